Background: an optimization exercise with open tools, aiming at small area and a short achievable clock period. Do not read the settings as production practice.
The RTL was checked by simulation tests, not by an equivalence proof against the original design.
Order is by start time. A run may have started before the one above it ended, and the first run may already hold edits.
Not every run is shown, and edits may drop behaviour that the tests do not exercise.
No driver is modelled on the clock port, so clocking that relies on it looks cheaper here than on a real chip.
No activity file was given, so power comes from the tool's default toggle rates.

`flow/run.sh`:
```
#!/bin/bash
# synth_recipe.tcl (not shown) runs the flow's synth.tcl, then flattens the netlist and writes it again
# the make line also repeats each setting of config.mk as NAME=value (left out here)
make -C /OpenROAD-flow-scripts/flow DESIGN_CONFIG=/design/flow/config.mk WORK_HOME=/design/flow/orfs CLKGATE_MAP_FILE= SYNTH_SCRIPT=/design/flow/synth_recipe.tcl finish
```
`flow/config.mk`:
```
export PLATFORM = sky130hd
export DESIGN_NAME = circular_deque_top
export DESIGN_NICKNAME = circular_deque_top
export VERILOG_FILES = /design/flow/design.v
export SDC_FILE = /design/flow/constraint.sdc
export NUM_CORES = 4
export LEC_CHECK = 0
export CAP_MARGIN = 20
export CORE_MARGIN = 2
export CORE_UTILIZATION = 55
export SETUP_SLACK_MARGIN = 2.0
export SLEW_MARGIN = 20
```
`flow/constraint.sdc`:
```
create_clock -name core_clock -period 4.2 [get_ports {clock}]
set_input_delay 0.8400 -clock core_clock [delete_from_list [all_inputs] [get_ports {clock}]]
set_output_delay 0.8400 -clock core_clock [all_outputs]
set_load 0.01 [all_outputs]
```
`flow/design.v`:
```
`default_nettype none
package cdq_pkg;
   localparam int DEPTH     = 32;
   localparam int WORD_BITS = 32;
   localparam int PTR_BITS  = 5;
   localparam logic [2:0] OP_PUSH_REAR  = 3'd0;
   localparam logic [2:0] OP_PUSH_FRONT = 3'd1;
   localparam logic [2:0] OP_POP_REAR   = 3'd2;
   localparam logic [2:0] OP_POP_FRONT  = 3'd3;
   localparam logic [2:0] OP_CLEAR      = 3'd4;
   localparam logic [1:0] ST_DONE  = 2'd0;
   localparam logic [1:0] ST_FULL  = 2'd1;
   localparam logic [1:0] ST_EMPTY = 2'd2;
   typedef logic signed [WORD_BITS-1:0] word_type;
   typedef struct packed {
      logic [2:0] opcode;
      word_type   value_in;
   } req_payload_type;
   typedef struct packed {
      word_type   value_out;
      logic [1:0] status;
      logic       now_empty;
      logic       now_full;
   } rsp_payload_type;
endpackage : cdq_pkg
`default_nettype wire
`default_nettype none
module cdq_cell (
   input  wire logic               clock,
   input  wire logic               write,
   input  wire cdq_pkg::word_type  push_word,
   output cdq_pkg::word_type       data
);
   cdq_pkg::word_type data_ff;
   always_ff @(posedge clock) begin
      if (write) begin
         data_ff <= push_word;
      end
   end
   assign data = data_ff;
endmodule
`default_nettype wire
`default_nettype none
module circular_deque_top (
   input  wire logic                     clock,
   input  wire logic                     reset,
   input  wire logic                     req_valid,
   output logic                          req_ready,
   input  wire logic [34:0]              req_payload,
   output logic                          rsp_valid,
   input  wire logic                     rsp_ready,
   output logic [35:0]                   rsp_payload
);
   localparam int D = cdq_pkg::DEPTH;
   localparam int P = cdq_pkg::PTR_BITS;
   cdq_pkg::req_payload_type req_p;
   assign req_p = req_payload;
   logic [P-1:0]      head_ff, tail_ff;
   logic [P:0]        count_ff;
   logic              rsp_valid_ff;
   cdq_pkg::rsp_payload_type rsp_ff;
   logic              is_empty, is_full, is_one, is_almost_full;
   logic              accept;
   logic              op_push_rear, op_push_front, op_pop_rear, op_pop_front, op_clear;
   logic              do_push_rear, do_push_front, do_pop_rear, do_pop_front;
   logic [D-1:0]      head_oh, tail_oh, head_m1_oh, tail_m1_oh;
   logic [D-1:0]      write, sel;
   cdq_pkg::word_type slot_data [D];
   cdq_pkg::word_type popped;
   assign is_empty       = (count_ff == '0);
   assign is_full        = count_ff[P];
   assign is_one         = (count_ff == (P+1)'(1));
   assign is_almost_full = (count_ff == (P+1)'(D-1));
   assign req_ready = !rsp_valid_ff || rsp_ready;
   assign accept    = req_valid && req_ready;
   assign op_push_rear  = (req_p.opcode == cdq_pkg::OP_PUSH_REAR);
   assign op_push_front = (req_p.opcode == cdq_pkg::OP_PUSH_FRONT);
   assign op_pop_rear   = (req_p.opcode == cdq_pkg::OP_POP_REAR);
   assign op_pop_front  = (req_p.opcode == cdq_pkg::OP_POP_FRONT);
   assign op_clear      = (req_p.opcode == cdq_pkg::OP_CLEAR);
   assign do_push_rear  = accept && op_push_rear  && !is_full;
   assign do_push_front = accept && op_push_front && !is_full;
   assign do_pop_rear   = accept && op_pop_rear   && !is_empty;
   assign do_pop_front  = accept && op_pop_front  && !is_empty;
   always_comb begin
      for (int i = 0; i < D; i++) begin
         head_oh[i]    = (head_ff == P'(i));
         tail_oh[i]    = (tail_ff == P'(i));
         head_m1_oh[i] = (head_ff == P'((i + 1) % D));
         tail_m1_oh[i] = (tail_ff == P'((i + 1) % D));
      end
   end
   for (genvar i = 0; i < D; i++) begin : g_slot
      assign write[i] = !is_full && (tail_oh[i] || head_m1_oh[i]);
      cdq_cell u_cell (
         .clock     (clock),
         .write     (write[i]),
         .push_word (req_p.value_in),
         .data      (slot_data[i])
      );
   end
   always_ff @(posedge clock) begin
      if (reset) begin
         head_ff  <= '0;
         tail_ff  <= '0;
         count_ff <= '0;
      end else if (accept) begin
         if (op_clear) begin
            tail_ff  <= head_ff;
            count_ff <= '0;
         end
         if (do_push_rear) begin
            tail_ff  <= tail_ff + 1'b1;
            count_ff <= count_ff + 1'b1;
         end
         if (do_push_front) begin
            head_ff  <= head_ff - 1'b1;
            count_ff <= count_ff + 1'b1;
         end
         if (do_pop_rear) begin
            tail_ff  <= tail_ff - 1'b1;
            count_ff <= count_ff - 1'b1;
         end
         if (do_pop_front) begin
            head_ff  <= head_ff + 1'b1;
            count_ff <= count_ff - 1'b1;
         end
      end
   end
   always_comb begin
      popped = '0;
      for (int i = 0; i < D; i++) begin
         sel[i] = (op_pop_front && !is_empty && head_oh[i])
               || (op_pop_rear && !is_empty && tail_m1_oh[i]);
         popped = popped | (slot_data[i] & {cdq_pkg::WORD_BITS{sel[i]}});
      end
   end
   always_ff @(posedge clock) begin
      if (reset) begin
         rsp_valid_ff <= 1'b0;
      end else if (accept) begin
         rsp_valid_ff <= 1'b1;
      end else if (rsp_ready) begin
         rsp_valid_ff <= 1'b0;
      end
   end
   always_ff @(posedge clock) begin
      if (accept) begin
         rsp_ff.value_out <= popped;
         rsp_ff.status    <= cdq_pkg::ST_DONE;
         rsp_ff.now_empty <= is_empty;
         rsp_ff.now_full  <= is_full;
         if (op_push_rear || op_push_front) begin
            if (is_full) begin
               rsp_ff.status <= cdq_pkg::ST_FULL;
            end else begin
               rsp_ff.now_empty <= 1'b0;
               rsp_ff.now_full  <= is_almost_full;
            end
         end
         if (op_pop_rear || op_pop_front) begin
            if (is_empty) begin
               rsp_ff.status <= cdq_pkg::ST_EMPTY;
            end else begin
               rsp_ff.now_empty <= is_one;
               rsp_ff.now_full  <= 1'b0;
            end
         end
         if (op_clear) begin
            rsp_ff.now_empty <= 1'b1;
            rsp_ff.now_full  <= 1'b0;
         end
      end
   end
   assign rsp_valid   = rsp_valid_ff;
   assign rsp_payload = rsp_ff;
endmodule
`default_nettype wire
```
==> flow_summary.html, run 1 <==
<table>
<tr><th>Metric</th><th>Value</th></tr>
<tr><th colspan="2">Outcome</th></tr>
<tr><td>Run status</td><td>no timing/DRC/antenna violations</td></tr>
<tr><th colspan="2">Clock network</th></tr>
<tr><td>Sinks on Clock Net</td><td>~1100</td></tr>
<tr><td>Clk latency of the worst-skew pair</td><td>0.67 ns</td></tr>
<tr><td>Number of buffers created by CTS</td><td>107</td></tr>
<tr><td>CTS tree</td><td>done</td></tr>
<tr><td>H-tree level count</td><td>3</td></tr>
<tr><td>CTS clk-pin slew, worst paths</td><td>0.06 ns</td></tr>
<tr><td>Maximum clock path buffer count</td><td>3</td></tr>
<tr><td>Cell chosen for the clock root</td><td>sky130_fd_sc_hd__clkbuf_16</td></tr>
<tr><th colspan="2">Floorplan</th></tr>
<tr><td>Die height</td><td>273 µm</td></tr>
<tr><td>Die footprint</td><td>0.0748 mm²</td></tr>
<tr><td>Initial cell density of the core</td><td>0.557</td></tr>
<tr><td>Horiz. Die Dim</td><td>roughly 270 µm</td></tr>
<tr><td>Core Rows</td><td>between 90 and 100</td></tr>
<tr><td>Core area</td><td>0.0717 mm²</td></tr>
<tr><td>Ports placed on the boundary</td><td>between 70 and 80</td></tr>
<tr><th colspan="2">Drt</th></tr>
<tr><td>Number of vias after detailed routing</td><td>approximately 25000</td></tr>
<tr><td>TritonRoute pass-1 iters</td><td>6</td></tr>
<tr><td>Number of vias per cell</td><td>6.96</td></tr>
<tr><td>DRC Markers</td><td>0</td></tr>
<tr><td>Iteration-0 DRC Markers</td><td>between 3000 and 4000</td></tr>
<tr><td>Wire length per cell after detailed routing</td><td>35.6 µm</td></tr>
<tr><td>Number of nets still failing antenna checks after routing</td><td>0</td></tr>
<tr><td>Wirelength, routed</td><td>~130000 µm</td></tr>
<tr><th colspan="2">Yosys</th></tr>
<tr><td>Yosys warnings</td><td>3</td></tr>
<tr><td>Post-Syn Nets</td><td>2315</td></tr>
<tr><td>Count of flip-flops with a built-in enable after synthesis</td><td>1060</td></tr>
<tr><td>Avg Inst Size Synth</td><td>17.7 µm²</td></tr>
<tr><td>Seq/Total Area, Yosys</td><td>0.806</td></tr>
<tr><td>Primary FF master, synth</td><td>sky130_fd_sc_hd__edfxtp_1</td></tr>
<tr><td>Synthesized area</td><td>about 0.04 mm²</td></tr>
<tr><td>Number of instances in the synthesized netlist</td><td>2259</td></tr>
<tr><td>Flops &amp; latches, synth</td><td>roughly 1100</td></tr>
<tr><td>Yosys cell types</td><td>60</td></tr>
<tr><td>Post-synthesis async set-or-reset flop share</td><td>0</td></tr>
<tr><th colspan="2">Cells and area</th></tr>
<tr><td>Post-layout util</td><td>0.692</td></tr>
<tr><td>Leading cell type in the layout, fill and taps excluded</td><td>sky130_fd_sc_hd__edfxtp_1</td></tr>
<tr><td>Most frequent cells in the layout</td><td>1060 x sky130_fd_sc_hd__edfxtp_1, 269 x sky130_fd_sc_hd__a22oi_1, 171 x sky130_fd_sc_hd__buf_4</td></tr>
<tr><td>NumNets Final</td><td>approximately 2700</td></tr>
<tr><td>Reg area</td><td>0.0322 mm²</td></tr>
<tr><td>Number of non-filler instances in the completed layout</td><td>3633</td></tr>
<tr><td>Layout area overhead</td><td>24.3%</td></tr>
<tr><td>Layout cell share with drive strength beyond 1</td><td>0.274</td></tr>
<tr><td>Count of fill cells added during filler insertion</td><td>between 4000 and 5000</td></tr>
<tr><td>Combined area of the multi-input logic cells</td><td>just under 0.009 mm²</td></tr>
<tr><th colspan="2">Power</th></tr>
<tr><td>Peak ir drop on the vdd network</td><td>about 0.00041 V</td></tr>
<tr><td>Net switching power figure</td><td>about 4.7 mW</td></tr>
<tr><td>Static Leakage</td><td>16.2 nW</td></tr>
<tr><td>Clock share of power</td><td>0.417</td></tr>
<tr><td>Power per standard cell area</td><td>451 mW/mm²</td></tr>
<tr><td>Switch share</td><td>0.209</td></tr>
<tr><td>Design internal power</td><td>17.7 mW</td></tr>
<tr><td>Fraction of power consumed by combinational cells</td><td>0.042</td></tr>
<tr><td>Share of power burned in registers</td><td>0.542</td></tr>
<tr><th colspan="2">Placement</th></tr>
<tr><td>Final estimated routing congestion in global placement</td><td>0.915</td></tr>
<tr><td># port buffers</td><td>76</td></tr>
<tr><td>HPWL after detailed placement</td><td>70500 µm</td></tr>
<tr><td>Pre-CTS setup slack</td><td>0.0180 ns</td></tr>
<tr><td>Number of placed instances, taps included</td><td>3288</td></tr>
<tr><th colspan="2">GRT</th></tr>
<tr><td>Number of antenna violations at the first check in global routing</td><td>3</td></tr>
<tr><td>Gr usage total</td><td>0.347</td></tr>
<tr><td>First-pass GRT wire length</td><td>180000 µm</td></tr>
<tr><td>Sum of overflow across all layers after global routing</td><td>0</td></tr>
<tr><td>Vias in the first global route</td><td>23900</td></tr>
<tr><td>Pin count of the biggest net entering global routing</td><td>39</td></tr>
<tr><th colspan="2">Critical path</th></tr>
<tr><td>Critical path's largest stage delay</td><td>roughly 0.63 ns</td></tr>
<tr><td>Ordered cell list for the critical path</td><td>or4_4 -&gt; o21ai_4 -&gt; buf_4 -&gt; buf_12 -&gt; a21oi_4 -&gt; buf_12 -&gt; buf_4 -&gt; a22oi_1 -&gt; nand4_1 -&gt; or4_4</td></tr>
<tr><td>Worst endpoint required time</td><td>4.59 ns</td></tr>
<tr><td>Type of origin of the critical path</td><td>flop</td></tr>
<tr><td>Crit end category</td><td>flop</td></tr>
<tr><td>Critical-path cell with the highest stage delay</td><td>sky130_fd_sc_hd__or4_4</td></tr>
<tr><td>Arrival time of data at the critical path endpoint</td><td>3.69 ns</td></tr>
<tr><td>Cell family with the largest share of critical-path delay</td><td>simple AND/OR/NAND/NOR gates</td></tr>
<tr><td>Worst-path fanout max</td><td>7</td></tr>
<tr><td>Buffers and inverters on the worst path</td><td>4</td></tr>
<tr><td>Category of the most critical setup path</td><td>reg -&gt; reg</td></tr>
<tr><th colspan="2">Timing</th></tr>
<tr><td>Final period utilization</td><td>0.784</td></tr>
<tr><td>Total negative slack for setup checks</td><td>0 ns</td></tr>
<tr><td>Worst slack on hold paths</td><td>0.520 ns</td></tr>
<tr><td>Slew margin rel.</td><td>0.260</td></tr>
<tr><td>Transition time at the pin with the least slew margin</td><td>1.11 ns</td></tr>
<tr><td>Unrepaired setup endpoints after global routing</td><td>true</td></tr>
<tr><td>Final slew viol count</td><td>0</td></tr>
<tr><td>Worst-case setup margin in the final layout</td><td>0.906 ns</td></tr>
<tr><td>Max Fclk</td><td>between 0.3 and 0.4 GHz</td></tr>
<tr><td>Worst clock skew</td><td>slightly below 0.04 ns</td></tr>
<tr><td>Tmin final</td><td>3.29 ns</td></tr>
<tr><td>Setup Viol. Count Final</td><td>0</td></tr>
<tr><td>Number of hold violations in the final report</td><td>0</td></tr>
<tr><th colspan="2">Hold path</th></tr>
<tr><td>Worst min-delay path class</td><td>reg -&gt; reg</td></tr>
<tr><th colspan="2">Flow run</th></tr>
<tr><td>Total of max-cap violations</td><td>0</td></tr>
</table>
metal layers:
| layer | share of wire | GRT usage |
|---|---|---|
| met3 | 0.12 | 0.0792 |
| met5 | 0 | 0 |
| met4 | 0.037 | 0.112 |
| met1 | 0.39 | 0.511 |
| met2 | 0.45 | 0.520 |
power groups by stage:
stage          clock (mW)  combinational [mW]  sequential, mW
5_1_grt              9.80               0.965            12.1
6_report             9.33               0.933            12.1
2_1_floorplan           0               0.290            12.3
3_5_place_dp            0               0.754            12.4
3_3_place_gp            0               0.740            12.3
4_1_cts              9.39               0.899            12.1
worst reg2reg max path: cells and delay by family (launching register included):
| kind | cells | cell delay, ns |
|---|---|---|
| AND/OR/NAND/NOR | 3 | 1.53 |
| buffers and inverters | 4 | 0.64 |
| AO/OA/AOI/OAI | 3 | 0.53 |
| flip-flops | 1 | 0.34 |
worst paths after layout:
check                                 start    endpoint  slack (ns)  cells after the start
worst max-delay path            count_ff[2]  rsp_ff[26]        0.91                     10
worst min-delay path             tail_ff[0]  tail_ff[0]        0.52                      1
worst max register to register  count_ff[2]  rsp_ff[26]        0.91                     10
worst min register to register   tail_ff[0]  tail_ff[0]        0.52                      1
synth_stat cells, types with 17 or more instances:
library cell,count,area (µm²)
sky130_fd_sc_hd__buf_1,20,75.1
sky130_fd_sc_hd__a222oi_1,39,390
sky130_fd_sc_hd__nand4_1,69,432
sky130_fd_sc_hd__ha_1,17,213
sky130_fd_sc_hd__edfxtp_1,1060,31800
sky130_fd_sc_hd__a21oi_1,54,270
sky130_fd_sc_hd__nand2_1,84,315
sky130_fd_sc_hd__a22o_1,80,701
sky130_fd_sc_hd__nor2_1,43,161
sky130_fd_sc_hd__nand3_1,88,440
sky130_fd_sc_hd__dfxtp_1,17,340
sky130_fd_sc_hd__a22oi_1,282,2120
sky130_fd_sc_hd__clkbuf_1,111,417
sky130_fd_sc_hd__a221oi_1,85,744
cell families (layout without fill, tap and decap cells):
| family | Yosys count | in the layout | share of synthesized area |
|---|---|---|---|
| other | 0 | 2 | 0 |
| DFF | 1077 | 1077 | 0.806 |
| xor gates and xnor gates | 5 | 5 | 0.00110 |
| adders and majority gates | 17 | 17 | 0.00533 |
| AOI/OAI and AO/OA | 593 | 595 | 0.116 |
| and+or+nand+nor | 394 | 398 | 0.0526 |
| buffers and inverters | 162 | 578 | 0.0162 |
| muxes | 11 | 11 | 0.00304 |
repair_timing:
item,in CTS,in global routing
gates resized for setup,325,85
pin swaps,102,46
endpoints found under the setup margin,1068,644
hold buffers,0,0
setup buffers,116,16
gates cloned,16,1
through the flow:
stage,power (mW),cell area (µm²)
CTS,22.4,49300
global placement,13.1,43500
detailed placement,13.1,43500
floorplan,12.6,40700
global route,22.9,49600
finish,22.4,49600
layout make-up:
cell class	count	share of cell area
flip-flops and latches	1077	0.649
multi-input cells	1026	0.178
well taps	950	0.0240
repair buffers	367	0.0780
diodes	2	0.000101
inverters	17	0.00141
clock buffers	136	0.0570
clock inverters	58	0.0119
sequential cells by signal (all words and copies together) (netlist names):
signal and count:
count_ff 6, g_slot.u_cell.data_ff 1024, head_ff 5, rsp_ff 36, rsp_valid_ff 1, tail_ff 5
==> inputs of run 2 (changes only) <==
--- a/flow/design.v
+++ b/flow/design.v
@@ -58,3 +58,5 @@
    logic [P-1:0]      head_ff, tail_ff;
-   logic [P:0]        count_ff;
+   logic [P:0]        count_ff, count_next;
+   logic [P-1:0]      head_next, tail_next;
+   logic              empty_ff, full_ff, one_ff, almost_full_ff;
    logic              rsp_valid_ff;
@@ -69,6 +71,6 @@
    cdq_pkg::word_type popped;
-   assign is_empty       = (count_ff == '0);
-   assign is_full        = count_ff[P];
-   assign is_one         = (count_ff == (P+1)'(1));
-   assign is_almost_full = (count_ff == (P+1)'(D-1));
+   assign is_empty       = empty_ff;
+   assign is_full        = full_ff;
+   assign is_one         = one_ff;
+   assign is_almost_full = almost_full_ff;
    assign req_ready = !rsp_valid_ff || rsp_ready;
@@ -101,28 +103,44 @@
    end
+   always_comb begin
+      head_next  = head_ff;
+      tail_next  = tail_ff;
+      count_next = count_ff;
+      if (op_clear) begin
+         tail_next  = head_ff;
+         count_next = '0;
+      end
+      if (do_push_rear) begin
+         tail_next  = tail_ff + 1'b1;
+         count_next = count_ff + 1'b1;
+      end
+      if (do_push_front) begin
+         head_next  = head_ff - 1'b1;
+         count_next = count_ff + 1'b1;
+      end
+      if (do_pop_rear) begin
+         tail_next  = tail_ff - 1'b1;
+         count_next = count_ff - 1'b1;
+      end
+      if (do_pop_front) begin
+         head_next  = head_ff + 1'b1;
+         count_next = count_ff - 1'b1;
+      end
+   end
    always_ff @(posedge clock) begin
       if (reset) begin
-         head_ff  <= '0;
-         tail_ff  <= '0;
-         count_ff <= '0;
+         head_ff        <= '0;
+         tail_ff        <= '0;
+         count_ff       <= '0;
+         empty_ff       <= 1'b1;
+         full_ff        <= 1'b0;
+         one_ff         <= 1'b0;
+         almost_full_ff <= 1'b0;
       end else if (accept) begin
-         if (op_clear) begin
-            tail_ff  <= head_ff;
-            count_ff <= '0;
-         end
-         if (do_push_rear) begin
-            tail_ff  <= tail_ff + 1'b1;
-            count_ff <= count_ff + 1'b1;
-         end
-         if (do_push_front) begin
-            head_ff  <= head_ff - 1'b1;
-            count_ff <= count_ff + 1'b1;
-         end
-         if (do_pop_rear) begin
-            tail_ff  <= tail_ff - 1'b1;
-            count_ff <= count_ff - 1'b1;
-         end
-         if (do_pop_front) begin
-            head_ff  <= head_ff + 1'b1;
-            count_ff <= count_ff - 1'b1;
-         end
+         head_ff        <= head_next;
+         tail_ff        <= tail_next;
+         count_ff       <= count_next;
+         empty_ff       <= (count_next == '0);
+         full_ff        <= (count_next == (P+1)'(D));
+         one_ff         <= (count_next == (P+1)'(1));
+         almost_full_ff <= (count_next == (P+1)'(D-1));
       end
==> flow_summary.html, run 2 <==
<table>
<tr><th>Metric</th><th>Value</th></tr>
<tr><th colspan="2">Outcome</th></tr>
<tr><td>Run status</td><td>no timing/DRC/antenna violations</td></tr>
<tr><th colspan="2">Power</th></tr>
<tr><td>Design internal power</td><td>18.0 mW (+1.9%)</td></tr>
<tr><td>Net switching power figure</td><td>4.74 mW (+1.2%)</td></tr>
<tr><td>Fraction of power consumed by combinational cells</td><td>0.037 (-0.005)</td></tr>
<tr><td>Share of power burned in registers</td><td>0.534 (-0.008)</td></tr>
<tr><td>Switch share</td><td>0.208 (-0.00115)</td></tr>
<tr><td>Clock share of power</td><td>0.429 (+0.012)</td></tr>
<tr><td>Static Leakage</td><td>17.0 nW (+5.0%)</td></tr>
<tr><td>Power per standard cell area</td><td>444 mW/mm² (-1.5%)</td></tr>
<tr><td>Peak ir drop on the vdd network</td><td>0.000398 V (-3.1%)</td></tr>
<tr><th colspan="2">Timing</th></tr>
<tr><td>Unrepaired setup endpoints after global routing</td><td>true</td></tr>
<tr><td>Worst slack on hold paths</td><td>0.518 ns (-0.00228 ns)</td></tr>
<tr><td>Setup Viol. Count Final</td><td>0 (unchanged)</td></tr>
<tr><td>Tmin final</td><td>2.90 ns (-0.394 ns)</td></tr>
<tr><td>Number of hold violations in the final report</td><td>0 (unchanged)</td></tr>
<tr><td>Final slew viol count</td><td>0 (unchanged)</td></tr>
<tr><td>Total negative slack for setup checks</td><td>0 ns (unchanged)</td></tr>
<tr><td>Worst clock skew</td><td>0.0225 ns (-0.0163 ns)</td></tr>
<tr><td>Max Fclk</td><td>0.345 GHz (+14%)</td></tr>
<tr><td>Slew margin rel.</td><td>0.286 (+0.0262)</td></tr>
<tr><td>Final period utilization</td><td>0.691 (-0.0937)</td></tr>
<tr><td>Transition time at the pin with the least slew margin</td><td>1.07 ns (-0.0392 ns)</td></tr>
<tr><th colspan="2">Yosys</th></tr>
<tr><td>Cell taking the most area after synthesis</td><td>sky130_fd_sc_hd__edfxtp_1</td></tr>
<tr><td>Number of instances in the synthesized netlist</td><td>2228 (-1.4%)</td></tr>
<tr><td>Count leader, synth</td><td>sky130_fd_sc_hd__edfxtp_1</td></tr>
<tr><td>Post-Syn Nets</td><td>2283 (-1.4%)</td></tr>
<tr><td>Avg Inst Size Synth</td><td>18.0 µm² (+2.1%)</td></tr>
<tr><td>Seq/Total Area, Yosys</td><td>0.802 (-0.00363)</td></tr>
<tr><td>Fraction of synthesized cell area taken by the top area cell type</td><td>0.792 (-0.00556)</td></tr>
<tr><td>Top post-synthesis cells by area</td><td>sky130_fd_sc_hd__edfxtp_1 79%, sky130_fd_sc_hd__a22oi_1 6.1%, sky130_fd_sc_hd__a221oi_1 2.2%</td></tr>
<tr><td>Yosys cell types</td><td>69 (+15%)</td></tr>
<tr><td>Count of flip-flops with a built-in enable after synthesis</td><td>1060 (unchanged)</td></tr>
<tr><td>Ranking of synthesized cells by instance count</td><td>1060 x sky130_fd_sc_hd__edfxtp_1, 324 x sky130_fd_sc_hd__a22oi_1, 101 x sky130_fd_sc_hd__a221oi_1</td></tr>
<tr><td>Flops &amp; latches, synth</td><td>1081 (+0.37%)</td></tr>
<tr><td>Primary FF master, synth</td><td>sky130_fd_sc_hd__edfxtp_1</td></tr>
<tr><td>Post-synthesis async set-or-reset flop share</td><td>0 (unchanged)</td></tr>
<tr><td>Synthesized area</td><td>0.0402 mm² (+0.70%)</td></tr>
<tr><td>Yosys warnings</td><td>3 (unchanged)</td></tr>
<tr><th colspan="2">Drt</th></tr>
<tr><td>Number of vias after detailed routing</td><td>26500 (+4.8%)</td></tr>
<tr><td>Number of nets still failing antenna checks after routing</td><td>0 (unchanged)</td></tr>
<tr><td>DRC Markers</td><td>0 (unchanged)</td></tr>
<tr><td>Wirelength, routed</td><td>144000 µm (+12%)</td></tr>
<tr><td>Wire length per cell after detailed routing</td><td>39.0 µm (+9.5%)</td></tr>
<tr><td>TritonRoute pass-1 iters</td><td>5 (-1)</td></tr>
<tr><td>Iteration-0 DRC Markers</td><td>4433 (+14%)</td></tr>
<tr><td>Number of vias per cell</td><td>7.15 (+2.8%)</td></tr>
<tr><th colspan="2">Clock network</th></tr>
<tr><td>Sinks on Clock Net</td><td>1081 (+0.37%)</td></tr>
<tr><td>H-tree level count</td><td>3 (unchanged)</td></tr>
<tr><td>Cell chosen for the clock root</td><td>sky130_fd_sc_hd__clkbuf_16</td></tr>
<tr><td>Number of buffers created by CTS</td><td>107 (unchanged)</td></tr>
<tr><td>CTS clk-pin slew, worst paths</td><td>0.06 ns (about the same)</td></tr>
<tr><td>CTS tree</td><td>done</td></tr>
<tr><td>Maximum clock path buffer count</td><td>3 (unchanged)</td></tr>
<tr><td>Clk latency of the worst-skew pair</td><td>0.68 ns (about the same)</td></tr>
<tr><th colspan="2">Cells and area</th></tr>
<tr><td>NumNets Final</td><td>2713 (+2.3%)</td></tr>
<tr><td>Layout area overhead</td><td>27.5%</td></tr>
<tr><td>Post-Layout Inst Area</td><td>0.0513 mm² (+3.3%)</td></tr>
<tr><td>Leading registers by flop count</td><td>g_slot.u_cell.data_ff x1024, rsp_ff x36, count_ff x6</td></tr>
<tr><td>Most frequent cells in the layout</td><td>1060 x sky130_fd_sc_hd__edfxtp_1, 301 x sky130_fd_sc_hd__a22oi_1, 225 x sky130_fd_sc_hd__buf_4</td></tr>
<tr><td>Leading cell type in the layout, fill and taps excluded</td><td>sky130_fd_sc_hd__edfxtp_1</td></tr>
<tr><td>Reg with most FFs</td><td>g_slot.u_cell.data_ff</td></tr>
<tr><td>Layout cell share with drive strength beyond 1</td><td>0.310 (+0.0355)</td></tr>
<tr><td>Flip-flop count of the largest register after layout</td><td>1024 (unchanged)</td></tr>
<tr><th colspan="2">Floorplan</th></tr>
<tr><td>Initial cell density of the core</td><td>0.553 (-0.00364)</td></tr>
<tr><td>Core area</td><td>0.0727 mm² (+1.4%)</td></tr>
<tr><td>Die footprint</td><td>0.0753 mm² (+0.69%)</td></tr>
<tr><td>Ports placed on the boundary</td><td>77 (unchanged)</td></tr>
<tr><td>Core Rows</td><td>99 (+1.0%)</td></tr>
<tr><td>Die height</td><td>274 µm (+0.35%)</td></tr>
<tr><td>Horiz. Die Dim</td><td>274 µm (+0.35%)</td></tr>
<tr><th colspan="2">GRT</th></tr>
<tr><td>Sum of overflow across all layers after global routing</td><td>0 (unchanged)</td></tr>
<tr><td>Vias in the first global route</td><td>25100 (+4.8%)</td></tr>
<tr><td>Pin count of the biggest net entering global routing</td><td>33 (-15%)</td></tr>
<tr><td>Gr usage total</td><td>0.383 (+0.0358)</td></tr>
<tr><td>First-pass GRT wire length</td><td>197000 µm (+9.5%)</td></tr>
<tr><td>Number of antenna violations at the first check in global routing</td><td>2 (-1)</td></tr>
<tr><th colspan="2">Critical path</th></tr>
<tr><td>Arrival time of data at the critical path endpoint</td><td>3.31 ns (-0.38 ns)</td></tr>
<tr><td>Type of origin of the critical path</td><td>flop</td></tr>
<tr><td>Reg2Reg Setup Slack</td><td>1.30 ns (+0.39 ns)</td></tr>
<tr><td>Worst-path fanout max</td><td>8 (+1)</td></tr>
<tr><td>Worst endpoint required time</td><td>4.61 ns (+0.02 ns)</td></tr>
<tr><td>Category of the most critical setup path</td><td>reg -&gt; reg</td></tr>
<tr><td>Crit end category</td><td>flop</td></tr>
<tr><th colspan="2">Hold path</th></tr>
<tr><td>Worst min-delay path class</td><td>reg -&gt; reg</td></tr>
<tr><th colspan="2">Placement</th></tr>
<tr><td>Placement Cell Area</td><td>0.0442 mm² (+1.6%)</td></tr>
<tr><td># port buffers</td><td>76 (unchanged)</td></tr>
<tr><td>Final estimated routing congestion in global placement</td><td>0.844 (-7.8%)</td></tr>
<tr><td>HPWL after detailed placement</td><td>75800 µm (+7.5%)</td></tr>
<tr><th colspan="2">Flow run</th></tr>
<tr><td>Total of max-cap violations</td><td>0 (unchanged)</td></tr>
</table>
==> run 2: changes by cell type after synthesis, sizes merged, moves of 13 or more <==
cell	delta
or4	+15
nand2	-61
a22o	+20
a21oi	-25
a22oi	+42
clkbuf	-48
nor3	-13
a221oi	+16
buf	+44
a222oi	-39
==> run 2: logic make-up (layout without fill, tap and decap cells) <==
group,count (synthesis),count (layout),share of synthesized area
flops,1081,1081,0.802
compound gates,641,643,0.126
fa+ha+maj,16,16,0.00498
xor+xnor,4,4,0.000872
buf+inv,157,669,0.0172
other cells,0,2,0
simple gates,329,329,0.0485
==> run 2: cell type report <==
| cell class | instances | area [µm²] |
|---|---|---|
| multi-input combinational | 992 | 9110 |
| timing repair buffer | 460 | 5020 |
| clock inverter | 72 | 831 |
| fill | 4453 | 21400 |
| clock buffer | 121 | 2730 |
| tap | 959 | 1200 |
| sequential | 1081 | 32300 |
| antenna | 2 | 5.00 |
| inverter | 16 | 66.3 |
==> run 2: per-layer routing <==
| layer | up-vias | global-route usage | wire length (µm) |
|---|---|---|---|
| met5 | - | 0 | 10 |
| met4 | 2 | 0.166 | 7910 |
| met3 | 437 | 0.0765 | 18300 |
| met2 | 2162 | 0.601 | 66200 |
| met1 | 13500 | 0.527 | 51900 |
| li1 | 10400 | - | - |
==> run 2: power by group through the flow <==
| stage | Combinational, mW | Sequential (mW) | Clock [mW] |
|---|---|---|---|
| 2_1_floorplan | 0.270 | 12.4 | 0 |
| 3_3_place_gp | 0.689 | 12.4 | 0 |
| 3_5_place_dp | 0.699 | 12.4 | 0 |
| 4_1_cts | 0.793 | 12.2 | 9.81 |
| 5_1_grt | 0.865 | 12.2 | 10.2 |
| 6_report | 0.839 | 12.2 | 9.77 |
==> run 2: final timing paths <==
check,to,depth (start not counted),from
worst min-delay path,almost_full_ff,2,almost_full_ff
worst max-delay path,rsp_ff[26],10,tail_ff[0]
worst max register to register,rsp_ff[26],10,tail_ff[0]
worst min register to register,almost_full_ff,2,almost_full_ff
==> run 2: through the flow <==
| step | total power [mW] | utilization | worst slack, ns | std cells |
|---|---|---|---|---|
| after floorplan | 12.6 | - | 1.45 | 2228 |
| after global placement | 13.1 | 0.607 | 0.0492 | 3270 |
| after detailed placement | 13.1 | 0.608 | 0.00231 | 3271 |
| after CTS | 22.8 | 0.696 | 1.37 | 3665 |
| after global routing | 23.3 | 0.705 | 1.28 | 3701 |
| final | 22.8 | 0.705 | 1.30 | 3703 |
==> run 2: repair_timing <==
action,CTS,global route
setup endpoints to repair,1148,386
hold buffers,0,0
setup buffers,194,29
hold endpoints to repair,0,0
pin swaps,102,52
gates cloned,7,5
resized for setup,298,81
==> run 2: critical path, cell delays in order, from the launching register on <==
cell	delay, ns
sky130_fd_sc_hd__dfxtp_4	0.38
sky130_fd_sc_hd__clkinvlp_4	0.14
sky130_fd_sc_hd__ha_4	0.20
sky130_fd_sc_hd__or4bb_4	0.21
sky130_fd_sc_hd__buf_12	0.15
sky130_fd_sc_hd__o32ai_4	0.21
sky130_fd_sc_hd__buf_6	0.21
sky130_fd_sc_hd__a22o_1	0.20
sky130_fd_sc_hd__a221oi_2	0.24
sky130_fd_sc_hd__nand3_1	0.14
sky130_fd_sc_hd__or4_4	0.55
==> inputs of run 3 (changes only) <==
--- a/flow/design.v
+++ b/flow/design.v
@@ -57,5 +57,5 @@
    assign req_p = req_payload;
-   logic [P-1:0]      head_ff, tail_ff;
+   logic [D-1:0]      head_oh, tail_oh, head_m1_oh, tail_m1_oh;
+   logic [D-1:0]      head_p1_oh, tail_p1_oh;
    logic [P:0]        count_ff, count_next;
-   logic [P-1:0]      head_next, tail_next;
    logic              empty_ff, full_ff, one_ff, almost_full_ff;
@@ -63,3 +63,2 @@
    cdq_pkg::rsp_payload_type rsp_ff;
-   logic              is_empty, is_full, is_one, is_almost_full;
    logic              accept;
@@ -67,3 +66,2 @@
    logic              do_push_rear, do_push_front, do_pop_rear, do_pop_front;
-   logic [D-1:0]      head_oh, tail_oh, head_m1_oh, tail_m1_oh;
    logic [D-1:0]      write, sel;
@@ -71,6 +69,2 @@
    cdq_pkg::word_type popped;
-   assign is_empty       = empty_ff;
-   assign is_full        = full_ff;
-   assign is_one         = one_ff;
-   assign is_almost_full = almost_full_ff;
    assign req_ready = !rsp_valid_ff || rsp_ready;
@@ -82,16 +76,12 @@
    assign op_clear      = (req_p.opcode == cdq_pkg::OP_CLEAR);
-   assign do_push_rear  = accept && op_push_rear  && !is_full;
-   assign do_push_front = accept && op_push_front && !is_full;
-   assign do_pop_rear   = accept && op_pop_rear   && !is_empty;
-   assign do_pop_front  = accept && op_pop_front  && !is_empty;
-   always_comb begin
-      for (int i = 0; i < D; i++) begin
-         head_oh[i]    = (head_ff == P'(i));
-         tail_oh[i]    = (tail_ff == P'(i));
-         head_m1_oh[i] = (head_ff == P'((i + 1) % D));
-         tail_m1_oh[i] = (tail_ff == P'((i + 1) % D));
-      end
-   end
+   assign do_push_rear  = accept && op_push_rear  && !full_ff;
+   assign do_push_front = accept && op_push_front && !full_ff;
+   assign do_pop_rear   = accept && op_pop_rear   && !empty_ff;
+   assign do_pop_front  = accept && op_pop_front  && !empty_ff;
+   assign head_m1_oh = {head_oh[0], head_oh[D-1:1]};
+   assign tail_m1_oh = {tail_oh[0], tail_oh[D-1:1]};
+   assign head_p1_oh = {head_oh[D-2:0], head_oh[D-1]};
+   assign tail_p1_oh = {tail_oh[D-2:0], tail_oh[D-1]};
    for (genvar i = 0; i < D; i++) begin : g_slot
-      assign write[i] = !is_full && (tail_oh[i] || head_m1_oh[i]);
+      assign write[i] = !full_ff && (tail_oh[i] || head_m1_oh[i]);
       cdq_cell u_cell (
@@ -103,26 +93,19 @@
    end
+   always_ff @(posedge clock) begin
+      if (reset) begin
+         head_oh <= D'(1);
+         tail_oh <= D'(1);
+      end else begin
+         if (do_push_front) head_oh <= head_m1_oh;
+         if (do_pop_front)  head_oh <= head_p1_oh;
+         if (accept && op_clear) tail_oh <= head_oh;
+         if (do_push_rear)  tail_oh <= tail_p1_oh;
+         if (do_pop_rear)   tail_oh <= tail_m1_oh;
+      end
+   end
    always_comb begin
-      head_next  = head_ff;
-      tail_next  = tail_ff;
       count_next = count_ff;
-      if (op_clear) begin
-         tail_next  = head_ff;
-         count_next = '0;
-      end
-      if (do_push_rear) begin
-         tail_next  = tail_ff + 1'b1;
-         count_next = count_ff + 1'b1;
-      end
-      if (do_push_front) begin
-         head_next  = head_ff - 1'b1;
-         count_next = count_ff + 1'b1;
-      end
-      if (do_pop_rear) begin
-         tail_next  = tail_ff - 1'b1;
-         count_next = count_ff - 1'b1;
-      end
-      if (do_pop_front) begin
-         head_next  = head_ff + 1'b1;
-         count_next = count_ff - 1'b1;
-      end
+      if (op_clear)                      count_next = '0;
+      if (do_push_rear || do_push_front) count_next = count_ff + 1'b1;
+      if (do_pop_rear || do_pop_front)   count_next = count_ff - 1'b1;
    end
@@ -130,4 +113,2 @@
       if (reset) begin
-         head_ff        <= '0;
-         tail_ff        <= '0;
          count_ff       <= '0;
@@ -138,4 +119,2 @@
       end else if (accept) begin
-         head_ff        <= head_next;
-         tail_ff        <= tail_next;
          count_ff       <= count_next;
@@ -150,4 +129,4 @@
       for (int i = 0; i < D; i++) begin
-         sel[i] = (op_pop_front && !is_empty && head_oh[i])
-               || (op_pop_rear && !is_empty && tail_m1_oh[i]);
+         sel[i] = (op_pop_front && !empty_ff && head_oh[i])
+               || (op_pop_rear && !empty_ff && tail_m1_oh[i]);
          popped = popped | (slot_data[i] & {cdq_pkg::WORD_BITS{sel[i]}});
@@ -168,6 +147,6 @@
          rsp_ff.status    <= cdq_pkg::ST_DONE;
-         rsp_ff.now_empty <= is_empty;
-         rsp_ff.now_full  <= is_full;
+         rsp_ff.now_empty <= empty_ff;
+         rsp_ff.now_full  <= full_ff;
          if (op_push_rear || op_push_front) begin
-            if (is_full) begin
+            if (full_ff) begin
                rsp_ff.status <= cdq_pkg::ST_FULL;
@@ -175,3 +154,3 @@
                rsp_ff.now_empty <= 1'b0;
-               rsp_ff.now_full  <= is_almost_full;
+               rsp_ff.now_full  <= almost_full_ff;
             end
@@ -179,6 +158,6 @@
          if (op_pop_rear || op_pop_front) begin
-            if (is_empty) begin
+            if (empty_ff) begin
                rsp_ff.status <= cdq_pkg::ST_EMPTY;
             end else begin
-               rsp_ff.now_empty <= is_one;
+               rsp_ff.now_empty <= one_ff;
                rsp_ff.now_full  <= 1'b0;
--- a/flow/config.mk
+++ b/flow/config.mk
@@ -10,3 +10,3 @@
 export CORE_UTILIZATION = 55
-export SETUP_SLACK_MARGIN = 2.0
+export SETUP_SLACK_MARGIN = 1.9
 export SLEW_MARGIN = 20
==> flow_summary.html, run 3 <==
<table>
<tr><th>Metric</th><th>Value</th></tr>
<tr><th colspan="2">Floorplan</th></tr>
<tr><td>Initial cell density of the core</td><td>0.554 (+0.000689)</td></tr>
<tr><td>Die footprint</td><td>0.0783 mm² (+4.0%)</td></tr>
<tr><td>Ports placed on the boundary</td><td>77 (unchanged)</td></tr>
<tr><td>Core Rows</td><td>101 (+2.0%)</td></tr>
<tr><td>Core area</td><td>0.0756 mm² (+3.9%)</td></tr>
<tr><td>Die height</td><td>280 µm (+2.0%)</td></tr>
<tr><td>Horiz. Die Dim</td><td>280 µm (+2.0%)</td></tr>
<tr><th colspan="2">Critical path</th></tr>
<tr><td>Ordered cell list for the critical path</td><td>buf_4 -&gt; or3b_4 -&gt; buf_6 -&gt; buf_12 -&gt; buf_16 -&gt; nor2_4 -&gt; buf_12 -&gt; a22oi_2 -&gt; nand4_1 -&gt; or4_1</td></tr>
<tr><td>Critical path's largest stage delay</td><td>0.52 ns (-0.03 ns)</td></tr>
<tr><td>Category of the most critical setup path</td><td>in -&gt; reg</td></tr>
<tr><td>Arrival time of data at the critical path endpoint</td><td>2.96 ns (-0.35 ns)</td></tr>
<tr><td>Crit. path cell count</td><td>10 (unchanged)</td></tr>
<tr><td>Cell family with the largest share of critical-path delay</td><td>simple AND/OR/NAND/NOR gates</td></tr>
<tr><td>Buffers and inverters on the worst path</td><td>5 (+2)</td></tr>
<tr><td>Critical-path cell with the highest stage delay</td><td>sky130_fd_sc_hd__or4_1</td></tr>
<tr><td>Crit end category</td><td>flop</td></tr>
<tr><td>Crit-path most repeated cell</td><td>sky130_fd_sc_hd__buf_12</td></tr>
<tr><td>Worst R2R Path Depth</td><td>9 (-1)</td></tr>
<tr><td>Worst endpoint required time</td><td>4.62 ns (about the same)</td></tr>
<tr><td>Type of origin of the critical path</td><td>input port</td></tr>
<tr><td>Worst-path fanout max</td><td>11 (+3)</td></tr>
<tr><th colspan="2">Drt</th></tr>
<tr><td>Wire length per cell after detailed routing</td><td>38.2 µm (-1.9%)</td></tr>
<tr><td>Iteration-0 DRC Markers</td><td>4293 (-3.2%)</td></tr>
<tr><td>Number of nets still failing antenna checks after routing</td><td>0 (unchanged)</td></tr>
<tr><td>DRC Markers</td><td>0 (unchanged)</td></tr>
<tr><td>TritonRoute pass-1 iters</td><td>8 (+3)</td></tr>
<tr><td>Wirelength, routed</td><td>147000 µm (+1.9%)</td></tr>
<tr><td>Number of vias per cell</td><td>7.09 (-0.83%)</td></tr>
<tr><td>Number of vias after detailed routing</td><td>27300 (+3.0%)</td></tr>
<tr><th colspan="2">GRT</th></tr>
<tr><td>Number of antenna violations at the first check in global routing</td><td>3 (+1)</td></tr>
<tr><td>Vias in the first global route</td><td>25500 (+1.7%)</td></tr>
<tr><td>Gr usage total</td><td>0.377 (-0.00583)</td></tr>
<tr><td>Pin count of the biggest net entering global routing</td><td>54 (+64%)</td></tr>
<tr><td>First-pass GRT wire length</td><td>202000 µm (+2.5%)</td></tr>
<tr><td>Sum of overflow across all layers after global routing</td><td>0 (unchanged)</td></tr>
<tr><th colspan="2">Yosys</th></tr>
<tr><td>Yosys cell types</td><td>58 (-16%)</td></tr>
<tr><td>Count of flip-flops with a built-in enable after synthesis</td><td>1060 (unchanged)</td></tr>
<tr><td>Count leader, synth</td><td>sky130_fd_sc_hd__edfxtp_1</td></tr>
<tr><td>Yosys warnings</td><td>3 (unchanged)</td></tr>
<tr><td>Primary FF master, synth</td><td>sky130_fd_sc_hd__edfxtp_1</td></tr>
<tr><td>Post-synthesis async set-or-reset flop share</td><td>0 (unchanged)</td></tr>
<tr><td>Avg Inst Size Synth</td><td>17.3 µm² (-4.1%)</td></tr>
<tr><td>Cell taking the most area after synthesis</td><td>sky130_fd_sc_hd__edfxtp_1</td></tr>
<tr><td>Ranking of synthesized cells by instance count</td><td>1060 x sky130_fd_sc_hd__edfxtp_1, 498 x sky130_fd_sc_hd__a22oi_1, 181 x sky130_fd_sc_hd__nor2_1</td></tr>
<tr><td>Flops &amp; latches, synth</td><td>1135 (+5.0%)</td></tr>
<tr><td>Seq/Total Area, Yosys</td><td>0.797 (-0.00547)</td></tr>
<tr><td>Post-Syn Nets</td><td>2459 (+7.7%)</td></tr>
<tr><td>Fraction of synthesized cell area taken by the top area cell type</td><td>0.761 (-0.0309)</td></tr>
<tr><td>Number of instances in the synthesized netlist</td><td>2418 (+8.5%)</td></tr>
<tr><td>Synthesized area</td><td>0.0418 mm² (+4.1%)</td></tr>
<tr><td>Top post-synthesis cells by area</td><td>sky130_fd_sc_hd__edfxtp_1 76%, sky130_fd_sc_hd__a22oi_1 8.9%, sky130_fd_sc_hd__dfxtp_1 3.6%</td></tr>
<tr><th colspan="2">Placement</th></tr>
<tr><td>HPWL after detailed placement</td><td>76300 µm (+0.60%)</td></tr>
<tr><td># port buffers</td><td>76 (unchanged)</td></tr>
<tr><td>Final estimated routing congestion in global placement</td><td>0.849 (+0.63%)</td></tr>
<tr><td>Pre-CTS setup slack</td><td>0.316 ns (+0.314 ns)</td></tr>
<tr><th colspan="2">Power</th></tr>
<tr><td>Design internal power</td><td>18.2 mW (+0.79%)</td></tr>
<tr><td>Clock share of power</td><td>0.418 (-0.011)</td></tr>
<tr><td>Net switching power figure</td><td>4.90 mW (+3.3%)</td></tr>
<tr><td>Power per standard cell area</td><td>440 mW/mm² (-0.90%)</td></tr>
<tr><td>Switch share</td><td>0.212 (+0.00413)</td></tr>
<tr><td>Static Leakage</td><td>17.0 nW (-0.25%)</td></tr>
<tr><td>Share of power burned in registers</td><td>0.549 (+0.015)</td></tr>
<tr><td>Fraction of power consumed by combinational cells</td><td>0.033 (-0.004)</td></tr>
<tr><td>Peak ir drop on the vdd network</td><td>0.000511 V (+28%)</td></tr>
<tr><th colspan="2">Clock network</th></tr>
<tr><td>Maximum clock path buffer count</td><td>3 (unchanged)</td></tr>
<tr><td>Clk latency of the worst-skew pair</td><td>0.69 ns (about the same)</td></tr>
<tr><td>CTS tree</td><td>done</td></tr>
<tr><td>CTS clk-pin slew, worst paths</td><td>0.06 ns (about the same)</td></tr>
<tr><td>Number of buffers created by CTS</td><td>114 (+6.5%)</td></tr>
<tr><td>Sinks on Clock Net</td><td>1135 (+5.0%)</td></tr>
<tr><td>Cell chosen for the clock root</td><td>sky130_fd_sc_hd__clkbuf_16</td></tr>
<tr><td>Number of hold buffers added after cts</td><td>0 (unchanged)</td></tr>
<tr><td>H-tree level count</td><td>3 (unchanged)</td></tr>
<tr><th colspan="2">Timing</th></tr>
<tr><td>Final period utilization</td><td>0.605 (-0.0858)</td></tr>
<tr><td>Setup Viol. Count Final</td><td>0 (unchanged)</td></tr>
<tr><td>Worst-case setup margin in the final layout</td><td>1.66 ns (+0.360 ns)</td></tr>
<tr><td>Number of hold violations in the final report</td><td>0 (unchanged)</td></tr>
<tr><td>Transition time at the pin with the least slew margin</td><td>1.22 ns (+0.149 ns)</td></tr>
<tr><td>Total negative slack for setup checks</td><td>0 ns (unchanged)</td></tr>
<tr><td>Unrepaired setup endpoints after global routing</td><td>true</td></tr>
<tr><td>Max Fclk</td><td>0.394 GHz (+14%)</td></tr>
<tr><td>Final slew viol count</td><td>0 (unchanged)</td></tr>
<tr><td>Tmin final</td><td>2.54 ns (-0.360 ns)</td></tr>
<tr><td>Slew margin rel.</td><td>0.187 (-0.0992)</td></tr>
<tr><td>Worst clock skew</td><td>0.0132 ns (-0.00927 ns)</td></tr>
<tr><th colspan="2">Cells and area</th></tr>
<tr><td>Reg with most FFs</td><td>g_slot.u_cell.data_ff</td></tr>
<tr><td>Leading registers by flop count</td><td>g_slot.u_cell.data_ff x1024, rsp_ff x36</td></tr>
<tr><td>Flip-flop count of the largest register after layout</td><td>1024 (unchanged)</td></tr>
<tr><td>Layout cell share with drive strength beyond 1</td><td>0.292 (-0.0176)</td></tr>
<tr><td>Leading cell type in the layout, fill and taps excluded</td><td>sky130_fd_sc_hd__edfxtp_1</td></tr>
<tr><td>NumNets Final</td><td>2816 (+3.8%)</td></tr>
<tr><td>Layout area overhead</td><td>25.3%</td></tr>
<tr><td>Most frequent cells in the layout</td><td>1060 x sky130_fd_sc_hd__edfxtp_1, 302 x sky130_fd_sc_hd__a22oi_1, 196 x sky130_fd_sc_hd__a22oi_2</td></tr>
<tr><th colspan="2">Hold path</th></tr>
<tr><td>Worst min-delay path class</td><td>reg -&gt; reg</td></tr>
<tr><td>Hold path depth</td><td>2 (unchanged)</td></tr>
<tr><th colspan="2">Flow run</th></tr>
<tr><td>Total of max-cap violations</td><td>0 (unchanged)</td></tr>
<tr><th colspan="2">Outcome</th></tr>
<tr><td>Run status</td><td>no timing/DRC/antenna violations</td></tr>
</table>
-- run 3: what timing repair did --
action                     4_1_cts  5_1_grt
pin swaps                      104       92
cloned                          19        1
setup endpoints to repair      300       70
gates resized for setup        192       50
setup buffers                  147       13
-- run 3: stage by stage --
step	util	hold slack [ns]	cells	area [µm²]	total power, mW
CTS	0.689	0.479	3828	52100	23.1
finish	0.694	0.485	3846	52400	23.1
global route	0.693	0.495	3844	52400	23.6
global placement	0.607	0.447	3452	45900	13.6
floorplan	-	0.419	2418	43500	13.1
detailed placement	0.608	0.470	3455	45900	13.6
-- run 3: path summary, 6_finish.rpt --
check	from	slack, ns	to
worst max-delay path	req_payload[33]	1.66	rsp_ff[19]
worst min-delay path	one_ff	0.49	one_ff
worst max register to register	empty_ff	1.67	rsp_ff[19]
worst min register to register	one_ff	0.49	one_ff
-- run 3: cells by family (layout without fill, tap and decap cells) --
family / after synthesis / in the layout / synth area share
AOI/OAI and AO/OA: 609 / 609 / 0.112
adders and majority gates: 2 / 2 / 0.000598
buffers and inverters: 154 / 596 / 0.0164
DFF: 1135 / 1135 / 0.797
muxes: 66 / 66 / 0.0194
other: 0 / 2 / 0
and+or+nand+nor: 452 / 458 / 0.0546
-- run 3: power by group through the flow --
stage / clock network [mW] / logic [mW] / registers, mW
2_1_floorplan: 0 / 0.246 / 12.9
3_3_place_gp: 0 / 0.641 / 12.9
3_5_place_dp: 0 / 0.658 / 12.9
4_1_cts: 9.67 / 0.735 / 12.7
5_1_grt: 10.1 / 0.794 / 12.7
6_report: 9.64 / 0.766 / 12.7
-- run 3: layout make-up --
class	instances	area, µm²
Sequential cell	1135	33300
Fill cell	4900	23200
Multi-Input combinational cell	1135	9660
Timing Repair Buffer	385	4660
Clock buffer	137	2960
Tap cell	978	1220
Clock inverter	70	538
Inverter	4	20.0
Antenna cell	2	5.00
-- run 3: metal layers --
layer | GRT usage | up-vias | share of wire
li1 | - | 10800 | -
met1 | 0.545 | 14100 | 0.38
met2 | 0.573 | 1983 | 0.45
met3 | 0.0841 | 342 | 0.13
met4 | 0.128 | 4 | 0.041
met5 | 0 | - | 0.00018
-- run 3: worst min-delay path, delay by kind of cell, from the launching register on --
| family | cells | cell delay (ns) |
|---|---|---|
| and+or+nand+nor | 1 | 0.06 |
| AOI/OAI and AO/OA | 1 | 0.06 |
| DFF | 1 | 0.31 |
==> inputs of run 4 (changes only) <==
--- a/flow/design.v
+++ b/flow/design.v
@@ -62,3 +62,4 @@
    logic              rsp_valid_ff;
-   cdq_pkg::rsp_payload_type rsp_ff;
+   cdq_pkg::rsp_payload_type rsp_ff, rsp_in;
+   logic              rsp_held_ff, rsp_hold;
    logic              accept;
@@ -68,3 +69,4 @@
    cdq_pkg::word_type slot_data [D];
-   cdq_pkg::word_type popped;
+   cdq_pkg::word_type popped, read_word;
+   logic              pop_ok;
    assign req_ready = !rsp_valid_ff || rsp_ready;
@@ -126,9 +128,10 @@
    end
+   assign pop_ok = (req_p.opcode[2:1] == 2'b01) && !empty_ff;
    always_comb begin
-      popped = '0;
+      read_word = '0;
       for (int i = 0; i < D; i++) begin
-         sel[i] = (op_pop_front && !empty_ff && head_oh[i])
-               || (op_pop_rear && !empty_ff && tail_m1_oh[i]);
-         popped = popped | (slot_data[i] & {cdq_pkg::WORD_BITS{sel[i]}});
+         sel[i]    = req_p.opcode[0] ? head_oh[i] : tail_m1_oh[i];
+         read_word = read_word | (slot_data[i] & {cdq_pkg::WORD_BITS{sel[i]}});
       end
+      popped = read_word & {cdq_pkg::WORD_BITS{pop_ok}};
    end
@@ -144,28 +147,39 @@
    always_ff @(posedge clock) begin
-      if (accept) begin
-         rsp_ff.value_out <= popped;
-         rsp_ff.status    <= cdq_pkg::ST_DONE;
-         rsp_ff.now_empty <= empty_ff;
-         rsp_ff.now_full  <= full_ff;
-         if (op_push_rear || op_push_front) begin
-            if (full_ff) begin
-               rsp_ff.status <= cdq_pkg::ST_FULL;
-            end else begin
-               rsp_ff.now_empty <= 1'b0;
-               rsp_ff.now_full  <= almost_full_ff;
-            end
-         end
-         if (op_pop_rear || op_pop_front) begin
-            if (empty_ff) begin
-               rsp_ff.status <= cdq_pkg::ST_EMPTY;
-            end else begin
-               rsp_ff.now_empty <= one_ff;
-               rsp_ff.now_full  <= 1'b0;
-            end
-         end
-         if (op_clear) begin
-            rsp_ff.now_empty <= 1'b1;
-            rsp_ff.now_full  <= 1'b0;
+      if (reset) begin
+         rsp_held_ff <= 1'b0;
+      end else if (req_valid && (!rsp_held_ff || rsp_ready)) begin
+         rsp_held_ff <= 1'b1;
+      end else if (rsp_ready) begin
+         rsp_held_ff <= 1'b0;
+      end
+   end
+   assign rsp_hold = !req_valid || (rsp_held_ff && !rsp_ready);
+   always_comb begin
+      rsp_in.value_out = popped;
+      rsp_in.status    = cdq_pkg::ST_DONE;
+      rsp_in.now_empty = empty_ff;
+      rsp_in.now_full  = full_ff;
+      if (op_push_rear || op_push_front) begin
+         if (full_ff) begin
+            rsp_in.status = cdq_pkg::ST_FULL;
+         end else begin
+            rsp_in.now_empty = 1'b0;
+            rsp_in.now_full  = almost_full_ff;
          end
       end
+      if (op_pop_rear || op_pop_front) begin
+         if (empty_ff) begin
+            rsp_in.status = cdq_pkg::ST_EMPTY;
+         end else begin
+            rsp_in.now_empty = one_ff;
+            rsp_in.now_full  = 1'b0;
+         end
+      end
+      if (op_clear) begin
+         rsp_in.now_empty = 1'b1;
+         rsp_in.now_full  = 1'b0;
+      end
+   end
+   always_ff @(posedge clock) begin
+      rsp_ff <= (rsp_in & {36{accept}}) | (rsp_ff & {36{rsp_hold}});
    end
==> flow_summary.html, run 4 <==
<table>
<tr><th>Metric</th><th>Value</th></tr>
<tr><th colspan="2">Yosys</th></tr>
<tr><td>Post-Syn Nets</td><td>2514 (+2.2%)</td></tr>
<tr><td>Flops &amp; latches, synth</td><td>1136 (+0.088%)</td></tr>
<tr><td>Number of instances in the synthesized netlist</td><td>2473 (+2.3%)</td></tr>
<tr><td>Avg Inst Size Synth</td><td>17.0 µm² (-1.5%)</td></tr>
<tr><td>Yosys warnings</td><td>3 (unchanged)</td></tr>
<tr><td>Post-synthesis async set-or-reset flop share</td><td>0 (unchanged)</td></tr>
<tr><td>Synthesized area</td><td>0.0421 mm² (+0.73%)</td></tr>
<tr><td>Primary FF master, synth</td><td>sky130_fd_sc_hd__edfxtp_1</td></tr>
<tr><td>Cell taking the most area after synthesis</td><td>sky130_fd_sc_hd__edfxtp_1</td></tr>
<tr><td>Fraction of synthesized cell area taken by the top area cell type</td><td>0.730 (-0.0312)</td></tr>
<tr><td>Seq/Total Area, Yosys</td><td>0.783 (-0.0139)</td></tr>
<tr><td>Yosys cell types</td><td>61 (+5.2%)</td></tr>
<tr><td>Ranking of synthesized cells by instance count</td><td>1024 x sky130_fd_sc_hd__edfxtp_1, 260 x sky130_fd_sc_hd__a22oi_1, 141 x sky130_fd_sc_hd__nor2_1</td></tr>
<tr><td>Top post-synthesis cells by area</td><td>sky130_fd_sc_hd__edfxtp_1 73%, sky130_fd_sc_hd__dfxtp_1 5.3%, sky130_fd_sc_hd__a22oi_1 4.6%</td></tr>
<tr><td>Count of flip-flops with a built-in enable after synthesis</td><td>1024 (-3.4%)</td></tr>
<tr><td>Count leader, synth</td><td>sky130_fd_sc_hd__edfxtp_1</td></tr>
<tr><th colspan="2">Critical path</th></tr>
<tr><td>Worst-path fanout max</td><td>22 (+11)</td></tr>
<tr><td>Type of origin of the critical path</td><td>flop</td></tr>
<tr><td>Arrival time of data at the critical path endpoint</td><td>2.71 ns (-0.25 ns)</td></tr>
<tr><td>Worst endpoint required time</td><td>4.53 ns (-0.09 ns)</td></tr>
<tr><td>Crit end category</td><td>flop</td></tr>
<tr><td>Category of the most critical setup path</td><td>reg -&gt; reg</td></tr>
<tr><th colspan="2">Timing</th></tr>
<tr><td>Tmin final</td><td>2.38 ns (-0.158 ns)</td></tr>
<tr><td>Final period utilization</td><td>0.567 (-0.0375)</td></tr>
<tr><td>Final slew viol count</td><td>0 (unchanged)</td></tr>
<tr><td>Worst clock skew</td><td>0.0218 ns (+0.00856 ns)</td></tr>
<tr><td>Transition time at the pin with the least slew margin</td><td>1.13 ns (-0.0836 ns)</td></tr>
<tr><td>Unrepaired setup endpoints after global routing</td><td>true</td></tr>
<tr><td>Max Fclk</td><td>0.420 GHz (+6.6%)</td></tr>
<tr><td>Number of hold violations in the final report</td><td>0 (unchanged)</td></tr>
<tr><td>Setup Viol. Count Final</td><td>0 (unchanged)</td></tr>
<tr><td>Slew margin rel.</td><td>0.242 (+0.0553)</td></tr>
<tr><td>Total negative slack for setup checks</td><td>0 ns (unchanged)</td></tr>
<tr><th colspan="2">Clock network</th></tr>
<tr><td>Clk latency of the worst-skew pair</td><td>0.69 ns (about the same)</td></tr>
<tr><td>Number of hold buffers added after cts</td><td>0 (unchanged)</td></tr>
<tr><td>Number of buffers created by CTS</td><td>111 (-2.6%)</td></tr>
<tr><td>Cell chosen for the clock root</td><td>sky130_fd_sc_hd__clkbuf_16</td></tr>
<tr><td>CTS clk-pin slew, worst paths</td><td>0.06 ns (about the same)</td></tr>
<tr><td>Sinks on Clock Net</td><td>1136 (+0.088%)</td></tr>
<tr><td>CTS tree</td><td>done</td></tr>
<tr><td>Maximum clock path buffer count</td><td>3 (unchanged)</td></tr>
<tr><td>H-tree level count</td><td>3 (unchanged)</td></tr>
<tr><th colspan="2">Power</th></tr>
<tr><td>Power per standard cell area</td><td>462 mW/mm² (+5.0%)</td></tr>
<tr><td>Static Leakage</td><td>16.7 nW (-1.7%)</td></tr>
<tr><td>Design internal power</td><td>18.4 mW (+1.1%)</td></tr>
<tr><td>Share of power burned in registers</td><td>0.537 (-0.012)</td></tr>
<tr><td>Clock share of power</td><td>0.409 (-0.009)</td></tr>
<tr><td>Switch share</td><td>0.223 (+0.0104)</td></tr>
<tr><td>Fraction of power consumed by combinational cells</td><td>0.054 (+0.021)</td></tr>
<tr><td>Net switching power figure</td><td>5.26 mW (+7.5%)</td></tr>
<tr><td>Peak ir drop on the vdd network</td><td>0.000376 V (-26%)</td></tr>
<tr><th colspan="2">Drt</th></tr>
<tr><td>Number of vias after detailed routing</td><td>28100 (+3.1%)</td></tr>
<tr><td>Number of vias per cell</td><td>7.26 (+2.4%)</td></tr>
<tr><td>Number of nets still failing antenna checks after routing</td><td>0 (unchanged)</td></tr>
<tr><td>Wirelength, routed</td><td>162000 µm (+10%)</td></tr>
<tr><td>TritonRoute pass-1 iters</td><td>8 (unchanged)</td></tr>
<tr><td>DRC Markers</td><td>0 (unchanged)</td></tr>
<tr><td>Iteration-0 DRC Markers</td><td>5286 (+23%)</td></tr>
<tr><td>Wire length per cell after detailed routing</td><td>41.7 µm (+9.2%)</td></tr>
<tr><th colspan="2">Cells and area</th></tr>
<tr><td>NumNets Final</td><td>2785 (-1.1%)</td></tr>
<tr><td>Leading cell type in the layout, fill and taps excluded</td><td>sky130_fd_sc_hd__edfxtp_1</td></tr>
<tr><td>Flip-flop count of the largest register after layout</td><td>1024 (unchanged)</td></tr>
<tr><td>Most frequent cells in the layout</td><td>1024 x sky130_fd_sc_hd__edfxtp_1, 231 x sky130_fd_sc_hd__a22oi_1, 145 x sky130_fd_sc_hd__buf_4</td></tr>
<tr><td>Leading registers by flop count</td><td>g_slot.u_cell.data_ff x1024, rsp_ff x36</td></tr>
<tr><td>Post-layout util</td><td>0.673 (-0.0203)</td></tr>
<tr><td>Layout cell share with drive strength beyond 1</td><td>0.228 (-0.0639)</td></tr>
<tr><td>Reg with most FFs</td><td>g_slot.u_cell.data_ff</td></tr>
<tr><td>Layout area overhead</td><td>21.3%</td></tr>
<tr><th colspan="2">GRT</th></tr>
<tr><td>Pin count of the biggest net entering global routing</td><td>65 (+20%)</td></tr>
<tr><td>First-pass GRT wire length</td><td>212000 µm (+5.0%)</td></tr>
<tr><td>Vias in the first global route</td><td>25700 (+0.87%)</td></tr>
<tr><td>Number of antenna violations at the first check in global routing</td><td>8 (+5)</td></tr>
<tr><td>Gr usage total</td><td>0.402 (+0.0247)</td></tr>
<tr><td>Sum of overflow across all layers after global routing</td><td>0 (unchanged)</td></tr>
<tr><th colspan="2">Flow run</th></tr>
<tr><td>Total of max-cap violations</td><td>0 (unchanged)</td></tr>
<tr><th colspan="2">Hold path</th></tr>
<tr><td>Worst min-delay path class</td><td>reg -&gt; reg</td></tr>
<tr><th colspan="2">Floorplan</th></tr>
<tr><td>Ports placed on the boundary</td><td>77 (unchanged)</td></tr>
<tr><td>Die footprint</td><td>0.0789 mm² (+0.72%)</td></tr>
<tr><td>Core area</td><td>0.0759 mm² (+0.50%)</td></tr>
<tr><td>Horiz. Die Dim</td><td>281 µm (+0.36%)</td></tr>
<tr><td>Die height</td><td>281 µm (+0.36%)</td></tr>
<tr><td>Initial cell density of the core</td><td>0.555 (+0.00127)</td></tr>
<tr><td>Core Rows</td><td>101 (unchanged)</td></tr>
<tr><th colspan="2">Placement</th></tr>
<tr><td>HPWL after detailed placement</td><td>68500 µm (-10%)</td></tr>
<tr><td>Final estimated routing congestion in global placement</td><td>0.806 (-5.1%)</td></tr>
<tr><td># port buffers</td><td>76 (unchanged)</td></tr>
<tr><th colspan="2">Outcome</th></tr>
<tr><td>Run status</td><td>no timing/DRC/antenna violations</td></tr>
</table>
[run 4: changes by cell type after synthesis, moves of 30 or more]
cell                       before   now
sky130_fd_sc_hd__a22oi_1      498   260
sky130_fd_sc_hd__a22o_1         7   138
sky130_fd_sc_hd__a221oi_1       9   127
sky130_fd_sc_hd__clkbuf_1     122    68
sky130_fd_sc_hd__nand4_1      122    71
sky130_fd_sc_hd__nor2_1       181   141
sky130_fd_sc_hd__a21oi_1        7    45
sky130_fd_sc_hd__dfxtp_1       75   112
sky130_fd_sc_hd__edfxtp_1    1060  1024
sky130_fd_sc_hd__a211o_1        0    32
sky130_fd_sc_hd__o21ai_1        1    33
sky130_fd_sc_hd__a222oi_1      31     0
sky130_fd_sc_hd__a311oi_1      31     1
[run 4: worst paths after layout]
path         startpoint                      endpoint  slack (ns)  cells past startpoint
max          tail_oh[9]  g_slot[9].u_cell.data_ff[14]        1.82                      3
min          rsp_ff[31]                    rsp_ff[31]        0.44                      2
max reg2reg  tail_oh[9]  g_slot[9].u_cell.data_ff[14]        1.82                      3
min reg2reg  rsp_ff[31]                    rsp_ff[31]        0.44                      2
[run 4: repair_timing]
action                                  CTS  global route
endpoints found under the setup margin  275           101
gates cloned                             23             7
gates resized for setup                 137            67
setup buffers                            86            52
pin swaps                                21            31
[run 4: critical path: stages, from the launching register on]
cell and delay (ns):
sky130_fd_sc_hd__dfxtp_1 0.71, sky130_fd_sc_hd__nor2_1 0.21, sky130_fd_sc_hd__nor2_4 0.59, sky130_fd_sc_hd__buf_6 0.47
[run 4: final cells by class]
cell class,instances,area [µm²]
Sequential cell,1136,33000
Fill cell,5074,24800
Multi-Input combinational cell,1201,10300
Clock buffer,151,3020
Timing Repair Buffer,286,2970
Tap cell,1030,1290
Clock inverter,54,460
Inverter,8,32.5
Antenna cell,7,17.5
[run 4: routing by layer]
metal  vias up  GRT usage  wire length, µm
met5         -          0               57
met4         8      0.169             8280
met3       427      0.109            24800
met2      2517      0.595            71000
met1     14400      0.567            57600
li1      10800          -                -
[run 4: through the flow]
stage	instances	instance area (µm²)	worst slack (ns)	total power, mW	hold WS (ns)
5_1_grt	3868	51100	1.82	24.1	0.465
3_5_place_dp	3492	44900	0.570	13.9	0.440
6_report	3873	51100	1.82	23.6	0.442
2_1_floorplan	2473	43200	1.68	13.4	0.422
3_3_place_gp	3492	44900	0.713	13.9	0.440
4_1_cts	3806	50100	1.73	23.5	0.446
[run 4: cell families after synthesis]
logic type	after synthesis	share of synthesized area
compound gates	700	0.130
mux	77	0.0219
flops	1136	0.783
simple gates	396	0.0454
buf+inv	162	0.0191
fa+ha+maj	2	0.000594
[run 4: power by group through the flow]
stage / sequential (mW) / clock, mW / combinational (mW)
floorplan: 12.9 / 0 / 0.500
global route: 12.7 / 10.1 / 1.31
detailed placement: 12.9 / 0 / 1.03
finish: 12.7 / 9.67 / 1.28
CTS: 12.7 / 9.65 / 1.16
global placement: 12.9 / 0 / 1.01
==> inputs of run 5 (changes only) <==
==> flow/flow/run.sh (new file) <==
#!/bin/bash
# Standard ORFS layout, run stage by stage: no setup margin before clock tree
# synthesis (with ideal clocks the margin only oversizes gates), then the
# setup margin for the repairs after clock tree synthesis and global routing.
set -euo pipefail
MARGIN=$(cat flow/margin.txt)
bash standard.sh synth > log_synth.txt 2>&1
bash standard.sh SETUP_SLACK_MARGIN=0 floorplan > log_floorplan.txt 2>&1
bash standard.sh SETUP_SLACK_MARGIN=0 place > log_place.txt 2>&1
bash standard.sh SETUP_SLACK_MARGIN=$MARGIN cts > log_cts.txt 2>&1
bash standard.sh SETUP_SLACK_MARGIN=$MARGIN finish > log_finish.txt 2>&1
test -f out/final.def
==> flow/flow/margin.txt (new file) <==
1.9
==> flow/standard.sh (new file) <==
#!/bin/bash
# synth_recipe.tcl (not shown) runs the flow's synth.tcl, then flattens the netlist and writes it again
# the make line also repeats each setting of config.mk as NAME=value (left out here)
make -C /OpenROAD-flow-scripts/flow DESIGN_CONFIG=/design/flow/config.mk WORK_HOME=/design/flow/orfs CLKGATE_MAP_FILE= SYNTH_SCRIPT=/design/flow/synth_recipe.tcl "${@:-finish}"
--- a/flow/config.mk
+++ b/flow/config.mk
@@ -10,3 +10,2 @@
 export CORE_UTILIZATION = 55
-export SETUP_SLACK_MARGIN = 1.9
 export SLEW_MARGIN = 20
removed: flow/run.sh
==> flow_summary.html, run 5 <==
<table>
<tr><th>Metric</th><th>Value</th></tr>
<tr><th colspan="2">Outcome</th></tr>
<tr><td>Run status</td><td>no timing/DRC/antenna violations</td></tr>
<tr><th colspan="2">Yosys</th></tr>
<tr><td>Ranking of synthesized cells by instance count</td><td>1024 x sky130_fd_sc_hd__edfxtp_1, 260 x sky130_fd_sc_hd__a22oi_1, 141 x sky130_fd_sc_hd__nor2_1</td></tr>
<tr><td>Primary FF master, synth</td><td>sky130_fd_sc_hd__edfxtp_1</td></tr>
<tr><td>Complex-gate fraction of the synthesized area</td><td>0.130 (unchanged)</td></tr>
<tr><td>Synthesized area</td><td>0.0421 mm² (unchanged)</td></tr>
<tr><td>Yosys cell types</td><td>61 (unchanged)</td></tr>
<tr><td>Flops &amp; latches, synth</td><td>1136 (unchanged)</td></tr>
<tr><td>Simple-gate share of the synthesized area</td><td>0.0454 (unchanged)</td></tr>
<tr><td>Number of instances in the synthesized netlist</td><td>2473 (unchanged)</td></tr>
<tr><td>XOR/XNOR share of the synthesized area</td><td>0 (unchanged)</td></tr>
<tr><td>Multiplexer share of the synthesized area</td><td>0.0219 (unchanged)</td></tr>
<tr><td>Cell taking the most area after synthesis</td><td>sky130_fd_sc_hd__edfxtp_1</td></tr>
<tr><td>Post-synthesis async set-or-reset flop share</td><td>0 (unchanged)</td></tr>
<tr><td>Count leader, synth</td><td>sky130_fd_sc_hd__edfxtp_1</td></tr>
<tr><td>Post-Syn Nets</td><td>2514 (unchanged)</td></tr>
<tr><td>Yosys warnings</td><td>3 (unchanged)</td></tr>
<tr><td>Combinational family with the most area after synthesis</td><td>compound AO/OA/AOI/OAI gates</td></tr>
<tr><td>Fraction of synthesized cell area taken by the top area cell type</td><td>0.730 (unchanged)</td></tr>
<tr><td>Top post-synthesis cells by area</td><td>sky130_fd_sc_hd__edfxtp_1 73%, sky130_fd_sc_hd__dfxtp_1 5.3%, sky130_fd_sc_hd__a22oi_1 4.6%</td></tr>
<tr><td>Adder and majority cell fraction of the synthesized area</td><td>0.000594 (unchanged)</td></tr>
<tr><td>Seq/Total Area, Yosys</td><td>0.783 (unchanged)</td></tr>
<tr><td>Avg Inst Size Synth</td><td>17.0 µm² (unchanged)</td></tr>
<tr><td>Count of flip-flops with a built-in enable after synthesis</td><td>1024 (unchanged)</td></tr>
<tr><th colspan="2">Timing</th></tr>
<tr><td>Transition time at the pin with the least slew margin</td><td>1.19 ns (+0.0558 ns)</td></tr>
<tr><td>Worst clock skew</td><td>0.0203 ns (-0.00156 ns)</td></tr>
<tr><td>Final slew viol count</td><td>0 (unchanged)</td></tr>
<tr><td>Total negative slack for setup checks</td><td>0 ns (unchanged)</td></tr>
<tr><td>Unrepaired setup endpoints after global routing</td><td>true</td></tr>
<tr><td>Tmin final</td><td>2.34 ns (-0.0391 ns)</td></tr>
<tr><td>Final period utilization</td><td>0.558 (-0.00931)</td></tr>
<tr><td>Max Fclk</td><td>0.427 GHz (+1.7%)</td></tr>
<tr><td>Slew margin rel.</td><td>0.205 (-0.0373)</td></tr>
<tr><td>Worst-case setup margin in the final layout</td><td>1.86 ns (+0.0391 ns)</td></tr>
<tr><td>Setup Viol. Count Final</td><td>0 (unchanged)</td></tr>
<tr><td>Number of hold violations in the final report</td><td>0 (unchanged)</td></tr>
<tr><th colspan="2">Clock network</th></tr>
<tr><td>H-tree level count</td><td>3 (unchanged)</td></tr>
<tr><td>Maximum clock path buffer count</td><td>3 (unchanged)</td></tr>
<tr><td>CTS tree</td><td>done</td></tr>
<tr><td>Number of buffers created by CTS</td><td>113 (+1.8%)</td></tr>
<tr><td>Clk latency of the worst-skew pair</td><td>0.69 ns (about the same)</td></tr>
<tr><td>Sinks on Clock Net</td><td>1136 (unchanged)</td></tr>
<tr><td>Number of hold buffers added after cts</td><td>0 (unchanged)</td></tr>
<tr><td>Cell chosen for the clock root</td><td>sky130_fd_sc_hd__clkbuf_16</td></tr>
<tr><td>CTS clk-pin slew, worst paths</td><td>0.06 ns (about the same)</td></tr>
<tr><th colspan="2">Critical path</th></tr>
<tr><td>Type of origin of the critical path</td><td>input port</td></tr>
<tr><td>Crit end category</td><td>flop</td></tr>
<tr><td>Arrival time of data at the critical path endpoint</td><td>2.88 ns (+0.17 ns)</td></tr>
<tr><td>Category of the most critical setup path</td><td>in -&gt; reg</td></tr>
<tr><td>Ordered cell list for the critical path</td><td>buf_16 -&gt; buf_4 -&gt; mux2_4 -&gt; a22oi_1 -&gt; nand4_1 -&gt; nor4_2 -&gt; o21ai_0</td></tr>
<tr><td>End of the worst register-to-register path</td><td>rsp_ff[14]</td></tr>
<tr><td>Reg2Reg Setup Slack</td><td>1.87 ns (+0.05 ns)</td></tr>
<tr><td>Worst endpoint required time</td><td>4.74 ns (+0.21 ns)</td></tr>
<tr><td>Critical path's largest stage delay</td><td>0.52 ns (-0.19 ns)</td></tr>
<tr><td>Origin of the critical flop-to-flop path</td><td>tail_oh[17]</td></tr>
<tr><td>Worst-path fanout max</td><td>23 (+4.5%)</td></tr>
<tr><td>Worst R2R Path Depth</td><td>6 (+3)</td></tr>
<tr><td>Critical-path cell with the highest stage delay</td><td>sky130_fd_sc_hd__mux2_4</td></tr>
<tr><th colspan="2">Cells and area</th></tr>
<tr><td>Count of fill cells added during filler insertion</td><td>5136 (+1.2%)</td></tr>
<tr><td>Number of non-filler instances in the completed layout</td><td>3874 (+0.026%)</td></tr>
<tr><td>Layout cell share with drive strength beyond 1</td><td>0.208 (-0.0197)</td></tr>
<tr><td>Post-layout util</td><td>0.664 (-0.00954)</td></tr>
<tr><td>Layout area overhead</td><td>19.6%</td></tr>
<tr><td>Reg with most FFs</td><td>g_slot.u_cell.data_ff</td></tr>
<tr><td>Flip-flop count of the largest register after layout</td><td>1024 (unchanged)</td></tr>
<tr><td>Most frequent cells in the layout</td><td>1024 x sky130_fd_sc_hd__edfxtp_1, 255 x sky130_fd_sc_hd__a22oi_1, 159 x sky130_fd_sc_hd__buf_4</td></tr>
<tr><td>Leading registers by flop count</td><td>g_slot.u_cell.data_ff x1024, rsp_ff x36</td></tr>
<tr><td>NumNets Final</td><td>2780 (-0.18%)</td></tr>
<tr><td>Leading cell type in the layout, fill and taps excluded</td><td>sky130_fd_sc_hd__edfxtp_1</td></tr>
<tr><th colspan="2">Power</th></tr>
<tr><td>Switch share</td><td>0.220 (-0.00278)</td></tr>
<tr><td>Fraction of power consumed by combinational cells</td><td>0.051 (-0.003)</td></tr>
<tr><td>Peak ir drop on the vdd network</td><td>0.000361 V (-4.0%)</td></tr>
<tr><td>Power per standard cell area</td><td>475 mW/mm² (+2.8%)</td></tr>
<tr><td>Final Power</td><td>24.0 mW (+1.3%)</td></tr>
<tr><td>Clock share of power</td><td>0.420 (+0.011)</td></tr>
<tr><td>Share of power burned in registers</td><td>0.530 (-0.007)</td></tr>
<tr><td>Design internal power</td><td>18.7 mW (+1.7%)</td></tr>
<tr><td>Static Leakage</td><td>16.5 nW (-0.90%)</td></tr>
<tr><td>Net switching power figure</td><td>5.26 mW (about the same)</td></tr>
<tr><th colspan="2">Placement</th></tr>
<tr><td>Pre-CTS setup slack</td><td>0.499 ns (-0.0716 ns)</td></tr>
<tr><td>Final estimated routing congestion in global placement</td><td>0.856 (+6.3%)</td></tr>
<tr><td># port buffers</td><td>76 (unchanged)</td></tr>
<tr><td>HPWL after detailed placement</td><td>72500 µm (+5.9%)</td></tr>
<tr><td>Number of placed instances, taps included</td><td>3519 (+0.77%)</td></tr>
<tr><th colspan="2">Drt</th></tr>
<tr><td>Wirelength, routed</td><td>159000 µm (-1.6%)</td></tr>
<tr><td>TritonRoute pass-1 iters</td><td>6 (-2)</td></tr>
<tr><td>DRC Markers</td><td>0 (unchanged)</td></tr>
<tr><td>Number of nets still failing antenna checks after routing</td><td>0 (unchanged)</td></tr>
<tr><td>Number of vias after detailed routing</td><td>28000 (-0.26%)</td></tr>
<tr><td>Wire length per cell after detailed routing</td><td>41.1 µm (-1.6%)</td></tr>
<tr><td>Number of vias per cell</td><td>7.24 (-0.29%)</td></tr>
<tr><td>Iteration-0 DRC Markers</td><td>5028 (-4.9%)</td></tr>
<tr><th colspan="2">GRT</th></tr>
<tr><td>Vias in the first global route</td><td>26000 (+1.1%)</td></tr>
<tr><td>Sum of overflow across all layers after global routing</td><td>0 (unchanged)</td></tr>
<tr><td>Pin count of the biggest net entering global routing</td><td>65 (unchanged)</td></tr>
<tr><td>Gr usage total</td><td>0.403 (+0.000632)</td></tr>
<tr><td>Number of antenna violations at the first check in global routing</td><td>9 (+1)</td></tr>
<tr><td>First-pass GRT wire length</td><td>214000 µm (+0.76%)</td></tr>
<tr><th colspan="2">Hold path</th></tr>
<tr><td>Worst min-delay path class</td><td>in -&gt; reg</td></tr>
<tr><td>End of the worst hold path</td><td>head_oh[6]</td></tr>
<tr><td>Hold path depth</td><td>2 (unchanged)</td></tr>
<tr><td>Hold_sp</td><td>req_payload[32]</td></tr>
<tr><th colspan="2">Floorplan</th></tr>
<tr><td>Core Rows</td><td>101 (unchanged)</td></tr>
<tr><td>Initial cell density of the core</td><td>0.555 (unchanged)</td></tr>
<tr><td>Horiz. Die Dim</td><td>281 µm (unchanged)</td></tr>
<tr><td>Core area</td><td>0.0759 mm² (unchanged)</td></tr>
<tr><td>Ports placed on the boundary</td><td>77 (unchanged)</td></tr>
<tr><td>Die height</td><td>281 µm (unchanged)</td></tr>
<tr><td>Die footprint</td><td>0.0789 mm² (unchanged)</td></tr>
<tr><th colspan="2">Flow run</th></tr>
<tr><td>Total of max-cap violations</td><td>0 (unchanged)</td></tr>
</table>
[run 5: cell types whose count changed in the layout (fill, tap and decap cells not counted), moves of 18 or more]
cell	delta
sky130_fd_sc_hd__clkdlybuf4s50_1	-18
sky130_fd_sc_hd__a221oi_1	+55
sky130_fd_sc_hd__buf_2	+18
sky130_fd_sc_hd__a221oi_2	-56
sky130_fd_sc_hd__a22oi_2	-24
sky130_fd_sc_hd__a22oi_1	+24
[run 5: cell families (layout without fill, tap and decap cells)]
logic type,after synthesis,in the layout
AO/OA/AOI/OAI,700,701
adder cells (fa/ha/maj),2,2
buffers and inverters,162,494
flip-flops,1136,1136
multiplexers,77,106
other,0,9
AND/OR/NAND/NOR,396,396
[run 5: worst max-delay path by stage]
stage	startpoint	end	cells after the start
after floorplan	full_ff	g_slot[10].u_cell.data_ff[0]	3
after global placement	req_payload[32]	rsp_ff[10]	8
after detailed placement	req_payload[32]	rsp_ff[30]	8
after CTS	rsp_ready	req_ready	4
after global routing	req_payload[32]	rsp_ff[29]	11
final	req_payload[32]	rsp_ff[14]	7
[run 5: layout make-up]
type / instances / area (µm²) / area share
well taps: 1030 / 1290 / 0.0256
flip-flops and latches: 1136 / 33000 / 0.655
diodes: 9 / 22.5 / 0.000447
repair buffers: 275 / 2550 / 0.0505
multi-input cells: 1205 / 9850 / 0.195
inverters: 8 / 32.5 / 0.000645
clock inverters: 56 / 617 / 0.0122
clock buffers: 155 / 3050 / 0.0604
[run 5: stage by stage]
step | cell area [µm²] | hold slack [ns]
floorplan | 42100 | 0.422
global placement | 44400 | 0.443
detailed placement | 44400 | 0.451
CTS | 49700 | 0.460
global route | 50400 | 0.427
finish | 50400 | 0.430
[run 5: power by group through the flow]
stage	registers [mW]	logic, mW	clock network, mW
CTS	12.7	1.14	10.0
finish	12.7	1.22	10.1
global route	12.7	1.24	10.5
floorplan	12.9	0.452	0
detailed placement	12.9	1.03	0
global placement	12.9	1.02	0
[run 5: timing repair]
item,in CTS,in global routing
endpoints found under the setup margin,257,135
hold endpoints to repair,0,0
pin swaps,10,32
resized for setup,135,62
setup buffers,59,43
cloned,27,6
[run 5: metal layers]
metal	share of wire	up-vias	track usage
met1	0.35	14200	0.536
met4	0.069	8	0.223
met2	0.44	2466	0.600
li1	-	10800	-
met5	0.00034	-	0
met3	0.14	604	0.116
[run 5: worst max-delay path: cells and delay by family]
| kind | cells | cell delay [ns] |
|---|---|---|
| buffers and inverters | 2 | 0.28 |
| AOI/OAI and AO/OA | 2 | 0.52 |
| and+or+nand+nor | 2 | 0.64 |
| muxes | 1 | 0.52 |
==> inputs of run 6 (changes only) <==
--- a/flow/config.mk
+++ b/flow/config.mk
@@ -10,2 +10,4 @@
 export CORE_UTILIZATION = 55
+export CTS_CLUSTER_DIAMETER = 80
+export CTS_CLUSTER_SIZE = 30
 export SLEW_MARGIN = 20
==> flow_summary.html, run 6 <==
<table>
<tr><th>Metric</th><th>Value</th></tr>
<tr><th colspan="2">Outcome</th></tr>
<tr><td>Run status</td><td>no timing/DRC/antenna violations</td></tr>
<tr><th colspan="2">Floorplan</th></tr>
<tr><td>Initial cell density of the core</td><td>0.555 (unchanged)</td></tr>
<tr><td>Core area</td><td>0.0759 mm² (unchanged)</td></tr>
<tr><td>Die height</td><td>281 µm (unchanged)</td></tr>
<tr><td>Ports placed on the boundary</td><td>77 (unchanged)</td></tr>
<tr><td>Die footprint</td><td>0.0789 mm² (unchanged)</td></tr>
<tr><td>Core Rows</td><td>101 (unchanged)</td></tr>
<tr><td>Horiz. Die Dim</td><td>281 µm (unchanged)</td></tr>
<tr><th colspan="2">Critical path</th></tr>
<tr><td>Cell family with the largest share of critical-path delay</td><td>buffers and inverters</td></tr>
<tr><td>Ordered cell list for the critical path</td><td>buf_16 -&gt; buf_16 -&gt; mux2_8 -&gt; buf_4 -&gt; a22o_1 -&gt; a221oi_1 -&gt; nand4_1 -&gt; nor3_1 -&gt; o21ai_1</td></tr>
<tr><td>Critical path's largest stage delay</td><td>0.53 ns (about the same)</td></tr>
<tr><td>Crit. path cell count</td><td>9 (+2)</td></tr>
<tr><td>Reg2Reg Setup Slack</td><td>1.85 ns (-0.02 ns)</td></tr>
<tr><td>Buffers and inverters on the worst path</td><td>3 (+1)</td></tr>
<tr><td>End of the worst register-to-register path</td><td>g_slot[1].u_cell.data_ff[27]</td></tr>
<tr><td>Category of the most critical setup path</td><td>in -&gt; reg</td></tr>
<tr><td>Worst R2R Path Depth</td><td>3 (-3)</td></tr>
<tr><td>Arrival time of data at the critical path endpoint</td><td>2.87 ns (about the same)</td></tr>
<tr><td>Crit end category</td><td>flop</td></tr>
<tr><td>Origin of the critical flop-to-flop path</td><td>full_ff</td></tr>
<tr><td>Startpoint of the worst setup timing path</td><td>req_payload[32]</td></tr>
<tr><td>Worst-path fanout max</td><td>23 (unchanged)</td></tr>
<tr><td>Type of origin of the critical path</td><td>input port</td></tr>
<tr><td>Crit-path most repeated cell</td><td>sky130_fd_sc_hd__buf_16</td></tr>
<tr><td>Worst endpoint required time</td><td>4.71 ns (-0.03 ns)</td></tr>
<tr><td>Critical Path End</td><td>rsp_ff[34]</td></tr>
<tr><td>Critical-path cell with the highest stage delay</td><td>sky130_fd_sc_hd__mux2_8</td></tr>
<tr><th colspan="2">Yosys</th></tr>
<tr><td>Yosys cell types</td><td>61 (unchanged)</td></tr>
<tr><td>Number of instances in the synthesized netlist</td><td>2473 (unchanged)</td></tr>
<tr><td>Count of flip-flops with a built-in enable after synthesis</td><td>1024 (unchanged)</td></tr>
<tr><td>Primary FF master, synth</td><td>sky130_fd_sc_hd__edfxtp_1</td></tr>
<tr><td>Seq/Total Area, Yosys</td><td>0.783 (unchanged)</td></tr>
<tr><td>Top post-synthesis cells by area</td><td>sky130_fd_sc_hd__edfxtp_1 73%, sky130_fd_sc_hd__dfxtp_1 5.3%, sky130_fd_sc_hd__a22oi_1 4.6%</td></tr>
<tr><td>Cell taking the most area after synthesis</td><td>sky130_fd_sc_hd__edfxtp_1</td></tr>
<tr><td>Post-synthesis async set-or-reset flop share</td><td>0 (unchanged)</td></tr>
<tr><td>Synthesized area</td><td>0.0421 mm² (unchanged)</td></tr>
<tr><td>Yosys warnings</td><td>3 (unchanged)</td></tr>
<tr><td>Fraction of synthesized cell area taken by the top area cell type</td><td>0.730 (unchanged)</td></tr>
<tr><td>Post-Syn Nets</td><td>2514 (unchanged)</td></tr>
<tr><td>Ranking of synthesized cells by instance count</td><td>1024 x sky130_fd_sc_hd__edfxtp_1, 260 x sky130_fd_sc_hd__a22oi_1, 141 x sky130_fd_sc_hd__nor2_1</td></tr>
<tr><td>Avg Inst Size Synth</td><td>17.0 µm² (unchanged)</td></tr>
<tr><td>Flops &amp; latches, synth</td><td>1136 (unchanged)</td></tr>
<tr><td>Count leader, synth</td><td>sky130_fd_sc_hd__edfxtp_1</td></tr>
<tr><th colspan="2">Drt</th></tr>
<tr><td>Number of vias per cell</td><td>7.37 (+1.8%)</td></tr>
<tr><td>Wirelength, routed</td><td>154000 µm (-3.4%)</td></tr>
<tr><td>TritonRoute pass-1 iters</td><td>5 (-1)</td></tr>
<tr><td>Wire length per cell after detailed routing</td><td>41.3 µm (+0.60%)</td></tr>
<tr><td>Number of vias after detailed routing</td><td>27400 (-2.2%)</td></tr>
<tr><td>Number of nets still failing antenna checks after routing</td><td>0 (unchanged)</td></tr>
<tr><td>DRC Markers</td><td>0 (unchanged)</td></tr>
<tr><td>Iteration-0 DRC Markers</td><td>5076 (+0.95%)</td></tr>
<tr><th colspan="2">Power</th></tr>
<tr><td>Design internal power</td><td>15.4 mW (-18%)</td></tr>
<tr><td>Net switching power figure</td><td>4.53 mW (-14%)</td></tr>
<tr><td>Switch share</td><td>0.228 (+0.00807)</td></tr>
<tr><td>Power per standard cell area</td><td>416 mW/mm² (-13%)</td></tr>
<tr><td>Peak ir drop on the vdd network</td><td>0.000374 V (+3.6%)</td></tr>
<tr><td>Fraction of power consumed by combinational cells</td><td>0.059 (+0.008)</td></tr>
<tr><td>Clock share of power</td><td>0.304 (-0.116)</td></tr>
<tr><td>Static Leakage</td><td>15.3 nW (-7.3%)</td></tr>
<tr><td>Share of power burned in registers</td><td>0.636 (+0.106)</td></tr>
<tr><th colspan="2">Timing</th></tr>
<tr><td>Slew margin rel.</td><td>0.158 (-0.0462)</td></tr>
<tr><td>Final period utilization</td><td>0.562 (+0.00450)</td></tr>
<tr><td>Setup Viol. Count Final</td><td>0 (unchanged)</td></tr>
<tr><td>Final slew viol count</td><td>0 (unchanged)</td></tr>
<tr><td>Tmin final</td><td>2.36 ns (+0.0189 ns)</td></tr>
<tr><td>Unrepaired setup endpoints after global routing</td><td>true</td></tr>
<tr><td>Worst clock skew</td><td>0.0379 ns (+0.0177 ns)</td></tr>
<tr><td>Max Fclk</td><td>0.423 GHz (-0.80%)</td></tr>
<tr><td>Total negative slack for setup checks</td><td>0 ns (unchanged)</td></tr>
<tr><td>Transition time at the pin with the least slew margin</td><td>1.26 ns (+0.0700 ns)</td></tr>
<tr><td>Number of hold violations in the final report</td><td>0 (unchanged)</td></tr>
<tr><th colspan="2">Cells and area</th></tr>
<tr><td>Flip-flop count of the largest register after layout</td><td>1024 (unchanged)</td></tr>
<tr><td>Leading registers by flop count</td><td>g_slot.u_cell.data_ff x1024, rsp_ff x36</td></tr>
<tr><td>Post-Layout Inst Area</td><td>0.0479 mm² (-5.0%)</td></tr>
<tr><td>Most frequent cells in the layout</td><td>1024 x sky130_fd_sc_hd__edfxtp_1, 256 x sky130_fd_sc_hd__a22oi_1, 159 x sky130_fd_sc_hd__buf_4</td></tr>
<tr><td>Number of non-filler instances in the completed layout</td><td>3721 (-3.9%)</td></tr>
<tr><td>Reg with most FFs</td><td>g_slot.u_cell.data_ff</td></tr>
<tr><td>Leading cell type in the layout, fill and taps excluded</td><td>sky130_fd_sc_hd__edfxtp_1</td></tr>
<tr><td>Count of fill cells added during filler insertion</td><td>5408 (+5.3%)</td></tr>
<tr><td>Layout cell share with drive strength beyond 1</td><td>0.175 (-0.0332)</td></tr>
<tr><td>NumNets Final</td><td>2695 (-3.1%)</td></tr>
<tr><td>Layout area overhead</td><td>13.6%</td></tr>
<tr><th colspan="2">Clock network</th></tr>
<tr><td>H-tree level count</td><td>2 (-1)</td></tr>
<tr><td>CTS clk-pin slew, worst paths</td><td>0.11 ns (+0.05 ns)</td></tr>
<tr><td>Clk latency of the worst-skew pair</td><td>0.67 ns (-0.02 ns)</td></tr>
<tr><td>Number of hold buffers added after cts</td><td>0 (unchanged)</td></tr>
<tr><td>Cell chosen for the clock root</td><td>sky130_fd_sc_hd__clkbuf_16</td></tr>
<tr><td>Number of buffers created by CTS</td><td>49 (-57%)</td></tr>
<tr><td>Maximum clock path buffer count</td><td>3 (unchanged)</td></tr>
<tr><td>CTS tree</td><td>done</td></tr>
<tr><td>Sinks on Clock Net</td><td>1136 (unchanged)</td></tr>
<tr><th colspan="2">GRT</th></tr>
<tr><td>Sum of overflow across all layers after global routing</td><td>0 (unchanged)</td></tr>
<tr><td>Gr usage total</td><td>0.386 (-0.0169)</td></tr>
<tr><td>Pin count of the biggest net entering global routing</td><td>65 (unchanged)</td></tr>
<tr><td>Number of antenna violations at the first check in global routing</td><td>9 (unchanged)</td></tr>
<tr><td>Vias in the first global route</td><td>25100 (-3.5%)</td></tr>
<tr><td>First-pass GRT wire length</td><td>206000 µm (-3.7%)</td></tr>
<tr><th colspan="2">Placement</th></tr>
<tr><td>Placement Cell Area</td><td>0.0444 mm² (unchanged)</td></tr>
<tr><td>Number of placed instances, taps included</td><td>3519 (unchanged)</td></tr>
<tr><td># port buffers</td><td>76 (unchanged)</td></tr>
<tr><td>HPWL after detailed placement</td><td>72500 µm (unchanged)</td></tr>
<tr><td>Final estimated routing congestion in global placement</td><td>0.856 (unchanged)</td></tr>
<tr><th colspan="2">Flow run</th></tr>
<tr><td>Total of max-cap violations</td><td>0 (unchanged)</td></tr>
<tr><th colspan="2">Hold path</th></tr>
<tr><td>Worst min-delay path class</td><td>reg -&gt; reg</td></tr>
</table>
## run 6: cell count changes in the layout (fill, tap and decap cells not counted), moves of 10 or more
cell | previous run | this run
sky130_fd_sc_hd__clkbuf_1 | 36 | 15
sky130_fd_sc_hd__clkinv_1 | 12 | 0
sky130_fd_sc_hd__dfxtp_2 | 7 | 17
sky130_fd_sc_hd__clkinv_2 | 21 | 1
sky130_fd_sc_hd__dfxtp_1 | 103 | 93
sky130_fd_sc_hd__a221oi_1 | 88 | 98
sky130_fd_sc_hd__buf_12 | 22 | 11
sky130_fd_sc_hd__clkbuf_16 | 114 | 49
## run 6: worst min path at each step
stage	start	end	slack, ns	depth (start not counted)
floorplan	one_ff	one_ff	0.42	2
global route	rsp_ff[24]	rsp_ff[24]	0.49	2
global placement	rsp_ff[0]	rsp_ff[0]	0.44	2
CTS	rsp_ff[12]	rsp_ff[12]	0.46	2
finish	rsp_ff[12]	rsp_ff[12]	0.46	2
detailed placement	rsp_ff[24]	rsp_ff[24]	0.45	2
## run 6: power groups by stage
stage	Clock [mW]	Combinational [mW]	Sequential [mW]
final	6.06	1.18	12.7
after global routing	6.43	1.21	12.7
after CTS	6.05	1.12	12.7
after detailed placement	0	1.03	12.9
after global placement	0	1.02	12.9
after floorplan	0	0.452	12.9
## run 6: repair_timing
action,4_1_cts,5_1_grt
gates cloned,22,6
resized for setup,137,46
endpoints found under the setup margin,262,114
setup buffers,50,36
pin swaps,13,18
## run 6: logic make-up after synthesis
group	after synthesis	share of synthesized area
simple gates	396	0.0454
buf+inv	162	0.0191
fa+ha+maj	2	0.000594
compound gates	700	0.130
flops	1136	0.783
mux	77	0.0219
## run 6: routing by layer
metal  track usage  share of wire  vias up
met1         0.527           0.35    14000
met3        0.0843           0.14      483
met5             0       0.000085        -
met4         0.189          0.062        2
li1              -              -    10500
met2         0.593           0.45     2436
## run 6: tightest hold or removal path, stage by stage (launching register included)
cell and delay, ns:
sky130_fd_sc_hd__dfxtp_1 0.32, sky130_fd_sc_hd__nand2_1 0.05, sky130_fd_sc_hd__o21ai_1 0.05
## run 6: final cells by class
type                            count  area (µm²)  area share
Clock inverter                     20         304     0.00635
Sequential cell                  1136       33000       0.690
Antenna cell                        4        10.0    0.000209
Timing Repair Buffer              260        2310      0.0483
Inverter                            8        32.5    0.000679
Tap cell                         1030        1290      0.0269
Clock buffer                       64        1280      0.0268
Multi-Input combinational cell   1199        9630       0.201
## run 6: through the flow
stage	utilization	hold WS, ns	setup slack (ns)	total power, mW
after floorplan	-	0.422	1.68	13.3
after global placement	0.585	0.443	0.521	13.9
after detailed placement	0.585	0.451	0.499	13.9
after CTS	0.624	0.465	1.77	19.8
after global routing	0.630	0.487	1.79	20.3
final	0.630	0.461	1.84	19.9
==> inputs of run 7 (changes only) <==
==> flow/flow/run.sh (replaced) <==
#!/bin/bash
# Standard ORFS layout, run stage by stage:
# - no setup margin before clock tree synthesis (with ideal clocks the margin
#   only oversizes gates), then the setup margin for the repairs after clock
#   tree synthesis and global routing;
# - ports buffered with plain buffers instead of the delay cells buffer_ports
#   picks on its own, and sizing not held to each cell's footprint, so the
#   repairs may swap a delay cell for a buffer.
set -euo pipefail
MARGIN=$(cat flow/margin.txt)
COMMON=(MATCH_CELL_FOOTPRINT=0 "BUFFER_PORTS_ARGS=-buffer_cell sky130_fd_sc_hd__buf_4")
bash standard.sh "${COMMON[@]}" synth > log_synth.txt 2>&1
bash standard.sh "${COMMON[@]}" SETUP_SLACK_MARGIN=0 floorplan > log_floorplan.txt 2>&1
bash standard.sh "${COMMON[@]}" SETUP_SLACK_MARGIN=0 place > log_place.txt 2>&1
bash standard.sh "${COMMON[@]}" SETUP_SLACK_MARGIN=$MARGIN cts > log_cts.txt 2>&1
bash standard.sh "${COMMON[@]}" SETUP_SLACK_MARGIN=$MARGIN finish > log_finish.txt 2>&1
test -f out/final.def
--- a/flow/config.mk
+++ b/flow/config.mk
@@ -10,4 +10,2 @@
 export CORE_UTILIZATION = 55
-export CTS_CLUSTER_DIAMETER = 80
-export CTS_CLUSTER_SIZE = 30
 export SLEW_MARGIN = 20
==> flow_summary.html, run 7 <==
<table>
<tr><th>Metric</th><th>Value</th></tr>
<tr><th colspan="2">Cells and area</th></tr>
<tr><td>Number of non-filler instances in the completed layout</td><td>3884 (+4.4%)</td></tr>
<tr><td>Leading cell type in the layout, fill and taps excluded</td><td>sky130_fd_sc_hd__edfxtp_1</td></tr>
<tr><td>Layout cell share with drive strength beyond 1</td><td>0.226 (+0.0506)</td></tr>
<tr><td>NumNets Final</td><td>2790 (+3.5%)</td></tr>
<tr><td>Leading registers by flop count</td><td>g_slot.u_cell.data_ff x1024, rsp_ff x36</td></tr>
<tr><td>Most frequent cells in the layout</td><td>1024 x sky130_fd_sc_hd__edfxtp_1, 256 x sky130_fd_sc_hd__a22oi_1, 242 x sky130_fd_sc_hd__buf_4</td></tr>
<tr><td>Flip-flop count of the largest register after layout</td><td>1024 (unchanged)</td></tr>
<tr><td>Layout area overhead</td><td>19.6%</td></tr>
<tr><td>Reg with most FFs</td><td>g_slot.u_cell.data_ff</td></tr>
<tr><th colspan="2">Yosys</th></tr>
<tr><td>Count leader, synth</td><td>sky130_fd_sc_hd__edfxtp_1</td></tr>
<tr><td>Top post-synthesis cells by area</td><td>sky130_fd_sc_hd__edfxtp_1 73%, sky130_fd_sc_hd__dfxtp_1 5.3%, sky130_fd_sc_hd__a22oi_1 4.6%</td></tr>
<tr><td>Cell taking the most area after synthesis</td><td>sky130_fd_sc_hd__edfxtp_1</td></tr>
<tr><td>Synthesized area</td><td>0.0421 mm² (unchanged)</td></tr>
<tr><td>Yosys warnings</td><td>3 (unchanged)</td></tr>
<tr><td>Avg Inst Size Synth</td><td>17.0 µm² (unchanged)</td></tr>
<tr><td>Count of flip-flops with a built-in enable after synthesis</td><td>1024 (unchanged)</td></tr>
<tr><td>Ranking of synthesized cells by instance count</td><td>1024 x sky130_fd_sc_hd__edfxtp_1, 260 x sky130_fd_sc_hd__a22oi_1, 141 x sky130_fd_sc_hd__nor2_1</td></tr>
<tr><td>Primary FF master, synth</td><td>sky130_fd_sc_hd__edfxtp_1</td></tr>
<tr><td>Post-synthesis async set-or-reset flop share</td><td>0 (unchanged)</td></tr>
<tr><td>Post-Syn Nets</td><td>2514 (unchanged)</td></tr>
<tr><td>Seq/Total Area, Yosys</td><td>0.783 (unchanged)</td></tr>
<tr><td>Yosys cell types</td><td>61 (unchanged)</td></tr>
<tr><td>Flops &amp; latches, synth</td><td>1136 (unchanged)</td></tr>
<tr><td>Number of instances in the synthesized netlist</td><td>2473 (unchanged)</td></tr>
<tr><td>Fraction of synthesized cell area taken by the top area cell type</td><td>0.730 (unchanged)</td></tr>
<tr><th colspan="2">Floorplan</th></tr>
<tr><td>Die height</td><td>281 µm (unchanged)</td></tr>
<tr><td>Die footprint</td><td>0.0789 mm² (unchanged)</td></tr>
<tr><td>Horiz. Die Dim</td><td>281 µm (unchanged)</td></tr>
<tr><td>Core area</td><td>0.0759 mm² (unchanged)</td></tr>
<tr><td>Initial cell density of the core</td><td>0.555 (unchanged)</td></tr>
<tr><td>Ports placed on the boundary</td><td>77 (unchanged)</td></tr>
<tr><td>Core Rows</td><td>101 (unchanged)</td></tr>
<tr><th colspan="2">Drt</th></tr>
<tr><td>Number of vias per cell</td><td>7.24 (-1.8%)</td></tr>
<tr><td>DRC Markers</td><td>0 (unchanged)</td></tr>
<tr><td>Wire length per cell after detailed routing</td><td>41.3 µm (about the same)</td></tr>
<tr><td>Iteration-0 DRC Markers</td><td>5052 (-0.47%)</td></tr>
<tr><td>Wirelength, routed</td><td>161000 µm (+4.4%)</td></tr>
<tr><td>TritonRoute pass-1 iters</td><td>6 (+1)</td></tr>
<tr><td>Number of vias after detailed routing</td><td>28100 (+2.5%)</td></tr>
<tr><td>Number of nets still failing antenna checks after routing</td><td>0 (unchanged)</td></tr>
<tr><th colspan="2">Clock network</th></tr>
<tr><td>Cell chosen for the clock root</td><td>sky130_fd_sc_hd__clkbuf_16</td></tr>
<tr><td>Maximum clock path buffer count</td><td>3 (unchanged)</td></tr>
<tr><td>CTS clk-pin slew, worst paths</td><td>0.06 ns (-0.05 ns)</td></tr>
<tr><td>Sinks on Clock Net</td><td>1136 (unchanged)</td></tr>
<tr><td>Clk latency of the worst-skew pair</td><td>0.69 ns (+0.02 ns)</td></tr>
<tr><td>CTS tree</td><td>done</td></tr>
<tr><td>Number of buffers created by CTS</td><td>113 (+130%)</td></tr>
<tr><td>H-tree level count</td><td>3 (+1)</td></tr>
<tr><th colspan="2">Critical path</th></tr>
<tr><td>Origin of the critical flop-to-flop path</td><td>tail_oh[23]</td></tr>
<tr><td>Arrival time of data at the critical path endpoint</td><td>2.95 ns (+0.08 ns)</td></tr>
<tr><td>Reg2Reg Setup Slack</td><td>1.84 ns (about the same)</td></tr>
<tr><td>End of the worst register-to-register path</td><td>g_slot[23].u_cell.data_ff[27]</td></tr>
<tr><td>Type of origin of the critical path</td><td>input port</td></tr>
<tr><td>Category of the most critical setup path</td><td>in -&gt; reg</td></tr>
<tr><td>Crit end category</td><td>flop</td></tr>
<tr><td>Critical path's largest stage delay</td><td>0.51 ns (-0.02 ns)</td></tr>
<tr><td>Ordered cell list for the critical path</td><td>buf_16 -&gt; buf_8 -&gt; mux2_4 -&gt; a22o_1 -&gt; a221oi_1 -&gt; nand3_1 -&gt; nor4_2 -&gt; o21ai_1</td></tr>
<tr><td>Worst endpoint required time</td><td>4.76 ns (+0.05 ns)</td></tr>
<tr><td>Worst R2R Path Depth</td><td>3 (unchanged)</td></tr>
<tr><td>Worst-path fanout max</td><td>22 (-4.3%)</td></tr>
<tr><td>Critical-path cell with the highest stage delay</td><td>sky130_fd_sc_hd__mux2_4</td></tr>
<tr><th colspan="2">GRT</th></tr>
<tr><td>Gr usage total</td><td>0.397 (+0.0118)</td></tr>
<tr><td>Sum of overflow across all layers after global routing</td><td>0 (unchanged)</td></tr>
<tr><td>Number of antenna violations at the first check in global routing</td><td>5 (-4)</td></tr>
<tr><td>First-pass GRT wire length</td><td>212000 µm (+2.7%)</td></tr>
<tr><td>Vias in the first global route</td><td>25900 (+3.3%)</td></tr>
<tr><td>Pin count of the biggest net entering global routing</td><td>78 (+20%)</td></tr>
<tr><th colspan="2">Placement</th></tr>
<tr><td>Number of placed instances, taps included</td><td>3523 (+0.11%)</td></tr>
<tr><td>HPWL after detailed placement</td><td>74200 µm (+2.4%)</td></tr>
<tr><td>Final estimated routing congestion in global placement</td><td>0.827 (-3.5%)</td></tr>
<tr><td># port buffers</td><td>76 (unchanged)</td></tr>
<tr><th colspan="2">Timing</th></tr>
<tr><td>Number of hold violations in the final report</td><td>0 (unchanged)</td></tr>
<tr><td>Final period utilization</td><td>0.568 (+0.00502)</td></tr>
<tr><td>Unrepaired setup endpoints after global routing</td><td>true</td></tr>
<tr><td>Transition time at the pin with the least slew margin</td><td>1.14 ns (-0.124 ns)</td></tr>
<tr><td>Max Fclk</td><td>0.420 GHz (-0.88%)</td></tr>
<tr><td>Setup Viol. Count Final</td><td>0 (unchanged)</td></tr>
<tr><td>Worst clock skew</td><td>0.0173 ns (-0.0206 ns)</td></tr>
<tr><td>Tmin final</td><td>2.38 ns (+0.0211 ns)</td></tr>
<tr><td>Final slew viol count</td><td>0 (unchanged)</td></tr>
<tr><td>Slew margin rel.</td><td>0.241 (+0.0826)</td></tr>
<tr><td>Total negative slack for setup checks</td><td>0 ns (unchanged)</td></tr>
<tr><th colspan="2">Hold path</th></tr>
<tr><td>Hold_sp</td><td>req_valid</td></tr>
<tr><td>End of the worst hold path</td><td>rsp_valid_ff</td></tr>
<tr><td>Hold path depth</td><td>3 (+1)</td></tr>
<tr><td>Worst min-delay path class</td><td>in -&gt; reg</td></tr>
<tr><th colspan="2">Outcome</th></tr>
<tr><td>Run status</td><td>no timing/DRC/antenna violations</td></tr>
<tr><th colspan="2">Power</th></tr>
<tr><td>Power per standard cell area</td><td>475 mW/mm² (+14%)</td></tr>
<tr><td>Static Leakage</td><td>16.5 nW (+7.6%)</td></tr>
<tr><td>Peak ir drop on the vdd network</td><td>0.000370 V (-1.1%)</td></tr>
<tr><th colspan="2">Flow run</th></tr>
<tr><td>Total of max-cap violations</td><td>0 (unchanged)</td></tr>
</table>
[run 7: cell counts after synthesis]
Identical to the previous run, type by type.
[run 7: per-stage QoR]
| stage | utilization | hold slack [ns] | area, µm² | setup WS, ns | total power [mW] |
|---|---|---|---|---|---|
| after global placement | 0.583 | 0.439 | 44300 | 0.746 | 13.9 |
| after floorplan | - | 0.422 | 42100 | 1.68 | 13.3 |
| after detailed placement | 0.584 | 0.442 | 44400 | 0.734 | 13.9 |
| final | 0.664 | 0.432 | 50400 | 1.82 | 24.0 |
| after global routing | 0.663 | 0.463 | 50400 | 1.78 | 24.4 |
| after CTS | 0.649 | 0.427 | 49300 | 1.72 | 23.8 |
[run 7: critical path: cells and delay by family]
family | cells | cell delay, ns
AND/OR/NAND/NOR | 2 | 0.53
multiplexers | 1 | 0.51
buffers and inverters | 2 | 0.31
AO/OA/AOI/OAI | 3 | 0.64
[run 7: repair_timing]
item | 4_1_cts | 5_1_grt
gates resized for setup | 57 | 74
setup endpoints to repair | 247 | 116
cloned | 18 | 6
setup buffers | 57 | 60
pin swaps | 8 | 23
hold buffers | 0 | 0
[run 7: layer usage]
metal / part of all wire / global-route usage / wire [µm]
met5: 0.00024 / 0 / 38
met2: 0.45 / 0.623 / 72700
met3: 0.13 / 0.0878 / 21300
met4: 0.069 / 0.211 / 11100
met1: 0.34 / 0.524 / 55400
[run 7: worst max path at each step]
stage,startpoint,endpoint,cells after the start
floorplan,full_ff,g_slot[10].u_cell.data_ff[0],3
global placement,req_payload[32],rsp_ff[14],8
detailed placement,req_payload[32],rsp_ff[14],8
CTS,head_oh[16],g_slot[15].u_cell.data_ff[16],3
global route,req_payload[32],full_ff,9
finish,req_payload[32],rsp_ff[24],8
[run 7: final cells by class]
| cell class | count | area [µm²] |
|---|---|---|
| Tap cell | 1030 | 1290 |
| Multi-Input combinational cell | 1199 | 9640 |
| Antenna cell | 8 | 20.0 |
| Clock buffer | 139 | 3010 |
| Timing Repair Buffer | 291 | 2730 |
| Fill cell | 5177 | 25500 |
| Inverter | 8 | 32.5 |
| Clock inverter | 73 | 679 |
| Sequential cell | 1136 | 33000 |
[run 7: cell families after synthesis]
logic type / after synthesis / synth area share
AO/OA/AOI/OAI: 700 / 0.130
adder cells (fa/ha/maj): 2 / 0.000594
buffers and inverters: 162 / 0.0191
AND/OR/NAND/NOR: 396 / 0.0454
multiplexers: 77 / 0.0219
flip-flops: 1136 / 0.783
[run 7: report_power, final]
group | leakage (nW) | total [mW] | switching (mW) | internal, mW
registers | 10.2 | 12.7 | 0.102 | 12.6
clock network | 1.78 | 10.1 | 4.36 | 5.72
logic | 4.47 | 1.20 | 0.847 | 0.355
total | 16.5 | 24.0 | 5.31 | 18.6
==> inputs of run 8 (changes only) <==
--- a/flow/config.mk
+++ b/flow/config.mk
@@ -10,2 +10,4 @@
 export CORE_UTILIZATION = 55
+export CTS_CLUSTER_DIAMETER = 80
+export CTS_CLUSTER_SIZE = 30
 export SLEW_MARGIN = 20
==> flow_summary.html, run 8 <==
<table>
<tr><th>Metric</th><th>Value</th></tr>
<tr><th colspan="2">Outcome</th></tr>
<tr><td>Run status</td><td>no timing/DRC/antenna violations</td></tr>
<tr><th colspan="2">Clock network</th></tr>
<tr><td>Cell chosen for the clock root</td><td>sky130_fd_sc_hd__clkbuf_16</td></tr>
<tr><td>Clk latency of the worst-skew pair</td><td>0.66 ns (-0.03 ns)</td></tr>
<tr><td>Number of buffers created by CTS</td><td>49 (-57%)</td></tr>
<tr><td>H-tree level count</td><td>2 (-1)</td></tr>
<tr><td>CTS tree</td><td>done</td></tr>
<tr><td>CTS clk-pin slew, worst paths</td><td>0.10 ns (+0.04 ns)</td></tr>
<tr><td>Maximum clock path buffer count</td><td>3 (unchanged)</td></tr>
<tr><td>Sinks on Clock Net</td><td>1136 (unchanged)</td></tr>
<tr><td>Number of hold buffers added after cts</td><td>0 (unchanged)</td></tr>
<tr><th colspan="2">Timing</th></tr>
<tr><td>Setup Viol. Count Final</td><td>0 (unchanged)</td></tr>
<tr><td>Slew margin rel.</td><td>0.294 (+0.0529)</td></tr>
<tr><td>Worst-case setup margin in the final layout</td><td>1.85 ns (+0.0303 ns)</td></tr>
<tr><td>Max Fclk</td><td>0.425 GHz (+1.3%)</td></tr>
<tr><td>Tmin final</td><td>2.35 ns (-0.0303 ns)</td></tr>
<tr><td>Worst slack on hold paths</td><td>0.456 ns (+0.0238 ns)</td></tr>
<tr><td>Total negative slack for setup checks</td><td>0 ns (unchanged)</td></tr>
<tr><td>Final slew viol count</td><td>0 (unchanged)</td></tr>
<tr><td>Final period utilization</td><td>0.560 (-0.00721)</td></tr>
<tr><td>Unrepaired setup endpoints after global routing</td><td>true</td></tr>
<tr><td>Worst clock skew</td><td>0.0310 ns (+0.0137 ns)</td></tr>
<tr><td>Number of hold violations in the final report</td><td>0 (unchanged)</td></tr>
<tr><td>Transition time at the pin with the least slew margin</td><td>1.06 ns (-0.0792 ns)</td></tr>
<tr><th colspan="2">Yosys</th></tr>
<tr><td>Yosys warnings</td><td>3 (unchanged)</td></tr>
<tr><td>Post-Syn Nets</td><td>2514 (unchanged)</td></tr>
<tr><td>Fraction of synthesized cell area taken by the top area cell type</td><td>0.730 (unchanged)</td></tr>
<tr><td>Count of flip-flops with a built-in enable after synthesis</td><td>1024 (unchanged)</td></tr>
<tr><td>Number of instances in the synthesized netlist</td><td>2473 (unchanged)</td></tr>
<tr><td>Yosys cell types</td><td>61 (unchanged)</td></tr>
<tr><td>Cell taking the most area after synthesis</td><td>sky130_fd_sc_hd__edfxtp_1</td></tr>
<tr><td>Primary FF master, synth</td><td>sky130_fd_sc_hd__edfxtp_1</td></tr>
<tr><td>Top post-synthesis cells by area</td><td>sky130_fd_sc_hd__edfxtp_1 73%, sky130_fd_sc_hd__dfxtp_1 5.3%, sky130_fd_sc_hd__a22oi_1 4.6%</td></tr>
<tr><td>Seq/Total Area, Yosys</td><td>0.783 (unchanged)</td></tr>
<tr><td>Post-synthesis async set-or-reset flop share</td><td>0 (unchanged)</td></tr>
<tr><td>Synthesized area</td><td>0.0421 mm² (unchanged)</td></tr>
<tr><td>Count leader, synth</td><td>sky130_fd_sc_hd__edfxtp_1</td></tr>
<tr><td>Avg Inst Size Synth</td><td>17.0 µm² (unchanged)</td></tr>
<tr><td>Ranking of synthesized cells by instance count</td><td>1024 x sky130_fd_sc_hd__edfxtp_1, 260 x sky130_fd_sc_hd__a22oi_1, 141 x sky130_fd_sc_hd__nor2_1</td></tr>
<tr><td>Flops &amp; latches, synth</td><td>1136 (unchanged)</td></tr>
<tr><th colspan="2">Critical path</th></tr>
<tr><td>Crit end category</td><td>flop</td></tr>
<tr><td>Worst-path fanout max</td><td>13 (-41%)</td></tr>
<tr><td>Critical path's largest stage delay</td><td>0.71 ns (+0.20 ns)</td></tr>
<tr><td>Ordered cell list for the critical path</td><td>nor2_1 -&gt; nor2_4 -&gt; buf_4</td></tr>
<tr><td>Worst endpoint required time</td><td>4.52 ns (-0.24 ns)</td></tr>
<tr><td>Cell family with the largest share of critical-path delay</td><td>simple AND/OR/NAND/NOR gates</td></tr>
<tr><td>Startpoint of the worst setup timing path</td><td>tail_oh[24]</td></tr>
<tr><td>Category of the most critical setup path</td><td>reg -&gt; reg</td></tr>
<tr><td>Arrival time of data at the critical path endpoint</td><td>2.67 ns (-0.28 ns)</td></tr>
<tr><td>Type of origin of the critical path</td><td>flop</td></tr>
<tr><td>End of the worst register-to-register path</td><td>g_slot[24].u_cell.data_ff[2]</td></tr>
<tr><td>Buffers and inverters on the worst path</td><td>1 (-1)</td></tr>
<tr><td>Critical-path cell with the highest stage delay</td><td>sky130_fd_sc_hd__dfxtp_1</td></tr>
<tr><td>Reg2Reg Setup Slack</td><td>1.85 ns (about the same)</td></tr>
<tr><td>Worst R2R Path Depth</td><td>3 (unchanged)</td></tr>
<tr><td>Origin of the critical flop-to-flop path</td><td>tail_oh[24]</td></tr>
<tr><th colspan="2">Floorplan</th></tr>
<tr><td>Die footprint</td><td>0.0789 mm² (unchanged)</td></tr>
<tr><td>Initial cell density of the core</td><td>0.555 (unchanged)</td></tr>
<tr><td>Ports placed on the boundary</td><td>77 (unchanged)</td></tr>
<tr><td>Core area</td><td>0.0759 mm² (unchanged)</td></tr>
<tr><td>Horiz. Die Dim</td><td>281 µm (unchanged)</td></tr>
<tr><td>Die height</td><td>281 µm (unchanged)</td></tr>
<tr><td>Core Rows</td><td>101 (unchanged)</td></tr>
<tr><th colspan="2">Power</th></tr>
<tr><td>Power per standard cell area</td><td>413 mW/mm² (-13%)</td></tr>
<tr><td>Clock share of power</td><td>0.300 (-0.121)</td></tr>
<tr><td>Fraction of power consumed by combinational cells</td><td>0.061 (+0.011)</td></tr>
<tr><td>Peak ir drop on the vdd network</td><td>0.000470 V (+27%)</td></tr>
<tr><td>Share of power burned in registers</td><td>0.639 (+0.110)</td></tr>
<tr><td>Switch share</td><td>0.231 (+0.00911)</td></tr>
<tr><td>Final Power</td><td>19.8 mW (-17%)</td></tr>
<tr><td>Net switching power figure</td><td>4.57 mW (-14%)</td></tr>
<tr><td>Design internal power</td><td>15.2 mW (-18%)</td></tr>
<tr><td>Static Leakage</td><td>15.3 nW (-7.1%)</td></tr>
<tr><th colspan="2">Drt</th></tr>
<tr><td>Wirelength, routed</td><td>158000 µm (-1.6%)</td></tr>
<tr><td>Wire length per cell after detailed routing</td><td>42.3 µm (+2.2%)</td></tr>
<tr><td>Iteration-0 DRC Markers</td><td>4914 (-2.7%)</td></tr>
<tr><td>Number of vias after detailed routing</td><td>27300 (-3.0%)</td></tr>
<tr><td>DRC Markers</td><td>0 (unchanged)</td></tr>
<tr><td>TritonRoute pass-1 iters</td><td>6 (unchanged)</td></tr>
<tr><td>Number of vias per cell</td><td>7.29 (+0.74%)</td></tr>
<tr><td>Number of nets still failing antenna checks after routing</td><td>0 (unchanged)</td></tr>
<tr><th colspan="2">Cells and area</th></tr>
<tr><td>Flip-flop count of the largest register after layout</td><td>1024 (unchanged)</td></tr>
<tr><td>Post-Layout Inst Area</td><td>0.0480 mm² (-4.8%)</td></tr>
<tr><td>Leading registers by flop count</td><td>g_slot.u_cell.data_ff x1024, rsp_ff x36</td></tr>
<tr><td>Reg with most FFs</td><td>g_slot.u_cell.data_ff</td></tr>
<tr><td>NumNets Final</td><td>2708 (-2.9%)</td></tr>
<tr><td>Most frequent cells in the layout</td><td>1024 x sky130_fd_sc_hd__edfxtp_1, 257 x sky130_fd_sc_hd__a22oi_1, 233 x sky130_fd_sc_hd__buf_4</td></tr>
<tr><td>Number of non-filler instances in the completed layout</td><td>3740 (-3.7%)</td></tr>
<tr><td>Post-layout util</td><td>0.632 (-0.0318)</td></tr>
<tr><td>Leading cell type in the layout, fill and taps excluded</td><td>sky130_fd_sc_hd__edfxtp_1</td></tr>
<tr><td>Layout area overhead</td><td>13.9%</td></tr>
<tr><td>Layout cell share with drive strength beyond 1</td><td>0.192 (-0.0336)</td></tr>
<tr><th colspan="2">GRT</th></tr>
<tr><td>First-pass GRT wire length</td><td>211000 µm (-0.35%)</td></tr>
<tr><td>Pin count of the biggest net entering global routing</td><td>78 (unchanged)</td></tr>
<tr><td>Gr usage total</td><td>0.397 (-0.000618)</td></tr>
<tr><td>Number of antenna violations at the first check in global routing</td><td>7 (+2)</td></tr>
<tr><td>Vias in the first global route</td><td>25500 (-1.7%)</td></tr>
<tr><td>Sum of overflow across all layers after global routing</td><td>0 (unchanged)</td></tr>
<tr><th colspan="2">Hold path</th></tr>
<tr><td>End of the worst hold path</td><td>one_ff</td></tr>
<tr><td>Worst min-delay path class</td><td>reg -&gt; reg</td></tr>
<tr><td>Hold path depth</td><td>2 (-1)</td></tr>
<tr><td>Hold_sp</td><td>one_ff</td></tr>
<tr><th colspan="2">Placement</th></tr>
<tr><td>Final estimated routing congestion in global placement</td><td>0.827 (unchanged)</td></tr>
<tr><td>HPWL after detailed placement</td><td>74200 µm (unchanged)</td></tr>
<tr><td>Placement Cell Area</td><td>0.0444 mm² (unchanged)</td></tr>
<tr><td>Number of placed instances, taps included</td><td>3523 (unchanged)</td></tr>
<tr><td># port buffers</td><td>76 (unchanged)</td></tr>
<tr><td>Pre-CTS setup slack</td><td>0.734 ns (unchanged)</td></tr>
<tr><th colspan="2">Flow run</th></tr>
<tr><td>Total of max-cap violations</td><td>0 (unchanged)</td></tr>
</table>
## run 8: cell counts after synthesis
No cell type changed its count.
## run 8: tightest hold or removal path: stages (launching register included)
cell and delay, ns:
sky130_fd_sc_hd__dfxtp_1 0.33, sky130_fd_sc_hd__nand2_1 0.05, sky130_fd_sc_hd__o21ai_1 0.05
## run 8: logic make-up (layout without fill, tap and decap cells)
logic type	after synthesis	in the layout	share of synthesized area
other cells	0	6	0
compound gates	700	702	0.130
simple gates	396	396	0.0454
buf+inv	162	369	0.0191
fa+ha+maj	2	2	0.000594
flops	1136	1136	0.783
mux	77	99	0.0219
## run 8: power groups by stage
stage | sequential (mW) | clock [mW] | combinational (mW)
after global routing | 12.7 | 6.28 | 1.24
after global placement | 12.9 | 0 | 0.994
final | 12.7 | 5.95 | 1.21
after detailed placement | 12.9 | 0 | 1.01
after CTS | 12.7 | 5.93 | 1.11
after floorplan | 12.9 | 0 | 0.452
## run 8: how the worst max path moves through the flow
stage | endpoint | cells after the start | slack, ns
finish | g_slot[24].u_cell.data_ff[2] | 3 | 1.85
global placement | rsp_ff[14] | 8 | 0.75
global route | rsp_ff[14] | 9 | 1.83
detailed placement | rsp_ff[14] | 8 | 0.73
CTS | g_slot[22].u_cell.data_ff[25] | 3 | 1.68
floorplan | g_slot[10].u_cell.data_ff[0] | 3 | 1.68
## run 8: what timing repair did
item,4_1_cts,5_1_grt
cloned,21,4
pin swaps,12,17
setup endpoints to repair,245,158
setup buffers,64,34
gates resized for setup,73,52
## run 8: layer usage
layer	routed length, µm	up-vias	track usage
li1	-	10600	-
met1	54500	13900	0.520
met2	71700	2217	0.619
met3	20400	559	0.0880
met4	11400	6	0.224
met5	46	-	0
## run 8: final cells by class
| class | instances | area, µm² |
|---|---|---|
| clock buffers | 71 | 1320 |
| fillers | 5396 | 28000 |
| inverters | 8 | 30.0 |
| flip-flops and latches | 1136 | 33000 |
| repair buffers | 273 | 2510 |
| multi-input cells | 1199 | 9610 |
| well taps | 1030 | 1290 |
| clock inverters | 17 | 214 |
| diodes | 6 | 15.0 |
==> inputs of run 9 (changes only) <==
==> flow/flow/run.sh (replaced) <==
#!/bin/bash
# Standard ORFS layout, run stage by stage: no setup margin before clock tree
# synthesis (with ideal clocks the margin only oversizes gates), then the
# setup margin for the repairs after clock tree synthesis and global routing.
set -euo pipefail
MARGIN=$(cat flow/margin.txt)
bash standard.sh synth > log_synth.txt 2>&1
bash standard.sh SETUP_SLACK_MARGIN=0 floorplan > log_floorplan.txt 2>&1
bash standard.sh SETUP_SLACK_MARGIN=0 place > log_place.txt 2>&1
bash standard.sh SETUP_SLACK_MARGIN=$MARGIN cts > log_cts.txt 2>&1
bash standard.sh SETUP_SLACK_MARGIN=$MARGIN finish > log_finish.txt 2>&1
test -f out/final.def
--- a/flow/config.mk
+++ b/flow/config.mk
@@ -10,4 +10,4 @@
 export CORE_UTILIZATION = 55
-export CTS_CLUSTER_DIAMETER = 80
-export CTS_CLUSTER_SIZE = 30
+export CTS_CLUSTER_DIAMETER = 70
+export CTS_CLUSTER_SIZE = 24
 export SLEW_MARGIN = 20
==> flow_summary.html, run 9 <==
<table>
<tr><th>Metric</th><th>Value</th></tr>
<tr><th colspan="2">Floorplan</th></tr>
<tr><td>Initial cell density of the core</td><td>0.555 (unchanged)</td></tr>
<tr><td>Core area</td><td>0.0759 mm² (unchanged)</td></tr>
<tr><td>Horiz. Die Dim</td><td>281 µm (unchanged)</td></tr>
<tr><td>Die height</td><td>281 µm (unchanged)</td></tr>
<tr><td>Core Rows</td><td>101 (unchanged)</td></tr>
<tr><td>Die footprint</td><td>0.0789 mm² (unchanged)</td></tr>
<tr><td>Ports placed on the boundary</td><td>77 (unchanged)</td></tr>
<tr><th colspan="2">Timing</th></tr>
<tr><td>Total negative slack for setup checks</td><td>0 ns (unchanged)</td></tr>
<tr><td>Final period utilization</td><td>0.579 (+0.0183)</td></tr>
<tr><td>Worst-case setup margin in the final layout</td><td>1.77 ns (-0.0770 ns)</td></tr>
<tr><td>Tmin final</td><td>2.43 ns (+0.0770 ns)</td></tr>
<tr><td>Worst clock skew</td><td>0.0230 ns (-0.00807 ns)</td></tr>
<tr><td>Final slew viol count</td><td>0 (unchanged)</td></tr>
<tr><td>Unrepaired setup endpoints after global routing</td><td>true</td></tr>
<tr><td>Setup Viol. Count Final</td><td>0 (unchanged)</td></tr>
<tr><td>Transition time at the pin with the least slew margin</td><td>1.25 ns (+0.196 ns)</td></tr>
<tr><td>Number of hold violations in the final report</td><td>0 (unchanged)</td></tr>
<tr><td>Max Fclk</td><td>0.411 GHz (-3.2%)</td></tr>
<tr><td>Slew margin rel.</td><td>0.163 (-0.131)</td></tr>
<tr><th colspan="2">Critical path</th></tr>
<tr><td>Reg2Reg Setup Slack</td><td>1.77 ns (-0.08 ns)</td></tr>
<tr><td>Worst-path fanout max</td><td>14 (+1)</td></tr>
<tr><td>Worst endpoint required time</td><td>4.54 ns (+0.02 ns)</td></tr>
<tr><td>Type of origin of the critical path</td><td>flop</td></tr>
<tr><td>Category of the most critical setup path</td><td>reg -&gt; reg</td></tr>
<tr><td>Origin of the critical flop-to-flop path</td><td>head_oh[14]</td></tr>
<tr><td>Arrival time of data at the critical path endpoint</td><td>2.77 ns (+0.10 ns)</td></tr>
<tr><td>End of the worst register-to-register path</td><td>g_slot[13].u_cell.data_ff[1]</td></tr>
<tr><td>Crit end category</td><td>flop</td></tr>
<tr><td>Worst R2R Path Depth</td><td>3 (unchanged)</td></tr>
<tr><th colspan="2">Yosys</th></tr>
<tr><td>Primary FF master, synth</td><td>sky130_fd_sc_hd__edfxtp_1</td></tr>
<tr><td>Post-Syn Nets</td><td>2514 (unchanged)</td></tr>
<tr><td>Post-synthesis async set-or-reset flop share</td><td>0 (unchanged)</td></tr>
<tr><td>Number of instances in the synthesized netlist</td><td>2473 (unchanged)</td></tr>
<tr><td>Yosys warnings</td><td>3 (unchanged)</td></tr>
<tr><td>Top post-synthesis cells by area</td><td>sky130_fd_sc_hd__edfxtp_1 73%, sky130_fd_sc_hd__dfxtp_1 5.3%, sky130_fd_sc_hd__a22oi_1 4.6%</td></tr>
<tr><td>Cell taking the most area after synthesis</td><td>sky130_fd_sc_hd__edfxtp_1</td></tr>
<tr><td>Count leader, synth</td><td>sky130_fd_sc_hd__edfxtp_1</td></tr>
<tr><td>Synthesized area</td><td>0.0421 mm² (unchanged)</td></tr>
<tr><td>Avg Inst Size Synth</td><td>17.0 µm² (unchanged)</td></tr>
<tr><td>Flops &amp; latches, synth</td><td>1136 (unchanged)</td></tr>
<tr><td>Count of flip-flops with a built-in enable after synthesis</td><td>1024 (unchanged)</td></tr>
<tr><td>Fraction of synthesized cell area taken by the top area cell type</td><td>0.730 (unchanged)</td></tr>
<tr><td>Seq/Total Area, Yosys</td><td>0.783 (unchanged)</td></tr>
<tr><td>Yosys cell types</td><td>61 (unchanged)</td></tr>
<tr><td>Ranking of synthesized cells by instance count</td><td>1024 x sky130_fd_sc_hd__edfxtp_1, 260 x sky130_fd_sc_hd__a22oi_1, 141 x sky130_fd_sc_hd__nor2_1</td></tr>
<tr><th colspan="2">Clock network</th></tr>
<tr><td>Cell chosen for the clock root</td><td>sky130_fd_sc_hd__clkbuf_16</td></tr>
<tr><td>CTS tree</td><td>done</td></tr>
<tr><td>Clk latency of the worst-skew pair</td><td>0.68 ns (+0.02 ns)</td></tr>
<tr><td>Sinks on Clock Net</td><td>1136 (unchanged)</td></tr>
<tr><td>CTS clk-pin slew, worst paths</td><td>0.10 ns (about the same)</td></tr>
<tr><td>H-tree level count</td><td>2 (unchanged)</td></tr>
<tr><td>Number of hold buffers added after cts</td><td>0 (unchanged)</td></tr>
<tr><td>Number of buffers created by CTS</td><td>58 (+18%)</td></tr>
<tr><td>Maximum clock path buffer count</td><td>3 (unchanged)</td></tr>
<tr><th colspan="2">Drt</th></tr>
<tr><td>Wirelength, routed</td><td>158000 µm (-0.29%)</td></tr>
<tr><td>Number of nets still failing antenna checks after routing</td><td>0 (unchanged)</td></tr>
<tr><td>DRC Markers</td><td>0 (unchanged)</td></tr>
<tr><td>Number of vias after detailed routing</td><td>27800 (+2.1%)</td></tr>
<tr><td>Number of vias per cell</td><td>7.39 (+1.4%)</td></tr>
<tr><td>TritonRoute pass-1 iters</td><td>6 (unchanged)</td></tr>
<tr><td>Iteration-0 DRC Markers</td><td>5312 (+8.1%)</td></tr>
<tr><td>Wire length per cell after detailed routing</td><td>41.9 µm (-0.96%)</td></tr>
<tr><th colspan="2">Placement</th></tr>
<tr><td>Pre-CTS setup slack</td><td>0.499 ns (-0.235 ns)</td></tr>
<tr><td># port buffers</td><td>76 (unchanged)</td></tr>
<tr><td>HPWL after detailed placement</td><td>72500 µm (-2.3%)</td></tr>
<tr><td>Number of placed instances, taps included</td><td>3519 (-0.11%)</td></tr>
<tr><td>Final estimated routing congestion in global placement</td><td>0.856 (+3.6%)</td></tr>
<tr><th colspan="2">GRT</th></tr>
<tr><td>Vias in the first global route</td><td>25200 (-1.0%)</td></tr>
<tr><td>First-pass GRT wire length</td><td>208000 µm (-1.2%)</td></tr>
<tr><td>Number of antenna violations at the first check in global routing</td><td>10 (+3)</td></tr>
<tr><td>Sum of overflow across all layers after global routing</td><td>0 (unchanged)</td></tr>
<tr><td>Gr usage total</td><td>0.391 (-0.00610)</td></tr>
<tr><td>Pin count of the biggest net entering global routing</td><td>65 (-17%)</td></tr>
<tr><th colspan="2">Cells and area</th></tr>
<tr><td>Post-layout util</td><td>0.639 (+0.00667)</td></tr>
<tr><td>Layout cell share with drive strength beyond 1</td><td>0.184 (-0.00832)</td></tr>
<tr><td>Most frequent cells in the layout</td><td>1024 x sky130_fd_sc_hd__edfxtp_1, 258 x sky130_fd_sc_hd__a22oi_1, 159 x sky130_fd_sc_hd__buf_4</td></tr>
<tr><td>Flip-flop count of the largest register after layout</td><td>1024 (unchanged)</td></tr>
<tr><td>Layout area overhead</td><td>15.1%</td></tr>
<tr><td>Leading registers by flop count</td><td>g_slot.u_cell.data_ff x1024, rsp_ff x36</td></tr>
<tr><td>Reg with most FFs</td><td>g_slot.u_cell.data_ff</td></tr>
<tr><td>Leading cell type in the layout, fill and taps excluded</td><td>sky130_fd_sc_hd__edfxtp_1</td></tr>
<tr><td>NumNets Final</td><td>2722 (+0.52%)</td></tr>
<tr><td>Number of non-filler instances in the completed layout</td><td>3765 (+0.67%)</td></tr>
<tr><th colspan="2">Flow run</th></tr>
<tr><td>Total of max-cap violations</td><td>0 (unchanged)</td></tr>
<tr><th colspan="2">Outcome</th></tr>
<tr><td>Run status</td><td>no timing/DRC/antenna violations</td></tr>
<tr><th colspan="2">Power</th></tr>
<tr><td>Final Power</td><td>20.3 mW (+2.6%)</td></tr>
<tr><td>Power per standard cell area</td><td>419 mW/mm² (+1.5%)</td></tr>
<tr><td>Static Leakage</td><td>15.6 nW (+1.8%)</td></tr>
<tr><td>Peak ir drop on the vdd network</td><td>0.000337 V (-28%)</td></tr>
<tr><th colspan="2">Hold path</th></tr>
<tr><td>Hold path depth</td><td>2 (unchanged)</td></tr>
<tr><td>End of the worst hold path</td><td>head_oh[31]</td></tr>
<tr><td>Hold_sp</td><td>req_payload[32]</td></tr>
<tr><td>Worst min-delay path class</td><td>in -&gt; reg</td></tr>
</table>
run 9: power breakdown:
part           switching, mW  total [mW]  internal (mW)  leakage [nW]
logic                  0.856        1.20          0.346          4.49
clock network           3.66        6.47           2.82         0.868
registers              0.103        12.7           12.6          10.3
run 9: final cells by class:
cell class / instances / area, µm²
Timing Repair Buffer: 272 / 2530
Sequential cell: 1136 / 33000
Antenna cell: 12 / 30.0
Inverter: 8 / 32.5
Clock inverter: 19 / 223
Tap cell: 1030 / 1290
Fill cell: 5340 / 27500
Clock buffer: 83 / 1580
Multi-Input combinational cell: 1205 / 9800
run 9: metrics by stage:
| step | hold slack, ns | area (µm²) |
|---|---|---|
| floorplan | 0.422 | 42100 |
| global placement | 0.443 | 44400 |
| detailed placement | 0.451 | 44400 |
| CTS | 0.462 | 47700 |
| global route | 0.419 | 48500 |
| finish | 0.427 | 48500 |
run 9: what timing repair did:
action                                  CTS  global route
gates cloned                             24            10
gates resized for setup                 130            62
setup buffers                            55            43
pin swaps                                11            17
endpoints found under the setup margin  259           111
run 9: metal layers:
layer	wire [µm]	global-route usage	vias to the layer above
met1	55200	0.530	14200
met2	69500	0.592	2482
met5	57	0	-
met3	22600	0.0957	552
li1	-	-	10600
met4	10300	0.202	8
run 9: critical path: stages (launching register included):
cell,delay (ns)
sky130_fd_sc_hd__dfxtp_1,0.74
sky130_fd_sc_hd__nor2_1,0.16
sky130_fd_sc_hd__nor2_4,0.74
sky130_fd_sc_hd__buf_4,0.45
run 9: worst max path at each step:
stage | start | endpoint | cells past startpoint | slack (ns)
after floorplan | full_ff | g_slot[10].u_cell.data_ff[0] | 3 | 1.68
after CTS | rsp_ready | req_ready | 4 | 1.77
final | head_oh[14] | g_slot[13].u_cell.data_ff[1] | 3 | 1.77
after global placement | req_payload[32] | rsp_ff[10] | 8 | 0.52
after detailed placement | req_payload[32] | rsp_ff[30] | 8 | 0.50
after global routing | req_payload[32] | rsp_ff[18] | 9 | 1.80
run 9: cells by family (layout without fill, tap and decap cells):
kind of cell / count (synthesis) / after routing / share of synthesized area
fa+ha+maj: 2 / 2 / 0.000594
mux: 77 / 106 / 0.0219
compound gates: 700 / 701 / 0.130
simple gates: 396 / 396 / 0.0454
other cells: 0 / 12 / 0
flops: 1136 / 1136 / 0.783
buf+inv: 162 / 382 / 0.0191
==> inputs of run 10 (changes only) <==
--- a/flow/design.v
+++ b/flow/design.v
@@ -30,2 +30,3 @@
    input  wire logic               write,
+   input  wire logic               keep,
    input  wire cdq_pkg::word_type  push_word,
@@ -35,5 +36,4 @@
    always_ff @(posedge clock) begin
-      if (write) begin
-         data_ff <= push_word;
-      end
+      data_ff <= (push_word & {cdq_pkg::WORD_BITS{write}})
+               | (data_ff & {cdq_pkg::WORD_BITS{keep}});
    end
@@ -67,3 +67,3 @@
    logic              do_push_rear, do_push_front, do_pop_rear, do_pop_front;
-   logic [D-1:0]      write, sel;
+   logic [D-1:0]      write, keep, sel;
    cdq_pkg::word_type slot_data [D];
@@ -88,2 +88,3 @@
       assign write[i] = !full_ff && (tail_oh[i] || head_m1_oh[i]);
+      assign keep[i]  = count_ff[P] || !(tail_oh[i] || head_m1_oh[i]);
       cdq_cell u_cell (
@@ -91,2 +92,3 @@
          .write     (write[i]),
+         .keep      (keep[i]),
          .push_word (req_p.value_in),
==> flow/flow/run.sh (replaced) <==
#!/bin/bash
# Standard ORFS layout, run stage by stage:
# - no setup margin before clock tree synthesis (with ideal clocks the margin
#   only oversizes gates), then the setup margin for the repairs after clock
#   tree synthesis and global routing;
# - ports buffered with plain buffers instead of the delay cells buffer_ports
#   picks on its own, and sizing not held to each cell's footprint, so the
#   repairs may swap a delay cell for a buffer.
set -euo pipefail
MARGIN=$(cat flow/margin.txt)
COMMON=(MATCH_CELL_FOOTPRINT=0 "BUFFER_PORTS_ARGS=-buffer_cell sky130_fd_sc_hd__buf_4")
bash standard.sh "${COMMON[@]}" synth > log_synth.txt 2>&1
bash standard.sh "${COMMON[@]}" SETUP_SLACK_MARGIN=0 floorplan > log_floorplan.txt 2>&1
bash standard.sh "${COMMON[@]}" SETUP_SLACK_MARGIN=0 place > log_place.txt 2>&1
bash standard.sh "${COMMON[@]}" SETUP_SLACK_MARGIN=$MARGIN cts > log_cts.txt 2>&1
bash standard.sh "${COMMON[@]}" SETUP_SLACK_MARGIN=$MARGIN finish > log_finish.txt 2>&1
test -f out/final.def
--- a/flow/config.mk
+++ b/flow/config.mk
@@ -10,4 +10,4 @@
 export CORE_UTILIZATION = 55
-export CTS_CLUSTER_DIAMETER = 70
-export CTS_CLUSTER_SIZE = 24
+export CTS_CLUSTER_DIAMETER = 80
+export CTS_CLUSTER_SIZE = 30
 export SLEW_MARGIN = 20
==> flow_summary.html, run 10 <==
<table>
<tr><th>Metric</th><th>Value</th></tr>
<tr><th colspan="2">Power</th></tr>
<tr><td>Clock share of power</td><td>0.217 (-0.101)</td></tr>
<tr><td>Design internal power</td><td>19.5 mW (+24%)</td></tr>
<tr><td>Share of power burned in registers</td><td>0.588 (-0.035)</td></tr>
<tr><td>Static Leakage</td><td>18.1 nW (+16%)</td></tr>
<tr><td>Fraction of power consumed by combinational cells</td><td>0.195 (+0.136)</td></tr>
<tr><td>Switch share</td><td>0.295 (+0.0682)</td></tr>
<tr><td>Net switching power figure</td><td>8.19 mW (+77%)</td></tr>
<tr><td>Power per standard cell area</td><td>594 mW/mm² (+42%)</td></tr>
<tr><td>Peak ir drop on the vdd network</td><td>0.000355 V (+5.3%)</td></tr>
<tr><th colspan="2">GRT</th></tr>
<tr><td>Pin count of the biggest net entering global routing</td><td>77 (+18%)</td></tr>
<tr><td>Busiest metal layer after global routing</td><td>met2</td></tr>
<tr><td>Sum of overflow across all layers after global routing</td><td>0 (unchanged)</td></tr>
<tr><td>Met3 capacity usage during global routing</td><td>0.210 (+0.114)</td></tr>
<tr><td>Number of antenna violations at the first check in global routing</td><td>14 (+4)</td></tr>
<tr><td>First-pass GRT wire length</td><td>285000 µm (+37%)</td></tr>
<tr><td>Vias in the first global route</td><td>36100 (+43%)</td></tr>
<tr><td>Global Route met1 Usage</td><td>0.647 (+0.117)</td></tr>
<tr><td>Gr usage total</td><td>0.513 (+0.122)</td></tr>
<tr><td>Grt met2 use</td><td>0.702 (+0.110)</td></tr>
<tr><th colspan="2">Drt</th></tr>
<tr><td>Wirelength, routed</td><td>211000 µm (+34%)</td></tr>
<tr><td>DRC Markers</td><td>0 (unchanged)</td></tr>
<tr><td>Number of vias after detailed routing</td><td>39500 (+42%)</td></tr>
<tr><td>TritonRoute pass-1 iters</td><td>9 (+3)</td></tr>
<tr><td>Wire length per cell after detailed routing</td><td>44.3 µm (+5.9%)</td></tr>
<tr><td>Iteration-0 DRC Markers</td><td>7402 (+39%)</td></tr>
<tr><td>Number of nets still failing antenna checks after routing</td><td>0 (unchanged)</td></tr>
<tr><td>Number of vias per cell</td><td>8.32 (+13%)</td></tr>
<tr><th colspan="2">Critical path</th></tr>
<tr><td>Worst-path fanout max</td><td>18 (+4)</td></tr>
<tr><td>Cell family with the largest share of critical-path delay</td><td>simple AND/OR/NAND/NOR gates</td></tr>
<tr><td>Worst R2R Path Depth</td><td>4 (+1)</td></tr>
<tr><td>Category of the most critical setup path</td><td>reg -&gt; reg</td></tr>
<tr><td>Reg2Reg Setup Slack</td><td>1.74 ns (-0.03 ns)</td></tr>
<tr><td>Critical path's largest stage delay</td><td>0.70 ns (-0.04 ns)</td></tr>
<tr><td>Type of origin of the critical path</td><td>flop</td></tr>
<tr><td>Ordered cell list for the critical path</td><td>nor2_1 -&gt; nor2_4 -&gt; buf_4 -&gt; a22o_1</td></tr>
<tr><td>Arrival time of data at the critical path endpoint</td><td>3.07 ns (+0.30 ns)</td></tr>
<tr><td>Worst endpoint required time</td><td>4.81 ns (+0.27 ns)</td></tr>
<tr><td>Crit. path cell count</td><td>4 (+1)</td></tr>
<tr><td>Critical-path cell with the highest stage delay</td><td>sky130_fd_sc_hd__dfxtp_1</td></tr>
<tr><td>Crit end category</td><td>flop</td></tr>
<tr><td>Origin of the critical flop-to-flop path</td><td>head_oh[6]</td></tr>
<tr><td>End of the worst register-to-register path</td><td>g_slot[5].u_cell.data_ff[3]</td></tr>
<tr><td>Buffers and inverters on the worst path</td><td>1 (unchanged)</td></tr>
<tr><th colspan="2">Flow run</th></tr>
<tr><td>Total of max-cap violations</td><td>0 (unchanged)</td></tr>
<tr><th colspan="2">Floorplan</th></tr>
<tr><td>Horiz. Die Dim</td><td>280 µm (-0.20%)</td></tr>
<tr><td>Core area</td><td>0.0757 mm² (-0.33%)</td></tr>
<tr><td>Die footprint</td><td>0.0785 mm² (-0.40%)</td></tr>
<tr><td>Initial cell density of the core</td><td>0.554 (about the same)</td></tr>
<tr><td>Die height</td><td>280 µm (-0.20%)</td></tr>
<tr><td>Core Rows</td><td>101 (unchanged)</td></tr>
<tr><td>Ports placed on the boundary</td><td>77 (unchanged)</td></tr>
<tr><th colspan="2">Hold path</th></tr>
<tr><td>Worst min-delay path class</td><td>in -&gt; reg</td></tr>
<tr><td>Hold_sp</td><td>req_payload[34]</td></tr>
<tr><td>End of the worst hold path</td><td>rsp_ff[2]</td></tr>
<tr><td>Hold path depth</td><td>2 (unchanged)</td></tr>
<tr><th colspan="2">Timing</th></tr>
<tr><td>Unrepaired setup endpoints after global routing</td><td>true</td></tr>
<tr><td>Final slew viol count</td><td>0 (unchanged)</td></tr>
<tr><td>Transition time at the pin with the least slew margin</td><td>1.16 ns (-0.0937 ns)</td></tr>
<tr><td>Setup Viol. Count Final</td><td>0 (unchanged)</td></tr>
<tr><td>Final period utilization</td><td>0.585 (+0.00666)</td></tr>
<tr><td>Max Fclk</td><td>0.407 GHz (-1.1%)</td></tr>
<tr><td>Tmin final</td><td>2.46 ns (+0.0280 ns)</td></tr>
<tr><td>Number of hold violations in the final report</td><td>0 (unchanged)</td></tr>
<tr><td>Worst slack on hold paths</td><td>0.449 ns (+0.0220 ns)</td></tr>
<tr><td>Worst clock skew</td><td>0.0345 ns (+0.0115 ns)</td></tr>
<tr><td>Slew margin rel.</td><td>0.227 (+0.0645)</td></tr>
<tr><td>Total negative slack for setup checks</td><td>0 ns (unchanged)</td></tr>
<tr><th colspan="2">Yosys</th></tr>
<tr><td>Yosys cell types</td><td>54 (-11%)</td></tr>
<tr><td>Fraction of synthesized cell area taken by the top area cell type</td><td>0.542 (-0.188)</td></tr>
<tr><td>Synthesized area</td><td>0.0420 mm² (-0.41%)</td></tr>
<tr><td>Flops &amp; latches, synth</td><td>1136 (unchanged)</td></tr>
<tr><td>Number of instances in the synthesized netlist</td><td>3873 (+57%)</td></tr>
<tr><td>Top post-synthesis cells by area</td><td>sky130_fd_sc_hd__dfxtp_1 54%, sky130_fd_sc_hd__a22o_1 24%, sky130_fd_sc_hd__a22oi_1 4.1%</td></tr>
<tr><td>Count leader, synth</td><td>sky130_fd_sc_hd__a22o_1</td></tr>
<tr><td>Seq/Total Area, Yosys</td><td>0.542 (-0.241)</td></tr>
<tr><td>Cell taking the most area after synthesis</td><td>sky130_fd_sc_hd__dfxtp_1</td></tr>
<tr><td>Post-synthesis async set-or-reset flop share</td><td>0 (unchanged)</td></tr>
<tr><td>Post-Syn Nets</td><td>3914 (+56%)</td></tr>
<tr><td>Primary FF master, synth</td><td>sky130_fd_sc_hd__dfxtp_1</td></tr>
<tr><td>Avg Inst Size Synth</td><td>10.8 µm² (-36%)</td></tr>
<tr><td>Ranking of synthesized cells by instance count</td><td>1166 x sky130_fd_sc_hd__a22o_1, 1136 x sky130_fd_sc_hd__dfxtp_1, 391 x sky130_fd_sc_hd__clkbuf_1</td></tr>
<tr><td>Yosys warnings</td><td>3 (unchanged)</td></tr>
<tr><td>Count of flip-flops with a built-in enable after synthesis</td><td>0 (-100%)</td></tr>
<tr><th colspan="2">Placement</th></tr>
<tr><td># port buffers</td><td>76 (unchanged)</td></tr>
<tr><td>Final estimated routing congestion in global placement</td><td>0.887 (+3.6%)</td></tr>
<tr><td>HPWL after detailed placement</td><td>97900 µm (+35%)</td></tr>
<tr><th colspan="2">Clock network</th></tr>
<tr><td>H-tree level count</td><td>2 (unchanged)</td></tr>
<tr><td>Clk latency of the worst-skew pair</td><td>0.67 ns (about the same)</td></tr>
<tr><td>CTS tree</td><td>done</td></tr>
<tr><td>Cell chosen for the clock root</td><td>sky130_fd_sc_hd__clkbuf_16</td></tr>
<tr><td>CTS clk-pin slew, worst paths</td><td>0.12 ns (+0.02 ns)</td></tr>
<tr><td>Sinks on Clock Net</td><td>1136 (unchanged)</td></tr>
<tr><td>Number of buffers created by CTS</td><td>47 (-19%)</td></tr>
<tr><td>Maximum clock path buffer count</td><td>3 (unchanged)</td></tr>
<tr><th colspan="2">Cells and area</th></tr>
<tr><td>Most frequent cells in the layout</td><td>1166 x sky130_fd_sc_hd__a22o_1, 1123 x sky130_fd_sc_hd__dfxtp_1, 228 x sky130_fd_sc_hd__a22oi_1</td></tr>
<tr><td>Reg area</td><td>0.0228 mm² (-31%)</td></tr>
<tr><td>Count of fill cells added during filler insertion</td><td>6101 (+14%)</td></tr>
<tr><td>NumNets Final</td><td>3775 (+39%)</td></tr>
<tr><td>Layout cell share with drive strength beyond 1</td><td>0.145 (-0.0392)</td></tr>
<tr><td>Layout area overhead</td><td>11.3%</td></tr>
<tr><td>Reg with most FFs</td><td>g_slot.u_cell.data_ff</td></tr>
<tr><td>Combined area of the multi-input logic cells</td><td>0.0186 mm² (+90%)</td></tr>
<tr><td>Leading registers by flop count</td><td>g_slot.u_cell.data_ff x1024, rsp_ff x36</td></tr>
<tr><td>Leading cell type in the layout, fill and taps excluded</td><td>sky130_fd_sc_hd__a22o_1</td></tr>
<tr><td>Flip-flop count of the largest register after layout</td><td>1024 (unchanged)</td></tr>
<tr><th colspan="2">Outcome</th></tr>
<tr><td>Run status</td><td>no timing/DRC/antenna violations</td></tr>
</table>
run 10: worst max path at each step:
stage	startpoint	endpoint	slack (ns)
after detailed placement	req_payload[32]	rsp_ff[9]	0.67
after floorplan	req_payload[32]	rsp_ff[33]	1.73
final	head_oh[6]	g_slot[5].u_cell.data_ff[3]	1.74
after global routing	req_payload[32]	rsp_ff[10]	1.83
after CTS	req_payload[32]	rsp_ff[9]	1.83
after global placement	req_payload[32]	rsp_ff[9]	0.65
run 10: stage by stage:
step           instance area (µm²)  power, mW  utilization  std cells  setup slack, ns
2_1_floorplan                42000       19.5            -       3873             1.73
3_3_place_gp                 43000       21.0        0.568       4559            0.655
3_5_place_dp                 43000       21.2        0.568       4559            0.669
4_1_cts                      45800       27.2        0.605       4698             1.83
5_1_grt                      46700       28.5        0.617       4736             1.83
6_report                     46700       27.7        0.617       4753             1.74
run 10: area by class of cell:
| type | instances | share of cell area |
|---|---|---|
| diodes | 18 | 0.000964 |
| inverters | 8 | 0.000643 |
| well taps | 978 | 0.0262 |
| repair buffers | 271 | 0.0558 |
| clock buffers | 53 | 0.0270 |
| flip-flops and latches | 1136 | 0.487 |
| multi-input cells | 2270 | 0.398 |
| clock inverters | 19 | 0.00479 |
run 10: what timing repair did:
| item | 4_1_cts | 5_1_grt |
|---|---|---|
| hold buffers | 0 | 0 |
| gates resized for setup | 68 | 79 |
| cloned | 22 | 5 |
| setup buffers | 45 | 32 |
| setup endpoints to repair | 887 | 140 |
| pin swaps | 8 | 18 |
run 10: cells by family after synthesis:
group / share of synthesized area
AOI/OAI and AO/OA: 0.345
DFF: 0.542
buffers and inverters: 0.0474
and+or+nand+nor: 0.0539
muxes: 0.0109
adders and majority gates: 0.000596
run 10: power by group through the flow:
stage               sequential [mW]  clock [mW]  combinational (mW)
CTS                            16.1        5.93                5.11
floorplan                      15.7           0                3.78
detailed placement             16.3           0                4.95
global placement               16.2           0                4.77
finish                         16.3        6.03                5.40
global route                   16.6        6.29                5.61
run 10: layer usage:
metal,wire length (µm),vias to the layer above
met2,81600,4130
li1,-,14900
met1,73000,19300
met5,201,-
met3,36400,1203
met4,19600,20
==> inputs of run 11 (changes only) <==
--- a/flow/config.mk
+++ b/flow/config.mk
@@ -10,4 +10,4 @@
 export CORE_UTILIZATION = 55
-export CTS_CLUSTER_DIAMETER = 80
-export CTS_CLUSTER_SIZE = 30
+export CTS_CLUSTER_DIAMETER = 70
+export CTS_CLUSTER_SIZE = 24
 export SLEW_MARGIN = 20
==> flow_summary.html, run 11 <==
<table>
<tr><th>Metric</th><th>Value</th></tr>
<tr><th colspan="2">Outcome</th></tr>
<tr><td>Run status</td><td>no timing/DRC/antenna violations</td></tr>
<tr><th colspan="2">Drt</th></tr>
<tr><td>Wire length per cell after detailed routing</td><td>44.1 µm (-0.64%)</td></tr>
<tr><td>Number of vias per cell</td><td>8.32 (about the same)</td></tr>
<tr><td>Wirelength, routed</td><td>210000 µm (-0.48%)</td></tr>
<tr><td>Number of nets still failing antenna checks after routing</td><td>0 (unchanged)</td></tr>
<tr><td>DRC Markers</td><td>0 (unchanged)</td></tr>
<tr><td>Number of vias after detailed routing</td><td>39600 (+0.15%)</td></tr>
<tr><td>TritonRoute pass-1 iters</td><td>10 (+1)</td></tr>
<tr><td>Iteration-0 DRC Markers</td><td>7242 (-2.2%)</td></tr>
<tr><th colspan="2">Timing</th></tr>
<tr><td>Number of hold violations in the final report</td><td>0 (unchanged)</td></tr>
<tr><td>Worst clock skew</td><td>0.0402 ns (+0.00575 ns)</td></tr>
<tr><td>Max Fclk</td><td>0.414 GHz (+1.8%)</td></tr>
<tr><td>Slew margin rel.</td><td>0.237 (+0.00979)</td></tr>
<tr><td>Final period utilization</td><td>0.575 (-0.0106)</td></tr>
<tr><td>Tmin final</td><td>2.41 ns (-0.0444 ns)</td></tr>
<tr><td>Total negative slack for setup checks</td><td>0 ns (unchanged)</td></tr>
<tr><td>Transition time at the pin with the least slew margin</td><td>1.14 ns (-0.0147 ns)</td></tr>
<tr><td>Setup Viol. Count Final</td><td>0 (unchanged)</td></tr>
<tr><td>Final slew viol count</td><td>0 (unchanged)</td></tr>
<tr><td>Unrepaired setup endpoints after global routing</td><td>true</td></tr>
<tr><th colspan="2">Cells and area</th></tr>
<tr><td>Layout area overhead</td><td>11.5%</td></tr>
<tr><td>Reg with most FFs</td><td>g_slot.u_cell.data_ff</td></tr>
<tr><td>Layout cell share with drive strength beyond 1</td><td>0.143 (-0.00145)</td></tr>
<tr><td>Most frequent cells in the layout</td><td>1166 x sky130_fd_sc_hd__a22o_1, 1126 x sky130_fd_sc_hd__dfxtp_1, 232 x sky130_fd_sc_hd__a22oi_1</td></tr>
<tr><td>Flip-flop count of the largest register after layout</td><td>1024 (unchanged)</td></tr>
<tr><td>NumNets Final</td><td>3783 (+0.21%)</td></tr>
<tr><td>Leading registers by flop count</td><td>g_slot.u_cell.data_ff x1024, rsp_ff x36</td></tr>
<tr><td>Number of non-filler instances in the completed layout</td><td>4761 (+0.17%)</td></tr>
<tr><td>Post-Layout Inst Area</td><td>0.0468 mm² (+0.16%)</td></tr>
<tr><td>Count of fill cells added during filler insertion</td><td>6121 (+0.33%)</td></tr>
<tr><td>Leading cell type in the layout, fill and taps excluded</td><td>sky130_fd_sc_hd__a22o_1</td></tr>
<tr><th colspan="2">Yosys</th></tr>
<tr><td>Fraction of synthesized cell area taken by the top area cell type</td><td>0.542 (unchanged)</td></tr>
<tr><td>Primary FF master, synth</td><td>sky130_fd_sc_hd__dfxtp_1</td></tr>
<tr><td>Post-Syn Nets</td><td>3914 (unchanged)</td></tr>
<tr><td>Avg Inst Size Synth</td><td>10.8 µm² (unchanged)</td></tr>
<tr><td>Count of flip-flops with a built-in enable after synthesis</td><td>0 (unchanged)</td></tr>
<tr><td>Seq/Total Area, Yosys</td><td>0.542 (unchanged)</td></tr>
<tr><td>Yosys warnings</td><td>3 (unchanged)</td></tr>
<tr><td>Post-synthesis async set-or-reset flop share</td><td>0 (unchanged)</td></tr>
<tr><td>Ranking of synthesized cells by instance count</td><td>1166 x sky130_fd_sc_hd__a22o_1, 1136 x sky130_fd_sc_hd__dfxtp_1, 391 x sky130_fd_sc_hd__clkbuf_1</td></tr>
<tr><td>Cell taking the most area after synthesis</td><td>sky130_fd_sc_hd__dfxtp_1</td></tr>
<tr><td>Count leader, synth</td><td>sky130_fd_sc_hd__a22o_1</td></tr>
<tr><td>Yosys cell types</td><td>54 (unchanged)</td></tr>
<tr><td>Top post-synthesis cells by area</td><td>sky130_fd_sc_hd__dfxtp_1 54%, sky130_fd_sc_hd__a22o_1 24%, sky130_fd_sc_hd__a22oi_1 4.1%</td></tr>
<tr><td>Number of instances in the synthesized netlist</td><td>3873 (unchanged)</td></tr>
<tr><td>Flops &amp; latches, synth</td><td>1136 (unchanged)</td></tr>
<tr><td>Synthesized area</td><td>0.0420 mm² (unchanged)</td></tr>
<tr><th colspan="2">Floorplan</th></tr>
<tr><td>Core Rows</td><td>101 (unchanged)</td></tr>
<tr><td>Die height</td><td>280 µm (unchanged)</td></tr>
<tr><td>Die footprint</td><td>0.0785 mm² (unchanged)</td></tr>
<tr><td>Initial cell density of the core</td><td>0.554 (unchanged)</td></tr>
<tr><td>Horiz. Die Dim</td><td>280 µm (unchanged)</td></tr>
<tr><td>Ports placed on the boundary</td><td>77 (unchanged)</td></tr>
<tr><td>Core area</td><td>0.0757 mm² (unchanged)</td></tr>
<tr><th colspan="2">Critical path</th></tr>
<tr><td>Type of origin of the critical path</td><td>flop</td></tr>
<tr><td>Category of the most critical setup path</td><td>reg -&gt; reg</td></tr>
<tr><td>Crit end category</td><td>flop</td></tr>
<tr><td>Cell family with the largest share of critical-path delay</td><td>simple AND/OR/NAND/NOR gates</td></tr>
<tr><td>Critical path's largest stage delay</td><td>0.65 ns (-0.05 ns)</td></tr>
<tr><td>Worst-path fanout max</td><td>23 (+5)</td></tr>
<tr><td>Critical-path cell with the highest stage delay</td><td>sky130_fd_sc_hd__buf_4</td></tr>
<tr><td>Worst endpoint required time</td><td>4.81 ns (about the same)</td></tr>
<tr><td>Arrival time of data at the critical path endpoint</td><td>3.03 ns (-0.04 ns)</td></tr>
<tr><td>Buffers and inverters on the worst path</td><td>1 (unchanged)</td></tr>
<tr><td>Ordered cell list for the critical path</td><td>nor2_1 -&gt; or2_2 -&gt; buf_4 -&gt; a22o_1</td></tr>
<tr><th colspan="2">GRT</th></tr>
<tr><td>Number of antenna violations at the first check in global routing</td><td>16 (+2)</td></tr>
<tr><td>First-pass GRT wire length</td><td>284000 µm (-0.15%)</td></tr>
<tr><td>Vias in the first global route</td><td>36300 (+0.57%)</td></tr>
<tr><td>Gr usage total</td><td>0.511 (-0.00195)</td></tr>
<tr><td>Pin count of the biggest net entering global routing</td><td>77 (unchanged)</td></tr>
<tr><td>Sum of overflow across all layers after global routing</td><td>0 (unchanged)</td></tr>
<tr><th colspan="2">Power</th></tr>
<tr><td>Clock share of power</td><td>0.231 (+0.014)</td></tr>
<tr><td>Share of power burned in registers</td><td>0.578 (-0.010)</td></tr>
<tr><td>Design internal power</td><td>19.9 mW (+2.0%)</td></tr>
<tr><td>Switch share</td><td>0.294 (-0.00126)</td></tr>
<tr><td>Peak ir drop on the vdd network</td><td>0.000368 V (+3.9%)</td></tr>
<tr><td>Net switching power figure</td><td>8.29 mW (+1.3%)</td></tr>
<tr><td>Static Leakage</td><td>18.2 nW (+0.43%)</td></tr>
<tr><td>Power per standard cell area</td><td>603 mW/mm² (+1.6%)</td></tr>
<tr><td>Fraction of power consumed by combinational cells</td><td>0.191 (-0.004)</td></tr>
<tr><th colspan="2">Placement</th></tr>
<tr><td>HPWL after detailed placement</td><td>97900 µm (unchanged)</td></tr>
<tr><td>Placement Cell Area</td><td>0.0430 mm² (unchanged)</td></tr>
<tr><td>Final estimated routing congestion in global placement</td><td>0.887 (unchanged)</td></tr>
<tr><td># port buffers</td><td>76 (unchanged)</td></tr>
<tr><td>Number of placed instances, taps included</td><td>4559 (unchanged)</td></tr>
<tr><th colspan="2">Clock network</th></tr>
<tr><td>Clk latency of the worst-skew pair</td><td>0.69 ns (+0.02 ns)</td></tr>
<tr><td>Sinks on Clock Net</td><td>1136 (unchanged)</td></tr>
<tr><td>Number of hold buffers added after cts</td><td>0 (unchanged)</td></tr>
<tr><td>CTS clk-pin slew, worst paths</td><td>0.10 ns (-0.02 ns)</td></tr>
<tr><td>CTS tree</td><td>done</td></tr>
<tr><td>Maximum clock path buffer count</td><td>3 (unchanged)</td></tr>
<tr><td>Cell chosen for the clock root</td><td>sky130_fd_sc_hd__clkbuf_16</td></tr>
<tr><td>H-tree level count</td><td>2 (unchanged)</td></tr>
<tr><td>Number of buffers created by CTS</td><td>57 (+21%)</td></tr>
<tr><th colspan="2">Flow run</th></tr>
<tr><td>Total of max-cap violations</td><td>0 (unchanged)</td></tr>
<tr><th colspan="2">Hold path</th></tr>
<tr><td>Worst min-delay path class</td><td>in -&gt; reg</td></tr>
</table>
-- run 11: cell types whose count changed in the layout (fill, tap and decap cells not counted), sizes merged --
cell / before / now
clkinvlp: 2 / 4
diode: 18 / 16
inv: 17 / 14
mux2: 54 / 53
clkinv: 6 / 8
clkbuf: 59 / 69
-- run 11: worst paths after layout --
check	start	slack [ns]	end	cells after the start
worst max-delay path	tail_oh[23]	1.79	g_slot[23].u_cell.data_ff[31]	4
worst min-delay path	req_payload[34]	0.45	rsp_ff[2]	2
worst max register to register	tail_oh[23]	1.79	g_slot[23].u_cell.data_ff[31]	4
worst min register to register	rsp_ff[18]	0.46	rsp_ff[18]	2
-- run 11: logic make-up after synthesis --
group,after synthesis,share of synthesized area
mux,34,0.0109
simple gates,484,0.0539
buf+inv,488,0.0474
compound gates,1729,0.345
flops,1136,0.542
fa+ha+maj,2,0.000596
-- run 11: timing repair --
action                                  4_1_cts  5_1_grt
gates resized for setup                      64       64
endpoints found under the setup margin      815      112
cloned                                       21        4
setup buffers                                38       39
pin swaps                                     3       19
-- run 11: worst register-to-register path, delay by kind of cell, from the launching register on --
kind / cells / cell delay, ns
flip-flops: 1 / 0.49
buffers and inverters: 1 / 0.68
AO/OA/AOI/OAI: 1 / 0.27
AND/OR/NAND/NOR: 2 / 0.92
-- run 11: layout make-up --
class / instances / area [µm²] / share of cell area
multi-input combinational: 2269 / 18500 / 0.394
timing repair buffer: 270 / 2570 / 0.0550
antenna: 16 / 40.0 / 0.000855
sequential: 1136 / 22800 / 0.486
tap: 978 / 1220 / 0.0261
inverter: 8 / 30.0 / 0.000642
clock inverter: 20 / 204 / 0.00436
clock buffer: 64 / 1520 / 0.0324
-- run 11: per-layer routing --
layer / track usage / part of all wire
met4: 0.361 / 0.091
met5: 0.0131 / 0.00081
met3: 0.214 / 0.17
met1: 0.642 / 0.35
met2: 0.703 / 0.39
-- run 11: metrics by stage --
step / hold WS (ns) / setup slack, ns / power (mW) / utilization
floorplan: 0.417 / 1.73 / 19.5 / -
global route: 0.462 / 1.83 / 29.0 / 0.618
global placement: 0.442 / 0.655 / 21.0 / 0.568
detailed placement: 0.446 / 0.669 / 21.2 / 0.568
CTS: 0.426 / 1.86 / 27.7 / 0.606
finish: 0.447 / 1.79 / 28.2 / 0.618
-- run 11: power groups by stage --
stage	logic, mW	registers, mW	clock network (mW)
2_1_floorplan	3.78	15.7	0
3_3_place_gp	4.77	16.2	0
3_5_place_dp	4.95	16.3	0
4_1_cts	5.10	16.1	6.42
5_1_grt	5.59	16.6	6.80
6_report	5.38	16.3	6.53
==> inputs of run 12 (changes only) <==
==> flow/flow/margin.txt (replaced) <==
2.0
==> flow_summary.html, run 12 <==
<table>
<tr><th>Metric</th><th>Value</th></tr>
<tr><th colspan="2">Outcome</th></tr>
<tr><td>Run status</td><td>no timing/DRC/antenna violations</td></tr>
<tr><th colspan="2">Critical path</th></tr>
<tr><td>Crit end category</td><td>flop</td></tr>
<tr><td>Buffers and inverters on the worst path</td><td>1 (unchanged)</td></tr>
<tr><td>Origin of the critical flop-to-flop path</td><td>head_oh[28]</td></tr>
<tr><td>Critical path's largest stage delay</td><td>0.67 ns (+0.02 ns)</td></tr>
<tr><td>Category of the most critical setup path</td><td>reg -&gt; reg</td></tr>
<tr><td>Critical-path cell with the highest stage delay</td><td>sky130_fd_sc_hd__buf_4</td></tr>
<tr><td>Arrival time of data at the critical path endpoint</td><td>2.96 ns (-0.07 ns)</td></tr>
<tr><td>Worst-path fanout max</td><td>22 (-4.3%)</td></tr>
<tr><td>Worst R2R Path Depth</td><td>4 (unchanged)</td></tr>
<tr><td>End of the worst register-to-register path</td><td>g_slot[27].u_cell.data_ff[9]</td></tr>
<tr><td>Type of origin of the critical path</td><td>flop</td></tr>
<tr><td>Ordered cell list for the critical path</td><td>nor2_1 -&gt; nor2_4 -&gt; buf_4 -&gt; a22o_1</td></tr>
<tr><td>Reg2Reg Setup Slack</td><td>1.88 ns (+0.09 ns)</td></tr>
<tr><td>Worst endpoint required time</td><td>4.83 ns (+0.02 ns)</td></tr>
<tr><td>Crit. path cell count</td><td>4 (unchanged)</td></tr>
<tr><td>Cell family with the largest share of critical-path delay</td><td>simple AND/OR/NAND/NOR gates</td></tr>
<tr><th colspan="2">Timing</th></tr>
<tr><td>Setup Viol. Count Final</td><td>0 (unchanged)</td></tr>
<tr><td>Total negative slack for setup checks</td><td>0 ns (unchanged)</td></tr>
<tr><td>Worst-case setup margin in the final layout</td><td>1.88 ns (+0.0905 ns)</td></tr>
<tr><td>Worst clock skew</td><td>0.0458 ns (+0.00559 ns)</td></tr>
<tr><td>Transition time at the pin with the least slew margin</td><td>1.11 ns (-0.0301 ns)</td></tr>
<tr><td>Slew margin rel.</td><td>0.257 (+0.0201)</td></tr>
<tr><td>Final period utilization</td><td>0.553 (-0.0215)</td></tr>
<tr><td>Tmin final</td><td>2.32 ns (-0.0905 ns)</td></tr>
<tr><td>Unrepaired setup endpoints after global routing</td><td>true</td></tr>
<tr><td>Max Fclk</td><td>0.430 GHz (+3.9%)</td></tr>
<tr><td>Number of hold violations in the final report</td><td>0 (unchanged)</td></tr>
<tr><td>Final slew viol count</td><td>0 (unchanged)</td></tr>
<tr><th colspan="2">Yosys</th></tr>
<tr><td>Post-synthesis async set-or-reset flop share</td><td>0 (unchanged)</td></tr>
<tr><td>Yosys cell types</td><td>54 (unchanged)</td></tr>
<tr><td>Post-Syn Nets</td><td>3914 (unchanged)</td></tr>
<tr><td>Avg Inst Size Synth</td><td>10.8 µm² (unchanged)</td></tr>
<tr><td>Synthesized area</td><td>0.0420 mm² (unchanged)</td></tr>
<tr><td>Count leader, synth</td><td>sky130_fd_sc_hd__a22o_1</td></tr>
<tr><td>Fraction of synthesized cell area taken by the top area cell type</td><td>0.542 (unchanged)</td></tr>
<tr><td>Flops &amp; latches, synth</td><td>1136 (unchanged)</td></tr>
<tr><td>Seq/Total Area, Yosys</td><td>0.542 (unchanged)</td></tr>
<tr><td>Ranking of synthesized cells by instance count</td><td>1166 x sky130_fd_sc_hd__a22o_1, 1136 x sky130_fd_sc_hd__dfxtp_1, 391 x sky130_fd_sc_hd__clkbuf_1</td></tr>
<tr><td>Cell taking the most area after synthesis</td><td>sky130_fd_sc_hd__dfxtp_1</td></tr>
<tr><td>Number of instances in the synthesized netlist</td><td>3873 (unchanged)</td></tr>
<tr><td>Primary FF master, synth</td><td>sky130_fd_sc_hd__dfxtp_1</td></tr>
<tr><td>Count of flip-flops with a built-in enable after synthesis</td><td>0 (unchanged)</td></tr>
<tr><td>Top post-synthesis cells by area</td><td>sky130_fd_sc_hd__dfxtp_1 54%, sky130_fd_sc_hd__a22o_1 24%, sky130_fd_sc_hd__a22oi_1 4.1%</td></tr>
<tr><td>Yosys warnings</td><td>3 (unchanged)</td></tr>
<tr><th colspan="2">Cells and area</th></tr>
<tr><td>Reg with most FFs</td><td>g_slot.u_cell.data_ff</td></tr>
<tr><td>Flip-flop count of the largest register after layout</td><td>1024 (unchanged)</td></tr>
<tr><td>Most frequent cells in the layout</td><td>1166 x sky130_fd_sc_hd__a22o_1, 1095 x sky130_fd_sc_hd__dfxtp_1, 250 x sky130_fd_sc_hd__buf_4</td></tr>
<tr><td>Number of non-filler instances in the completed layout</td><td>4808 (+0.99%)</td></tr>
<tr><td>Count of fill cells added during filler insertion</td><td>6029 (-1.5%)</td></tr>
<tr><td>Leading cell type in the layout, fill and taps excluded</td><td>sky130_fd_sc_hd__a22o_1</td></tr>
<tr><td>NumNets Final</td><td>3834 (+1.3%)</td></tr>
<tr><td>Leading registers by flop count</td><td>g_slot.u_cell.data_ff x1024, rsp_ff x36</td></tr>
<tr><td>Layout area overhead</td><td>13.7%</td></tr>
<tr><td>Post-layout util</td><td>0.631 (+0.0122)</td></tr>
<tr><td>Layout cell share with drive strength beyond 1</td><td>0.168 (+0.0243)</td></tr>
<tr><th colspan="2">Placement</th></tr>
<tr><td>HPWL after detailed placement</td><td>97900 µm (unchanged)</td></tr>
<tr><td># port buffers</td><td>76 (unchanged)</td></tr>
<tr><td>Pre-CTS setup slack</td><td>0.669 ns (unchanged)</td></tr>
<tr><td>Final estimated routing congestion in global placement</td><td>0.887 (unchanged)</td></tr>
<tr><td>Number of placed instances, taps included</td><td>4559 (unchanged)</td></tr>
<tr><th colspan="2">Clock network</th></tr>
<tr><td>CTS tree</td><td>done</td></tr>
<tr><td>Sinks on Clock Net</td><td>1136 (unchanged)</td></tr>
<tr><td>Number of buffers created by CTS</td><td>57 (unchanged)</td></tr>
<tr><td>Clk latency of the worst-skew pair</td><td>0.71 ns (+0.02 ns)</td></tr>
<tr><td>Cell chosen for the clock root</td><td>sky130_fd_sc_hd__clkbuf_16</td></tr>
<tr><td>CTS clk-pin slew, worst paths</td><td>0.10 ns (about the same)</td></tr>
<tr><td>Maximum clock path buffer count</td><td>3 (unchanged)</td></tr>
<tr><td>H-tree level count</td><td>2 (unchanged)</td></tr>
<tr><th colspan="2">Floorplan</th></tr>
<tr><td>Ports placed on the boundary</td><td>77 (unchanged)</td></tr>
<tr><td>Initial cell density of the core</td><td>0.554 (unchanged)</td></tr>
<tr><td>Horiz. Die Dim</td><td>280 µm (unchanged)</td></tr>
<tr><td>Die height</td><td>280 µm (unchanged)</td></tr>
<tr><td>Core Rows</td><td>101 (unchanged)</td></tr>
<tr><td>Die footprint</td><td>0.0785 mm² (unchanged)</td></tr>
<tr><td>Core area</td><td>0.0757 mm² (unchanged)</td></tr>
<tr><th colspan="2">GRT</th></tr>
<tr><td>Gr usage total</td><td>0.520 (+0.00922)</td></tr>
<tr><td>Pin count of the biggest net entering global routing</td><td>77 (unchanged)</td></tr>
<tr><td>Sum of overflow across all layers after global routing</td><td>0 (unchanged)</td></tr>
<tr><td>Vias in the first global route</td><td>36600 (+0.88%)</td></tr>
<tr><td>First-pass GRT wire length</td><td>288000 µm (+1.5%)</td></tr>
<tr><td>Number of antenna violations at the first check in global routing</td><td>19 (+3)</td></tr>
<tr><th colspan="2">Hold path</th></tr>
<tr><td>End of the worst hold path</td><td>rsp_ff[2]</td></tr>
<tr><td>Worst min-delay path class</td><td>in -&gt; reg</td></tr>
<tr><td>Hold path depth</td><td>2 (unchanged)</td></tr>
<tr><td>Hold_sp</td><td>req_payload[34]</td></tr>
<tr><th colspan="2">Drt</th></tr>
<tr><td>Number of nets still failing antenna checks after routing</td><td>0 (unchanged)</td></tr>
<tr><td>Number of vias per cell</td><td>8.42 (+1.2%)</td></tr>
<tr><td>TritonRoute pass-1 iters</td><td>8 (-2)</td></tr>
<tr><td>Wire length per cell after detailed routing</td><td>45.3 µm (+2.8%)</td></tr>
<tr><td>DRC Markers</td><td>0 (unchanged)</td></tr>
<tr><td>Number of vias after detailed routing</td><td>40500 (+2.2%)</td></tr>
<tr><td>Iteration-0 DRC Markers</td><td>7460 (+3.0%)</td></tr>
<tr><td>Wirelength, routed</td><td>218000 µm (+3.8%)</td></tr>
<tr><th colspan="2">Power</th></tr>
<tr><td>Static Leakage</td><td>18.6 nW (+2.2%)</td></tr>
<tr><td>Power per standard cell area</td><td>595 mW/mm² (-1.4%)</td></tr>
<tr><td>Peak ir drop on the vdd network</td><td>0.000371 V (+0.72%)</td></tr>
<tr><td>Final Power</td><td>28.4 mW (+0.59%)</td></tr>
<tr><th colspan="2">Flow run</th></tr>
<tr><td>Total of max-cap violations</td><td>0 (unchanged)</td></tr>
</table>
-- run 12: cell counts after synthesis --
Identical to the previous run, type by type.
-- run 12: stage by stage --
| stage | cell area (µm²) | hold slack (ns) |
|---|---|---|
| final | 47700 | 0.440 |
| after detailed placement | 43000 | 0.446 |
| after floorplan | 42000 | 0.417 |
| after CTS | 46200 | 0.426 |
| after global placement | 43000 | 0.442 |
| after global routing | 47700 | 0.465 |
-- run 12: worst max-delay path by stage --
stage,startpoint,endpoint
2_1_floorplan,req_payload[32],rsp_ff[33]
3_5_place_dp,req_payload[32],rsp_ff[9]
4_1_cts,req_payload[32],rsp_ff[9]
6_report,head_oh[28],g_slot[27].u_cell.data_ff[9]
3_3_place_gp,req_payload[32],rsp_ff[9]
5_1_grt,req_payload[32],rsp_ff[14]
-- run 12: what timing repair did --
item	in CTS	in global routing
resized for setup	91	115
endpoints found under the setup margin	1012	144
setup buffers	51	63
hold buffers	0	0
gates cloned	26	13
pin swaps	7	30
-- run 12: area by class of cell --
| cell class | instances | area (µm²) | area share |
|---|---|---|---|
| Antenna cell | 12 | 30.0 | 0.000629 |
| Clock inverter | 20 | 204 | 0.00427 |
| Sequential cell | 1136 | 22800 | 0.478 |
| Clock buffer | 64 | 1520 | 0.0317 |
| Inverter | 8 | 30.0 | 0.000629 |
| Multi-Input combinational cell | 2279 | 18900 | 0.395 |
| Tap cell | 978 | 1220 | 0.0256 |
| Timing Repair Buffer | 311 | 3050 | 0.0639 |
-- run 12: routing by layer --
layer,track usage,part of all wire,up-vias
met1,0.638,0.34,19900
li1,-,-,15000
met2,0.703,0.38,4264
met5,0.0113,0.0016,-
met3,0.244,0.18,1311
met4,0.391,0.096,28
-- run 12: report_power, final --
group / internal, mW / switching [mW] / total (mW)
combinational: 3.03 / 2.45 / 5.49
clock: 2.75 / 3.82 / 6.56
sequential: 14.2 / 2.14 / 16.3
-- run 12: cell families (layout without fill, tap and decap cells) --
family / Yosys count / count (layout) / share of synthesized area
AOI/OAI and AO/OA: 1729 / 1729 / 0.345
and+or+nand+nor: 484 / 484 / 0.0539
other: 0 / 12 / 0
buffers and inverters: 488 / 403 / 0.0474
adders and majority gates: 2 / 2 / 0.000596
DFF: 1136 / 1136 / 0.542
muxes: 34 / 64 / 0.0109
-- run 12: worst register-to-register path: cells and delay by family, from the launching register on --
kind	cells	cell delay, ns
flops	1	0.61
simple gates	2	0.75
compound gates	1	0.25
buf+inv	1	0.68
==> inputs of run 13 (changes only) <==
==> flow/flow/margin.txt (replaced) <==
1.7
==> flow_summary.html, run 13 <==
<table>
<tr><th>Metric</th><th>Value</th></tr>
<tr><th colspan="2">Outcome</th></tr>
<tr><td>Run status</td><td>no timing/DRC/antenna violations</td></tr>
<tr><th colspan="2">Cells and area</th></tr>
<tr><td>Count of fill cells added during filler insertion</td><td>6255 (+3.7%)</td></tr>
<tr><td>Combined area of the multi-input logic cells</td><td>0.0180 mm² (-4.8%)</td></tr>
<tr><td>Reg area</td><td>0.0227 mm² (-0.23%)</td></tr>
<tr><td>Layout area overhead</td><td>8.31%</td></tr>
<tr><td>Post-Layout Inst Area</td><td>0.0455 mm² (-4.8%)</td></tr>
<tr><td>Reg with most FFs</td><td>g_slot.u_cell.data_ff</td></tr>
<tr><td>Leading registers by flop count</td><td>g_slot.u_cell.data_ff x1024, rsp_ff x36</td></tr>
<tr><td>Flip-flop count of the largest register after layout</td><td>1024 (unchanged)</td></tr>
<tr><td>Layout cell share with drive strength beyond 1</td><td>0.112 (-0.0558)</td></tr>
<tr><td>Most frequent cells in the layout</td><td>1166 x sky130_fd_sc_hd__a22o_1, 1134 x sky130_fd_sc_hd__dfxtp_1, 232 x sky130_fd_sc_hd__a22oi_1</td></tr>
<tr><td>Leading cell type in the layout, fill and taps excluded</td><td>sky130_fd_sc_hd__a22o_1</td></tr>
<tr><td>NumNets Final</td><td>3708 (-3.3%)</td></tr>
<tr><th colspan="2">Yosys</th></tr>
<tr><td>Primary FF master, synth</td><td>sky130_fd_sc_hd__dfxtp_1</td></tr>
<tr><td>Seq/Total Area, Yosys</td><td>0.542 (unchanged)</td></tr>
<tr><td>Avg Inst Size Synth</td><td>10.8 µm² (unchanged)</td></tr>
<tr><td>Count of flip-flops with a built-in enable after synthesis</td><td>0 (unchanged)</td></tr>
<tr><td>Number of instances in the synthesized netlist</td><td>3873 (unchanged)</td></tr>
<tr><td>Post-synthesis async set-or-reset flop share</td><td>0 (unchanged)</td></tr>
<tr><td>Yosys cell types</td><td>54 (unchanged)</td></tr>
<tr><td>Fraction of synthesized cell area taken by the top area cell type</td><td>0.542 (unchanged)</td></tr>
<tr><td>Flops &amp; latches, synth</td><td>1136 (unchanged)</td></tr>
<tr><td>Cell taking the most area after synthesis</td><td>sky130_fd_sc_hd__dfxtp_1</td></tr>
<tr><td>Ranking of synthesized cells by instance count</td><td>1166 x sky130_fd_sc_hd__a22o_1, 1136 x sky130_fd_sc_hd__dfxtp_1, 391 x sky130_fd_sc_hd__clkbuf_1</td></tr>
<tr><td>Synthesized area</td><td>0.0420 mm² (unchanged)</td></tr>
<tr><td>Post-Syn Nets</td><td>3914 (unchanged)</td></tr>
<tr><td>Top post-synthesis cells by area</td><td>sky130_fd_sc_hd__dfxtp_1 54%, sky130_fd_sc_hd__a22o_1 24%, sky130_fd_sc_hd__a22oi_1 4.1%</td></tr>
<tr><td>Yosys warnings</td><td>3 (unchanged)</td></tr>
<tr><td>Count leader, synth</td><td>sky130_fd_sc_hd__a22o_1</td></tr>
<tr><th colspan="2">Timing</th></tr>
<tr><td>Final slew viol count</td><td>0 (unchanged)</td></tr>
<tr><td>Unrepaired setup endpoints after global routing</td><td>false</td></tr>
<tr><td>Worst clock skew</td><td>0.0370 ns (-0.00875 ns)</td></tr>
<tr><td>Tmin final</td><td>2.57 ns (+0.249 ns)</td></tr>
<tr><td>Worst-case setup margin in the final layout</td><td>1.63 ns (-0.249 ns)</td></tr>
<tr><td>Max Fclk</td><td>0.389 GHz (-9.7%)</td></tr>
<tr><td>Final period utilization</td><td>0.612 (+0.0592)</td></tr>
<tr><td>Slew margin rel.</td><td>0.192 (-0.0650)</td></tr>
<tr><td>Setup Viol. Count Final</td><td>0 (unchanged)</td></tr>
<tr><td>Transition time at the pin with the least slew margin</td><td>1.21 ns (+0.0975 ns)</td></tr>
<tr><td>Total negative slack for setup checks</td><td>0 ns (unchanged)</td></tr>
<tr><td>Number of hold violations in the final report</td><td>0 (unchanged)</td></tr>
<tr><th colspan="2">Drt</th></tr>
<tr><td>Number of vias after detailed routing</td><td>38500 (-4.8%)</td></tr>
<tr><td>TritonRoute pass-1 iters</td><td>9 (+1)</td></tr>
<tr><td>Wirelength, routed</td><td>201000 µm (-7.9%)</td></tr>
<tr><td>Number of nets still failing antenna checks after routing</td><td>0 (unchanged)</td></tr>
<tr><td>Iteration-0 DRC Markers</td><td>6798 (-8.9%)</td></tr>
<tr><td>Number of vias per cell</td><td>8.23 (-2.2%)</td></tr>
<tr><td>Wire length per cell after detailed routing</td><td>42.8 µm (-5.4%)</td></tr>
<tr><td>DRC Markers</td><td>0 (unchanged)</td></tr>
<tr><th colspan="2">Floorplan</th></tr>
<tr><td>Initial cell density of the core</td><td>0.554 (unchanged)</td></tr>
<tr><td>Die footprint</td><td>0.0785 mm² (unchanged)</td></tr>
<tr><td>Core Rows</td><td>101 (unchanged)</td></tr>
<tr><td>Ports placed on the boundary</td><td>77 (unchanged)</td></tr>
<tr><td>Die height</td><td>280 µm (unchanged)</td></tr>
<tr><td>Core area</td><td>0.0757 mm² (unchanged)</td></tr>
<tr><td>Horiz. Die Dim</td><td>280 µm (unchanged)</td></tr>
<tr><th colspan="2">Hold path</th></tr>
<tr><td>Worst min-delay path class</td><td>in -&gt; reg</td></tr>
<tr><th colspan="2">Clock network</th></tr>
<tr><td>Number of buffers created by CTS</td><td>57 (unchanged)</td></tr>
<tr><td>Maximum clock path buffer count</td><td>3 (unchanged)</td></tr>
<tr><td>CTS clk-pin slew, worst paths</td><td>0.10 ns (about the same)</td></tr>
<tr><td>Sinks on Clock Net</td><td>1136 (unchanged)</td></tr>
<tr><td>Clk latency of the worst-skew pair</td><td>0.70 ns (about the same)</td></tr>
<tr><td>H-tree level count</td><td>2 (unchanged)</td></tr>
<tr><td>Cell chosen for the clock root</td><td>sky130_fd_sc_hd__clkbuf_16</td></tr>
<tr><td>CTS tree</td><td>done</td></tr>
<tr><td>Number of hold buffers added after cts</td><td>0 (unchanged)</td></tr>
<tr><th colspan="2">GRT</th></tr>
<tr><td>Sum of overflow across all layers after global routing</td><td>0 (unchanged)</td></tr>
<tr><td>Grt met2 use</td><td>0.682 (-0.0211)</td></tr>
<tr><td>Busiest metal layer after global routing</td><td>met2</td></tr>
<tr><td>Met3 capacity usage during global routing</td><td>0.162 (-0.0826)</td></tr>
<tr><td>First-pass GRT wire length</td><td>269000 µm (-6.6%)</td></tr>
<tr><td>Pin count of the biggest net entering global routing</td><td>77 (unchanged)</td></tr>
<tr><td>Number of antenna violations at the first check in global routing</td><td>7 (-12)</td></tr>
<tr><td>Vias in the first global route</td><td>35500 (-3.0%)</td></tr>
<tr><td>Global Route met1 Usage</td><td>0.618 (-0.0202)</td></tr>
<tr><td>Gr usage total</td><td>0.478 (-0.0423)</td></tr>
<tr><th colspan="2">Power</th></tr>
<tr><td>Fraction of power consumed by combinational cells</td><td>0.187 (-0.006)</td></tr>
<tr><td>Power per standard cell area</td><td>616 mW/mm² (+3.5%)</td></tr>
<tr><td>Static Leakage</td><td>17.6 nW (-5.6%)</td></tr>
<tr><td>Share of power burned in registers</td><td>0.581 (+0.005)</td></tr>
<tr><td>Clock share of power</td><td>0.233 (+0.002)</td></tr>
<tr><td>Peak ir drop on the vdd network</td><td>0.000375 V (+1.0%)</td></tr>
<tr><td>Design internal power</td><td>19.8 mW (-0.68%)</td></tr>
<tr><td>Net switching power figure</td><td>8.14 mW (-3.2%)</td></tr>
<tr><td>Switch share</td><td>0.291 (-0.00530)</td></tr>
<tr><th colspan="2">Flow run</th></tr>
<tr><td>Total of max-cap violations</td><td>0 (unchanged)</td></tr>
<tr><th colspan="2">Critical path</th></tr>
<tr><td>Worst endpoint required time</td><td>4.82 ns (about the same)</td></tr>
<tr><td>Type of origin of the critical path</td><td>flop</td></tr>
<tr><td>Ordered cell list for the critical path</td><td>nor2_1 -&gt; nor2_4 -&gt; buf_4 -&gt; a22o_1</td></tr>
<tr><td>Critical path's largest stage delay</td><td>0.87 ns (+0.20 ns)</td></tr>
<tr><td>Crit end category</td><td>flop</td></tr>
<tr><td>Worst-path fanout max</td><td>17 (-23%)</td></tr>
<tr><td>Arrival time of data at the critical path endpoint</td><td>3.19 ns (+0.23 ns)</td></tr>
<tr><td>Cell family with the largest share of critical-path delay</td><td>simple AND/OR/NAND/NOR gates</td></tr>
<tr><td>Critical-path cell with the highest stage delay</td><td>sky130_fd_sc_hd__nor2_4</td></tr>
<tr><td>Buffers and inverters on the worst path</td><td>1 (unchanged)</td></tr>
<tr><td>Category of the most critical setup path</td><td>reg -&gt; reg</td></tr>
<tr><th colspan="2">Placement</th></tr>
<tr><td># port buffers</td><td>76 (unchanged)</td></tr>
<tr><td>Pre-CTS setup slack</td><td>0.669 ns (unchanged)</td></tr>
<tr><td>HPWL after detailed placement</td><td>97900 µm (unchanged)</td></tr>
<tr><td>Placement Cell Area</td><td>0.0430 mm² (unchanged)</td></tr>
<tr><td>Final estimated routing congestion in global placement</td><td>0.887 (unchanged)</td></tr>
</table>
[run 13: changes by cell type in the layout (fill, tap and decap cells not counted), moves of 6 or more]
cell                        previous run  this run
sky130_fd_sc_hd__buf_4               250       189
sky130_fd_sc_hd__dfxtp_1            1095      1134
sky130_fd_sc_hd__a221oi_1            107       145
sky130_fd_sc_hd__dfxtp_2              39         1
sky130_fd_sc_hd__a221oi_2             43         7
sky130_fd_sc_hd__buf_12               33        11
sky130_fd_sc_hd__mux2_8               36        20
sky130_fd_sc_hd__buf_6                13         0
sky130_fd_sc_hd__nor3_1               15        28
sky130_fd_sc_hd__nor3_2               13         0
sky130_fd_sc_hd__or2_2                14        23
sky130_fd_sc_hd__or2_4                19        10
sky130_fd_sc_hd__clkbuf_16            67        61
[run 13: path summary, 6_finish.rpt]
kind | startpoint | to | slack [ns] | depth (start not counted)
worst min register to register | one_ff | one_ff | 0.47 | 2
worst max-delay path | head_oh[21] | g_slot[20].u_cell.data_ff[21] | 1.63 | 4
worst max register to register | head_oh[21] | g_slot[20].u_cell.data_ff[21] | 1.63 | 4
worst min-delay path | req_payload[34] | rsp_ff[2] | 0.43 | 2
[run 13: timing repair]
action                                  CTS  global route
setup buffers                             3            11
pin swaps                                 0             1
cloned                                    4             9
hold endpoints to repair                  0             0
endpoints found under the setup margin  378            64
resized for setup                        30            20
[run 13: layout make-up]
cell class              instances  share of cell area
flip-flops and latches       1136               0.500
multi-input cells            2260               0.396
repair buffers                204              0.0381
clock buffers                  64              0.0333
well taps                     978              0.0269
clock inverters                20             0.00449
inverters                       8            0.000661
diodes                         11            0.000606
[run 13: power by group through the flow]
stage	clock, mW	sequential, mW	combinational, mW
floorplan	0	15.7	3.78
CTS	6.42	16.1	5.00
finish	6.51	16.3	5.22
global placement	0	16.2	4.77
detailed placement	0	16.3	4.95
global route	6.79	16.5	5.45
[run 13: kinds of logic (layout without fill, tap and decap cells)]
family,after synthesis,after routing,synth area share
simple gates,484,484,0.0539
mux,34,45,0.0109
compound gates,1729,1729,0.345
other cells,0,11,0
buf+inv,488,296,0.0474
flops,1136,1136,0.542
fa+ha+maj,2,2,0.000596
[run 13: through the flow]
step / power, mW / hold slack (ns) / std cells / utilization
6_report: 28.0 / 0.430 / 4681 / 0.601
5_1_grt: 28.8 / 0.453 / 4671 / 0.600
4_1_cts: 27.5 / 0.421 / 4650 / 0.595
3_5_place_dp: 21.2 / 0.446 / 4559 / 0.568
3_3_place_gp: 21.0 / 0.442 / 4559 / 0.568
2_1_floorplan: 19.5 / 0.417 / 3873 / -
[run 13: routing by layer]
metal  wire length (µm)  vias up
met5                 83        -
met4              16800        8
met2              79600     3796
met1              71400    19000
li1                   -    14700
met3              32700     1018
==> inputs of run 14 (changes only) <==
==> flow/flow/run.sh (replaced) <==
#!/bin/bash
# Standard ORFS layout, run stage by stage: no setup margin before clock tree
# synthesis (with ideal clocks the margin only oversizes gates), then one setup
# margin for the repair after clock tree synthesis and a larger one for the
# repair after global routing, ahead of the slack detailed routing loses.
set -euo pipefail
# Ports are buffered with plain buffers instead of the delay cells
# buffer_ports picks on its own, and sizing is not held to each cell's
# footprint, so the repairs may swap a delay cell for a buffer.
read -r CTS_MARGIN GRT_MARGIN < flow/margin.txt
COMMON=(MATCH_CELL_FOOTPRINT=0 "BUFFER_PORTS_ARGS=-buffer_cell sky130_fd_sc_hd__buf_4")
bash standard.sh "${COMMON[@]}" synth > log_synth.txt 2>&1
bash standard.sh "${COMMON[@]}" SETUP_SLACK_MARGIN=0 floorplan > log_floorplan.txt 2>&1
bash standard.sh "${COMMON[@]}" SETUP_SLACK_MARGIN=0 place > log_place.txt 2>&1
bash standard.sh "${COMMON[@]}" SETUP_SLACK_MARGIN=$CTS_MARGIN cts > log_cts.txt 2>&1
bash standard.sh "${COMMON[@]}" SETUP_SLACK_MARGIN=$GRT_MARGIN finish > log_finish.txt 2>&1
test -f out/final.def
==> flow/flow/margin.txt (replaced) <==
2.0 2.2
==> flow_summary.html, run 14 <==
<table>
<tr><th>Metric</th><th>Value</th></tr>
<tr><th colspan="2">Timing</th></tr>
<tr><td>Final period utilization</td><td>0.548 (-0.0645)</td></tr>
<tr><td>Tmin final</td><td>2.30 ns (-0.271 ns)</td></tr>
<tr><td>Worst slack on hold paths</td><td>0.439 ns (+0.00843 ns)</td></tr>
<tr><td>Slew margin rel.</td><td>0.258 (+0.0653)</td></tr>
<tr><td>Number of hold violations in the final report</td><td>0 (unchanged)</td></tr>
<tr><td>Setup Viol. Count Final</td><td>0 (unchanged)</td></tr>
<tr><td>Worst-case setup margin in the final layout</td><td>1.90 ns (+0.271 ns)</td></tr>
<tr><td>Max Fclk</td><td>0.435 GHz (+12%)</td></tr>
<tr><td>Final slew viol count</td><td>0 (unchanged)</td></tr>
<tr><td>Unrepaired setup endpoints after global routing</td><td>true</td></tr>
<tr><td>Worst clock skew</td><td>0.0408 ns (+0.00373 ns)</td></tr>
<tr><td>Transition time at the pin with the least slew margin</td><td>1.11 ns (-0.0980 ns)</td></tr>
<tr><td>Total negative slack for setup checks</td><td>0 ns (unchanged)</td></tr>
<tr><th colspan="2">Yosys</th></tr>
<tr><td>Cell taking the most area after synthesis</td><td>sky130_fd_sc_hd__dfxtp_1</td></tr>
<tr><td>Complex-gate fraction of the synthesized area</td><td>0.345 (unchanged)</td></tr>
<tr><td>Fraction of synthesized cell area taken by the top area cell type</td><td>0.542 (unchanged)</td></tr>
<tr><td>Count leader, synth</td><td>sky130_fd_sc_hd__a22o_1</td></tr>
<tr><td>Top post-synthesis cells by area</td><td>sky130_fd_sc_hd__dfxtp_1 54%, sky130_fd_sc_hd__a22o_1 24%, sky130_fd_sc_hd__a22oi_1 4.1%</td></tr>
<tr><td>Number of instances in the synthesized netlist</td><td>3873 (unchanged)</td></tr>
<tr><td>Synthesized area</td><td>0.0420 mm² (unchanged)</td></tr>
<tr><td>Flops &amp; latches, synth</td><td>1136 (unchanged)</td></tr>
<tr><td>Post-Syn Nets</td><td>3914 (unchanged)</td></tr>
<tr><td>Simple-gate share of the synthesized area</td><td>0.0539 (unchanged)</td></tr>
<tr><td>Combinational family with the most area after synthesis</td><td>compound AO/OA/AOI/OAI gates</td></tr>
<tr><td>Avg Inst Size Synth</td><td>10.8 µm² (unchanged)</td></tr>
<tr><td>XOR/XNOR share of the synthesized area</td><td>0 (unchanged)</td></tr>
<tr><td>Yosys cell types</td><td>54 (unchanged)</td></tr>
<tr><td>Primary FF master, synth</td><td>sky130_fd_sc_hd__dfxtp_1</td></tr>
<tr><td>Yosys warnings</td><td>3 (unchanged)</td></tr>
<tr><td>Ranking of synthesized cells by instance count</td><td>1166 x sky130_fd_sc_hd__a22o_1, 1136 x sky130_fd_sc_hd__dfxtp_1, 391 x sky130_fd_sc_hd__clkbuf_1</td></tr>
<tr><td>Seq/Total Area, Yosys</td><td>0.542 (unchanged)</td></tr>
<tr><td>Count of flip-flops with a built-in enable after synthesis</td><td>0 (unchanged)</td></tr>
<tr><td>Post-synthesis async set-or-reset flop share</td><td>0 (unchanged)</td></tr>
<tr><td>Adder and majority cell fraction of the synthesized area</td><td>0.000596 (unchanged)</td></tr>
<tr><td>Multiplexer share of the synthesized area</td><td>0.0109 (unchanged)</td></tr>
<tr><th colspan="2">Critical path</th></tr>
<tr><td>Arrival time of data at the critical path endpoint</td><td>2.85 ns (-0.34 ns)</td></tr>
<tr><td>Crit end category</td><td>flop</td></tr>
<tr><td>Worst-path fanout max</td><td>12 (-5)</td></tr>
<tr><td>Category of the most critical setup path</td><td>in -&gt; reg</td></tr>
<tr><td>Type of origin of the critical path</td><td>input port</td></tr>
<tr><td>Reg2Reg Setup Slack</td><td>1.93 ns (+0.30 ns)</td></tr>
<tr><td>Worst endpoint required time</td><td>4.75 ns (-0.07 ns)</td></tr>
<tr><th colspan="2">Clock network</th></tr>
<tr><td>Number of hold buffers added after cts</td><td>0 (unchanged)</td></tr>
<tr><td>Clk latency of the worst-skew pair</td><td>0.71 ns (about the same)</td></tr>
<tr><td>Maximum clock path buffer count</td><td>3 (unchanged)</td></tr>
<tr><td>Sinks on Clock Net</td><td>1136 (unchanged)</td></tr>
<tr><td>CTS clk-pin slew, worst paths</td><td>0.09 ns (about the same)</td></tr>
<tr><td>Number of buffers created by CTS</td><td>57 (unchanged)</td></tr>
<tr><td>Cell chosen for the clock root</td><td>sky130_fd_sc_hd__clkbuf_16</td></tr>
<tr><td>H-tree level count</td><td>2 (unchanged)</td></tr>
<tr><td>CTS tree</td><td>done</td></tr>
<tr><th colspan="2">Floorplan</th></tr>
<tr><td>Ports placed on the boundary</td><td>77 (unchanged)</td></tr>
<tr><td>Core area</td><td>0.0757 mm² (unchanged)</td></tr>
<tr><td>Die height</td><td>280 µm (unchanged)</td></tr>
<tr><td>Initial cell density of the core</td><td>0.554 (unchanged)</td></tr>
<tr><td>Horiz. Die Dim</td><td>280 µm (unchanged)</td></tr>
<tr><td>Core Rows</td><td>101 (unchanged)</td></tr>
<tr><td>Die footprint</td><td>0.0785 mm² (unchanged)</td></tr>
<tr><th colspan="2">GRT</th></tr>
<tr><td>Vias in the first global route</td><td>36600 (+3.1%)</td></tr>
<tr><td>Pin count of the biggest net entering global routing</td><td>77 (unchanged)</td></tr>
<tr><td>Sum of overflow across all layers after global routing</td><td>0 (unchanged)</td></tr>
<tr><td>Number of antenna violations at the first check in global routing</td><td>27 (+20)</td></tr>
<tr><td>Gr usage total</td><td>0.520 (+0.0423)</td></tr>
<tr><td>First-pass GRT wire length</td><td>288000 µm (+7.1%)</td></tr>
<tr><th colspan="2">Placement</th></tr>
<tr><td># port buffers</td><td>76 (unchanged)</td></tr>
<tr><td>Pre-CTS setup slack</td><td>0.669 ns (unchanged)</td></tr>
<tr><td>Final estimated routing congestion in global placement</td><td>0.887 (unchanged)</td></tr>
<tr><td>HPWL after detailed placement</td><td>97900 µm (unchanged)</td></tr>
<tr><th colspan="2">Power</th></tr>
<tr><td>Static Leakage</td><td>19.4 nW (+10%)</td></tr>
<tr><td>Power per standard cell area</td><td>579 mW/mm² (-5.9%)</td></tr>
<tr><td>Final Power</td><td>28.7 mW (+2.7%)</td></tr>
<tr><td>Peak ir drop on the vdd network</td><td>0.000367 V (-2.1%)</td></tr>
<tr><th colspan="2">Cells and area</th></tr>
<tr><td>Reg area</td><td>0.0229 mm² (+0.73%)</td></tr>
<tr><td>Leading cell type in the layout, fill and taps excluded</td><td>sky130_fd_sc_hd__a22o_1</td></tr>
<tr><td>Reg with most FFs</td><td>g_slot.u_cell.data_ff</td></tr>
<tr><td>Layout cell share with drive strength beyond 1</td><td>0.215 (+0.103)</td></tr>
<tr><td>Leading registers by flop count</td><td>g_slot.u_cell.data_ff x1024, rsp_ff x36</td></tr>
<tr><td>Combined area of the multi-input logic cells</td><td>0.0197 mm² (+9.7%)</td></tr>
<tr><td>Layout area overhead</td><td>18.2%</td></tr>
<tr><td>NumNets Final</td><td>3915 (+5.6%)</td></tr>
<tr><td>Most frequent cells in the layout</td><td>1166 x sky130_fd_sc_hd__a22o_1, 1055 x sky130_fd_sc_hd__dfxtp_1, 247 x sky130_fd_sc_hd__buf_4</td></tr>
<tr><td>Post-layout util</td><td>0.655 (+0.0547)</td></tr>
<tr><td>Count of fill cells added during filler insertion</td><td>5818 (-7.0%)</td></tr>
<tr><td>Flip-flop count of the largest register after layout</td><td>1024 (unchanged)</td></tr>
<tr><th colspan="2">Drt</th></tr>
<tr><td>Iteration-0 DRC Markers</td><td>8570 (+26%)</td></tr>
<tr><td>Wirelength, routed</td><td>232000 µm (+15%)</td></tr>
<tr><td>Wire length per cell after detailed routing</td><td>47.2 µm (+10%)</td></tr>
<tr><td>Number of vias per cell</td><td>8.56 (+4.0%)</td></tr>
<tr><td>Number of vias after detailed routing</td><td>41900 (+8.9%)</td></tr>
<tr><td>TritonRoute pass-1 iters</td><td>12 (+3)</td></tr>
<tr><td>DRC Markers</td><td>0 (unchanged)</td></tr>
<tr><td>Number of nets still failing antenna checks after routing</td><td>0 (unchanged)</td></tr>
<tr><th colspan="2">Outcome</th></tr>
<tr><td>Run status</td><td>no timing/DRC/antenna violations</td></tr>
<tr><th colspan="2">Hold path</th></tr>
<tr><td>Worst min-delay path class</td><td>in -&gt; reg</td></tr>
<tr><th colspan="2">Flow run</th></tr>
<tr><td>Total of max-cap violations</td><td>0 (unchanged)</td></tr>
</table>
==> run 14: path summary, 6_finish.rpt <==
| path | start | end | cells past startpoint |
|---|---|---|---|
| hold reg to reg | rsp_ff[8] | rsp_ff[8] | 2 |
| hold / removal | req_payload[34] | rsp_ff[2] | 2 |
| setup reg to reg | head_oh[5] | rsp_ff[7] | 7 |
| setup / recovery | req_payload[32] | rsp_ff[5] | 8 |
==> run 14: metal layers <==
layer / share of wire / wire [µm] / global-route usage / vias to the layer above
met5: 0.0030 / 699 / 0.0113 / -
met4: 0.11 / 24600 / 0.391 / 22
met3: 0.19 / 44200 / 0.244 / 1590
met2: 0.37 / 85300 / 0.703 / 4711
met1: 0.33 / 76800 / 0.638 / 20500
li1: - / - / - / 15200
==> run 14: worst max-delay path: stages <==
cell	delay, ns
sky130_fd_sc_hd__buf_16	0.13
sky130_fd_sc_hd__clkbuf_16	0.17
sky130_fd_sc_hd__buf_4	0.24
sky130_fd_sc_hd__mux2_4	0.52
sky130_fd_sc_hd__a221oi_1	0.37
sky130_fd_sc_hd__nand4_1	0.27
sky130_fd_sc_hd__nor3_2	0.21
sky130_fd_sc_hd__o21ai_1	0.07
==> run 14: cell families after synthesis <==
group                      count (synthesis)
AOI/OAI and AO/OA                       1729
adders and majority gates                  2
buffers and inverters                    488
DFF                                     1136
muxes                                     34
and+or+nand+nor                          484
==> run 14: final cells by class <==
class                           instances  area share
Clock inverter                         20     0.00411
Antenna cell                           25     0.00126
Multi-Input combinational cell       2298       0.398
Inverter                                8    0.000605
Timing Repair Buffer                  373      0.0792
Tap cell                              978      0.0247
Sequential cell                      1136       0.462
Clock buffer                           64      0.0306
==> run 14: timing repair <==
item                                   4_1_cts  5_1_grt
endpoints found under the hold margin        0        0
resized for setup                           91      355
setup endpoints to repair                 1012      593
gates cloned                                26       36
pin swaps                                    7       78
setup buffers                               51      121
==> run 14: metrics by stage <==
stage | instance area, µm² | instances
6_report | 49600 | 4902
5_1_grt | 49600 | 4886
4_1_cts | 46200 | 4720
3_5_place_dp | 43000 | 4559
3_3_place_gp | 43000 | 4559
2_1_floorplan | 42000 | 3873
==> run 14: power breakdown <==
group	internal (mW)	switching [mW]	leakage [nW]
Clock	2.74	3.83	0.837
Sequential	14.2	2.24	9.54
Combinational	3.14	2.58	9.03
Total	20.1	8.65	19.4
==> inputs of run 15 (changes only) <==
==> flow/flow/margin.txt (replaced) <==
1.9 2.1
==> flow_summary.html, run 15 <==
<table>
<tr><th>Metric</th><th>Value</th></tr>
<tr><th colspan="2">Outcome</th></tr>
<tr><td>Run status</td><td>no timing/DRC/antenna violations</td></tr>
<tr><th colspan="2">Cells and area</th></tr>
<tr><td>Layout area overhead</td><td>15.2%</td></tr>
<tr><td>Leading cell type in the layout, fill and taps excluded</td><td>sky130_fd_sc_hd__a22o_1</td></tr>
<tr><td>Most frequent cells in the layout</td><td>1165 x sky130_fd_sc_hd__a22o_1, 1095 x sky130_fd_sc_hd__dfxtp_1, 256 x sky130_fd_sc_hd__buf_4</td></tr>
<tr><td>Reg with most FFs</td><td>g_slot.u_cell.data_ff</td></tr>
<tr><td>Flip-flop count of the largest register after layout</td><td>1024 (unchanged)</td></tr>
<tr><td>NumNets Final</td><td>3860 (-1.4%)</td></tr>
<tr><td>Leading registers by flop count</td><td>g_slot.u_cell.data_ff x1024, rsp_ff x36</td></tr>
<tr><td>Layout cell share with drive strength beyond 1</td><td>0.187 (-0.0284)</td></tr>
<tr><td>Number of non-filler instances in the completed layout</td><td>4846 (-1.1%)</td></tr>
<tr><th colspan="2">Flow run</th></tr>
<tr><td>Total of max-cap violations</td><td>0 (unchanged)</td></tr>
<tr><th colspan="2">Timing</th></tr>
<tr><td>Slew margin rel.</td><td>0.279 (+0.0214)</td></tr>
<tr><td>Final period utilization</td><td>0.569 (+0.0208)</td></tr>
<tr><td>Setup Viol. Count Final</td><td>0 (unchanged)</td></tr>
<tr><td>Transition time at the pin with the least slew margin</td><td>1.08 ns (-0.0321 ns)</td></tr>
<tr><td>Total negative slack for setup checks</td><td>0 ns (unchanged)</td></tr>
<tr><td>Max Fclk</td><td>0.419 GHz (-3.7%)</td></tr>
<tr><td>Final slew viol count</td><td>0 (unchanged)</td></tr>
<tr><td>Unrepaired setup endpoints after global routing</td><td>true</td></tr>
<tr><td>Worst clock skew</td><td>0.0376 ns (-0.00314 ns)</td></tr>
<tr><td>Number of hold violations in the final report</td><td>0 (unchanged)</td></tr>
<tr><td>Tmin final</td><td>2.39 ns (+0.0875 ns)</td></tr>
<tr><th colspan="2">Yosys</th></tr>
<tr><td>Count of flip-flops with a built-in enable after synthesis</td><td>0 (unchanged)</td></tr>
<tr><td>Yosys cell types</td><td>54 (unchanged)</td></tr>
<tr><td>Yosys warnings</td><td>3 (unchanged)</td></tr>
<tr><td>Post-Syn Nets</td><td>3914 (unchanged)</td></tr>
<tr><td>Primary FF master, synth</td><td>sky130_fd_sc_hd__dfxtp_1</td></tr>
<tr><td>Seq/Total Area, Yosys</td><td>0.542 (unchanged)</td></tr>
<tr><td>Fraction of synthesized cell area taken by the top area cell type</td><td>0.542 (unchanged)</td></tr>
<tr><td>Flops &amp; latches, synth</td><td>1136 (unchanged)</td></tr>
<tr><td>Ranking of synthesized cells by instance count</td><td>1166 x sky130_fd_sc_hd__a22o_1, 1136 x sky130_fd_sc_hd__dfxtp_1, 391 x sky130_fd_sc_hd__clkbuf_1</td></tr>
<tr><td>Count leader, synth</td><td>sky130_fd_sc_hd__a22o_1</td></tr>
<tr><td>Cell taking the most area after synthesis</td><td>sky130_fd_sc_hd__dfxtp_1</td></tr>
<tr><td>Top post-synthesis cells by area</td><td>sky130_fd_sc_hd__dfxtp_1 54%, sky130_fd_sc_hd__a22o_1 24%, sky130_fd_sc_hd__a22oi_1 4.1%</td></tr>
<tr><td>Post-synthesis async set-or-reset flop share</td><td>0 (unchanged)</td></tr>
<tr><td>Avg Inst Size Synth</td><td>10.8 µm² (unchanged)</td></tr>
<tr><td>Number of instances in the synthesized netlist</td><td>3873 (unchanged)</td></tr>
<tr><td>Synthesized area</td><td>0.0420 mm² (unchanged)</td></tr>
<tr><th colspan="2">Clock network</th></tr>
<tr><td>CTS clk-pin slew, worst paths</td><td>0.10 ns (about the same)</td></tr>
<tr><td>Maximum clock path buffer count</td><td>3 (unchanged)</td></tr>
<tr><td>Clk latency of the worst-skew pair</td><td>0.70 ns (about the same)</td></tr>
<tr><td>H-tree level count</td><td>2 (unchanged)</td></tr>
<tr><td>Sinks on Clock Net</td><td>1136 (unchanged)</td></tr>
<tr><td>Number of buffers created by CTS</td><td>57 (unchanged)</td></tr>
<tr><td>Cell chosen for the clock root</td><td>sky130_fd_sc_hd__clkbuf_16</td></tr>
<tr><td>CTS tree</td><td>done</td></tr>
<tr><th colspan="2">GRT</th></tr>
<tr><td>Pin count of the biggest net entering global routing</td><td>77 (unchanged)</td></tr>
<tr><td>Gr usage total</td><td>0.511 (-0.00922)</td></tr>
<tr><td>Vias in the first global route</td><td>36300 (-0.88%)</td></tr>
<tr><td>Sum of overflow across all layers after global routing</td><td>0 (unchanged)</td></tr>
<tr><td>Number of antenna violations at the first check in global routing</td><td>14 (-48%)</td></tr>
<tr><td>First-pass GRT wire length</td><td>284000 µm (-1.4%)</td></tr>
<tr><th colspan="2">Power</th></tr>
<tr><td>Static Leakage</td><td>18.9 nW (-2.5%)</td></tr>
<tr><td>Design internal power</td><td>20.0 mW (-0.27%)</td></tr>
<tr><td>Power per standard cell area</td><td>590 mW/mm² (+1.8%)</td></tr>
<tr><td>Net switching power figure</td><td>8.49 mW (-1.9%)</td></tr>
<tr><td>Peak ir drop on the vdd network</td><td>0.000369 V (+0.63%)</td></tr>
<tr><td>Switch share</td><td>0.298 (-0.00337)</td></tr>
<tr><td>Fraction of power consumed by combinational cells</td><td>0.196 (-0.003)</td></tr>
<tr><td>Share of power burned in registers</td><td>0.575 (+0.003)</td></tr>
<tr><td>Clock share of power</td><td>0.229 (about the same)</td></tr>
<tr><th colspan="2">Drt</th></tr>
<tr><td>DRC Markers</td><td>0 (unchanged)</td></tr>
<tr><td>Number of vias after detailed routing</td><td>40700 (-3.1%)</td></tr>
<tr><td>TritonRoute pass-1 iters</td><td>10 (-2)</td></tr>
<tr><td>Iteration-0 DRC Markers</td><td>7273 (-15%)</td></tr>
<tr><td>Wire length per cell after detailed routing</td><td>45.6 µm (-3.4%)</td></tr>
<tr><td>Number of vias per cell</td><td>8.39 (-2.0%)</td></tr>
<tr><td>Number of nets still failing antenna checks after routing</td><td>0 (unchanged)</td></tr>
<tr><td>Wirelength, routed</td><td>221000 µm (-4.5%)</td></tr>
<tr><th colspan="2">Hold path</th></tr>
<tr><td>Worst min-delay path class</td><td>in -&gt; reg</td></tr>
<tr><th colspan="2">Placement</th></tr>
<tr><td>Final estimated routing congestion in global placement</td><td>0.887 (unchanged)</td></tr>
<tr><td># port buffers</td><td>76 (unchanged)</td></tr>
<tr><td>HPWL after detailed placement</td><td>97900 µm (unchanged)</td></tr>
<tr><td>Number of placed instances, taps included</td><td>4559 (unchanged)</td></tr>
<tr><th colspan="2">Floorplan</th></tr>
<tr><td>Horiz. Die Dim</td><td>280 µm (unchanged)</td></tr>
<tr><td>Core area</td><td>0.0757 mm² (unchanged)</td></tr>
<tr><td>Die height</td><td>280 µm (unchanged)</td></tr>
<tr><td>Ports placed on the boundary</td><td>77 (unchanged)</td></tr>
<tr><td>Die footprint</td><td>0.0785 mm² (unchanged)</td></tr>
<tr><td>Core Rows</td><td>101 (unchanged)</td></tr>
<tr><td>Initial cell density of the core</td><td>0.554 (unchanged)</td></tr>
<tr><th colspan="2">Critical path</th></tr>
<tr><td>Crit end category</td><td>flop</td></tr>
<tr><td>Critical-path cell with the highest stage delay</td><td>sky130_fd_sc_hd__nor2_4</td></tr>
<tr><td>Arrival time of data at the critical path endpoint</td><td>3.01 ns (+0.16 ns)</td></tr>
<tr><td>Type of origin of the critical path</td><td>flop</td></tr>
<tr><td>Category of the most critical setup path</td><td>reg -&gt; reg</td></tr>
<tr><td>Critical path's largest stage delay</td><td>0.75 ns (+0.23 ns)</td></tr>
<tr><td>Ordered cell list for the critical path</td><td>nor2_1 -&gt; nor2_4 -&gt; buf_4 -&gt; a22o_1</td></tr>
<tr><td>Worst-path fanout max</td><td>17 (+5)</td></tr>
<tr><td>Worst endpoint required time</td><td>4.83 ns (+0.08 ns)</td></tr>
</table>
[run 15: final timing paths]
path | depth (start not counted) | slack [ns] | startpoint | to
hold / removal | 2 | 0.44 | req_payload[34] | rsp_ff[2]
setup / recovery | 4 | 1.81 | head_oh[29] | g_slot[28].u_cell.data_ff[7]
setup reg to reg | 4 | 1.81 | head_oh[29] | g_slot[28].u_cell.data_ff[7]
hold reg to reg | 2 | 0.47 | rsp_ff[18] | rsp_ff[18]
[run 15: worst max-delay path, delay by kind of cell, from the launching register on]
kind	cells	cell delay, ns
AO/OA/AOI/OAI	1	0.20
AND/OR/NAND/NOR	2	0.94
buffers and inverters	1	0.56
flip-flops	1	0.58
[run 15: metrics by stage]
| stage | power, mW | cell area [µm²] | hold WS, ns | util | setup WS [ns] |
|---|---|---|---|---|---|
| finish | 28.5 | 48400 | 0.437 | 0.639 | 1.81 |
| global route | 29.2 | 48300 | 0.464 | 0.638 | 1.87 |
| CTS | 27.7 | 45900 | 0.426 | 0.606 | 1.86 |
| detailed placement | 21.2 | 43000 | 0.446 | 0.568 | 0.669 |
| global placement | 21.0 | 43000 | 0.442 | 0.568 | 0.655 |
| floorplan | 19.5 | 42000 | 0.417 | - | 1.73 |
[run 15: power groups by stage]
stage	clock, mW	combinational (mW)	sequential [mW]
after CTS	6.42	5.10	16.1
after global routing	6.80	5.76	16.7
after detailed placement	0	4.95	16.3
final	6.54	5.58	16.4
after floorplan	0	3.78	15.7
after global placement	0	4.77	16.2
[run 15: cells by family after synthesis]
logic type,synth area share
mux,0.0109
fa+ha+maj,0.000596
flops,0.542
compound gates,0.345
buf+inv,0.0474
simple gates,0.0539
[run 15: cell type report]
class / instances / area [µm²]
repair buffers: 336 / 3340
multi-input cells: 2280 / 19200
well taps: 978 / 1220
clock buffers: 64 / 1520
diodes: 24 / 60.1
inverters: 8 / 30.0
fillers: 5925 / 27300
clock inverters: 20 / 204
flip-flops and latches: 1136 / 22800
[run 15: what timing repair did]
| item | CTS | global route |
|---|---|---|
| pin swaps | 3 | 71 |
| gates resized for setup | 64 | 232 |
| hold buffers | 0 | 0 |
| gates cloned | 21 | 17 |
| setup endpoints to repair | 815 | 549 |
| setup buffers | 38 | 103 |
[run 15: metal layers]
layer  share of wire  GRT usage  routed length [µm]  up-vias
met5          0.0029     0.0131                 637        -
met4           0.099      0.361               21900       30
met3            0.19      0.214               41100     1388
met2            0.38      0.703               83200     4426
met1            0.34      0.642               74300    19800
li1                -          -                   -    15000

[static timing again, ports no longer ideal]
No port has a modelled driver above. Below, the same layouts with a new extraction and two added sets of constraints.
Step 1 assumes that a clkbuf_16 drives the clock port and a buf_2 every other input.
Step 2 moves the port delays by t, midway between the first and last clock arrival at a register: inputs arrive t later, outputs are due t later. That takes back most of the time a late clock gives input paths.
a / b / c = ideal / step 1 / step 2; a / b = the first two.
run	t, ns	setup slack, ns	hold WS [ns]
run 1	0.718	0.906 / 0.906 / 0.582	0.520 / 0.511 / 0.520
run 2	0.740	1.300 / 1.300 / 0.774	0.518 / 0.518 / 0.518
run 3	0.745	1.660 / 1.669 / 0.924	0.485 / 0.485 / 0.485
run 4	0.749	1.817 / 1.817 / 1.081	0.442 / 0.442 / 0.442
run 5	0.746	1.856 / 1.757 / 1.010	0.430 / 0.456 / 0.456
run 6	0.714	1.838 / 1.746 / 1.032	0.461 / 0.461 / 0.461
run 7	0.754	1.816 / 1.800 / 1.046	0.432 / 0.389 / 0.449
run 8	0.719	1.847 / 1.757 / 1.038	0.456 / 0.433 / 0.456
run 9	0.731	1.770 / 1.721 / 0.990	0.427 / 0.457 / 0.457
run 10	0.733	1.742 / 1.661 / 0.928	0.449 / 0.404 / 0.469
run 11	0.745	1.786 / 1.650 / 0.905	0.447 / 0.404 / 0.465
run 12	0.756	1.877 / 1.775 / 1.019	0.440 / 0.396 / 0.467
run 13	0.747	1.628 / 1.628 / 0.911	0.430 / 0.387 / 0.468
run 14	0.756	1.899 / 1.716 / 0.959	0.439 / 0.394 / 0.466
run 15	0.753	1.812 / 1.668 / 0.915	0.437 / 0.394 / 0.465
After both steps every run listed still meets setup and hold. For run 14, which loses most, drivers alone change the setup slack by -0.183 ns; drivers and shift together by -0.940 ns.
